This is an optimization exercise on Yosys and OpenROAD, whose aim is small area, not a production implementation.
At most, simulation tests tie the RTL to the original design; equivalence was not proved.
Order is by start time. A run may have started before the one above it ended, and the first run may already hold edits.
Not every run is shown, and edits may drop behaviour that the tests do not exercise.
For runs 11, 12, 15 and 26, only the layout was checked, not whether the RTL still works.
The flow treats the clock pin as an ideal source, which a real chip does not have.
Power is estimated from default activity; no workload was simulated.

--- flow/config.mk ---
export PLATFORM = sky130hd
export DESIGN_NAME = dma_pgen
export DESIGN_NICKNAME = dma_pgen
export VERILOG_FILES = /design/flow/design.v
export SDC_FILE = /design/flow/constraint.sdc
export NUM_CORES = 4
export LEC_CHECK = 0
export CAP_MARGIN = 20
export CORE_MARGIN = 2
export CORE_UTILIZATION = 40
export SLEW_MARGIN = 20
--- flow/constraint.sdc ---
create_clock -name core_clock -period 5.0 [get_ports {clk}]
set_input_delay 1.0000 -clock core_clock [delete_from_list [all_inputs] [get_ports {clk}]]
set_output_delay 1.0000 -clock core_clock [all_outputs]
set_load 0.01 [all_outputs]
--- flow/design.v ---
`timescale 1ns/1ns
package dram_pkg;
  localparam int ADDR_WIDTH = 32;
  localparam int CH_WIDTH   = 5;    
  localparam int BK_WIDTH   = 4;    
  localparam int ROW_WIDTH  = 14;
  localparam int COL_WIDTH  = 5;
  localparam int COL_LSB   = 3;
  localparam int BK_LSB    = 8;
  localparam int ROW_LSB   = 12;
  localparam int CH_LSB    = 26;
  localparam int RANGE_BIT = 31;    
  localparam int CFR_IDX_LSB = 3;   
  localparam int CFR_NUM     = 4;
  typedef logic [ADDR_WIDTH-1:0]      host_addr_t;
  typedef logic [CH_WIDTH-1:0]        ch_addr_t;
  typedef logic [BK_WIDTH-1:0]        bk_addr_t;
  typedef logic [ROW_WIDTH-1:0]       row_addr_t;
  typedef logic [COL_WIDTH-1:0]       col_addr_t;
  typedef logic [$clog2(CFR_NUM)-1:0] cfr_idx_t;
endpackage
`timescale 1ns/1ns
package dma_pkt_pkg;
  localparam int DATA_WIDTH = 64;
  localparam int MASK_WIDTH = DATA_WIDTH / 8;   
  typedef logic [DATA_WIDTH-1:0] data_t;
  typedef logic [MASK_WIDTH-1:0] mask_t;        
  typedef enum logic {
    DRAM_RANGE = 1'b0,
    CFR_RANGE  = 1'b1
  } addr_range_t;
  typedef enum logic {
    WRITE = 1'b0,
    READ  = 1'b1
  } req_type_t;
  typedef enum logic [1:0] {
    DEST_WR   = 2'd0,   
    DEST_RD   = 2'd1,   
    DEST_DREG = 2'd2    
  } dest_t;
endpackage
`timescale 1ns/1ns
`timescale 1ns/1ns
`timescale 1ns/1ns
`timescale 1ns/1ns
module dma_pgen #(
  parameter int QUE_DEPTH = 8,
  parameter int QUE_PFULL = 5
) (
  input  logic                   clk,
  input  logic                   rst,
  input  logic                   in_valid,
  output logic                   in_ready,
  input  dram_pkg::host_addr_t   in_addr,
  input  dma_pkt_pkg::data_t     in_data,
  input  dma_pkt_pkg::mask_t     in_mask,
  input  logic                   in_isrd,
  output logic                   icnt_valid,
  input  logic                   icnt_rdy,
  output dma_pkt_pkg::req_type_t icnt_req_type,
  output dram_pkg::ch_addr_t     icnt_ch,
  output dram_pkg::bk_addr_t     icnt_bk,
  output dram_pkg::row_addr_t    icnt_row,
  output dram_pkg::col_addr_t    icnt_col,
  output dma_pkt_pkg::data_t     icnt_data,
  output dma_pkt_pkg::mask_t     icnt_mask,
  output logic                   orde_valid,
  input  logic                   orde_rdy,
  output dram_pkg::ch_addr_t     orde_ch,
  output dram_pkg::bk_addr_t     orde_bk,
  output dram_pkg::row_addr_t    orde_row,
  output dram_pkg::col_addr_t    orde_col,
  output logic                   dreg_valid,
  input  logic                   dreg_rdy,
  output dma_pkt_pkg::data_t     dreg_data
);
  localparam int NSLOT = 6;    
  localparam int EW    = 102;  
  logic       init_done;   
  logic       dec_valid;   
  logic       dec_mk;      
  logic [2:0] tk_ptr;      
  logic [2:0] rd_ptr;      
  logic       empty, pfull, take, exq_wr, load, pop;
  logic [2:0] tk_nx, rd_nx, wr_ptr;
  assign tk_nx  = {tk_ptr[1:0], ~tk_ptr[2]};
  assign rd_nx  = {rd_ptr[1:0], ~rd_ptr[2]};
  assign empty  = (tk_ptr == rd_ptr);
  assign pfull  = (tk_nx == rd_ptr);      
  assign take   = dec_valid && !pfull;
  assign exq_wr = take && dec_mk;
  assign wr_ptr = (dec_valid && dec_mk) ? tk_nx : tk_ptr;
  assign in_ready = init_done && (!dec_valid || !pfull);
  assign load     = in_valid && in_ready;
  always_ff @(posedge clk or posedge rst) begin
    if (rst) begin
      init_done <= 1'b0;
      dec_valid <= 1'b0;
      tk_ptr    <= '0;
      rd_ptr    <= '0;
    end else begin
      init_done <= 1'b1;
      if (load)        dec_valid <= 1'b1;
      else if (!pfull) dec_valid <= 1'b0;
      if (exq_wr) tk_ptr <= tk_nx;
      if (pop)    rd_ptr <= rd_nx;
    end
  end
  logic        in_cfr;
  logic [1:0]  in_idx;
  logic [63:0] cfr_reg [4];
  logic [63:0] cfr_d;
  assign in_cfr = in_addr[31];
  assign in_idx = in_addr[4:3];
  assign cfr_d  = rst ? '0 : in_data;
  always_ff @(posedge clk) begin
    for (int r = 0; r < 4; r++) begin
      for (int b = 0; b < 8; b++) begin
        if (rst || (load && in_cfr && !in_isrd && in_idx == r && in_mask[b])) begin
          cfr_reg[r][8*b +: 8] <= cfr_d[8*b +: 8];
        end
      end
    end
  end
  logic [EW-1:0]    slot [NSLOT];
  logic [EW-1:0]    ent_d;
  logic [NSLOT-1:0] wr_sel, rd_sel;
  assign ent_d = {in_cfr, in_isrd, in_addr[30:3],
                  (in_cfr && in_isrd) ? cfr_reg[in_idx] : in_data, in_mask};
  assign wr_sel = {wr_ptr[2] & ~wr_ptr[1], wr_ptr[1] & ~wr_ptr[0], wr_ptr[2] & wr_ptr[0],
                   ~wr_ptr[2] & wr_ptr[1], ~wr_ptr[1] & wr_ptr[0], ~wr_ptr[2] & ~wr_ptr[0]};
  assign rd_sel = {rd_ptr[2] & ~rd_ptr[1], rd_ptr[1] & ~rd_ptr[0], rd_ptr[2] & rd_ptr[0],
                   ~rd_ptr[2] & rd_ptr[1], ~rd_ptr[1] & rd_ptr[0], ~rd_ptr[2] & ~rd_ptr[0]};
  always_ff @(posedge clk) begin
    if (load) dec_mk <= !in_cfr || in_isrd;
    for (int k = 0; k < NSLOT; k++) begin
      if (load && wr_sel[k]) slot[k] <= ent_d;
    end
  end
  logic [EW-1:0] head;
  always_comb begin
    head = '0;
    for (int k = 0; k < NSLOT; k++) begin
      head = head | (slot[k] & {EW{rd_sel[k]}});
    end
  end
  logic h_cfr, h_rd;
  assign h_cfr = head[101];
  assign h_rd  = head[100];
  assign icnt_valid = !empty && !h_cfr && (!h_rd || orde_rdy);
  assign orde_valid = !empty && !h_cfr && h_rd && icnt_rdy;
  assign dreg_valid = !empty && h_cfr;
  assign pop        = !empty && (h_cfr ? dreg_rdy : (icnt_rdy && (!h_rd || orde_rdy)));
  assign icnt_req_type = dma_pkt_pkg::req_type_t'(h_rd);
  assign {icnt_ch, icnt_row, icnt_bk, icnt_col} = head[99:72];   
  assign {orde_ch, orde_row, orde_bk, orde_col} = head[99:72];
  assign icnt_data = head[71:8];
  assign dreg_data = head[71:8];
  assign icnt_mask = head[7:0];
endmodule
--- flow/run.sh ---
#!/bin/bash
# synth_recipe.tcl (not shown) runs the flow's synth.tcl, then flattens the netlist and writes it again
# the make line also repeats each setting of config.mk as NAME=value (left out here)
make -C /OpenROAD-flow-scripts/flow DESIGN_CONFIG=/design/flow/config.mk WORK_HOME=/design/flow/orfs CLKGATE_MAP_FILE= SYNTH_SCRIPT=/design/flow/synth_recipe.tcl finish
==> impl_results.md, run 1 <==
* Clock buffer depth at 3
* CTS resizes at 0
* Synth Instances at 1,812
* Maxcap violations at 0
* Synth Flop Type: edfxtp_1
* Max_slew headroom at between 30% and 40%
* Startpoint Class: flip-flop
* First-pass GRT wire length at 121,000 µm
* Final net count at approximately 2,200
* HPWL Detailed at about 46,000 µm
* Share of cells above drive strength 1 at 15.7%
* R2R cell count at 6
* Die area at 0.0866 mm²
* Avg Synthesized Cell Area at 18.6 µm²
* Sequential share of the synthesized area at 78.0%
* Setup Buffers After CTS at 0
* Antenna violations before repair at 5
* Synthesized cell area at 0.0337 mm²
* Rows at about 110
* Largest cells by area after synthesis: edfxtp_1 (77%), a22oi_1 (6.6%), mux4_2 (4.3%)
* Mux contribution to synthesized area at under 10%
* CP max FO at 18
* Final period utilization at 88.3%
* Residual DRC at 0
* Adder-cell share of the synthesized area at 0%
* Setup Viol. Count Final at 0
* Die X at between 200 and 300 µm
* Chip Height at 294 µm
* Num CTS Buffers at 92
* Worst-path clk slew at 0.06 ns
* GPL Wtd Cong at about 0.7
* Number of global-route vias before repair at 18,000
* Run status: finished clean
* P_leak at 13.2 nW
* Top cell type's share of synthesized area at 77.4%
* IO Port Bufs at 304
* Synth top cells by count: edfxtp_1 (869), a22oi_1 (297), nand3_1 (126), buf_4 (93), nor2b_1 (71)
* Io pins at 308
* Reg2Reg Setup Slack at 2.07 ns
* Layout area overhead at 20.0%
* Worst Hold Depth at 2
* Number of synthesized register bits at between 800 and 900
* Compound-Gate Fraction of Synth Area at 7.33%
* Pwr Total at 23.6 mW
* Reg2reg start: rd_ptr[0]
* Yosys cell types at 46
* All-Layer GR Usage at roughly a fifth
* Post-Route WL at 83,300 µm
* Final hold vios at 0
* Core area at 0.0836 mm²
* Hold path start: init_done
* Via count at 17,700
* Peak Freq at 0.227 GHz
* Max VDD drop at 0.000387 V
* WS Path Type: reg2out
* Worst Hold Class: reg2reg
* Most common cell in the synthesized netlist: edfxtp_1
* Warnings, synthesis at 3
* Vias per cell at 5.53
* Root Driver: clkbuf_16
* # hold bufs at CTS at 0
* Initial drt markers at 1,375
* Gr ovfl total at 0
* Sink Count at just under 900
* Final Max Slew Viols at 0
* WL/cell at about 26 µm
* Max reg flops at just over 600
* Post-synthesis xor/xnor area fraction at 0.178%
* WHS Endpoint: dec_valid
* Skew final at approximately 0.014 ns
* TritonCTS clock tree: done
* Crit path time final at 4.41 ns
* Simple-gate share of the synthesized area at 4.21%
* Largest family of logic cells by synthesized area: compound AO/OA/AOI/OAI gates
* Drt first pass iters at 5
* Routed Antenna Nets at 0
* Async S/R FF share, synth at 0.912%
* EDFF count, synth at 869
* Crit path capture type: output pin
* H-Tree Depth at 3
* R2R Path End: cfr_reg[1][52]
* Largest net degree at the start of global routing at 100
* Initial Util at roughly 40%
* Cell taking the most area after synthesis: edfxtp_1
* Cell area power density at around 580 mW/mm²
* Req. time, crit path at 4.00 ns
* Clk latency of the worst-skew pair at 0.63 ns
* Fin Hold WS at roughly 0.57 ns
* Arrival @ worst endpoint at 3.41 ns
* RSZ-0062 raised after global routing: false
* Least-Margin Pin Slew at 0.967 ns
layout make-up:
class | instances | area [µm²]
Antenna cell | 1 | 2.50
Clock buffer | 114 | 2460
Clock inverter | 52 | 552
Fill cell | 6882 | 43100
Inverter | 6 | 25.0
Multi-Input combinational cell | 731 | 6270
Sequential cell | 877 | 26300
Tap cell | 1080 | 1350
Timing Repair Buffer | 339 | 3500
cell families (layout without fill, tap and decap cells):
logic type | after synthesis | count (layout)
AO/OA/AOI/OAI | 322 | 322
XOR/XNOR | 6 | 6
buffers and inverters | 204 | 511
flip-flops | 877 | 877
multiplexers | 133 | 133
other | 1 | 2
AND/OR/NAND/NOR | 269 | 269
cell usage in the layout (no fill, tap or decap), types with 2 or more instances in the layout:
cell	Yosys	final
clkbuf_16	0	94
mux2i_1	3	3
inv_2	1	2
clkinv_1	0	15
nor3_1	2	2
nor3_4	1	2
o21ai_0	3	3
nor2_4	0	5
a22oi_2	3	3
nor2b_1	71	68
edfxtp_1	869	869
inv_6	0	2
clkinv_2	0	15
a21oi_4	0	2
buf_12	0	16
dfrtp_1	8	8
a221oi_1	7	7
bufinv_16	0	10
xnor2_1	4	4
buf_4	93	21
nand3b_1	2	2
clkbuf_1	56	17
nand3_1	126	126
clkbuf_8	0	3
nor2_1	10	5
and2_1	2	2
nand2_1	47	46
a21oi_1	5	3
clkinv_8	0	3
nor2b_4	0	3
inv_1	4	3
mux2_2	66	66
a22oi_1	297	297
clkinvlp_4	0	6
mux4_2	64	64
clkdlybuf4s50_1	0	301
worst max-delay path: stages (launching register included):
cell and delay [ns]:
dfrtp_1 0.66, nor2b_4 0.80, buf_4 0.36, a22oi_1 0.09
nand3_1 0.24, clkdlybuf4s50_1 0.59
through the flow:
step	utilization [%]	instances	worst slack, ns	instance area [µm²]	setup TNS (ns)
2_1_floorplan	-	1812	-1.66	33700	-726.12
3_3_place_gp	44.8	3033	0.997	37400	0
3_5_place_dp	44.8	3033	0.950	37400	0
4_1_cts	48.4	3199	0.427	40500	0
5_1_grt	48.4	3199	0.366	40500	0
6_report	48.4	3200	0.587	40500	0
power by group:
part           switching, mW  internal [mW]  total (mW)
clock network           2.72           4.00        6.73
logic                   4.26           3.49        7.75
registers              0.238           8.87        9.11
total                   7.22           16.4        23.6
routing by layer:
metal,track usage [%],vias to the layer above,wire length [µm]
met5,0,-,40
met4,5.67,6,1770
met3,3.25,112,5210
met2,32.1,630,40900
met1,25.9,9186,35400
li1,-,7751,-
worst max-delay path by stage:
stage	depth (start not counted)	from	slack, ns	end
3_5_place_dp	6	in_isrd	0.95	cfr_reg[1][48]
2_1_floorplan	2	in_valid	-1.66	slot[3][0]
6_report	5	rd_ptr[1]	0.59	icnt_data[37]
5_1_grt	6	rd_ptr[1]	0.37	orde_valid
4_1_cts	5	rd_ptr[1]	0.43	icnt_data[37]
3_3_place_gp	6	in_isrd	1.0	cfr_reg[1][48]
==> run 2, diff against run 1 <==
--- a/flow/config.mk
+++ b/flow/config.mk
@@ -8,4 +8,5 @@
 export CAP_MARGIN = 20
 export CORE_MARGIN = 2
 export CORE_UTILIZATION = 40
+export CTS_BUF_LIST = sky130_fd_sc_hd__clkbuf_4
 export SLEW_MARGIN = 20
==> impl_results.md, run 2 <==
* Run status: finished clean
* All-Layer GR Usage at 19.5%
* Share of cells above drive strength 1 at between 20% and 30%
* P_leak at 13.4 nW
* H-Tree Depth at 4
* Pwr Total at between 20 and 25 mW
* Maxcap violations at 0
* Cell area power density at 565 mW/mm²
* Top cell type's share of synthesized area at 77.4%
* Synth Flop Type: edfxtp_1
* Residual DRC at 0
* Fin cells at ~3,400
* HPWL Detailed at roughly 46,000 µm
* Die X at 294 µm
* Synth Instances at 1,812
* Pint at ~15 mW
* Sink Count at 877
* Io pins at 308
* Clock buffer depth at 3
* Max_slew headroom at 36.2%
* Initial drt markers at 1,374
* Final Max Slew Viols at 0
* Async S/R FF share, synth at 0.912%
* Synth top cells by count: edfxtp_1 (869), a22oi_1 (297), nand3_1 (126), buf_4 (93), nor2b_1 (71)
* Crit path capture type: output pin
* Warnings, synthesis at 3
* Most common cell after layout, fill and taps aside: edfxtp_1
* Most common cell in the synthesized netlist: edfxtp_1
* Drt first pass iters at 5
* Rows at 106
* Yosys cell types at 46
* Max VDD drop at roughly 0.00036 V
* Setup TNS at 0 ns
* CP max FO at 23
* Initial Util at about two fifths
* Cell taking the most area after synthesis: edfxtp_1
* Max reg flops at just over 600
* Final period utilization at 95.3%
* Post-Route WL at around 85,000 µm
* Startpoint Class: flip-flop
* Chip Height at 294 µm
* Gr ovfl total at 0
* Root Driver: clkbuf_4
* Via count at 18,500
* Largest net degree at the start of global routing at 100
* Sequential share of the synthesized area at around four fifths
* RSZ-0062 raised after global routing: false
* Setup Viol. Count Final at 0
* GPL Wtd Cong at slightly above 0.7
* Skew final at 0.0654 ns
* Routed Antenna Nets at 0
* Flop pwr share at 40.0%
* Clk latency of the worst-skew pair at about 1.1 ns
* WS Path Type: reg2out
* Switching share of power at 32.2%
* Number of global-route vias before repair at 19,000
* Layout area overhead at 19.4%
* Final net count at 2,288
* Clock network fraction of total power at 25.5%
* Worst-path clk slew at 0.07 ns
* Least-Margin Pin Slew at ~0.96 ns
* WL/cell at 24.8 µm
* Psw at between 7 and 8 mW
* First-pass GRT wire length at between 100,000 and 150,000 µm
* Die area at between 0.08 and 0.09 mm²
* Synthesized cell area at 0.0337 mm²
* Core area at approximately 0.084 mm²
* Final hold vios at 0
* Crit path time final at between 4 and 5 ns
* Commonest non-fill, non-tap cells in the layout: edfxtp_1 (869), clkbuf_4 (304), clkdlybuf4s50_1 (301)
* Comb power frac at 34.5%
* EDFF count, synth at between 800 and 900
* Worst Hold Class: in2async
* Arrival @ worst endpoint at approximately 3.8 ns
* Cells after DPL at approximately 3,000
* Req. time, crit path at 4.00 ns
* Avg Synthesized Cell Area at ~19 µm²
* Largest cells by area after synthesis: edfxtp_1 (77%), a22oi_1 (6.6%), mux4_2 (4.3%)
* Peak Freq at 0.210 GHz
* Number of synthesized register bits at 877
* IO Port Bufs at 304
* Antenna violations before repair at 6
* TritonCTS clock tree: done
* Vias per cell at 5.41
* Num CTS Buffers at ~220
run 2: cell count changes in the layout (fill, tap and decap cells not counted), sizes merged:
cell / previous run / this run
inv: 8 / 12
clkinvlp: 6 / 2
clkbuf: 114 / 304
clkinv: 34 / 62
bufinv: 10 / 4
buf: 38 / 44
run 2: per-stage QoR:
stage	util, %	setup slack, ns	instance area, µm²	hold slack, ns
2_1_floorplan	-	-1.66	33700	0.527
3_3_place_gp	44.8	0.997	37400	0.556
3_5_place_dp	44.8	0.950	37400	0.556
4_1_cts	48.2	0.0452	40200	0.309
5_1_grt	48.2	0.0691	40200	0.369
6_report	48.2	0.233	40200	0.429
run 2: final timing paths:
path	depth (start not counted)	endpoint	start	slack, ns
max	5	icnt_data[60]	rd_ptr[1]	0.23
min	2	tk_ptr[0]	rst	0.43
max reg2reg	6	cfr_reg[1][63]	rd_ptr[0]	2.10
min reg2reg	2	dec_valid	init_done	0.57
max in group asynchronous	2	rd_ptr[2]	rst	3.96
min in group core_clock	1	slot[2][72]	in_addr[3]	0.51
run 2: worst max-delay path: stages, from the launching register on:
cell and delay [ns]:
dfrtp_1 0.57, and2b_4 0.74, buf_4 0.47, a22oi_1 0.16, nand3_1 0.24, clkdlybuf4s50_1 0.58
run 2: repair_timing:
action / in CTS / in global routing
hold buffers: 0 / 0
setup buffers: 6 / 0
resized for setup: 0 / 1
endpoints found under the setup margin: 2 / 3
run 2: logic make-up (layout without fill, tap and decap cells):
family / Yosys count / count (layout) / synth area share [%]
other: 1 / 2 / 0.0111
DFF: 877 / 877 / 78.0
muxes: 133 / 133 / 6.57
AOI/OAI and AO/OA: 322 / 322 / 7.33
buffers and inverters: 204 / 729 / 3.68
and+or+nand+nor: 269 / 269 / 4.21
xor gates and xnor gates: 6 / 6 / 0.178
run 2: final cells by class:
| class | instances | area (µm²) |
|---|---|---|
| Antenna cell | 1 | 2.50 |
| Clock buffer | 304 | 2280 |
| Clock inverter | 74 | 449 |
| Fill cell | 7064 | 43300 |
| Inverter | 6 | 25.0 |
| Multi-Input combinational cell | 731 | 6270 |
| Sequential cell | 877 | 26300 |
| Tap cell | 1080 | 1350 |
| Timing Repair Buffer | 345 | 3560 |
run 2: metal layers:
layer  wire length, µm  vias to the layer above  track usage [%]
li1                  -                     8156                -
met1             35800                     9465             25.5
met2             41500                      712             32.2
met3              5350                      154             4.41
met4              1960                        8             6.83
met5                57                        -                0
run 2: power by group through the flow:
stage / logic (mW) / registers [mW] / clock network, mW
final: 7.83 / 9.10 / 5.80
after global routing: 8.35 / 9.15 / 6.32
after CTS: 7.95 / 9.10 / 5.97
after detailed placement: 7.87 / 9.26 / 0
after global placement: 7.83 / 9.22 / 0
after floorplan: 4.35 / 9.23 / 0
==> run 3, diff against run 2 <==
--- a/flow/config.mk
+++ b/flow/config.mk
@@ -8,5 +8,5 @@
 export CAP_MARGIN = 20
 export CORE_MARGIN = 2
 export CORE_UTILIZATION = 40
-export CTS_BUF_LIST = sky130_fd_sc_hd__clkbuf_4
+export CTS_BUF_LIST = sky130_fd_sc_hd__clkbuf_8
 export SLEW_MARGIN = 20
==> impl_results.md, run 3 <==
* GPL Wtd Cong at between 0.7 and 0.8
* Initial Util at 40.3%
* Clock network fraction of total power at 25.8%
* Share of cells above drive strength 1 at 17.1%
* Fin util at approximately half
* Residual DRC at 0
* Number of global-route vias before repair at approximately 18,000
* Post-Route WL at ~84,000 µm
* Final Max Slew Viols at 0
* Psw at 7.28 mW
* GRT Max-Usage Layer: met2
* Layout area overhead at 19.2%
* Warnings, synthesis at 3
* Yosys cell types at 46
* Avg Synthesized Cell Area at approximately 19 µm²
* P_leak at 13.3 nW
* Crit path capture type: output pin
* Met1 Usage GRT at 25.8%
* Chip Height at 294 µm
* CTS resizes at 0
* Worst path max stage delay at 0.72 ns
* Met3 GRT Util at 3.93%
* Max VDD drop at about 0.00035 V
* Async S/R FF share, synth at 0.912%
* Sink Count at 877
* HPWL Detailed at 45,800 µm
* RSZ-0062 raised after global routing: false
* Synth Instances at 1,812
* Number of synthesized register bits at 877
* Most common cell after layout, fill and taps aside: edfxtp_1
* Hold path start: init_done
* WL/cell at 25.6 µm
* Fin Hold WS at around 0.57 ns
* Final hold vios at 0
* Final net count at 2,212
* Core area at around 0.084 mm²
* Io pins at 308
* Top cell type's share of synthesized area at 77.4%
* Fillers at roughly 7,000
* WS Path Type: reg2out
* Rows at 106
* Most common cell in the synthesized netlist: edfxtp_1
* Gr ovfl total at 0
* Switching share of power at 32.0%
* Maxcap violations at 0
* Sequential share of the synthesized area at 78.0%
* Cell area after layout at 0.0402 mm²
* First-pass GRT wire length at approximately 120,000 µm
* Max_slew headroom at a little under two fifths
* Reg2reg start: rd_ptr[1]
* Commonest non-fill, non-tap cells in the layout: edfxtp_1 (869), clkdlybuf4s50_1 (301), a22oi_1 (297)
* Placed cell area at 0.0374 mm²
* All-Layer GR Usage at 19.4%
* IO Port Bufs at 304
* Pint at approximately 15 mW
* Arrival @ worst endpoint at 3.57 ns
* CP Cell Sequence: and2b_4 -> buf_4 -> a22oi_1 -> nand3_1 -> clkdlybuf4s50_1
* Worst Hold Class: reg2reg
* Via count at 18,000
* Routed Antenna Nets at 0
* Largest net degree at the start of global routing at 100
* Setup Viol. Count Final at 0
* Synthesized cell area at 0.0337 mm²
* # hold bufs at CTS at 0
* R2R Path End: cfr_reg[1][49]
* Root Driver: clkbuf_8
* Cell area power density at 566 mW/mm²
* WHS Endpoint: dec_valid
* Run status: finished clean
* Cell taking the most area after synthesis: edfxtp_1
* Startpoint Class: flip-flop
* Vias per cell at 5.47
* CP max FO at 23
* Synth top cells by count: edfxtp_1 (869), a22oi_1 (297), nand3_1 (126), buf_4 (93), nor2b_1 (71)
* R2R cell count at 6
* Max reg flops at 612
* Clock buffer depth at 3
* Final period utilization at 91.4%
* GR Layer Usage met2 at 32.3%
* Num CTS Buffers at approximately 150
* Largest cells by area after synthesis: edfxtp_1 (77%), a22oi_1 (6.6%), mux4_2 (4.3%)
* H-Tree Depth at 4
* EDFF count, synth at 869
* Comb power frac at 34.1%
* Skew final at 0.0365 ns
* Worst Hold Depth at 2
* TritonCTS clock tree: done
* Peak Freq at between 0.2 and 0.25 GHz
* Drt first pass iters at 5
* Die X at 294 µm
* Clk latency of the worst-skew pair at 0.78 ns
* Worst-path clk slew at 0.06 ns
* Die area at 0.0866 mm²
* Antenna violations before repair at 5
* Crit path time final at 4.57 ns
* Setup Buffers After CTS at 0
* Synth Flop Type: edfxtp_1
* Req. time, crit path at 4.00 ns
* Worst path slowest cell: dfrtp_1
* Reg2Reg Setup Slack at 2.07 ns
* Initial drt markers at 1,449
* Least-Margin Pin Slew at 0.936 ns
* Flop pwr share at 40.1%
-- run 3: cell count changes in the layout (fill, tap and decap cells not counted), moves of 5 or more --
cell	before	now
clkinv_1	51	37
clkbuf_8	0	150
clkbuf_4	304	0
clkinv_2	9	14
inv_1	3	45
buf_4	26	21
-- run 3: logic make-up (layout without fill, tap and decap cells) --
logic type | Yosys count | after routing | synth area share (%)
compound gates | 322 | 322 | 7.33
xor+xnor | 6 | 6 | 0.178
buf+inv | 204 | 604 | 3.68
flops | 877 | 877 | 78.0
mux | 133 | 133 | 6.57
other cells | 1 | 4 | 0.0111
simple gates | 269 | 269 | 4.21
-- run 3: worst max path at each step --
| stage | from | endpoint | slack [ns] | cells after the start |
|---|---|---|---|---|
| after floorplan | in_valid | slot[3][0] | -1.66 | 2 |
| after global placement | in_isrd | cfr_reg[1][48] | 1.0 | 6 |
| after detailed placement | in_isrd | cfr_reg[1][48] | 0.95 | 6 |
| after CTS | rd_ptr[1] | icnt_data[37] | 0.27 | 5 |
| after global routing | rd_ptr[1] | orde_valid | 0.21 | 6 |
| final | rd_ptr[2] | icnt_data[60] | 0.43 | 5 |
-- run 3: power groups by stage --
stage | clock, mW | combinational [mW] | sequential [mW]
final | 5.88 | 7.76 | 9.11
after global routing | 6.34 | 8.29 | 9.16
after CTS | 6.02 | 7.90 | 9.11
after detailed placement | 0 | 7.87 | 9.26
after global placement | 0 | 7.83 | 9.22
after floorplan | 0 | 4.35 | 9.23
-- run 3: cell type report --
class | instances | area [µm²] | area share (%)
repair buffers | 339 | 3500 | 8.72
clock inverters | 109 | 642 | 1.60
diodes | 3 | 7.51 | 0.0187
well taps | 1080 | 1350 | 3.36
clock buffers | 150 | 2060 | 5.14
multi-input cells | 731 | 6270 | 15.6
inverters | 6 | 25.0 | 0.0623
flip-flops and latches | 877 | 26300 | 65.5
-- run 3: per-stage QoR --
stage | total power, mW | setup TNS (ns) | instances | setup WS, ns
finish | 22.7 | 0 | 3295 | 0.430
global route | 23.8 | 0 | 3295 | 0.214
floorplan | 13.6 | -726.12 | 1812 | -1.66
global placement | 17.0 | 0 | 3033 | 0.997
detailed placement | 17.1 | 0 | 3033 | 0.950
CTS | 23.0 | 0 | 3292 | 0.266
-- run 3: critical path: cells and delay by family, from the launching register on --
| kind | cells | cell delay [ns] |
|---|---|---|
| AOI/OAI and AO/OA | 1 | 0.15 |
| buffers and inverters | 2 | 1.04 |
| DFF | 1 | 0.72 |
| and+or+nand+nor | 2 | 0.88 |
-- run 3: metal layers --
layer,up-vias,wire length (µm)
met5,-,55
met4,8,1600
met3,117,5060
met2,641,41800
met1,9371,35900
li1,7879,-
==> run 4, diff against run 3 <==
--- a/flow/config.mk
+++ b/flow/config.mk
@@ -8,5 +8,7 @@
 export CAP_MARGIN = 20
 export CORE_MARGIN = 2
 export CORE_UTILIZATION = 40
-export CTS_BUF_LIST = sky130_fd_sc_hd__clkbuf_8
+export CTS_BUF_LIST = sky130_fd_sc_hd__clkbuf_16
+export CTS_CLUSTER_DIAMETER = 80
+export CTS_CLUSTER_SIZE = 24
 export SLEW_MARGIN = 20
==> impl_results.md, run 4 <==
* Cell area after layout at approximately 0.039 mm²
* Cell area power density at between 500 and 600 mW/mm²
* P_leak at 12.5 nW
* Rows at 106
* Gr ovfl total at 0
* Sequential share of the synthesized area at between 70% and 80%
* Pwr Total at roughly 21 mW
* Chip Height at 294 µm
* Comb power frac at a little under two fifths
* Worst path max stage delay at 0.81 ns
* Sink Count at 877
* H-Tree Depth at 2
* All-Layer GR Usage at 18.8%
* Synth top cells by count: edfxtp_1 (869), a22oi_1 (297), nand3_1 (126), buf_4 (93), nor2b_1 (71)
* Req. time, crit path at 4.00 ns
* Reg2reg start: rd_ptr[0]
* Max reg flops at 612
* Ant. Diodes at 0
* # hold bufs at CTS at 0
* Num CTS Buffers at 47
* Skew final at 0.0309 ns
* Fin Hold WS at 0.578 ns
* Most common cell in the synthesized netlist: edfxtp_1
* Switching share of power at 32.3%
* Final Max Slew Viols at 0
* Startpoint Class: flip-flop
* Worst path slowest cell: nor2b_4
* WS Path Type: reg2out
* Clock buffer depth at 3
* Number of synthesized register bits at 877
* HPWL Detailed at 45,800 µm
* Initial drt markers at 1,494
* First-pass GRT wire length at 119,000 µm
* Antenna violations before repair at 5
* Largest net degree at the start of global routing at 100
* Clock network fraction of total power at 19.9%
* Arrival @ worst endpoint at 3.42 ns
* Setup Buffers After CTS at 0
* Worst Hold Depth at 2
* Share of cells above drive strength 1 at 12.9%
* Routed Antenna Nets at 0
* R2R Path End: cfr_reg[1][49]
* Crit path time final at 4.42 ns
* RSZ-0062 raised after global routing: false
* Vias per cell at between 5 and 6
* CTS resizes at 0
* Psw at 6.80 mW
* WL/cell at 26.6 µm
* Root Driver: clkbuf_16
* Yosys cell types at 46
* CP Cell Sequence: nor2b_4 -> buf_4 -> a22oi_1 -> nand3_1 -> clkdlybuf4s50_1
* Max VDD drop at 0.000446 V
* R2R cell count at 6
* Worst-path clk slew at 0.09 ns
* Worst Hold Class: reg2reg
* Clk latency of the worst-skew pair at 0.62 ns
* EDFF count, synth at 869
* Fin util at 46.5%
* Setup Viol. Count Final at 0
* Least-Margin Pin Slew at 0.960 ns
* Final period utilization at 88.4%
* Drt first pass iters at 5
* Most common cell after layout, fill and taps aside: edfxtp_1
* Number of global-route vias before repair at roughly 18,000
* Residual DRC at 0
* Commonest non-fill, non-tap cells in the layout: edfxtp_1 (869), clkdlybuf4s50_1 (301), a22oi_1 (297)
* Die area at 0.0866 mm²
* Setup TNS at 0 ns
* Core area at 0.0836 mm²
* Initial Util at 40.3%
* Post-Route WL at between 80,000 and 90,000 µm
* IO Port Bufs at slightly above 300
* Area occupied by multi-input gates at 0.00627 mm²
* Warnings, synthesis at 3
* Fillers at 7,007
* Placed cell area at 0.0374 mm²
* Die X at about 290 µm
* Synth Instances at 1,812
* Hold path start: init_done
* Final hold vios at 0
* Crit path capture type: output pin
* Critical path startpoint: rd_ptr[1]
* Reg2Reg Setup Slack at between 2 and 2.5 ns
* TritonCTS clock tree: done
* Io pins at 308
* Layout area overhead at 15.4%
* Register area at 0.0263 mm²
* Async S/R FF share, synth at 0.912%
* Crit path max-delay family: simple AND/OR/NAND/NOR gates
* Peak Freq at 0.226 GHz
* Max_slew headroom at 36.0%
* Flop pwr share at 43.2%
* WHS Endpoint: dec_valid
* Maxcap violations at 0
* Largest cells by area after synthesis: edfxtp_1 (77%), a22oi_1 (6.6%), mux4_2 (4.3%)
* Synthesized cell area at 0.0337 mm²
* Buffers & Inverters on Critical Path at 2
* Run status: finished clean
* Pint at 14.2 mW
* Synth Flop Type: edfxtp_1
* Cell taking the most area after synthesis: edfxtp_1
* GPL Wtd Cong at 0.716
* Top cell type's share of synthesized area at between 70% and 80%
* CP max FO at 18
* Via count at between 15,000 and 20,000
* Avg Synthesized Cell Area at approximately 19 µm²
* Final net count at 2,113
-- run 4: cell families (layout without fill, tap and decap cells) --
family / after synthesis / in the layout / synth area share, %
and+or+nand+nor: 269 / 269 / 4.21
AOI/OAI and AO/OA: 322 / 322 / 7.33
xor gates and xnor gates: 6 / 6 / 0.178
other: 1 / 1 / 0.0111
DFF: 877 / 877 / 78.0
buffers and inverters: 204 / 414 / 3.68
muxes: 133 / 133 / 6.57
-- run 4: tightest hold or removal path: stages (launching register included) --
cell and delay (ns):
dfrtp_1 0.42, nand2_1 0.07, nand2_1 0.06
-- run 4: cell type report --
class / instances / area share, %
clock inverter: 20 / 0.547
timing repair buffer: 339 / 9.01
tap: 1080 / 3.48
sequential: 877 / 67.6
multi-input combinational: 731 / 16.1
inverter: 6 / 0.0644
clock buffer: 49 / 3.15
-- run 4: through the flow --
stage                     instances  setup slack (ns)
after global placement         3033             0.997
after detailed placement       3033             0.950
after global routing           3102             0.360
after floorplan                1812             -1.66
after CTS                      3102             0.430
final                          3102             0.581
-- run 4: worst max-delay path by stage --
stage | depth (start not counted) | end
2_1_floorplan | 2 | slot[3][0]
3_5_place_dp | 6 | cfr_reg[1][48]
6_report | 5 | icnt_data[37]
5_1_grt | 6 | orde_valid
4_1_cts | 5 | icnt_data[37]
3_3_place_gp | 6 | cfr_reg[1][48]
-- run 4: per-layer routing --
| layer | vias to the layer above | GRT usage, % | share of wire (%) |
|---|---|---|---|
| li1 | 7595 | - | - |
| met1 | 9042 | 26.0 | 44 |
| met2 | 524 | 31.7 | 49 |
| met3 | 96 | 2.74 | 5.3 |
| met4 | 8 | 4.42 | 2.1 |
| met5 | - | 0 | 0.067 |
-- run 4: power by group through the flow --
stage / Sequential, mW / Combinational (mW) / Clock (mW)
3_3_place_gp: 9.22 / 7.83 / 0
3_5_place_dp: 9.26 / 7.87 / 0
4_1_cts: 9.09 / 7.90 / 4.31
6_report: 9.09 / 7.75 / 4.18
2_1_floorplan: 9.23 / 4.35 / 0
5_1_grt: 9.15 / 8.29 / 4.55
==> run 5, diff against run 4 <==
--- a/flow/config.mk
+++ b/flow/config.mk
@@ -8,7 +8,7 @@
 export CAP_MARGIN = 20
 export CORE_MARGIN = 2
 export CORE_UTILIZATION = 40
-export CTS_BUF_LIST = sky130_fd_sc_hd__clkbuf_16
-export CTS_CLUSTER_DIAMETER = 80
-export CTS_CLUSTER_SIZE = 24
+export CTS_BUF_LIST = sky130_fd_sc_hd__clkbuf_8
+export CTS_CLUSTER_DIAMETER = 60
+export CTS_CLUSTER_SIZE = 14
 export SLEW_MARGIN = 20
==> impl_results.md, run 5 <==
* EDFF count, synth at approximately 870
* Synthesized cell area at approximately 0.034 mm²
* Crit path time final at 4.50 ns
* Clock network fraction of total power at 19.7%
* Least-Margin Pin Slew at 0.961 ns
* Final period utilization at 90.0%
* Req. time, crit path at ~4 ns
* Number of global-route vias before repair at 17,800
* Hold path start: init_done
* Skew final at 0.0254 ns
* Rows at about 110
* Max VDD drop at around 0.00037 V
* Buffers & Inverters on Critical Path at 2
* Final hold vios at 0
* Worst-path clk slew at 0.09 ns
* Setup Buffers After CTS at 0
* Synth top cells by count: edfxtp_1 (869), a22oi_1 (297), nand3_1 (126), buf_4 (93), nor2b_1 (71)
* TritonCTS clock tree: done
* Cell taking the most area after synthesis: edfxtp_1
* Number of synthesized register bits at 877
* Cell area power density at roughly 540 mW/mm²
* Crit path capture type: output pin
* Comb power frac at ~37%
* H-Tree Depth at 3
* Pint at 14.2 mW
* Worst Hold Depth at 2
* Reg2reg start: rd_ptr[0]
* Initial drt markers at 1,430
* Layout area overhead at 15.4%
* CP max FO at 23
* Worst Hold Class: reg2reg
* Synth Instances at 1,812
* HPWL Detailed at 45,800 µm
* Sink Count at 877
* First-pass GRT wire length at 120,000 µm
* Min setup slack post-route at about 0.5 ns
* Routed Antenna Nets at 0
* Largest net degree at the start of global routing at 100
* WHS Endpoint: dec_valid
* Synth Flop Type: edfxtp_1
* Clk latency of the worst-skew pair at 0.68 ns
* Residual DRC at 0
* R2R cell count at 6
* Io pins at 308
* P_leak at 12.5 nW
* Most common cell after layout, fill and taps aside: edfxtp_1
* Root Driver: clkbuf_8
* Reg2Reg Setup Slack at 2.07 ns
* Sequential share of the synthesized area at 78.0%
* Initial Util at 40.3%
* Clock buffer depth at 3
* GPL Wtd Cong at 0.716
* Commonest non-fill, non-tap cells in the layout: edfxtp_1 (869), clkdlybuf4s50_1 (301), a22oi_1 (297)
* Async S/R FF share, synth at 0.912%
* RSZ-0062 raised after global routing: false
* Num CTS Buffers at 79
* CP Cell Sequence: and2b_4 -> buf_4 -> a22oi_1 -> nand3_1 -> clkdlybuf4s50_1
* Peak Freq at 0.222 GHz
* Setup Viol. Count Final at 0
* R2R Path End: cfr_reg[1][48]
* Warnings, synthesis at 3
* Worst path max stage delay at approximately 0.73 ns
* Post-placement setup slack at 0.950 ns
* Register area at 0.0263 mm²
* Switching share of power at 32.6%
* Fin Hold WS at 0.579 ns
* Share of cells above drive strength 1 at between 10% and 20%
* Startpoint Class: flip-flop
* Drt first pass iters at 5
* WL/cell at 26.5 µm
* Antenna violations before repair at 5
* Arrival @ worst endpoint at 3.50 ns
* Die X at roughly 290 µm
* Gr ovfl total at 0
* Core area at 0.0836 mm²
* Final Max Slew Viols at 0
* Cells after DPL at approximately 3,000
* Maxcap violations at 0
* Largest cells by area after synthesis: edfxtp_1 (77%), a22oi_1 (6.6%), mux4_2 (4.3%)
* CTS resizes at 0
* Via count at 17,700
* All-Layer GR Usage at 19.1%
* Area occupied by multi-input gates at about 0.0063 mm²
* Fin cells at approximately 3,100
* Post-Route WL at 83,200 µm
* Final net count at 2,145
* Max reg flops at ~610
* IO Port Bufs at 304
* Chip Height at between 200 and 300 µm
* Top cell type's share of synthesized area at 77.4%
* # hold bufs at CTS at 0
* Yosys cell types at 46
* Avg Synthesized Cell Area at 18.6 µm²
* Run status: finished clean
* Die area at 0.0866 mm²
* Max_slew headroom at a little over a third
* Vias per cell at 5.61
* Fillers at 7,036
* Worst path slowest cell: dfrtp_1
* Crit path max-delay family: buffers and inverters
* WS Path Type: reg2out
* Flop pwr share at 43.3%
* Fin util at 46.6%
* Most common cell in the synthesized netlist: edfxtp_1
* Psw at 6.85 mW
-- run 5: cell counts after synthesis --
Identical to the previous run, type by type.
-- run 5: power by group through the flow --
stage                     Combinational (mW)  Sequential, mW  Clock, mW
after global routing                    8.28            9.15       4.54
after floorplan                         4.35            9.23          0
after global placement                  7.83            9.22          0
after CTS                               7.90            9.09       4.27
final                                   7.76            9.09       4.14
after detailed placement                7.87            9.26          0
-- run 5: cell families after synthesis --
group                  synth area share (%)
multiplexers                           6.57
AO/OA/AOI/OAI                          7.33
other                                0.0111
flip-flops                             78.0
AND/OR/NAND/NOR                        4.21
XOR/XNOR                              0.178
buffers and inverters                  3.68
-- run 5: final cells by class --
type,instances,share of cell area (%)
Sequential cell,877,67.6
Multi-Input combinational cell,731,16.1
Timing Repair Buffer,339,9.00
Tap cell,1080,3.47
Clock buffer,83,2.94
Clock inverter,29,0.801
Inverter,6,0.0643
Antenna cell,2,0.0129
-- run 5: routing by layer --
metal,share of wire (%),GRT usage (%)
met1,44,26.4
met2,49,31.6
met3,5.4,2.87
met4,2.0,5.28
met5,0.061,0
-- run 5: how the worst max path moves through the flow --
stage,from,to,slack (ns),cells past startpoint
2_1_floorplan,in_valid,slot[3][0],-1.66,2
3_3_place_gp,in_isrd,cfr_reg[1][48],1.0,6
3_5_place_dp,in_isrd,cfr_reg[1][48],0.95,6
4_1_cts,rd_ptr[1],icnt_data[37],0.34,5
5_1_grt,rd_ptr[1],orde_valid,0.29,6
6_report,rd_ptr[2],icnt_data[60],0.50,5
-- run 5: per-stage QoR --
stage,total power [mW],area (µm²),TNS [ns]
2_1_floorplan,13.6,33700,-726.12
3_3_place_gp,17.0,37400,0
3_5_place_dp,17.1,37400,0
4_1_cts,21.3,38900,0
5_1_grt,22.0,38900,0
6_report,21.0,38900,0
-- run 5: tightest hold or removal path, delay by kind of cell, from the launching register on --
family           cells  cell delay, ns
DFF                  1            0.42
and+or+nand+nor      2            0.13
==> run 6, diff against run 5 <==
--- a/flow/config.mk
+++ b/flow/config.mk
@@ -9,6 +9,6 @@
 export CORE_MARGIN = 2
 export CORE_UTILIZATION = 40
 export CTS_BUF_LIST = sky130_fd_sc_hd__clkbuf_8
-export CTS_CLUSTER_DIAMETER = 60
-export CTS_CLUSTER_SIZE = 14
+export CTS_CLUSTER_DIAMETER = 50
+export CTS_CLUSTER_SIZE = 18
 export SLEW_MARGIN = 20
==> impl_results.md, run 6 <==
* Rows at 106
* Largest net degree at the start of global routing at 100
* Max VDD drop at 0.000365 V
* Final Max Slew Viols at 0
* Warnings, synthesis at 3
* Max_slew headroom at 37.5%
* EDFF count, synth at around 870
* Arrival @ worst endpoint at roughly 3.5 ns
* Clock buffer depth at 3
* Die area at 0.0866 mm²
* Routed Antenna Nets at 0
* WL/cell at between 20 and 30 µm
* Crit path time final at 4.53 ns
* Antenna violations before repair at 5
* Largest cells by area after synthesis: edfxtp_1 (77%), a22oi_1 (6.6%), mux4_2 (4.3%)
* Worst path max stage delay at roughly 0.75 ns
* Num CTS Buffers at just under 90
* P_leak at 12.8 nW
* R2R cell count at 6
* Synth Instances at between 1,500 and 2,000
* Commonest non-fill, non-tap cells in the layout: edfxtp_1 (869), clkdlybuf4s50_1 (301), a22oi_1 (297)
* Setup TNS at 0 ns
* WS Path Type: reg2out
* Avg Synthesized Cell Area at between 15 and 20 µm²
* Async S/R FF share, synth at 0.912%
* Sequential share of the synthesized area at 78.0%
* Skew final at 0.0365 ns
* Yosys cell types at 46
* First-pass GRT wire length at between 100,000 and 150,000 µm
* HPWL Detailed at 45,800 µm
* Hold path start: init_done
* Layout area overhead at 17.2%
* Reg2Reg Setup Slack at ~2 ns
* Vias per cell at 5.51
* Number of synthesized register bits at 877
* Run status: finished clean
* Maxcap violations at 0
* Least-Margin Pin Slew at 0.937 ns
* Worst path slowest cell: dfrtp_1
* Fin util at 47.3%
* WHS Endpoint: dec_valid
* RSZ-0062 raised after global routing: false
* Number of global-route vias before repair at 18,000
* Most common cell after layout, fill and taps aside: edfxtp_1
* Critical path startpoint: rd_ptr[2]
* Sink Count at 877
* Synth Flop Type: edfxtp_1
* # hold bufs at CTS at 0
* IO Port Bufs at 304
* Synth top cells by count: edfxtp_1 (869), a22oi_1 (297), nand3_1 (126), buf_4 (93), nor2b_1 (71)
* Final period utilization at 90.6%
* Clk latency of the worst-skew pair at 0.70 ns
* Fin Hold WS at 0.576 ns
* TritonCTS clock tree: done
* Cell area power density at about 550 mW/mm²
* Setup Viol. Count Final at 0
* Top cell type's share of synthesized area at 77.4%
* Final hold vios at 0
* Peak Freq at 0.221 GHz
* Most common cell in the synthesized netlist: edfxtp_1
* Die X at 294 µm
* Initial drt markers at about 1,500
* Residual DRC at 0
* GPL Wtd Cong at 0.716
* Worst-path clk slew at 0.10 ns
* Final net count at 2,155
* Io pins at 308
* Reg2reg start: rd_ptr[2]
* Share of cells above drive strength 1 at 16.7%
* Startpoint Class: flip-flop
* Synthesized cell area at 0.0337 mm²
* Drt first pass iters at 5
* Placed cell area at roughly 0.037 mm²
* Req. time, crit path at 4.00 ns
* Root Driver: clkbuf_8
* Worst Hold Class: reg2reg
* Cell area after layout at 0.0395 mm²
* R2R Path End: cfr_reg[1][53]
* Gr ovfl total at 0
* Via count at between 15,000 and 20,000
* All-Layer GR Usage at 19.1%
* Core area at 0.0836 mm²
* Initial Util at 40.3%
* CP Cell Sequence: and2b_4 -> buf_4 -> a22oi_1 -> nand3_1 -> clkdlybuf4s50_1
* Crit path capture type: output pin
* Worst Hold Depth at 2
* CP max FO at 23
* CTS resizes at 0
* Max reg flops at ~600
* Chip Height at 294 µm
* Setup Buffers After CTS at 0
* H-Tree Depth at 3
* Post-Route WL at 83,000 µm
* Cell taking the most area after synthesis: edfxtp_1
-- run 6: cell counts after synthesis --
Identical to the previous run, type by type.
-- run 6: cell type report --
class	instances	area, µm²
antenna	2	5.00
clock buffer	91	1250
clock inverter	72	796
sequential	877	26300
multi-input combinational	731	6270
timing repair buffer	339	3500
fill	6979	44100
inverter	6	25.0
tap	1080	1350
-- run 6: how the worst max path moves through the flow --
stage / end / slack [ns] / cells after the start
2_1_floorplan: slot[3][0] / -1.66 / 2
3_3_place_gp: cfr_reg[1][48] / 1.0 / 6
3_5_place_dp: cfr_reg[1][48] / 0.95 / 6
4_1_cts: icnt_data[37] / 0.29 / 5
5_1_grt: orde_valid / 0.24 / 6
6_report: icnt_data[60] / 0.47 / 5
-- run 6: where the power goes --
part	switching [mW]	leakage (nW)	internal, mW
Combinational	4.26	3.45	3.49
Sequential	0.240	8.31	8.85
Clock	2.77	1.02	2.26
-- run 6: critical path: cells and delay by family (launching register included) --
| kind | cells | cell delay [ns] |
|---|---|---|
| buffers and inverters | 2 | 1.04 |
| and+or+nand+nor | 2 | 0.86 |
| DFF | 1 | 0.75 |
| AOI/OAI and AO/OA | 1 | 0.15 |
-- run 6: logic make-up after synthesis --
family | after synthesis | synth area share [%]
compound gates | 322 | 7.33
xor+xnor | 6 | 0.178
buf+inv | 204 | 3.68
flops | 877 | 78.0
mux | 133 | 6.57
other cells | 1 | 0.0111
simple gates | 269 | 4.21
-- run 6: stage by stage --
stage / cells / power (mW) / setup slack (ns)
after CTS: 3196 / 22.2 / 0.289
after global placement: 3033 / 17.0 / 0.997
after detailed placement: 3033 / 17.1 / 0.950
after global routing: 3198 / 22.9 / 0.241
after floorplan: 1812 / 13.6 / -1.66
final: 3198 / 21.9 / 0.472
-- run 6: per-layer routing --
metal  up-vias  GRT usage [%]  routed length [µm]
met3        97           3.07                4890
met5         -              0                  57
met1      9161           26.0               35700
met4         8           5.24                1600
met2       603           32.0               40700
li1       7746              -                   -
==> run 7, diff against run 6 <==
==> flow/flow/run.sh (new file) <==
#!/bin/bash
# Standard layout, with the smallest buffer on the ports and no CTS dummy loads.
set -euo pipefail
bash standard.sh \
  "BUFFER_PORTS_ARGS=-buffer_cell sky130_fd_sc_hd__buf_1" \
  "CTS_ARGS=-sink_clustering_enable -repair_clock_nets -dont_use_dummy_load" \
  finish > standard.log 2>&1
==> flow/standard.sh (new file) <==
#!/bin/bash
# synth_recipe.tcl (not shown) runs the flow's synth.tcl, then flattens the netlist and writes it again
# the make line also repeats each setting of config.mk as NAME=value (left out here)
make -C /OpenROAD-flow-scripts/flow DESIGN_CONFIG=/design/flow/config.mk WORK_HOME=/design/flow/orfs CLKGATE_MAP_FILE= SYNTH_SCRIPT=/design/flow/synth_recipe.tcl "${@:-finish}"
--- a/flow/config.mk
+++ b/flow/config.mk
@@ -8,7 +8,4 @@
 export CAP_MARGIN = 20
 export CORE_MARGIN = 2
 export CORE_UTILIZATION = 40
-export CTS_BUF_LIST = sky130_fd_sc_hd__clkbuf_8
-export CTS_CLUSTER_DIAMETER = 50
-export CTS_CLUSTER_SIZE = 18
 export SLEW_MARGIN = 20
removed: flow/run.sh
==> impl_results.md, run 7 <==
* Run status: finished clean
* Synth top cells by count: edfxtp_1 (869), a22oi_1 (297), nand3_1 (126), buf_4 (93), nor2b_1 (71)
* GPL Wtd Cong at roughly 0.7
* Skew final at between 0.06 and 0.07 ns
* Cell taking the most area after synthesis: edfxtp_1
* CP max FO at 42
* WL/cell at 26.0 µm
* H-Tree Depth at 3
* R2R cell count at 6
* Cell area after layout at 0.0378 mm²
* Yosys cell types at 46
* Root Driver: clkbuf_16
* Fin Hold WS at 0.596 ns
* Drt first pass iters at 5
* Vias per cell at 5.58
* IO Port Bufs at about 300
* Startpoint Class: flip-flop
* Most common cell in the synthesized netlist: edfxtp_1
* Sequential share of the synthesized area at between 70% and 80%
* Chip Height at 294 µm
* Fillers at between 7,000 and 8,000
* Number of synthesized register bits at approximately 900
* Synthesized cell area at 0.0337 mm²
* Number of global-route vias before repair at 17,600
* Layout area overhead at 12.2%
* HPWL Detailed at 46,400 µm
* Final net count at ~2,200
* Arrival @ worst endpoint at 3.15 ns
* Largest cells by area after synthesis: edfxtp_1 (77%), a22oi_1 (6.6%), mux4_2 (4.3%)
* Worst Hold Depth at 2
* Antenna violations before repair at 10
* Max_slew headroom at slightly below 30%
* All-Layer GR Usage at 18.5%
* # hold bufs at CTS at 0
* Crit path time final at around 4.1 ns
* Setup Viol. Count Final at 0
* Peak Freq at between 0.2 and 0.25 GHz
* CTS resizes at 0
* TritonCTS clock tree: done
* Core area at between 0.08 and 0.09 mm²
* Maxcap violations at 0
* Worst-path clk slew at 0.05 ns
* Die area at 0.0866 mm²
* Setup TNS at 0 ns
* Top cell type's share of synthesized area at 77.4%
* Clk latency of the worst-skew pair at ~0.65 ns
* Least-Margin Pin Slew at 1.07 ns
* Most common cell after layout, fill and taps aside: edfxtp_1
* Final period utilization at 83.0%
* Routed Antenna Nets at 0
* Sink Count at a little under 900
* Area occupied by multi-input gates at 0.00627 mm²
* P_leak at 12.0 nW
* Max VDD drop at 0.000307 V
* Clock buffer depth at 3
* Final Max Slew Viols at 0
* Met3 GRT Util at between 3 and 4%
* Io pins at 308
* Residual DRC at 0
* Register area at 0.0263 mm²
* WS Path Type: reg2out
* First-pass GRT wire length at approximately 120,000 µm
* Synth Flop Type: edfxtp_1
* Crit path capture type: output pin
* Largest net degree at the start of global routing at 81
* Setup Buffers After CTS at 0
* Post-Route WL at 81,200 µm
* Avg Synthesized Cell Area at 18.6 µm²
* GRT Max-Usage Layer: met2
* Rows at 106
* Num CTS Buffers at 91
* Cell area power density at 546 mW/mm²
* Async S/R FF share, synth at 0.912%
* Synth Instances at 1,812
* Share of cells above drive strength 1 at 14.3%
* Req. time, crit path at around 4 ns
* Via count at 17,500
* Commonest non-fill, non-tap cells in the layout: edfxtp_1 (869), buf_1 (301), a22oi_1 (297)
* RSZ-0062 raised after global routing: false
* Gr ovfl total at 0
* Max reg flops at 612
* EDFF count, synth at 869
* Worst Hold Class: reg2reg
* Met1 Usage GRT at between 20% and 30%
* Initial Util at 40.3%
* GR Layer Usage met2 at 30.8%
* Final hold vios at 0
* Warnings, synthesis at 3
* Die X at 294 µm
* Fin util at a little under half
* Initial drt markers at 1,486
* Placed cell area at about 0.036 mm²
## run 7: path summary, 6_finish.rpt
check / startpoint / endpoint / slack, ns
worst max register to register: rd_ptr[0] / slot[4][0] / 1.99
min in group asynchronous: rst / rd_ptr[2] / 1.38
worst min register to register: init_done / dec_valid / 0.60
worst min-delay path: init_done / dec_valid / 0.60
worst max-delay path: rd_ptr[2] / dreg_data[12] / 0.85
max in group asynchronous: rst / tk_ptr[2] / 3.47
## run 7: metal layers
layer | wire length [µm] | share of wire [%] | up-vias
li1 | - | - | 7668
met1 | 34500 | 43 | 9043
met2 | 39700 | 49 | 626
met3 | 5610 | 6.9 | 104
met4 | 1320 | 1.6 | 14
met5 | 91 | 0.11 | -
## run 7: where the power goes
part,internal (mW),leakage [nW],switching (mW)
Sequential,8.87,8.31,0.236
Clock,3.17,1.12,2.42
Combinational,1.75,2.61,4.18
## run 7: per-stage QoR
stage,std cells,total power [mW],setup WS [ns]
floorplan,1812,13.6,-1.66
global placement,3035,15.2,1.26
detailed placement,3035,15.3,1.24
CTS,3126,20.9,0.781
global route,3128,21.6,0.688
finish,3129,20.6,0.851
## run 7: logic make-up after synthesis
logic type	Yosys count	synth area share [%]
DFF	877	78.0
AOI/OAI and AO/OA	322	7.33
and+or+nand+nor	269	4.21
buffers and inverters	204	3.68
muxes	133	6.57
xor gates and xnor gates	6	0.178
other	1	0.0111
## run 7: final cells by class
cell class | instances | share of cell area [%]
timing repair buffer | 341 | 4.15
inverter | 6 | 0.0662
multi-input combinational | 731 | 16.6
sequential | 877 | 69.6
antenna | 3 | 0.0199
clock buffer | 91 | 6.03
tap | 1080 | 3.58
## run 7: worst max-delay path, cell delays in order, from the launching register on
cell     delay [ns]
dfrtp_1        0.70
and2b_4        0.80
buf_4          0.49
a22oi_1        0.15
nand3_1        0.19
buf_1          0.17
==> run 8, diff against run 7 <==
==> flow/run.sh (new file) <==
#!/bin/bash
# synth_recipe.tcl (not shown) runs the flow's synth.tcl, then flattens the netlist and writes it again
# the make line also repeats each setting of config.mk as NAME=value (left out here)
make -C /OpenROAD-flow-scripts/flow DESIGN_CONFIG=/design/flow/config.mk WORK_HOME=/design/flow/orfs CLKGATE_MAP_FILE= SYNTH_SCRIPT=/design/flow/synth_recipe.tcl finish
--- a/flow/config.mk
+++ b/flow/config.mk
@@ -8,4 +8,7 @@
 export CAP_MARGIN = 20
 export CORE_MARGIN = 2
 export CORE_UTILIZATION = 40
+export CTS_BUF_LIST = sky130_fd_sc_hd__clkbuf_16
+export CTS_CLUSTER_DIAMETER = 100
+export CTS_CLUSTER_SIZE = 32
 export SLEW_MARGIN = 20
removed: flow/flow/run.sh
removed: flow/standard.sh
==> impl_results.md, run 8 <==
* Crit path time final at 4.41 ns
* Placed cell area at 0.0374 mm²
* Cell area power density at 529 mW/mm²
* Run status: finished clean
* WL/cell at 26.7 µm
* Pint at 13.8 mW
* Avg Synthesized Cell Area at 18.6 µm²
* Initial Util at 40.3%
* Most common cell after layout, fill and taps aside: edfxtp_1
* Routed Antenna Nets at 0
* Comb power frac at 38.1%
* Reg2Reg Setup Slack at 2.03 ns
* First-pass GRT wire length at 119,000 µm
* Fin Hold WS at ~0.58 ns
* Maxcap violations at 0
* Die X at 294 µm
* CTS resizes at 0
* Rows at 106
* Synthesized cell area at 0.0337 mm²
* Number of synthesized register bits at 877
* Warnings, synthesis at 3
* Largest net degree at the start of global routing at 100
* Cell taking the most area after synthesis: edfxtp_1
* Async S/R FF share, synth at less than 1%
* Least-Margin Pin Slew at 0.928 ns
* Root Driver: clkbuf_16
* Sequential share of the synthesized area at about 78%
* Core area at ~0.084 mm²
* Chip Height at 294 µm
* Worst Hold Class: reg2reg
* Peak Freq at 0.227 GHz
* Via count at approximately 17,000
* WS Path Type: reg2out
* Req. time, crit path at 4.00 ns
* # hold bufs at CTS at 0
* Pwr Total at 20.4 mW
* Min setup slack post-route at 0.595 ns
* Drt first pass iters at 5
* HPWL Detailed at 45,800 µm
* Io pins at 308
* EDFF count, synth at 869
* Most common cell in the synthesized netlist: edfxtp_1
* Ant. Diodes at 0
* Sink Count at 877
* Clock network fraction of total power at 17.3%
* Vias per cell at 5.63
* Fillers at 7,047
* Setup Buffers After CTS at 0
* Final net count at 2,100
* GPL Wtd Cong at 0.716
* IO Port Bufs at 304
* Final period utilization at 88.1%
* Synth top cells by count: edfxtp_1 (869), a22oi_1 (297), nand3_1 (126), buf_4 (93), nor2b_1 (71)
* Layout area overhead at 14.1%
* Area occupied by multi-input gates at ~0.0063 mm²
* Psw at 6.60 mW
* Skew final at 0.0179 ns
* Num CTS Buffers at 34
* Gr ovfl total at 0
* Antenna violations before repair at 4
* Largest cells by area after synthesis: edfxtp_1 (77%), a22oi_1 (6.6%), mux4_2 (4.3%)
* Share of cells above drive strength 1 at about an eighth
* Synth Flop Type: edfxtp_1
* Max VDD drop at 0.000457 V
* P_leak at around 12 nW
* Flop pwr share at 44.6%
* Yosys cell types at 46
* TritonCTS clock tree: done
* Number of global-route vias before repair at 17,500
* Clock buffer depth at 3
* Residual DRC at 0
* Final hold vios at 0
* H-Tree Depth at 2
* RSZ-0062 raised after global routing: false
* Commonest non-fill, non-tap cells in the layout: edfxtp_1 (869), clkdlybuf4s50_1 (301), a22oi_1 (297)
* Max reg flops at 612
* Clk latency of the worst-skew pair at 0.60 ns
* Register area at about 0.026 mm²
* Switching share of power at 32.4%
* Crit path capture type: output pin
* CP max FO at 18
* Synth Instances at 1,812
* All-Layer GR Usage at between 10% and 20%
* Final Max Slew Viols at 0
* Startpoint Class: flip-flop
* Setup Viol. Count Final at 0
* Cell area after layout at 0.0385 mm²
* Post-Route WL at ~82,000 µm
* Top cell type's share of synthesized area at around 77%
* Post-placement setup slack at ~0.95 ns
* Die area at 0.0866 mm²
* Initial drt markers at 1,397
* Arrival @ worst endpoint at 3.41 ns
* Worst-path clk slew at 0.11 ns
* Max_slew headroom at 38.1%
[run 8: cell counts after synthesis]
Identical to the previous run, type by type.
[run 8: power groups by stage]
stage / clock network (mW) / logic (mW) / registers [mW]
after floorplan: 0 / 4.35 / 9.23
after global placement: 0 / 7.83 / 9.22
after detailed placement: 0 / 7.87 / 9.26
final: 3.52 / 7.76 / 9.09
after CTS: 3.64 / 7.90 / 9.09
after global routing: 3.86 / 8.28 / 9.14
[run 8: final timing paths]
check | cells after the start | startpoint | endpoint
max in group asynchronous | 2 | rst | dec_valid
setup reg to reg | 6 | rd_ptr[0] | cfr_reg[1][49]
min in group asynchronous | 2 | rst | tk_ptr[1]
hold / removal | 2 | init_done | dec_valid
setup / recovery | 5 | rd_ptr[1] | dreg_data[24]
hold reg to reg | 2 | init_done | dec_valid
[run 8: kinds of logic (layout without fill, tap and decap cells)]
kind of cell | Yosys count | count (layout) | share of synthesized area, %
AOI/OAI and AO/OA | 322 | 322 | 7.33
xor gates and xnor gates | 6 | 6 | 0.178
buffers and inverters | 204 | 391 | 3.68
DFF | 877 | 877 | 78.0
muxes | 133 | 133 | 6.57
other | 1 | 1 | 0.0111
and+or+nand+nor | 269 | 269 | 4.21
[run 8: metrics by stage]
stage	instances	setup TNS, ns	util [%]
after floorplan	1812	-726.12	-
after global placement	3033	0	44.8
after detailed placement	3033	0	44.8
after CTS	3079	0	46.0
after global routing	3079	0	46.0
final	3079	0	46.0
[run 8: worst max-delay path, cell delays in order, from the launching register on]
cell and delay [ns]:
dfrtp_1 0.68, nor2b_4 0.83, buf_4 0.37, a22oi_1 0.12, nand3_1 0.23, clkdlybuf4s50_1 0.57
[run 8: area by class of cell]
type / instances / share of cell area [%]
clock inverters: 9 / 0.247
multi-input cells: 731 / 16.3
clock buffers: 37 / 2.41
well taps: 1080 / 3.51
flip-flops and latches: 877 / 68.4
inverters: 6 / 0.0651
repair buffers: 339 / 9.10
[run 8: routing by layer]
layer	track usage (%)	up-vias	wire length, µm
li1	-	7550	-
met1	26.1	9139	35700
met2	31.8	545	40600
met3	2.45	81	4330
met4	3.77	8	1430
met5	0	-	57
==> run 9, diff against run 8 <==
==> flow/flow/run.sh (new file) <==
#!/bin/bash
# Standard layout, with the smallest buffer on the ports and no CTS dummy loads.
set -euo pipefail
bash standard.sh \
  "BUFFER_PORTS_ARGS=-buffer_cell sky130_fd_sc_hd__buf_1" \
  "CTS_ARGS=-sink_clustering_enable -repair_clock_nets -dont_use_dummy_load -buf_list sky130_fd_sc_hd__clkbuf_16 -sink_clustering_size 24 -sink_clustering_max_diameter 80" \
  finish > standard.log 2>&1
==> flow/standard.sh (new file) <==
#!/bin/bash
# synth_recipe.tcl (not shown) runs the flow's synth.tcl, then flattens the netlist and writes it again
# the make line also repeats each setting of config.mk as NAME=value (left out here)
make -C /OpenROAD-flow-scripts/flow DESIGN_CONFIG=/design/flow/config.mk WORK_HOME=/design/flow/orfs CLKGATE_MAP_FILE= SYNTH_SCRIPT=/design/flow/synth_recipe.tcl "${@:-finish}"
--- a/flow/config.mk
+++ b/flow/config.mk
@@ -8,7 +8,4 @@
 export CAP_MARGIN = 20
 export CORE_MARGIN = 2
 export CORE_UTILIZATION = 40
-export CTS_BUF_LIST = sky130_fd_sc_hd__clkbuf_16
-export CTS_CLUSTER_DIAMETER = 100
-export CTS_CLUSTER_SIZE = 32
 export SLEW_MARGIN = 20
removed: flow/run.sh
==> impl_results.md, run 9 <==
* Most common cell after layout, fill and taps aside: edfxtp_1
* Num CTS Buffers at 47
* Maxcap violations at 0
* Core area at between 0.08 and 0.09 mm²
* Skew final at 0.0429 ns
* Max VDD drop at 0.000310 V
* Die area at 0.0866 mm²
* Clock buffer depth at 3
* Gr ovfl total at 0
* CTS resizes at 0
* Pwr Total at approximately 19 mW
* Cells after DPL at 3,035
* Final Max Slew Viols at 0
* Peak Freq at 0.239 GHz
* GPL Wtd Cong at 0.712
* Worst path max stage delay at slightly above 0.8 ns
* Synth Flop Type: edfxtp_1
* Async S/R FF share, synth at 0.912%
* Req. time, crit path at ~4 ns
* # hold bufs at CTS at 0
* WL/cell at roughly 26 µm
* Final period utilization at a little over four fifths
* Setup Viol. Count Final at 0
* Crit path time final at 4.18 ns
* Via count at approximately 17,000
* Most common cell in the synthesized netlist: edfxtp_1
* All-Layer GR Usage at 18.2%
* Top cell type's share of synthesized area at 77.4%
* Final net count at approximately 2,100
* Setup Buffers After CTS at 0
* Layout area overhead at 8.89%
* Max_slew headroom at between 20% and 30%
* H-Tree Depth at 2
* Largest cells by area after synthesis: edfxtp_1 (77%), a22oi_1 (6.6%), mux4_2 (4.3%)
* Sink Count at slightly below 900
* Initial drt markers at 1,352
* Fin cells at just over 3,000
* Chip Height at approximately 290 µm
* Max reg flops at 612
* Routed Antenna Nets at 0
* Crit path capture type: output pin
* Number of synthesized register bits at 877
* Largest net degree at the start of global routing at 81
* Post-placement setup slack at about 1.2 ns
* Setup TNS at 0 ns
* HPWL Detailed at approximately 46,000 µm
* Run status: finished clean
* Avg Synthesized Cell Area at about 19 µm²
* Least-Margin Pin Slew at 1.09 ns
* Crit path max-delay family: simple AND/OR/NAND/NOR gates
* Switching share of power at 34.7%
* Worst Hold Class: reg2reg
* Sequential share of the synthesized area at 78.0%
* RSZ-0062 raised after global routing: false
* Die X at about 300 µm
* TritonCTS clock tree: done
* Share of cells above drive strength 1 at 12.4%
* P_leak at 11.5 nW
* Cell taking the most area after synthesis: edfxtp_1
* Pint at 12.3 mW
* Yosys cell types at 46
* EDFF count, synth at 869
* Comb power frac at 31.6%
* Startpoint Class: flip-flop
* Clk latency of the worst-skew pair at 0.60 ns
* Vias per cell at about 5.6
* Root Driver: clkbuf_16
* Synth top cells by count: edfxtp_1 (869), a22oi_1 (297), nand3_1 (126), buf_4 (93), nor2b_1 (71)
* Worst-path clk slew at 0.09 ns
* Placed cell area at roughly 0.036 mm²
* Final hold vios at 0
* Antenna violations before repair at 9
* Clock network fraction of total power at about a fifth
* WS Path Type: reg2out
* Synth Instances at 1,812
* CP Cell Sequence: and2b_4 -> buf_4 -> a22oi_1 -> nand3_1 -> buf_1
* Worst path slowest cell: and2b_4
* Arrival @ worst endpoint at 3.18 ns
* Warnings, synthesis at 3
* Psw at 6.51 mW
* CP max FO at 42
* Io pins at 308
* Buffers & Inverters on Critical Path at 2
* IO Port Bufs at 304
* Residual DRC at 0
* Flop pwr share at 48.4%
* Number of global-route vias before repair at 17,300
* First-pass GRT wire length at 115,000 µm
* Commonest non-fill, non-tap cells in the layout: edfxtp_1 (869), buf_1 (301), a22oi_1 (297)
* Initial Util at 40.3%
* Min setup slack post-route at 0.817 ns
* Cell area after layout at 0.0367 mm²
* Cell area power density at between 500 and 600 mW/mm²
* Rows at 106
* Post-Route WL at 80,400 µm
* Synthesized cell area at 0.0337 mm²
* Drt first pass iters at 5
==> run 9: cells by family (layout without fill, tap and decap cells) <==
group	Yosys count	in the layout	synth area share, %
AOI/OAI and AO/OA	322	322	7.33
xor gates and xnor gates	6	6	0.178
buffers and inverters	204	394	3.68
DFF	877	877	78.0
muxes	133	133	6.57
other	1	5	0.0111
and+or+nand+nor	269	269	4.21
==> run 9: worst paths after layout <==
kind	from	endpoint	slack, ns	cells past startpoint
max	rd_ptr[2]	icnt_data[11]	0.82	5
min in group asynchronous	rst	rd_ptr[2]	1.37	3
min reg2reg	init_done	dec_valid	0.60	2
max in group asynchronous	rst	tk_ptr[2]	3.45	3
max reg2reg	rd_ptr[0]	slot[4][18]	1.94	6
min	init_done	dec_valid	0.60	2
==> run 9: worst min-delay path, delay by kind of cell (launching register included) <==
family | cells | cell delay, ns
DFF | 1 | 0.41
and+or+nand+nor | 2 | 0.14
==> run 9: final cells by class <==
type | count | area (µm²)
fillers | 7246 | 46900
flip-flops and latches | 877 | 26300
inverters | 6 | 25.0
multi-input cells | 731 | 6270
repair buffers | 341 | 1570
clock buffers | 47 | 1180
well taps | 1080 | 1350
diodes | 4 | 10.0
==> run 9: power by group through the flow <==
stage               registers, mW  logic, mW  clock network, mW
finish                       9.09       5.93               3.77
global route                 9.14       6.45               4.13
CTS                          9.09       6.05               3.89
detailed placement           9.26       6.03                  0
global placement             9.22       6.00                  0
floorplan                    9.23       4.35                  0
==> run 9: per-layer routing <==
metal | vias to the layer above | track usage [%] | routed length [µm]
met5 | - | 0 | 94
met4 | 14 | 3.47 | 1160
met3 | 88 | 3.03 | 4620
met2 | 532 | 30.8 | 39400
met1 | 9073 | 25.1 | 35100
li1 | 7582 | - | -
==> run 9: stage by stage <==
stage               hold WS [ns]  util (%)
floorplan                  0.527         -
global placement           0.559      42.5
detailed placement         0.581      42.5
CTS                        0.595      43.9
global route               0.642      43.9
finish                     0.595      43.9
==> run 10, diff against run 9 <==
==> flow/flow/run.sh (replaced) <==
#!/bin/bash
# Standard layout, with the smallest buffer on the ports and no CTS dummy loads.
set -euo pipefail
bash standard.sh \
  "BUFFER_PORTS_ARGS=-buffer_cell sky130_fd_sc_hd__buf_1" \
  "CTS_ARGS=-sink_clustering_enable -repair_clock_nets -dont_use_dummy_load -buf_list sky130_fd_sc_hd__clkbuf_16 -sink_clustering_size 30 -sink_clustering_max_diameter 90" \
  finish > standard.log 2>&1
==> impl_results.md, run 10 <==
* Cell area power density at 506 mW/mm²
* Root Driver: clkbuf_16
* Largest net degree at the start of global routing at 81
* Max VDD drop at roughly 0.00031 V
* Max reg flops at 612
* WS Path Type: reg2out
* CTS resizes at 0
* Clock buffer depth at 3
* Sink Count at a little under 900
* RSZ-0062 raised after global routing: false
* All-Layer GR Usage at 18.2%
* Final net count at 2,106
* Setup Viol. Count Final at 0
* Cell taking the most area after synthesis: edfxtp_1
* Cell area after layout at between 0.03 and 0.04 mm²
* Synth top cells by count: edfxtp_1 (869), a22oi_1 (297), nand3_1 (126), buf_4 (93), nor2b_1 (71)
* GPL Wtd Cong at 0.712
* Initial drt markers at 1,460
* CP max FO at 42
* Residual DRC at 0
* Share of cells above drive strength 1 at 12.0%
* Cells after DPL at 3,035
* Largest cells by area after synthesis: edfxtp_1 (77%), a22oi_1 (6.6%), mux4_2 (4.3%)
* # hold bufs at CTS at 0
* Max_slew headroom at 22.5%
* Yosys cell types at 46
* Initial Util at 40.3%
* WL/cell at 26.2 µm
* Routed Antenna Nets at 0
* WHS Endpoint: dec_valid
* Area occupied by multi-input gates at approximately 0.0063 mm²
* HPWL Detailed at 46,400 µm
* Rows at 106
* Commonest non-fill, non-tap cells in the layout: edfxtp_1 (869), buf_1 (301), a22oi_1 (297)
* Maxcap violations at 0
* Run status: finished clean
* Number of synthesized register bits at just under 900
* Avg Synthesized Cell Area at 18.6 µm²
* Io pins at approximately 310
* Setup TNS at 0 ns
* Register area at roughly 0.026 mm²
* Layout area overhead at 8.22%
* Worst-path clk slew at around 0.10 ns
* Pwr Total at 18.5 mW
* P_leak at 11.4 nW
* Synthesized cell area at 0.0337 mm²
* Async S/R FF share, synth at less than 1%
* Arrival @ worst endpoint at 3.18 ns
* Fillers at between 7,000 and 8,000
* Startpoint Class: flip-flop
* Core area at ~0.084 mm²
* TritonCTS clock tree: done
* Clk latency of the worst-skew pair at 0.60 ns
* Req. time, crit path at 4.00 ns
* Number of global-route vias before repair at 17,200
* Most common cell after layout, fill and taps aside: edfxtp_1
* Reg2Reg Setup Slack at 1.91 ns
* Antenna violations before repair at 11
* Reg2reg start: rd_ptr[0]
* Crit path capture type: output pin
* H-Tree Depth at 2
* Most common cell in the synthesized netlist: edfxtp_1
* Skew final at slightly above 0.05 ns
* Top cell type's share of synthesized area at 77.4%
* EDFF count, synth at 869
* Final period utilization at 83.6%
* First-pass GRT wire length at 115,000 µm
* Gr ovfl total at 0
* Via count at 17,300
* Placed cell area at between 0.03 and 0.04 mm²
* R2R Path End: slot[4][18]
* Drt first pass iters at 5
* Warnings, synthesis at 3
* IO Port Bufs at 304
* Final Max Slew Viols at 0
* Fin cells at between 3,000 and 4,000
* Sequential share of the synthesized area at 78.0%
* Num CTS Buffers at 38
* Synth Flop Type: edfxtp_1
* Crit path time final at ~4.2 ns
* Vias per cell at 5.61
* Synth Instances at 1,812
* Die area at 0.0866 mm²
* Hold path start: init_done
* Setup Buffers After CTS at 0
* R2R cell count at 6
* Least-Margin Pin Slew at about 1.2 ns
* Final hold vios at 0
* Worst Hold Class: reg2reg
* Post-Route WL at 80,500 µm
* Die X at 294 µm
* Chip Height at ~290 µm
* Worst Hold Depth at 2
* Peak Freq at 0.239 GHz
==> run 10: kinds of logic (layout without fill, tap and decap cells) <==
kind of cell	Yosys count	in the layout	share of synthesized area [%]
AO/OA/AOI/OAI	322	322	7.33
other	1	5	0.0111
buffers and inverters	204	385	3.68
flip-flops	877	877	78.0
XOR/XNOR	6	6	0.178
multiplexers	133	133	6.57
AND/OR/NAND/NOR	269	269	4.21
==> run 10: worst max-delay path by stage <==
stage | depth (start not counted) | to | startpoint | slack, ns
2_1_floorplan | 2 | slot[3][0] | in_valid | -1.66
5_1_grt | 5 | icnt_row[8] | rd_ptr[2] | 0.66
3_5_place_dp | 6 | cfr_reg[1][30] | in_addr[3] | 1.24
6_report | 5 | icnt_data[11] | rd_ptr[2] | 0.82
3_3_place_gp | 6 | cfr_reg[1][30] | in_addr[3] | 1.26
4_1_cts | 5 | icnt_data[11] | rd_ptr[2] | 0.76
==> run 10: area by class of cell <==
cell class / instances / share of cell area (%)
diodes: 4 / 0.0274
repair buffers: 341 / 4.30
flip-flops and latches: 877 / 72.1
clock buffers: 38 / 2.61
multi-input cells: 731 / 17.2
inverters: 6 / 0.0686
well taps: 1080 / 3.71
==> run 10: routing by layer <==
layer | wire [µm] | up-vias | share of wire (%) | track usage, %
li1 | - | 7542 | - | -
met1 | 34600 | 9072 | 43 | 25.2
met2 | 39600 | 565 | 49 | 30.7
met3 | 5030 | 70 | 6.2 | 3.05
met4 | 1130 | 14 | 1.4 | 3.60
met5 | 92 | - | 0.11 | 0
==> run 10: worst max-delay path, stage by stage, from the launching register on <==
cell and delay, ns:
dfrtp_1 0.71, and2b_4 0.83, buf_4 0.50, a22oi_1 0.16, nand3_1 0.17, buf_1 0.17
==> run 10: per-stage QoR <==
stage	utilization, %	hold slack, ns	setup slack, ns
after floorplan	-	0.527	-1.66
after global placement	42.5	0.559	1.26
after detailed placement	42.5	0.581	1.24
after CTS	43.6	0.592	0.763
after global routing	43.6	0.646	0.655
final	43.6	0.587	0.822
==> run 10: report_power, final <==
part           switching (mW)  internal [mW]
combinational            4.19           1.75
clock                    2.05           1.37
sequential              0.238           8.85
total                    6.48           12.0
==> run 11, diff against run 10 <==
--- a/flow/design.v
+++ b/flow/design.v
@@ -125,8 +125,15 @@
   logic [EW-1:0]    slot [NSLOT];
   logic [EW-1:0]    ent_d;
   logic [NSLOT-1:0] wr_sel, rd_sel;
-  assign ent_d = {in_cfr, in_isrd, in_addr[30:3],
-                  (in_cfr && in_isrd) ? cfr_reg[in_idx] : in_data, in_mask};
+  logic        cfr_rd;
+  logic [63:0] ent_data;
+  assign cfr_rd   = in_cfr && in_isrd;
+  assign ent_data = (in_data    & {64{!cfr_rd}}) |
+                    (cfr_reg[0] & {64{cfr_rd && in_idx == 2'd0}}) |
+                    (cfr_reg[1] & {64{cfr_rd && in_idx == 2'd1}}) |
+                    (cfr_reg[2] & {64{cfr_rd && in_idx == 2'd2}}) |
+                    (cfr_reg[3] & {64{cfr_rd && in_idx == 2'd3}});
+  assign ent_d = {in_cfr, in_isrd, in_addr[30:3], ent_data, in_mask};
   assign wr_sel = {wr_ptr[2] & ~wr_ptr[1], wr_ptr[1] & ~wr_ptr[0], wr_ptr[2] & wr_ptr[0],
                    ~wr_ptr[2] & wr_ptr[1], ~wr_ptr[1] & wr_ptr[0], ~wr_ptr[2] & ~wr_ptr[0]};
   assign rd_sel = {rd_ptr[2] & ~rd_ptr[1], rd_ptr[1] & ~rd_ptr[0], rd_ptr[2] & rd_ptr[0],
--- a/flow/config.mk
+++ b/flow/config.mk
@@ -5,6 +5,7 @@
 export SDC_FILE = /design/flow/constraint.sdc
 export NUM_CORES = 4
 export LEC_CHECK = 0
+export ABC_AREA = 1
 export CAP_MARGIN = 20
 export CORE_MARGIN = 2
 export CORE_UTILIZATION = 40
==> impl_results.md, run 11 <==
* Run status: finished clean
* Drt first pass iters at 5
* Post-synthesis xor/xnor area fraction at less than 1%
* Async S/R FF share, synth at less than 1%
* Die area at 0.0867 mm²
* Peak Freq at around 0.25 GHz
* Avg Synthesized Cell Area at ~14 µm²
* Largest family of logic cells by synthesized area: simple AND/OR/NAND/NOR gates
* Post-placement setup slack at 1.35 ns
* EDFF count, synth at 869
* Req. time, crit path at 4.00 ns
* Pint at 11.8 mW
* Die X at 294 µm
* Num CTS Buffers at 37
* Hold path start: tk_ptr[1]
* P_leak at 12.2 nW
* Commonest non-fill, non-tap cells in the layout: edfxtp_1 (869), nand2_1 (620), buf_1 (303)
* Max VDD drop at 0.000319 V
* Most common cell in the synthesized netlist: edfxtp_1
* Synth Flop Type: edfxtp_1
* Yosys cell types at 29
* Share of cells above drive strength 1 at 4.47%
* Max reg flops at 612
* Comb power frac at 31.8%
* R2R Path End: slot[3][92]
* Flop pwr share at 49.6%
* Gr ovfl total at 0
* Initial Util at 40.4%
* Reg2reg start: tk_ptr[1]
* Core area at around 0.084 mm²
* Post-Route WL at 85,500 µm
* Reg2Reg Setup Slack at 2.27 ns
* Clock buffer depth at 3
* Root Driver: clkbuf_16
* Chip Height at 294 µm
* IO Port Bufs at 304
* All-Layer GR Usage at 19.3%
* WL/cell at 23.5 µm
* Min setup slack post-route at 0.951 ns
* Final period utilization at 81.0%
* WS Path Type: reg2out
* Worst-path clk slew at 0.11 ns
* Largest cells by area after synthesis: edfxtp_1 (77%), nand2_1 (6.9%), nand3_1 (2.4%)
* Residual DRC at 0
* Worst path slowest cell: nor2_4
* Psw at about 6.5 mW
* Final hold vios at 0
* Clk latency of the worst-skew pair at around 0.62 ns
* Clock network fraction of total power at 18.6%
* Warnings, synthesis at 3
* Antenna violations before repair at 15
* Sink Count at 877
* TritonCTS clock tree: done
* Cell area power density at about 500 mW/mm²
* Fin util at 43.8%
* Largest net degree at the start of global routing at a little over 80
* CP Cell Sequence: inv_4 -> nor2_4 -> buf_4 -> nand2_1 -> nand4_1 -> buf_1
* Skew final at 0.0846 ns
* Switching share of power at approximately 36%
* Simple-gate share of the synthesized area at between 10% and 20%
* Synthesized cell area at between 0.03 and 0.04 mm²
* Final net count at about 2,700
* CTS resizes at 0
* Layout area overhead at 8.51%
* Via count at 19,800
* Worst path max stage delay at 0.73 ns
* Routed Antenna Nets at 0
* Number of synthesized register bits at 877
* RSZ-0062 raised after global routing: false
* Number of global-route vias before repair at 18,900
* Crit path capture type: output pin
* Arrival @ worst endpoint at 3.05 ns
* Vias per cell at 5.44
* Final Max Slew Viols at 0
* # hold bufs at CTS at 0
* Initial drt markers at 1,658
* GPL Wtd Cong at 0.763
* Compound-Gate Fraction of Synth Area at under 10%
* Setup Buffers After CTS at 0
* R2R cell count at 6
* Most common cell after layout, fill and taps aside: edfxtp_1
* Crit path to: icnt_data[37]
* Mux contribution to synthesized area at 0%
* Setup Viol. Count Final at 0
* Least-Margin Pin Slew at 0.983 ns
* Critical path startpoint: rd_ptr[2]
* CP max FO at 26
* Synth Instances at 2,376
* Adder-cell share of the synthesized area at 0%
* Synth top cells by count: edfxtp_1 (869), nand2_1 (621), nand3_1 (165), nand4_1 (108), buf_4 (93)
* HPWL Detailed at 49,900 µm
* Cell taking the most area after synthesis: edfxtp_1
* Top cell type's share of synthesized area at 77.3%
* Crit path time final at 4.05 ns
* H-Tree Depth at 2
* First-pass GRT wire length at ~120,000 µm
* Startpoint Class: flip-flop
* Maxcap violations at 0
* Rows at roughly 110
* Worst Hold Class: reg2reg
* Io pins at 308
* Sequential share of the synthesized area at approximately 78%
* Max_slew headroom at roughly 34%
[run 11: cell count changes after synthesis, moves of 64 or more]
cell | previous run | this run
nor2b_1 | 71 | 0
nand2_1 | 47 | 621
mux2_2 | 66 | 0
a22oi_1 | 297 | 64
inv_1 | 4 | 85
nand4_1 | 0 | 108
mux4_2 | 64 | 0
[run 11: cells by family (layout without fill, tap and decap cells)]
| logic type | Yosys count | count (layout) |
|---|---|---|
| AO/OA/AOI/OAI | 216 | 216 |
| AND/OR/NAND/NOR | 979 | 979 |
| other | 1 | 5 |
| flip-flops | 877 | 877 |
| buffers and inverters | 300 | 476 |
| XOR/XNOR | 3 | 3 |
[run 11: worst max-delay path, delay by kind of cell (launching register included)]
| family | cells | cell delay (ns) |
|---|---|---|
| simple gates | 3 | 1.00 |
| buf+inv | 3 | 0.79 |
| flops | 1 | 0.64 |
[run 11: layer usage]
metal,vias up,share of wire (%),GRT usage (%),wire (µm)
li1,8925,-,-,-
met2,687,49,32.5,41700
met3,107,6.9,3.37,5860
met1,10000,43,26.4,36300
met5,-,0.19,0,163
met4,24,1.6,3.67,1360
[run 11: worst min path at each step]
stage                           end  slack [ns]  cells past startpoint
after floorplan           tk_ptr[1]        0.52                      2
after global placement    tk_ptr[1]        0.55                      2
after detailed placement  tk_ptr[1]        0.56                      2
after CTS                 tk_ptr[1]        0.58                      2
after global routing      rd_ptr[2]        0.66                      2
final                     tk_ptr[1]        0.58                      2
[run 11: per-stage QoR]
| stage | hold WS [ns] | total power [mW] | TNS [ns] | cell area [µm²] | cells |
|---|---|---|---|---|---|
| 2_1_floorplan | 0.515 | 13.4 | -388.96 | 33800 | 2376 |
| 3_3_place_gp | 0.554 | 15.1 | 0 | 35700 | 3593 |
| 3_5_place_dp | 0.560 | 15.1 | 0 | 35700 | 3594 |
| 4_1_cts | 0.579 | 18.5 | 0 | 36600 | 3631 |
| 5_1_grt | 0.661 | 19.2 | 0 | 36600 | 3633 |
| 6_report | 0.577 | 18.3 | 0 | 36600 | 3636 |
[run 11: layout make-up]
type | count | area [µm²]
Antenna cell | 4 | 10.0
Multi-Input combinational cell | 1199 | 6010
Sequential cell | 877 | 26300
Clock buffer | 37 | 926
Fill cell | 7327 | 46900
Inverter | 91 | 354
Timing Repair Buffer | 348 | 1670
Tap cell | 1080 | 1350
[run 11: power by group through the flow]
stage	combinational (mW)	clock, mW	sequential [mW]
4_1_cts	5.92	3.49	9.06
3_3_place_gp	5.85	0	9.20
2_1_floorplan	4.14	0	9.21
6_report	5.80	3.40	9.06
3_5_place_dp	5.90	0	9.23
5_1_grt	6.36	3.71	9.11
==> run 12, diff against run 11 <==
--- a/flow/config.mk
+++ b/flow/config.mk
@@ -8,5 +8,5 @@
 export ABC_AREA = 1
 export CAP_MARGIN = 20
 export CORE_MARGIN = 2
-export CORE_UTILIZATION = 40
+export CORE_UTILIZATION = 60
 export SLEW_MARGIN = 20
==> impl_results.md, run 12 <==
* Initial Util at 61.0%
* Yosys cell types at 29
* Max VDD drop at 0.000371 V
* Arrival @ worst endpoint at 2.98 ns
* Cells after DPL at roughly 3,300
* Synthesized cell area at ~0.034 mm²
* Comb power frac at 31.0%
* CP max FO at 33
* Chip Height at approximately 240 µm
* Post-placement setup slack at 1.54 ns
* TritonCTS clock tree: done
* Sequential share of the synthesized area at between 70% and 80%
* Register area at 0.0263 mm²
* Crit path capture type: output pin
* Clock network fraction of total power at between 10% and 20%
* H-Tree Depth at 2
* Final Max Slew Viols at 0
* P_leak at ~12 nW
* Skew final at 0.0402 ns
* IO Port Bufs at 304
* Gr ovfl total at 0
* Most common cell after layout, fill and taps aside: edfxtp_1
* Psw at 6.27 mW
* Worst-path clk slew at 0.08 ns
* Top cell type's share of synthesized area at 77.3%
* Die X at 241 µm
* Warnings, synthesis at 3
* Sink Count at 877
* Initial drt markers at between 1,500 and 2,000
* Vias per cell at 5.92
* EDFF count, synth at 869
* Max reg flops at 612
* Final period utilization at between 70 and 80%
* RSZ-0062 raised after global routing: false
* Avg Synthesized Cell Area at 14.2 µm²
* Post-Route WL at 77,800 µm
* Fin Hold WS at 0.584 ns
* Final net count at 2,657
* Switching share of power at 34.8%
* Largest net degree at the start of global routing at 94
* Req. time, crit path at 4.00 ns
* Synth Flop Type: edfxtp_1
* Number of synthesized register bits at 877
* Commonest non-fill, non-tap cells in the layout: edfxtp_1 (869), nand2_1 (620), buf_1 (303)
* Num CTS Buffers at 37
* Share of cells above drive strength 1 at under 10%
* Worst Hold Class: reg2reg
* Via count at 19,500
* Max_slew headroom at 33.4%
* Drt first pass iters at 5
* Worst path slowest cell: nor2_4
* Setup Buffers After CTS at 0
* Crit path time final at 3.98 ns
* Clk latency of the worst-skew pair at ~0.6 ns
* Clock buffer depth at 3
* Startpoint Class: flip-flop
* Least-Margin Pin Slew at 0.999 ns
* Layout area overhead at 7.00%
* Worst path max stage delay at approximately 0.67 ns
* Async S/R FF share, synth at less than 1%
* Synth Instances at around 2,400
* First-pass GRT wire length at approximately 110,000 µm
* Pwr Total at 18.0 mW
* Final hold vios at 0
* CP Cell Sequence: inv_4 -> nor2_4 -> buf_12 -> a22o_1 -> a21oi_1 -> nand4_1 -> buf_1
* Cell taking the most area after synthesis: edfxtp_1
* HPWL Detailed at 43,800 µm
* Synth top cells by count: edfxtp_1 (869), nand2_1 (621), nand3_1 (165), nand4_1 (108), buf_4 (93)
* Most common cell in the synthesized netlist: edfxtp_1
* Setup Viol. Count Final at 0
* Die area at 0.0582 mm²
* Run status: finished clean
* Io pins at just over 300
* CTS resizes at 0
* # hold bufs at CTS at 0
* Area occupied by multi-input gates at around 0.006 mm²
* WL/cell at between 20 and 25 µm
* GPL Wtd Cong at 0.765
* Peak Freq at 0.251 GHz
* WS Path Type: reg2out
* Number of global-route vias before repair at 18,400
* Largest cells by area after synthesis: edfxtp_1 (77%), nand2_1 (6.9%), nand3_1 (2.4%)
* Routed Antenna Nets at 0
* Flop pwr share at 50.3%
* Fin cells at 3,296
* Core area at 0.0553 mm²
* Maxcap violations at 0
* Fillers at 4,077
* Antenna violations before repair at 10
* Worst Hold Depth at 2
* All-Layer GR Usage at 26.7%
* Root Driver: clkbuf_16
* Rows at 86
* Cell area power density at 499 mW/mm²
* Min setup slack post-route at 1.02 ns
* R2R cell count at 5
* Residual DRC at 0
* Pint at 11.7 mW
run 12: cell types whose count changed in the layout (fill, tap and decap cells not counted), sizes merged:
cell and change:
buf -8, clkinv +1, inv -1
run 12: metrics by stage:
stage / util, % / area, µm² / TNS [ns]
2_1_floorplan: - / 33800 / -388.96
5_1_grt: 65.3 / 36100 / 0
3_5_place_dp: 63.6 / 35200 / 0
6_report: 65.3 / 36100 / 0
3_3_place_gp: 63.6 / 35200 / 0
4_1_cts: 65.3 / 36100 / 0
run 12: path summary, 6_finish.rpt:
check,start,endpoint,slack (ns)
setup / recovery,rd_ptr[0],icnt_data[25],1.02
hold / removal,tk_ptr[1],tk_ptr[1],0.58
setup reg to reg,tk_ptr[1],slot[3][26],1.83
hold reg to reg,tk_ptr[1],tk_ptr[1],0.58
max in group asynchronous,rst,rd_ptr[1],3.90
min in group asynchronous,rst,tk_ptr[0],0.74
run 12: critical path, delay by kind of cell, from the launching register on:
family                 cells  cell delay (ns)
AOI/OAI and AO/OA          2             0.21
DFF                        1             0.59
and+or+nand+nor            2             0.96
buffers and inverters      3             0.61
run 12: cell families (layout without fill, tap and decap cells):
family                    Yosys count  count (layout)  share of synthesized area (%)
buffers and inverters             300             468                           4.60
AOI/OAI and AO/OA                 216             216                           4.91
and+or+nand+nor                   979             979                           12.5
other                               1               5                         0.0111
xor gates and xnor gates            3               3                         0.0779
DFF                               877             877                           77.9
run 12: area by class of cell:
cell class / count / area share, %
Sequential cell: 877 / 72.8
Inverter: 91 / 0.981
Clock buffer: 37 / 2.56
Tap cell: 748 / 2.59
Antenna cell: 4 / 0.0277
Multi-Input combinational cell: 1199 / 16.6
Timing Repair Buffer: 340 / 4.36
run 12: power groups by stage:
stage / combinational, mW / clock, mW / sequential (mW)
6_report: 5.59 / 3.37 / 9.06
5_1_grt: 6.15 / 3.63 / 9.11
4_1_cts: 5.66 / 3.42 / 9.06
3_5_place_dp: 5.64 / 0 / 9.23
3_3_place_gp: 5.62 / 0 / 9.20
2_1_floorplan: 4.14 / 0 / 9.21
run 12: per-layer routing:
| metal | GRT usage [%] | share of wire [%] | routed length (µm) |
|---|---|---|---|
| met2 | 44.5 | 49 | 37900 |
| met5 | 0 | 0.12 | 91 |
| met1 | 37.9 | 42 | 32800 |
| met4 | 5.57 | 1.5 | 1170 |
| met3 | 4.20 | 7.4 | 5750 |
==> run 13, diff against run 12 <==
--- a/flow/design.v
+++ b/flow/design.v
@@ -112,7 +112,9 @@
   logic [63:0] cfr_d;
   assign in_cfr = in_addr[31];
   assign in_idx = in_addr[4:3];
-  assign cfr_d  = rst ? '0 : in_data;
+  logic        cfr_rd;
+  assign cfr_rd = in_cfr && in_isrd;
+  assign cfr_d  = in_data & {64{!(rst || cfr_rd)}};
   always_ff @(posedge clk) begin
     for (int r = 0; r < 4; r++) begin
       for (int b = 0; b < 8; b++) begin
@@ -125,10 +127,8 @@
   logic [EW-1:0]    slot [NSLOT];
   logic [EW-1:0]    ent_d;
   logic [NSLOT-1:0] wr_sel, rd_sel;
-  logic        cfr_rd;
   logic [63:0] ent_data;
-  assign cfr_rd   = in_cfr && in_isrd;
-  assign ent_data = (in_data    & {64{!cfr_rd}}) |
+  assign ent_data = cfr_d |
                     (cfr_reg[0] & {64{cfr_rd && in_idx == 2'd0}}) |
                     (cfr_reg[1] & {64{cfr_rd && in_idx == 2'd1}}) |
                     (cfr_reg[2] & {64{cfr_rd && in_idx == 2'd2}}) |
--- a/flow/config.mk
+++ b/flow/config.mk
@@ -5,8 +5,7 @@
 export SDC_FILE = /design/flow/constraint.sdc
 export NUM_CORES = 4
 export LEC_CHECK = 0
-export ABC_AREA = 1
 export CAP_MARGIN = 20
 export CORE_MARGIN = 2
-export CORE_UTILIZATION = 60
+export CORE_UTILIZATION = 40
 export SLEW_MARGIN = 20
==> impl_results.md, run 13 <==
* Fin Hold WS at 0.613 ns
* Layout area overhead at 8.97%
* Setup Buffers After CTS at 0
* Initial Util at 40.5%
* Arrival @ worst endpoint at 3.23 ns
* Synth Instances at 1,855
* Top cell type's share of synthesized area at between 70 and 80%
* Worst-path clk slew at 0.10 ns
* Final hold vios at 0
* Gr ovfl total at 0
* Crit path time final at 4.23 ns
* Most common cell in the synthesized netlist: edfxtp_1
* Avg Synthesized Cell Area at 17.6 µm²
* Req. time, crit path at approximately 4 ns
* Startpoint Class: flip-flop
* P_leak at 11.4 nW
* Most common cell after layout, fill and taps aside: edfxtp_1
* Via count at around 18,000
* Synthesized cell area at approximately 0.033 mm²
* H-Tree Depth at 2
* Reg2Reg Setup Slack at 1.69 ns
* Worst path max stage delay at 0.77 ns
* Root Driver: clkbuf_16
* Number of synthesized register bits at 877
* Chip Height at 290 µm
* Post-Route WL at 79,900 µm
* Cell area power density at between 500 and 600 mW/mm²
* Die area at 0.0840 mm²
* Crit path capture type: output pin
* Largest cells by area after synthesis: edfxtp_1 (80%), a22oi_1 (8.2%), buf_4 (2.2%)
* Largest net degree at the start of global routing at 59
* Clk latency of the worst-skew pair at 0.61 ns
* Drt first pass iters at 5
* Run status: finished clean
* Initial drt markers at 1,575
* Worst path slowest cell: dfrtp_1
* Skew final at around 0.078 ns
* IO Port Bufs at 304
* Warnings, synthesis at 3
* Rows at 104
* Max_slew headroom at 26.4%
* Commonest non-fill, non-tap cells in the layout: edfxtp_1 (869), a22oi_1 (356), buf_1 (303)
* Buffers & Inverters on Critical Path at 3
* Crit path max-delay family: buffers and inverters
* CP max FO at 53
* Core area at 0.0807 mm²
* First-pass GRT wire length at 116,000 µm
* Die X at 290 µm
* Max VDD drop at 0.000274 V
* Final Max Slew Viols at 0
* Antenna violations before repair at 4
* # hold bufs at CTS at 0
* WS Path Type: reg2out
* Async S/R FF share, synth at 0.912%
* WL/cell at 25.7 µm
* Cell taking the most area after synthesis: edfxtp_1
* Setup Viol. Count Final at 0
* EDFF count, synth at between 800 and 900
* CTS resizes at 0
* Clock buffer depth at 3
* Vias per cell at ~5.6
* Pwr Total at 18.3 mW
* Least-Margin Pin Slew at 1.10 ns
* Number of global-route vias before repair at 17,300
* Post-placement setup slack at 1.42 ns
* All-Layer GR Usage at 18.5%
* Final period utilization at a little over four fifths
* Io pins at 308
* TritonCTS clock tree: done
* GPL Wtd Cong at between 0.7 and 0.8
* Worst Hold Class: reg2reg
* Max reg flops at between 600 and 700
* Synth top cells by count: edfxtp_1 (869), a22oi_1 (356), nand3_1 (100), buf_4 (94), clkbuf_1 (77)
* Min setup slack post-route at 0.774 ns
* Yosys cell types at 35
* Routed Antenna Nets at 0
* CP Cell Sequence: clkinv_1 -> nor2_4 -> buf_12 -> a22oi_1 -> nand3_1 -> buf_1
* Peak Freq at 0.237 GHz
* Synth Flop Type: edfxtp_1
* Share of cells above drive strength 1 at 5.46%
* Residual DRC at 0
* Final net count at 2,165
* Fin cells at 3,113
* Cells after DPL at 3,075
* Sequential share of the synthesized area at 80.5%
* Sink Count at between 800 and 900
* Maxcap violations at 0
* Num CTS Buffers at 37
* RSZ-0062 raised after global routing: false
* HPWL Detailed at 45,900 µm
-- run 13: where the power goes --
| part | internal, mW | switching [mW] |
|---|---|---|
| logic | 1.63 | 4.27 |
| registers | 8.87 | 0.226 |
| clock network | 1.34 | 2.02 |
| total | 11.8 | 6.52 |
-- run 13: area by class of cell --
class | instances | area, µm²
diodes | 1 | 2.50
clock buffers | 37 | 926
fillers | 7033 | 45100
inverters | 8 | 30.0
multi-input cells | 776 | 5390
flip-flops and latches | 877 | 26300
well taps | 1060 | 1330
repair buffers | 354 | 1640
-- run 13: cell families after synthesis --
group           count (synthesis)  share of synthesized area [%]
compound gates                485                           11.4
xor+xnor                        6                          0.161
buf+inv                       202                           3.48
flops                         877                           80.5
mux                             4                          0.126
other cells                     1                         0.0115
simple gates                  280                           4.40
-- run 13: per-layer routing --
metal	GRT usage (%)	vias up	wire length, µm	share of wire (%)
li1	-	7781	-	-
met1	26.2	9086	35200	44
met2	30.6	595	38500	48
met3	3.16	69	5000	6.3
met4	3.24	4	1150	1.4
met5	0	-	21	0.026
-- run 13: path summary, 6_finish.rpt --
kind	start	endpoint	cells after the start
max	rd_ptr[0]	icnt_data[32]	6
min reg2reg	tk_ptr[1]	tk_ptr[2]	1
max in group asynchronous	rst	dec_valid	3
min	tk_ptr[1]	tk_ptr[2]	1
max reg2reg	rd_ptr[2]	cfr_reg[0][55]	5
min in group asynchronous	rst	rd_ptr[1]	3
-- run 13: metrics by stage --
| step | cell area, µm² | util [%] | TNS [ns] |
|---|---|---|---|
| 6_report | 35600 | 44.1 | 0 |
| 5_1_grt | 35600 | 44.1 | 0 |
| 4_1_cts | 35600 | 44.1 | 0 |
| 3_5_place_dp | 34700 | 43.0 | 0 |
| 3_3_place_gp | 34700 | 43.0 | 0 |
| 2_1_floorplan | 32700 | - | -909.83 |
==> run 14, diff against run 13 <==
--- a/flow/config.mk
+++ b/flow/config.mk
@@ -7,5 +7,5 @@
 export LEC_CHECK = 0
 export CAP_MARGIN = 20
 export CORE_MARGIN = 2
-export CORE_UTILIZATION = 40
+export CORE_UTILIZATION = 55
 export SLEW_MARGIN = 20
==> impl_results.md, run 14 <==
* Largest cells by area after synthesis: edfxtp_1 (80%), a22oi_1 (8.2%), buf_4 (2.2%)
* Die area at slightly above 0.06 mm²
* Crit path time final at 4.27 ns
* Setup Viol. Count Final at 0
* Comb power frac at 31.6%
* Crit path capture type: output pin
* Fin util at 59.8%
* Clock buffer depth at 3
* HPWL Detailed at roughly 43,000 µm
* IO Port Bufs at around 300
* Synth Flop Type: edfxtp_1
* Run status: finished clean
* RSZ-0062 raised after global routing: false
* Share of cells above drive strength 1 at 4.81%
* Root Driver: clkbuf_16
* H-Tree Depth at 2
* Max VDD drop at 0.000430 V
* Startpoint Class: flip-flop
* Worst-path clk slew at about 0.12 ns
* Avg Synthesized Cell Area at 17.6 µm²
* Initial Util at 55.5%
* Largest family of logic cells by synthesized area: compound AO/OA/AOI/OAI gates
* Routed Antenna Nets at 0
* WS Path Type: reg2out
* Post-Route WL at 76,300 µm
* Synth top cells by count: edfxtp_1 (869), a22oi_1 (356), nand3_1 (100), buf_4 (94), clkbuf_1 (77)
* GPL Wtd Cong at approximately 0.74
* Maxcap violations at 0
* Compound-Gate Fraction of Synth Area at 11.4%
* Warnings, synthesis at 3
* # hold bufs at CTS at 0
* Synth Instances at 1,855
* Final period utilization at between 80% and 90%
* Drt first pass iters at 5
* Adder-cell share of the synthesized area at 0%
* Least-Margin Pin Slew at 0.983 ns
* Number of global-route vias before repair at 16,800
* WL/cell at roughly 27 µm
* Io pins at 308
* Die X at 248 µm
* Chip Height at approximately 250 µm
* Psw at 6.46 mW
* Layout area overhead at 7.71%
* Gr ovfl total at 0
* Pwr Total at between 15 and 20 mW
* Antenna violations before repair at 2
* Peak Freq at 0.234 GHz
* Clk latency of the worst-skew pair at 0.61 ns
* Cell taking the most area after synthesis: edfxtp_1
* Post-synthesis xor/xnor area fraction at less than 1%
* Setup Buffers After CTS at 0
* Sequential share of the synthesized area at 80.5%
* Initial drt markers at 1,583
* Most common cell in the synthesized netlist: edfxtp_1
* Async S/R FF share, synth at 0.912%
* TritonCTS clock tree: done
* Top cell type's share of synthesized area at 79.9%
* Max reg flops at 612
* Via count at about 18,000
* Residual DRC at 0
* Req. time, crit path at ~4 ns
* Arrival @ worst endpoint at 3.27 ns
* Max_slew headroom at 34.3%
* First-pass GRT wire length at 111,000 µm
* CTS resizes at 0
* Commonest non-fill, non-tap cells in the layout: edfxtp_1 (869), a22oi_1 (356), buf_1 (303)
* Final net count at 2,151
* Simple-gate share of the synthesized area at 4.40%
* Fillers at 4,389
* Most common cell after layout, fill and taps aside: edfxtp_1
* Final hold vios at 0
* Cell area power density at 520 mW/mm²
* Synthesized cell area at 0.0327 mm²
* Vias per cell at roughly 6.2
* Num CTS Buffers at 37
* P_leak at approximately 11 nW
* Largest net degree at the start of global routing at 79
* EDFF count, synth at 869
* Core area at 0.0589 mm²
* Yosys cell types at 35
* Number of synthesized register bits at 877
* Rows at 89
* Switching share of power at 35.3%
* Flop pwr share at about 50%
* Sink Count at 877
* CP max FO at 36
* All-Layer GR Usage at 24.8%
* Skew final at around 0.05 ns
* Worst Hold Class: reg2reg
* Pint at 11.8 mW
* Final Max Slew Viols at 0
* Mux contribution to synthesized area at 0.126%
* Clock network fraction of total power at 18.6%
==> run 14: cell type report <==
| type | instances | area (µm²) | area share, % |
|---|---|---|---|
| clock buffers | 37 | 926 | 2.63 |
| diodes | 2 | 5.00 | 0.0142 |
| multi-input cells | 776 | 5390 | 15.3 |
| inverters | 8 | 30.0 | 0.0853 |
| repair buffers | 340 | 1590 | 4.51 |
| well taps | 773 | 967 | 2.75 |
| flip-flops and latches | 877 | 26300 | 74.7 |
==> run 14: cell families (layout without fill, tap and decap cells) <==
group,count (synthesis),count (layout)
other,1,3
XOR/XNOR,6,6
buffers and inverters,202,385
AO/OA/AOI/OAI,485,485
flip-flops,877,877
AND/OR/NAND/NOR,280,280
multiplexers,4,4
==> run 14: metal layers <==
metal  GRT usage (%)  up-vias  wire length [µm]
met1            36.9     9087             33500
met2            39.0      584             36200
li1                -     7758                 -
met3            3.62       99              4930
met4            6.48        2              1680
met5               0        -                13
==> run 14: power by group through the flow <==
stage / clock network [mW] / registers [mW] / logic (mW)
after floorplan: 0 / 9.26 / 4.12
after detailed placement: 0 / 9.27 / 5.82
after global placement: 0 / 9.24 / 5.80
final: 3.41 / 9.11 / 5.78
after CTS: 3.47 / 9.10 / 5.84
after global routing: 3.71 / 9.16 / 6.31
==> run 14: worst paths after layout <==
| check | start | end | slack [ns] | depth (start not counted) |
|---|---|---|---|---|
| max in group asynchronous | rst | dec_valid | 4.06 | 3 |
| min in group asynchronous | rst | rd_ptr[1] | 0.69 | 3 |
| hold / removal | dec_valid | dec_valid | 0.60 | 2 |
| setup reg to reg | rd_ptr[1] | cfr_reg[0][44] | 1.65 | 5 |
| hold reg to reg | dec_valid | dec_valid | 0.60 | 2 |
| setup / recovery | rd_ptr[0] | icnt_mask[7] | 0.73 | 6 |
==> run 14: stage by stage <==
stage	std cells	setup slack (ns)	hold slack [ns]	instance area [µm²]	setup TNS [ns]
after floorplan	1855	-1.84	0.502	32700	-909.83
after global placement	2774	1.38	0.572	34300	0
after detailed placement	2774	1.33	0.589	34300	0
after CTS	2811	0.682	0.608	35200	0
after global routing	2812	0.587	0.656	35200	0
final	2813	0.730	0.596	35200	0
==> run 14: critical path, cell delays in order (launching register included) <==
cell and delay [ns]:
dfrtp_1 0.84, clkinv_1 0.51, nor2_4 0.25, buf_4 0.48, a22oi_1 0.12, nand3_1 0.12, buf_1 0.34
==> run 15, diff against run 14 <==
--- a/flow/design.v
+++ b/flow/design.v
@@ -109,17 +109,17 @@
   logic        in_cfr;
   logic [1:0]  in_idx;
   logic [63:0] cfr_reg [4];
-  logic [63:0] cfr_d;
   assign in_cfr = in_addr[31];
   assign in_idx = in_addr[4:3];
-  logic        cfr_rd;
+  logic        cfr_rd, keep_n;
+  logic [63:0] ent_data;      
   assign cfr_rd = in_cfr && in_isrd;
-  assign cfr_d  = in_data & {64{!(rst || cfr_rd)}};
+  assign keep_n = !(rst || cfr_rd);
   always_ff @(posedge clk) begin
     for (int r = 0; r < 4; r++) begin
       for (int b = 0; b < 8; b++) begin
         if (rst || (load && in_cfr && !in_isrd && in_idx == r && in_mask[b])) begin
-          cfr_reg[r][8*b +: 8] <= cfr_d[8*b +: 8];
+          cfr_reg[r][8*b +: 8] <= ent_data[8*b +: 8];
         end
       end
     end
@@ -127,12 +127,15 @@
   logic [EW-1:0]    slot [NSLOT];
   logic [EW-1:0]    ent_d;
   logic [NSLOT-1:0] wr_sel, rd_sel;
-  logic [63:0] ent_data;
-  assign ent_data = cfr_d |
-                    (cfr_reg[0] & {64{cfr_rd && in_idx == 2'd0}}) |
-                    (cfr_reg[1] & {64{cfr_rd && in_idx == 2'd1}}) |
-                    (cfr_reg[2] & {64{cfr_rd && in_idx == 2'd2}}) |
-                    (cfr_reg[3] & {64{cfr_rd && in_idx == 2'd3}});
+  logic [3:0]  cfr_sel;
+  assign cfr_sel = {4{cfr_rd && !rst}} & {in_idx == 2'd3, in_idx == 2'd2, in_idx == 2'd1, in_idx == 2'd0};
+  for (genvar i = 0; i < 64; i++) begin : g_ent
+    logic t0, t1;
+    aoi222 u_t0 (.a1(cfr_reg[0][i]), .a2(cfr_sel[0]), .b1(cfr_reg[1][i]), .b2(cfr_sel[1]),
+                 .c1(cfr_reg[2][i]), .c2(cfr_sel[2]), .y(t0));
+    aoi22  u_t1 (.a1(cfr_reg[3][i]), .a2(cfr_sel[3]), .b1(in_data[i]), .b2(keep_n), .y(t1));
+    assign ent_data[i] = !(t0 && t1);
+  end
   assign ent_d = {in_cfr, in_isrd, in_addr[30:3], ent_data, in_mask};
   assign wr_sel = {wr_ptr[2] & ~wr_ptr[1], wr_ptr[1] & ~wr_ptr[0], wr_ptr[2] & wr_ptr[0],
                    ~wr_ptr[2] & wr_ptr[1], ~wr_ptr[1] & wr_ptr[0], ~wr_ptr[2] & ~wr_ptr[0]};
@@ -145,11 +148,13 @@
     end
   end
   logic [EW-1:0] head;
-  always_comb begin
-    head = '0;
-    for (int k = 0; k < NSLOT; k++) begin
-      head = head | (slot[k] & {EW{rd_sel[k]}});
-    end
+  for (genvar i = 0; i < EW; i++) begin : g_head
+    logic t0, t1;
+    aoi222 u_t0 (.a1(slot[0][i]), .a2(rd_sel[0]), .b1(slot[1][i]), .b2(rd_sel[1]),
+                 .c1(slot[2][i]), .c2(rd_sel[2]), .y(t0));
+    aoi222 u_t1 (.a1(slot[3][i]), .a2(rd_sel[3]), .b1(slot[4][i]), .b2(rd_sel[4]),
+                 .c1(slot[5][i]), .c2(rd_sel[5]), .y(t1));
+    assign head[i] = !(t0 && t1);
   end
   logic h_cfr, h_rd;
   assign h_cfr = head[101];
@@ -165,3 +170,15 @@
   assign dreg_data = head[71:8];
   assign icnt_mask = head[7:0];
 endmodule
+module aoi222 (
+  input  logic a1, a2, b1, b2, c1, c2,
+  output logic y
+);
+  assign y = !((a1 && a2) || (b1 && b2) || (c1 && c2));
+endmodule
+module aoi22 (
+  input  logic a1, a2, b1, b2,
+  output logic y
+);
+  assign y = !((a1 && a2) || (b1 && b2));
+endmodule
--- a/flow/config.mk
+++ b/flow/config.mk
@@ -7,5 +7,7 @@
 export LEC_CHECK = 0
 export CAP_MARGIN = 20
 export CORE_MARGIN = 2
-export CORE_UTILIZATION = 55
+export CORE_UTILIZATION = 40
 export SLEW_MARGIN = 20
+export SYNTH_HIERARCHICAL = 1
+export SYNTH_MINIMUM_KEEP_SIZE = 0
==> impl_results.md, run 15 <==
* Synth Flop Type: edfxtp_1
* Cell taking the most area after synthesis: edfxtp_1
* Worst-path clk slew at 0.11 ns
* Die area at 0.0821 mm²
* Peak Freq at 0.249 GHz
* Area occupied by multi-input gates at 0.00501 mm²
* Fillers at 6,750
* Avg Synthesized Cell Area at 20.0 µm²
* Residual DRC at 0
* Crit path capture type: output pin
* Cell area power density at 519 mW/mm²
* All-Layer GR Usage at approximately a fifth
* Number of synthesized register bits at approximately 880
* Number of global-route vias before repair at approximately 17,000
* Run status: finished clean
* # hold bufs at CTS at 0
* Io pins at 308
* IO Port Bufs at 304
* Initial drt markers at about 2,400
* Final period utilization at 80.3%
* Largest cells by area after synthesis: edfxtp_1 (82%), a222oi_1 (8.4%), a22oi_2 (2.5%)
* P_leak at approximately 11 nW
* Post-Route WL at 80,900 µm
* H-Tree Depth at 2
* Most common cell after layout, fill and taps aside: edfxtp_1
* WS Path Type: reg2out
* Maxcap violations at 0
* Most common cell in the synthesized netlist: edfxtp_1
* Largest net degree at the start of global routing at between 60 and 70
* GPL Wtd Cong at 0.695
* Die X at between 200 and 300 µm
* Worst Hold Class: reg2reg
* Vias per cell at 5.91
* Max reg flops at 612
* Clk latency of the worst-skew pair at 0.60 ns
* Register area at 0.0263 mm²
* Layout area overhead at 10.5%
* Async S/R FF share, synth at 0.912%
* Synth top cells by count: edfxtp_1 (869), a222oi_1 (268), nand2_1 (180), buf_4 (92), a22oi_2 (64)
* Sink Count at 877
* Skew final at 0.0467 ns
* Commonest non-fill, non-tap cells in the layout: edfxtp_1 (869), buf_1 (303), a222oi_1 (268)
* RSZ-0062 raised after global routing: false
* EDFF count, synth at 869
* Via count at 17,300
* Max VDD drop at 0.000343 V
* Cell area after layout at ~0.035 mm²
* Fin Hold WS at 0.559 ns
* CTS resizes at 0
* Top cell type's share of synthesized area at 81.7%
* Final Max Slew Viols at 0
* First-pass GRT wire length at 116,000 µm
* Chip Height at 287 µm
* Gr ovfl total at 0
* Drt first pass iters at 13
* Max_slew headroom at 27.0%
* Final hold vios at 0
* Num CTS Buffers at 37
* Setup Viol. Count Final at 0
* Root Driver: clkbuf_16
* Initial Util at 40.4%
* Synth Instances at 1,597
* Req. time, crit path at 4.00 ns
* Core area at 0.0790 mm²
* Final net count at 1,995
* Antenna violations before repair at 11
* Routed Antenna Nets at 0
* Warnings, synthesis at 11
* Crit path time final at 4.02 ns
* Sequential share of the synthesized area at 82.3%
* WL/cell at approximately 28 µm
* Synthesized cell area at 0.0319 mm²
* Rows at slightly above 100
* Setup Buffers After CTS at 0
* CP max FO at 40
* Arrival @ worst endpoint at 3.02 ns
* Setup TNS at 0 ns
* TritonCTS clock tree: done
* Yosys cell types at 40
* Startpoint Class: flip-flop
* HPWL Detailed at 43,700 µm
* Share of cells above drive strength 1 at under 10%
* Least-Margin Pin Slew at around 1.1 ns
* Clock buffer depth at 3
* Placed cell area at 0.0344 mm²
## run 15: final timing paths
check	depth (start not counted)	from	to	slack, ns
setup / recovery	5	rd_ptr[2]	icnt_data[9]	0.98
hold / removal	2	init_done	dec_valid	0.56
setup reg to reg	5	rd_ptr[1]	slot[2][38]	1.86
hold reg to reg	2	init_done	dec_valid	0.56
max in group asynchronous	2	rst	tk_ptr[1]	3.08
min in group asynchronous	2	rst	rd_ptr[2]	1.30
## run 15: final cells by class
| type | count | area share [%] |
|---|---|---|
| inverters | 4 | 0.0425 |
| well taps | 1050 | 3.72 |
| multi-input cells | 609 | 14.2 |
| repair buffers | 355 | 4.96 |
| diodes | 1 | 0.00709 |
| flip-flops and latches | 877 | 74.5 |
| clock buffers | 37 | 2.62 |
## run 15: through the flow
stage               util, %  setup WS (ns)  total power, mW  instances
detailed placement     43.5           1.16             15.2       2895
global route           44.7          0.870             19.2       2932
floorplan                 -          -1.74             13.3       1597
CTS                    44.7          0.940             18.5       2932
finish                 44.7          0.984             18.3       2933
global placement       43.5           1.31             15.2       2895
## run 15: per-module statistics from Yosys, one instance, submodules excluded
module	cells inside	area (µm²)	flops+latches	times used
dma_pgen	1265	28500	877	1
aoi222	1	10.0	0	268
aoi22	1	12.5	0	64
## run 15: metal layers
layer | track usage (%) | routed length, µm | share of wire (%)
met1 | 26.8 | 33400 | 41
met2 | 32.2 | 39500 | 49
met3 | 3.43 | 6770 | 8.4
met4 | 3.04 | 1040 | 1.3
met5 | 0 | 112 | 0.14
## run 15: worst max-delay path, stage by stage, from the launching register on
cell	delay [ns]
dfrtp_1	0.56
nor2_4	0.55
buf_4	0.63
a222oi_1	0.23
nand2_1	0.24
buf_1	0.18
## run 15: report_power, final
| group | internal (mW) | switching, mW |
|---|---|---|
| logic | 1.70 | 4.15 |
| registers | 8.89 | 0.243 |
| clock network | 1.34 | 2.02 |
| total | 11.9 | 6.41 |
## run 15: kinds of logic after synthesis
kind of cell / synth area share [%]
buf+inv: 2.48
other cells: 0.0117
simple gates: 2.95
xor+xnor: 0.270
mux: 0.172
compound gates: 11.8
flops: 82.3
==> run 16, diff against run 15 <==
--- a/flow/design.v
+++ b/flow/design.v
@@ -130,11 +130,11 @@
   logic [3:0]  cfr_sel;
   assign cfr_sel = {4{cfr_rd && !rst}} & {in_idx == 2'd3, in_idx == 2'd2, in_idx == 2'd1, in_idx == 2'd0};
   for (genvar i = 0; i < 64; i++) begin : g_ent
-    logic t0, t1;
+    logic t0;
     aoi222 u_t0 (.a1(cfr_reg[0][i]), .a2(cfr_sel[0]), .b1(cfr_reg[1][i]), .b2(cfr_sel[1]),
                  .c1(cfr_reg[2][i]), .c2(cfr_sel[2]), .y(t0));
-    aoi22  u_t1 (.a1(cfr_reg[3][i]), .a2(cfr_sel[3]), .b1(in_data[i]), .b2(keep_n), .y(t1));
-    assign ent_data[i] = !(t0 && t1);
+    ao221n u_t1 (.a1(cfr_reg[3][i]), .a2(cfr_sel[3]), .b1(in_data[i]), .b2(keep_n), .cn(t0),
+                 .y(ent_data[i]));
   end
   assign ent_d = {in_cfr, in_isrd, in_addr[30:3], ent_data, in_mask};
   assign wr_sel = {wr_ptr[2] & ~wr_ptr[1], wr_ptr[1] & ~wr_ptr[0], wr_ptr[2] & wr_ptr[0],
@@ -176,9 +176,9 @@
 );
   assign y = !((a1 && a2) || (b1 && b2) || (c1 && c2));
 endmodule
-module aoi22 (
-  input  logic a1, a2, b1, b2,
+module ao221n (
+  input  logic a1, a2, b1, b2, cn,
   output logic y
 );
-  assign y = !((a1 && a2) || (b1 && b2));
+  assign y = (a1 && a2) || (b1 && b2) || !cn;
 endmodule
==> flow/flow/run.sh (replaced) <==
#!/bin/bash
# Standard layout, with the smallest buffer on the ports and no CTS dummy loads.
set -euo pipefail
bash standard.sh \
  "BUFFER_PORTS_ARGS=-buffer_cell sky130_fd_sc_hd__buf_1" \
  "CTS_ARGS=-sink_clustering_enable -repair_clock_nets -dont_use_dummy_load -buf_list {sky130_fd_sc_hd__clkbuf_8 sky130_fd_sc_hd__clkbuf_16} -sink_clustering_size 20 -sink_clustering_max_diameter 70" \
  finish > standard.log 2>&1
==> impl_results.md, run 16 <==
* TritonCTS clock tree: done
* Post-synthesis xor/xnor area fraction at 0.273%
* P_leak at around 11 nW
* Cell taking the most area after synthesis: edfxtp_1
* Largest net degree at the start of global routing at 57
* Crit path time final at 3.95 ns
* Fin util at 44.9%
* Hold path start: init_done
* CTS resizes at 0
* Largest cells by area after synthesis: edfxtp_1 (83%), a222oi_1 (8.5%), buf_4 (2.2%)
* Cell area power density at 536 mW/mm²
* GPL Wtd Cong at 0.695
* Top cell type's share of synthesized area at 82.5%
* All-Layer GR Usage at 19.3%
* Synth Flop Type: edfxtp_1
* Min setup slack post-route at 1.05 ns
* Routed Antenna Nets at 0
* CP Cell Sequence: nor2b_4 -> buf_4 -> a222oi_1 -> nand2_1 -> buf_1
* Startpoint Class: flip-flop
* Synth top cells by count: edfxtp_1 (869), a222oi_1 (268), nand2_1 (180), buf_4 (92), a22oi_1 (65)
* Fillers at 6,756
* Cell area after layout at 0.0353 mm²
* Final Max Slew Viols at 0
* Reg2Reg Setup Slack at 1.98 ns
* Yosys cell types at 39
* Compound-Gate Fraction of Synth Area at between 10 and 15%
* Async S/R FF share, synth at less than 1%
* Gr ovfl total at 0
* H-Tree Depth at 2
* Skew final at 0.0556 ns
* Arrival @ worst endpoint at between 2 and 3 ns
* Adder-cell share of the synthesized area at 0%
* Worst Hold Class: reg2reg
* Num CTS Buffers at 54
* Layout area overhead at 11.7%
* Synth Instances at 1,597
* Clock buffer depth at 3
* Post-placement setup slack at around 1.5 ns
* Crit path capture type: output pin
* Max reg flops at 612
* Mux contribution to synthesized area at 0.174%
* Number of global-route vias before repair at 17,400
* Reg2reg start: rd_ptr[1]
* Initial drt markers at between 2,000 and 2,500
* WS Path Type: reg2out
* Die area at 0.0813 mm²
* WHS Endpoint: dec_valid
* Worst-path clk slew at 0.08 ns
* Chip Height at approximately 290 µm
* Sequential share of the synthesized area at 83.1%
* Setup Viol. Count Final at 0
* Via count at between 15,000 and 20,000
* Most common cell after layout, fill and taps aside: edfxtp_1
* HPWL Detailed at 43,300 µm
* Simple-gate share of the synthesized area at 2.98%
* EDFF count, synth at 869
* Sink Count at 877
* Setup Buffers After CTS at 0
* Least-Margin Pin Slew at 1.14 ns
* Largest family of logic cells by synthesized area: compound AO/OA/AOI/OAI gates
* Clk latency of the worst-skew pair at 0.63 ns
* Rows at 103
* Worst path slowest cell: nor2b_4
* First-pass GRT wire length at 116,000 µm
* Post-Route WL at ~80,000 µm
* Core area at 0.0786 mm²
* Antenna violations before repair at 7
* Residual DRC at 0
* Req. time, crit path at about 4 ns
* Final hold vios at 0
* Peak Freq at 0.253 GHz
* Drt first pass iters at 9
* Avg Synthesized Cell Area at 19.8 µm²
* Worst Hold Depth at 2
* IO Port Bufs at 304
* CP max FO at 23
* Vias per cell at 5.86
* Number of synthesized register bits at a little under 900
* Max_slew headroom at 24.2%
* Run status: finished clean
* Share of cells above drive strength 1 at just over 7%
* Max VDD drop at between 0.0003 and 0.0004 V
* Placed cell area at about 0.034 mm²
* Initial Util at 40.2%
* Setup TNS at 0 ns
* Most common cell in the synthesized netlist: edfxtp_1
* Synthesized cell area at 0.0316 mm²
* Final net count at 2,017
* WL/cell at approximately 27 µm
* R2R cell count at 5
* Io pins at 308
* Worst path max stage delay at roughly 0.73 ns
* Warnings, synthesis at 11
* Die X at 285 µm
* # hold bufs at CTS at 0
* RSZ-0062 raised after global routing: false
* Commonest non-fill, non-tap cells in the layout: edfxtp_1 (869), buf_1 (303), a222oi_1 (268)
* Root Driver: clkbuf_16
* Maxcap violations at 0
* Final period utilization at between 70% and 80%
* R2R Path End: slot[4][34]
-- run 16: cell count changes in the layout (fill, tap and decap cells not counted), sizes merged --
cell / delta
clkbuf: +17
buf: +5
diode: +3
-- run 16: area by class of cell --
class | count | area, µm² | area share, %
flip-flops and latches | 877 | 26300 | 74.4
multi-input cells | 609 | 4690 | 13.3
repair buffers | 360 | 1650 | 4.67
clock buffers | 54 | 1350 | 3.83
well taps | 1050 | 1310 | 3.72
inverters | 4 | 15.0 | 0.0425
diodes | 4 | 10.0 | 0.0283
-- run 16: kinds of logic after synthesis --
| group | Yosys count |
|---|---|
| AND/OR/NAND/NOR | 221 |
| other | 1 |
| flip-flops | 877 |
| XOR/XNOR | 6 |
| AO/OA/AOI/OAI | 376 |
| multiplexers | 5 |
| buffers and inverters | 111 |
-- run 16: Yosys stat by module, one instance, submodules excluded --
| module | cells | area (µm²) | flip-flops and latches |
|---|---|---|---|
| ao221n | 2 | 11.3 | 0 |
| aoi222 | 1 | 10.0 | 0 |
| dma_pgen | 1201 | 28200 | 877 |
-- run 16: metal layers --
metal / vias to the layer above / part of all wire [%] / track usage, %
met5: - / 0.051 / 0
met4: 6 / 1.7 / 4.33
met3: 92 / 6.8 / 2.62
met2: 716 / 51 / 33.6
met1: 9023 / 41 / 25.7
li1: 7506 / - / -
-- run 16: how the worst max path moves through the flow --
stage | start | endpoint | slack [ns] | depth (start not counted)
finish | rd_ptr[2] | icnt_data[29] | 1.05 | 5
global route | rd_ptr[2] | dreg_data[29] | 0.92 | 5
CTS | rd_ptr[2] | dreg_data[29] | 0.96 | 5
detailed placement | in_isrd | slot[2][42] | 1.51 | 7
global placement | in_isrd | slot[3][46] | 1.61 | 7
floorplan | in_valid | slot[2][0] | -1.74 | 2
-- run 16: worst max-delay path, delay by kind of cell (launching register included) --
family / cells / cell delay, ns
AOI/OAI and AO/OA: 1 / 0.15
buffers and inverters: 2 / 0.66
DFF: 1 / 0.61
and+or+nand+nor: 2 / 0.96
-- run 16: stage by stage --
step                hold slack, ns  power [mW]  cells
floorplan                    0.491        13.3   1597
global placement             0.527        15.0   2900
detailed placement           0.527        15.1   2900
CTS                          0.548        19.1   2954
global route                 0.603        19.8   2957
finish                       0.563        18.9   2958
-- run 16: report_power, final --
| group | switching [mW] | leakage, nW | internal [mW] | total, mW |
|---|---|---|---|---|
| clock network | 2.17 | 0.665 | 1.91 | 4.07 |
| logic | 4.06 | 2.37 | 1.65 | 5.71 |
| registers | 0.236 | 8.33 | 8.90 | 9.13 |
==> run 17, diff against run 16 <==
==> flow/flow/run.sh (replaced) <==
#!/bin/bash
# Standard layout, with the smallest buffer on the ports and no CTS dummy loads.
set -euo pipefail
bash standard.sh \
  "BUFFER_PORTS_ARGS=-buffer_cell sky130_fd_sc_hd__buf_1" \
  "CTS_ARGS=-sink_clustering_enable -repair_clock_nets -dont_use_dummy_load -buf_list sky130_fd_sc_hd__clkbuf_16 -sink_clustering_size 30 -sink_clustering_max_diameter 90" \
  finish > standard.log 2>&1
==> impl_results.md, run 17 <==
* Run status: finished clean
* Met1 Usage GRT at approximately 26%
* Yosys cell types at 39
* Sequential share of the synthesized area at 83.1%
* Fin util at 44.4%
* Worst Hold Depth at 2
* Antenna violations before repair at 7
* Worst-path clk slew at 0.11 ns
* Largest net degree at the start of global routing at 57
* Die area at 0.0813 mm²
* First-pass GRT wire length at 115,000 µm
* Post-Route WL at 80,100 µm
* Chip Height at 285 µm
* Setup Buffers After CTS at 0
* Avg Synthesized Cell Area at 19.8 µm²
* Pwr Total at about 18 mW
* Vias per cell at 5.85
* GRT Max-Usage Layer: met2
* Largest cells by area after synthesis: edfxtp_1 (83%), a222oi_1 (8.5%), buf_4 (2.2%)
* Switching share of power at a little over a third
* WS Path Type: reg2out
* Rows at 103
* Root Driver: clkbuf_16
* Crit path time final at 3.99 ns
* Io pins at 308
* P_leak at 11.2 nW
* Synthesized cell area at 0.0316 mm²
* Crit path capture type: output pin
* Worst Hold Class: reg2reg
* Async S/R FF share, synth at 0.912%
* # hold bufs at CTS at 0
* Clock network fraction of total power at 18.5%
* Via count at 17,200
* Synth Instances at 1,597
* Number of synthesized register bits at 877
* Least-Margin Pin Slew at 1.11 ns
* Num CTS Buffers at 37
* IO Port Bufs at 304
* Maxcap violations at 0
* Initial Util at 40.2%
* Commonest non-fill, non-tap cells in the layout: edfxtp_1 (869), buf_1 (303), a222oi_1 (268)
* Routed Antenna Nets at 0
* Comb power frac at 31.4%
* Flop pwr share at about half
* GPL Wtd Cong at 0.695
* Cell area after layout at 0.0349 mm²
* CP max FO at 23
* Startpoint Class: flip-flop
* Final hold vios at 0
* Clock buffer depth at 3
* Most common cell after layout, fill and taps aside: edfxtp_1
* Peak Freq at between 0.2 and 0.3 GHz
* Synth Flop Type: edfxtp_1
* Max_slew headroom at 25.8%
* Cell taking the most area after synthesis: edfxtp_1
* Met3 GRT Util at 2.33%
* Cell area power density at 522 mW/mm²
* R2R cell count at 5
* Final period utilization at roughly four fifths
* Sink Count at 877
* Initial drt markers at 2,316
* Clk latency of the worst-skew pair at between 0.5 and 0.6 ns
* Placed cell area at 0.0340 mm²
* HPWL Detailed at 43,300 µm
* Core area at between 0.07 and 0.08 mm²
* GR Layer Usage met2 at 33.5%
* Arrival @ worst endpoint at 2.99 ns
* TritonCTS clock tree: done
* Pint at 11.9 mW
* Skew final at 0.0301 ns
* Psw at 6.33 mW
* CTS resizes at 0
* EDFF count, synth at 869
* Top cell type's share of synthesized area at 82.5%
* Max VDD drop at 0.000367 V
* Share of cells above drive strength 1 at 6.46%
* Layout area overhead at 10.4%
* Min setup slack post-route at slightly above 1 ns
* Fin Hold WS at roughly 0.57 ns
* Final Max Slew Viols at 0
* Die X at approximately 290 µm
* Number of global-route vias before repair at 17,200
* Setup Viol. Count Final at 0
* Max reg flops at slightly above 600
* Drt first pass iters at 9
* Final net count at 2,001
* RSZ-0062 raised after global routing: false
* WL/cell at 27.2 µm
* H-Tree Depth at 2
* Residual DRC at 0
* Warnings, synthesis at 11
* Synth top cells by count: edfxtp_1 (869), a222oi_1 (268), nand2_1 (180), buf_4 (92), a22oi_1 (65)
* Req. time, crit path at 4.00 ns
* All-Layer GR Usage at 19.1%
* Most common cell in the synthesized netlist: edfxtp_1
* Post-placement setup slack at about 1.5 ns
* Gr ovfl total at 0
==> run 17: cell counts after synthesis <==
No cell type changed its count.
==> run 17: worst paths after layout <==
| kind | from | end | slack [ns] |
|---|---|---|---|
| worst max-delay path | rd_ptr[2] | dreg_data[29] | 1.01 |
| worst min-delay path | init_done | dec_valid | 0.57 |
| worst max register to register | rd_ptr[1] | slot[4][34] | 1.95 |
| worst min register to register | init_done | dec_valid | 0.57 |
| max in group asynchronous | rst | rd_ptr[0] | 3.25 |
| min in group asynchronous | rst | rd_ptr[2] | 1.16 |
==> run 17: Yosys stat by module (local to each module, per instance) <==
module    area [µm²]  flops+latches
aoi222          10.0              0
ao221n          11.3              0
dma_pgen       28200            877
==> run 17: cells by family (layout without fill, tap and decap cells) <==
| kind of cell | count (synthesis) | after routing | share of synthesized area, % |
|---|---|---|---|
| AOI/OAI and AO/OA | 376 | 376 | 10.9 |
| buffers and inverters | 111 | 402 | 2.50 |
| DFF | 877 | 877 | 83.1 |
| muxes | 5 | 5 | 0.174 |
| and+or+nand+nor | 221 | 221 | 2.98 |
| xor gates and xnor gates | 6 | 6 | 0.273 |
| other | 1 | 5 | 0.0119 |
==> run 17: per-stage QoR <==
stage | std cells | TNS [ns]
global route | 2941 | 0
global placement | 2900 | 0
CTS | 2937 | 0
detailed placement | 2900 | 0
floorplan | 1597 | -852.40
finish | 2942 | 0
==> run 17: final cells by class <==
class	count	area [µm²]
antenna	4	10.0
clock buffer	37	926
fill	6798	43700
inverter	4	15.0
multi-input combinational	609	4690
sequential	877	26300
tap	1050	1310
timing repair buffer	361	1680
==> run 17: layer usage <==
layer  routed length, µm  vias up
met2               40400      665
met1               33000     8984
li1                    -     7471
met3                5120       76
met5                  41        -
met4                1450        6
==> run 17: power by group through the flow <==
stage                     Sequential, mW  Clock [mW]  Combinational (mW)
final                               9.13        3.37                5.72
after global routing                9.19        3.72                6.18
after CTS                           9.13        3.48                5.81
after detailed placement            9.30           0                5.80
after global placement              9.26           0                5.79
after floorplan                     9.27           0                4.05
==> run 17: worst max-delay path, cell delays in order (launching register included) <==
cell,delay (ns)
dfrtp_1,0.62
nor2b_4,0.72
buf_4,0.48
a222oi_1,0.15
nand2_1,0.24
buf_1,0.18
==> run 18, diff against run 17 <==
==> flow/flow/run.sh (replaced) <==
#!/bin/bash
# Standard layout, with the smallest buffer on the ports and no CTS dummy loads.
set -euo pipefail
bash standard.sh \
  "BUFFER_PORTS_ARGS=-buffer_cell sky130_fd_sc_hd__buf_1" \
  "CTS_ARGS=-sink_clustering_enable -repair_clock_nets -dont_use_dummy_load -buf_list sky130_fd_sc_hd__clkbuf_16 -sink_clustering_size 36 -sink_clustering_max_diameter 70" \
  finish > standard.log 2>&1
==> impl_results.md, run 18 <==
* Max reg flops at between 600 and 700
* Gr ovfl total at 0
* Top cell type's share of synthesized area at 82.5%
* Startpoint Class: flip-flop
* Maxcap violations at 0
* Clk latency of the worst-skew pair at 0.64 ns
* Largest net degree at the start of global routing at 57
* Routed Antenna Nets at 0
* Async S/R FF share, synth at less than 1%
* Most common cell in the synthesized netlist: edfxtp_1
* Cell taking the most area after synthesis: edfxtp_1
* Setup Viol. Count Final at 0
* Num CTS Buffers at 45
* Pwr Total at roughly 19 mW
* CP max FO at 23
* Final net count at ~2,000
* Cell area after layout at roughly 0.035 mm²
* GPL Wtd Cong at 0.695
* Worst-path clk slew at 0.06 ns
* Residual DRC at 0
* Die X at 285 µm
* Req. time, crit path at roughly 4 ns
* Chip Height at ~290 µm
* Reg2reg start: rd_ptr[1]
* Final Max Slew Viols at 0
* R2R Path End: slot[4][41]
* WHS Endpoint: dec_valid
* CTS resizes at 0
* WL/cell at about 27 µm
* R2R cell count at 5
* Worst path max stage delay at 0.71 ns
* Synth Flop Type: edfxtp_1
* Number of global-route vias before repair at between 15,000 and 20,000
* Sink Count at 877
* Final period utilization at around four fifths
* TritonCTS clock tree: done
* Rows at 103
* Crit path max-delay family: simple AND/OR/NAND/NOR gates
* H-Tree Depth at 2
* Clock buffer depth at 3
* IO Port Bufs at 304
* Share of cells above drive strength 1 at 6.86%
* Crit path capture type: output pin
* Io pins at 308
* Placed cell area at between 0.03 and 0.04 mm²
* Crit path time final at ~4 ns
* HPWL Detailed at 43,300 µm
* Worst path slowest cell: nor2b_4
* Largest cells by area after synthesis: edfxtp_1 (83%), a222oi_1 (8.5%), buf_4 (2.2%)
* CP Cell Sequence: nor2b_4 -> buf_4 -> a222oi_1 -> nand2_1 -> buf_1
* Avg Synthesized Cell Area at ~20 µm²
* Antenna violations before repair at 7
* Least-Margin Pin Slew at between 1 and 1.5 ns
* Via count at about 17,000
* Synth top cells by count: edfxtp_1 (869), a222oi_1 (268), nand2_1 (180), buf_4 (92), a22oi_1 (65)
* Post-Route WL at 80,200 µm
* Buffers & Inverters on Critical Path at 2
* Number of synthesized register bits at a little under 900
* EDFF count, synth at between 800 and 900
* Synth Instances at 1,597
* Fin util at 44.7%
* # hold bufs at CTS at 0
* Skew final at 0.0952 ns
* Max VDD drop at 0.000365 V
* WS Path Type: reg2out
* Worst Hold Depth at 2
* Arrival @ worst endpoint at 2.94 ns
* Cell area power density at around 530 mW/mm²
* Worst Hold Class: reg2reg
* Fin cells at ~3,000
* Drt first pass iters at 13
* Run status: finished clean
* Setup Buffers After CTS at 0
* Hold path start: dec_valid
* Most common cell after layout, fill and taps aside: edfxtp_1
* Die area at 0.0813 mm²
* Yosys cell types at 39
* First-pass GRT wire length at 115,000 µm
* Initial drt markers at 2,276
* Sequential share of the synthesized area at 83.1%
* Peak Freq at 0.254 GHz
* Warnings, synthesis at 11
* Core area at 0.0786 mm²
* Cells after DPL at 2,900
* Reg2Reg Setup Slack at 1.96 ns
* All-Layer GR Usage at 19.2%
* Final hold vios at 0
* Synthesized cell area at 0.0316 mm²
* Root Driver: clkbuf_16
* P_leak at 11.3 nW
* Fillers at around 6,800
* Layout area overhead at 11.1%
* Vias per cell at approximately 5.9
* Commonest non-fill, non-tap cells in the layout: edfxtp_1 (869), buf_1 (303), a222oi_1 (268)
* Initial Util at 40.2%
* Max_slew headroom at 26.3%
* RSZ-0062 raised after global routing: false
* Fin Hold WS at 0.623 ns
-- run 18: cell counts after synthesis --
No cell type changed its count.
-- run 18: per-stage QoR --
| step | setup TNS, ns | worst slack [ns] |
|---|---|---|
| 2_1_floorplan | -852.40 | -1.74 |
| 3_3_place_gp | 0 | 1.61 |
| 3_5_place_dp | 0 | 1.51 |
| 4_1_cts | 0 | 0.963 |
| 5_1_grt | 0 | 0.922 |
| 6_report | 0 | 1.06 |
-- run 18: logic make-up after synthesis --
logic type | after synthesis | synth area share, %
and+or+nand+nor | 221 | 2.98
buffers and inverters | 111 | 2.50
DFF | 877 | 83.1
other | 1 | 0.0119
AOI/OAI and AO/OA | 376 | 10.9
xor gates and xnor gates | 6 | 0.273
muxes | 5 | 0.174
-- run 18: worst reg2reg max path, stage by stage (launching register included) --
cell and delay [ns]:
dfrtp_1 0.65, xnor2_4 0.14, nand4_4 0.14, nand3_1 0.49, a21oi_4 0.31, buf_4 0.88
-- run 18: power by group --
part           total, mW  leakage, nW  internal [mW]  switching [mW]
sequential          9.13         8.33           8.89           0.235
clock               3.70        0.555           1.60            2.09
combinational       5.72         2.38           1.66            4.07
total               18.6         11.3           12.2            6.40
-- run 18: worst max path at each step --
stage               depth (start not counted)       from  slack (ns)       endpoint
finish                                      5  rd_ptr[2]        1.06  dreg_data[29]
global route                                5  rd_ptr[2]        0.92  dreg_data[29]
CTS                                         5  rd_ptr[2]        0.96  dreg_data[29]
detailed placement                          7    in_isrd        1.51    slot[2][42]
global placement                            7    in_isrd        1.61    slot[3][46]
floorplan                                   2   in_valid       -1.74     slot[2][0]
-- run 18: metal layers --
metal  part of all wire, %  vias to the layer above  global-route usage, %
met4                   2.0                        6                   4.50
met5                 0.051                        -                      0
met3                   7.0                       93                   2.50
met2                    50                      727                   33.6
li1                      -                     7492                      -
met1                    41                     8984                   25.6
-- run 18: layout make-up --
| type | instances | area (µm²) | area share, % |
|---|---|---|---|
| Antenna cell | 4 | 10.0 | 0.0285 |
| Sequential cell | 877 | 26300 | 74.9 |
| Timing Repair Buffer | 361 | 1680 | 4.78 |
| Multi-Input combinational cell | 609 | 4690 | 13.3 |
| Clock buffer | 45 | 1130 | 3.21 |
| Inverter | 4 | 15.0 | 0.0427 |
| Tap cell | 1050 | 1310 | 3.74 |
-- run 18: modules after synthesis, one instance, submodules excluded --
module,times used,cell area [µm²],flip-flops and latches
aoi222,268,10.0,0
dma_pgen,1,28200,877
ao221n,64,11.3,0
==> run 19, diff against run 18 <==
==> flow/flow/run.sh (replaced) <==
#!/bin/bash
# Standard layout, with the smallest buffer on the ports and no CTS dummy loads.
set -euo pipefail
bash standard.sh \
  "BUFFER_PORTS_ARGS=-buffer_cell sky130_fd_sc_hd__buf_1" \
  "CTS_ARGS=-sink_clustering_enable -repair_clock_nets -dont_use_dummy_load -buf_list sky130_fd_sc_hd__clkbuf_16 -sink_clustering_size 30 -sink_clustering_max_diameter 90" \
  finish > standard.log 2>&1
--- a/flow/config.mk
+++ b/flow/config.mk
@@ -5,9 +5,9 @@
 export SDC_FILE = /design/flow/constraint.sdc
 export NUM_CORES = 4
 export LEC_CHECK = 0
-export CAP_MARGIN = 20
+export CAP_MARGIN = 5
 export CORE_MARGIN = 2
 export CORE_UTILIZATION = 40
-export SLEW_MARGIN = 20
+export SLEW_MARGIN = 5
 export SYNTH_HIERARCHICAL = 1
 export SYNTH_MINIMUM_KEEP_SIZE = 0
==> impl_results.md, run 19 <==
* First-pass GRT wire length at 115,000 µm
* P_leak at 11.2 nW
* WHS Endpoint: dec_valid
* Psw at 6.32 mW
* Synth Flop Type: edfxtp_1
* Fin util at 44.4%
* Final period utilization at approximately four fifths
* Residual DRC at 0
* Startpoint Class: flip-flop
* CP Cell Sequence: nor2b_4 -> buf_4 -> a222oi_1 -> nand2_1 -> buf_1
* Warnings, synthesis at 11
* Fin cells at 2,941
* Die X at roughly 290 µm
* Skew final at 0.0322 ns
* Most common cell in the synthesized netlist: edfxtp_1
* # hold bufs at CTS at 0
* Critical path depth in cells at 5
* Most common cell after layout, fill and taps aside: edfxtp_1
* Maxcap violations at 0
* Commonest non-fill, non-tap cells in the layout: edfxtp_1 (869), buf_1 (303), a222oi_1 (268)
* Sink Count at slightly below 900
* R2R Path End: slot[4][45]
* HPWL Detailed at between 40,000 and 50,000 µm
* Worst Hold Class: reg2reg
* All-Layer GR Usage at 19.1%
* Number of global-route vias before repair at 17,200
* Largest net degree at the start of global routing at between 50 and 60
* Die area at between 0.08 and 0.09 mm²
* Antenna violations before repair at 7
* Sequential share of the synthesized area at 83.1%
* Post-placement setup slack at 1.51 ns
* WL/cell at roughly 27 µm
* H-Tree Depth at 2
* Avg Synthesized Cell Area at 19.8 µm²
* Peak Freq at 0.250 GHz
* Post-Route WL at 79,900 µm
* CP max FO at 23
* Reg2reg start: rd_ptr[1]
* Number of synthesized register bits at approximately 900
* Crit path capture type: output pin
* Vias per cell at 5.86
* R2R cell count at 5
* Worst path slowest cell: nor2b_4
* Cell taking the most area after synthesis: edfxtp_1
* Drt first pass iters at 10
* Pwr Total at 18.2 mW
* Initial Util at 40.2%
* Fillers at a little under 7,000
* Final hold vios at 0
* Final net count at 2,000
* Cells after DPL at ~2,900
* Register area at roughly 0.026 mm²
* Worst Hold Depth at 2
* Pint at 11.9 mW
* Area occupied by multi-input gates at 0.00469 mm²
* Synthesized cell area at ~0.032 mm²
* WS Path Type: reg2out
* Clock buffer depth at 3
* Synth Instances at 1,597
* Io pins at 308
* Via count at roughly 17,000
* Switching share of power at 34.7%
* Fin Hold WS at 0.572 ns
* Rows at 103
* Comb power frac at a little under a third
* Setup Buffers After CTS at 0
* Worst path max stage delay at 0.73 ns
* Least-Margin Pin Slew at 1.14 ns
* Run status: finished clean
* Routed Antenna Nets at 0
* Top cell type's share of synthesized area at between 80% and 90%
* Chip Height at 285 µm
* Flop pwr share at between 50% and 60%
* Max VDD drop at between 0.0003 and 0.0004 V
* Gr ovfl total at 0
* Hold path start: init_done
* Arrival @ worst endpoint at 2.99 ns
* Worst-path clk slew at between 0.1 and 0.15 ns
* Initial drt markers at roughly 2,400
* TritonCTS clock tree: done
* Largest cells by area after synthesis: edfxtp_1 (83%), a222oi_1 (8.5%), buf_4 (2.2%)
* Buffers & Inverters on Critical Path at 2
* Synth top cells by count: edfxtp_1 (869), a222oi_1 (268), nand2_1 (180), buf_4 (92), a22oi_1 (65)
* Req. time, crit path at 4.00 ns
* Reg2Reg Setup Slack at 1.94 ns
* Max_slew headroom at around a quarter
* Layout area overhead at 10.3%
* Cell area power density at 522 mW/mm²
* Share of cells above drive strength 1 at 6.41%
* EDFF count, synth at 869
* Setup Viol. Count Final at 0
* Clock network fraction of total power at 18.5%
* Crit path max-delay family: simple AND/OR/NAND/NOR gates
* Placed cell area at 0.0340 mm²
* Root Driver: clkbuf_16
* Async S/R FF share, synth at 0.912%
* Crit path time final at 3.99 ns
* Clk latency of the worst-skew pair at 0.58 ns
* GPL Wtd Cong at 0.695
* RSZ-0062 raised after global routing: false
* Cell area after layout at between 0.03 and 0.04 mm²
* Max reg flops at 612
* Num CTS Buffers at 37
* Setup TNS at 0 ns
* CTS resizes at 0
* IO Port Bufs at 304
* Core area at between 0.07 and 0.08 mm²
* Min setup slack post-route at 1.01 ns
* Final Max Slew Viols at 0
* Yosys cell types at 39
[run 19: cell counts after synthesis]
No cell type changed its count.
[run 19: power by group through the flow]
stage,logic (mW),clock network [mW],registers (mW)
floorplan,4.05,0,9.27
global placement,5.79,0,9.26
detailed placement,5.80,0,9.30
CTS,5.81,3.48,9.13
global route,6.18,3.72,9.19
finish,5.72,3.36,9.13
[run 19: area by class of cell]
type,count,area share [%]
flip-flops and latches,877,75.4
repair buffers,360,4.73
diodes,4,0.0287
clock buffers,37,2.65
multi-input cells,609,13.4
inverters,4,0.0430
well taps,1050,3.76
[run 19: how the worst max path moves through the flow]
stage               from             to  slack [ns]
2_1_floorplan   in_valid     slot[2][0]       -1.74
3_3_place_gp     in_isrd    slot[3][46]        1.61
3_5_place_dp     in_isrd    slot[2][42]        1.51
4_1_cts        rd_ptr[2]  dreg_data[29]        0.94
5_1_grt        rd_ptr[2]  dreg_data[29]        0.89
6_report       rd_ptr[2]  dreg_data[29]        1.01
[run 19: layer usage]
layer | vias to the layer above | wire (µm) | track usage (%)
met5 | - | 41 | 0
met4 | 6 | 1500 | 4.24
met3 | 80 | 5180 | 2.33
met2 | 685 | 40300 | 33.5
met1 | 8992 | 33000 | 25.6
li1 | 7468 | - | -
[run 19: tightest hold or removal path: cells and delay by family, from the launching register on]
family	cells	cell delay (ns)
DFF	1	0.40
and+or+nand+nor	2	0.15
[run 19: cell families (layout without fill, tap and decap cells)]
kind of cell	after synthesis	in the layout	share of synthesized area, %
xor gates and xnor gates	6	6	0.273
DFF	877	877	83.1
buffers and inverters	111	401	2.50
other	1	5	0.0119
AOI/OAI and AO/OA	376	376	10.9
muxes	5	5	0.174
and+or+nand+nor	221	221	2.98
[run 19: Yosys stat by module (local to each module, per instance)]
module,flops+latches,times used
dma_pgen,877,1
ao221n,0,64
aoi222,0,268
==> run 20, diff against run 19 <==
--- a/flow/config.mk
+++ b/flow/config.mk
@@ -5,9 +5,9 @@
 export SDC_FILE = /design/flow/constraint.sdc
 export NUM_CORES = 4
 export LEC_CHECK = 0
-export CAP_MARGIN = 5
+export CAP_MARGIN = 0
 export CORE_MARGIN = 2
 export CORE_UTILIZATION = 40
-export SLEW_MARGIN = 5
+export SLEW_MARGIN = 0
 export SYNTH_HIERARCHICAL = 1
 export SYNTH_MINIMUM_KEEP_SIZE = 0
==> impl_results.md, run 20 <==
* Run status: finished clean
* Max reg flops at 612
* Largest cells by area after synthesis: edfxtp_1 (83%), a222oi_1 (8.5%), buf_4 (2.2%)
* Final Max Slew Viols at 0
* Via count at 17,200
* Initial drt markers at around 2,400
* Setup Viol. Count Final at 0
* First-pass GRT wire length at 115,000 µm
* Number of synthesized register bits at a little under 900
* CTS resizes at 0
* Commonest non-fill, non-tap cells in the layout: edfxtp_1 (869), buf_1 (303), a222oi_1 (268)
* WS Path Type: reg2out
* Final period utilization at 79.9%
* GPL Wtd Cong at slightly below 0.7
* CP max FO at 23
* Sequential share of the synthesized area at 83.1%
* All-Layer GR Usage at 19.1%
* Cells after DPL at 2,900
* Maxcap violations at 0
* Synthesized cell area at 0.0316 mm²
* Hold path start: init_done
* WHS Endpoint: dec_valid
* Startpoint Class: flip-flop
* Num CTS Buffers at 37
* Arrival @ worst endpoint at about 3.0 ns
* Antenna violations before repair at 7
* Cell area power density at 522 mW/mm²
* Setup Buffers After CTS at 0
* Warnings, synthesis at 11
* Cell taking the most area after synthesis: edfxtp_1
* Async S/R FF share, synth at 0.912%
* TritonCTS clock tree: done
* Fin cells at 2,941
* CP Cell Sequence: nor2b_4 -> buf_4 -> a222oi_1 -> nand2_1 -> buf_1
* Most common cell after layout, fill and taps aside: edfxtp_1
* IO Port Bufs at 304
* Die area at 0.0813 mm²
* Req. time, crit path at 4.00 ns
* Die X at around 290 µm
* Flop pwr share at 50.1%
* Switching share of power at about a third
* Core area at between 0.07 and 0.08 mm²
* Residual DRC at 0
* Rows at 103
* Clock network fraction of total power at a little under a fifth
* Synth Instances at 1,597
* Post-placement setup slack at 1.51 ns
* Top cell type's share of synthesized area at 82.5%
* Chip Height at 285 µm
* Comb power frac at 31.4%
* Most common cell in the synthesized netlist: edfxtp_1
* RSZ-0062 raised after global routing: false
* Synth top cells by count: edfxtp_1 (869), a222oi_1 (268), nand2_1 (180), buf_4 (92), a22oi_1 (65)
* Worst Hold Class: reg2reg
* Initial Util at approximately 40%
* Worst Hold Depth at 2
* Share of cells above drive strength 1 at under 10%
* Worst-path clk slew at 0.11 ns
* Reg2Reg Setup Slack at between 1.5 and 2 ns
* Worst path slowest cell: nor2b_4
* Yosys cell types at 39
* Reg2reg start: rd_ptr[1]
* Drt first pass iters at 10
* Gr ovfl total at 0
* HPWL Detailed at between 40,000 and 50,000 µm
* Io pins at 308
* R2R cell count at 5
* Sink Count at 877
* Number of global-route vias before repair at 17,200
* Max VDD drop at 0.000369 V
* Max_slew headroom at 23.7%
* H-Tree Depth at 2
* EDFF count, synth at a little under 900
* Peak Freq at between 0.2 and 0.3 GHz
* Final net count at 2,000
* Routed Antenna Nets at 0
* Least-Margin Pin Slew at about 1.1 ns
* Synth Flop Type: edfxtp_1
* Root Driver: clkbuf_16
* Crit path time final at 3.99 ns
* Pwr Total at 18.2 mW
* Worst path max stage delay at approximately 0.73 ns
* WL/cell at 27.2 µm
* Largest net degree at the start of global routing at 57
* P_leak at 11.2 nW
* Min setup slack post-route at just over 1 ns
* R2R Path End: slot[4][45]
* Skew final at between 0.03 and 0.04 ns
* Final hold vios at 0
* # hold bufs at CTS at 0
* Avg Synthesized Cell Area at 19.8 µm²
* Layout area overhead at 10.3%
* Crit path capture type: output pin
* Setup TNS at 0 ns
* Post-Route WL at about 80,000 µm
* Clk latency of the worst-skew pair at 0.58 ns
* Psw at about 6.3 mW
* Vias per cell at 5.86
* Pint at 11.9 mW
* Clock buffer depth at 3
run 20: cell counts after synthesis:
No cell type changed its count.
run 20: routing by layer:
metal / wire (µm) / global-route usage (%)
met5: 41 / 0
met4: 1500 / 4.24
met3: 5180 / 2.33
met2: 40300 / 33.5
met1: 33000 / 25.6
run 20: area by class of cell:
cell class / count / area (µm²)
Timing Repair Buffer: 360 / 1650
Inverter: 4 / 15.0
Clock buffer: 37 / 926
Tap cell: 1050 / 1310
Sequential cell: 877 / 26300
Antenna cell: 4 / 10.0
Multi-Input combinational cell: 609 / 4690
Fill cell: 6800 / 43700
run 20: modules after synthesis, one instance, submodules excluded:
module / times used / flops+latches
aoi222: 268 / 0
dma_pgen: 1 / 877
ao221n: 64 / 0
run 20: worst max-delay path by stage:
stage                     startpoint       endpoint  cells past startpoint  slack, ns
after floorplan             in_valid     slot[2][0]                      2      -1.74
after global placement       in_isrd    slot[3][46]                      7       1.61
after detailed placement     in_isrd    slot[2][42]                      7       1.51
after CTS                  rd_ptr[2]  dreg_data[29]                      5       0.94
after global routing       rd_ptr[2]  dreg_data[29]                      5       0.89
final                      rd_ptr[2]  dreg_data[29]                      5       1.01
run 20: logic make-up (layout without fill, tap and decap cells):
| kind of cell | after synthesis | after routing | synth area share [%] |
|---|---|---|---|
| flops | 877 | 877 | 83.1 |
| mux | 5 | 5 | 0.174 |
| simple gates | 221 | 221 | 2.98 |
| xor+xnor | 6 | 6 | 0.273 |
| buf+inv | 111 | 401 | 2.50 |
| other cells | 1 | 5 | 0.0119 |
| compound gates | 376 | 376 | 10.9 |
run 20: critical path, delay by kind of cell, from the launching register on:
kind / cells / cell delay (ns)
compound gates: 1 / 0.15
buf+inv: 2 / 0.66
flops: 1 / 0.63
simple gates: 2 / 0.97
run 20: power groups by stage:
stage | combinational [mW] | sequential [mW] | clock (mW)
floorplan | 4.05 | 9.27 | 0
finish | 5.72 | 9.13 | 3.36
CTS | 5.81 | 9.13 | 3.48
detailed placement | 5.80 | 9.30 | 0
global route | 6.18 | 9.19 | 3.72
global placement | 5.79 | 9.26 | 0
run 20: per-stage QoR:
stage | util [%] | cell area (µm²) | hold WS [ns]
after CTS | 44.4 | 34900 | 0.552
after global placement | 43.2 | 34000 | 0.527
final | 44.4 | 34900 | 0.572
after detailed placement | 43.2 | 34000 | 0.527
after global routing | 44.4 | 34900 | 0.608
after floorplan | - | 31600 | 0.491
==> run 21, diff against run 20 <==
--- a/flow/design.v
+++ b/flow/design.v
@@ -111,14 +111,25 @@
   logic [63:0] cfr_reg [4];
   assign in_cfr = in_addr[31];
   assign in_idx = in_addr[4:3];
-  logic        cfr_rd, keep_n;
+  logic [3:0]  cfr_ok;
+  logic        cfr_rd, cfr_wr, ok_sel;
+  logic [7:0]  keep;          
   logic [63:0] ent_data;      
   assign cfr_rd = in_cfr && in_isrd;
-  assign keep_n = !(rst || cfr_rd);
+  assign cfr_wr = load && in_cfr && !in_isrd;
+  assign ok_sel = cfr_ok[in_idx];
+  assign keep   = {8{!cfr_rd}} & ({8{!in_cfr || ok_sel}} | in_mask);
+  always_ff @(posedge clk or posedge rst) begin
+    if (rst) begin
+      cfr_ok <= '0;
+    end else if (cfr_wr) begin
+      cfr_ok[in_idx] <= 1'b1;
+    end
+  end
   always_ff @(posedge clk) begin
     for (int r = 0; r < 4; r++) begin
       for (int b = 0; b < 8; b++) begin
-        if (rst || (load && in_cfr && !in_isrd && in_idx == r && in_mask[b])) begin
+        if (cfr_wr && in_idx == r && (in_mask[b] || !cfr_ok[r])) begin
           cfr_reg[r][8*b +: 8] <= ent_data[8*b +: 8];
         end
       end
@@ -128,12 +139,13 @@
   logic [EW-1:0]    ent_d;
   logic [NSLOT-1:0] wr_sel, rd_sel;
   logic [3:0]  cfr_sel;
-  assign cfr_sel = {4{cfr_rd && !rst}} & {in_idx == 2'd3, in_idx == 2'd2, in_idx == 2'd1, in_idx == 2'd0};
+  assign cfr_sel = {4{cfr_rd}} & cfr_ok &
+                   {in_idx == 2'd3, in_idx == 2'd2, in_idx == 2'd1, in_idx == 2'd0};
   for (genvar i = 0; i < 64; i++) begin : g_ent
     logic t0;
     aoi222 u_t0 (.a1(cfr_reg[0][i]), .a2(cfr_sel[0]), .b1(cfr_reg[1][i]), .b2(cfr_sel[1]),
                  .c1(cfr_reg[2][i]), .c2(cfr_sel[2]), .y(t0));
-    ao221n u_t1 (.a1(cfr_reg[3][i]), .a2(cfr_sel[3]), .b1(in_data[i]), .b2(keep_n), .cn(t0),
+    ao221n u_t1 (.a1(cfr_reg[3][i]), .a2(cfr_sel[3]), .b1(in_data[i]), .b2(keep[i/8]), .cn(t0),
                  .y(ent_data[i]));
   end
   assign ent_d = {in_cfr, in_isrd, in_addr[30:3], ent_data, in_mask};
--- a/flow/config.mk
+++ b/flow/config.mk
@@ -5,9 +5,9 @@
 export SDC_FILE = /design/flow/constraint.sdc
 export NUM_CORES = 4
 export LEC_CHECK = 0
-export CAP_MARGIN = 0
+export CAP_MARGIN = 20
 export CORE_MARGIN = 2
 export CORE_UTILIZATION = 40
-export SLEW_MARGIN = 0
+export SLEW_MARGIN = 20
 export SYNTH_HIERARCHICAL = 1
 export SYNTH_MINIMUM_KEEP_SIZE = 0
==> impl_results.md, run 21 <==
* Run status: finished clean
* Psw at 6.47 mW
* IO Port Bufs at 304
* Req. time, crit path at roughly 4.0 ns
* GPL Wtd Cong at 0.714
* Fillers at 6,811
* Worst Hold Class: in2async
* Routed Antenna Nets at 0
* Initial drt markers at 2,425
* Mux contribution to synthesized area at 0.268%
* GRT Max-Usage Layer: met2
* Final net count at just over 2,000
* Synthesized cell area at 0.0318 mm²
* Final hold vios at 0
* HPWL Detailed at 44,500 µm
* Maxcap violations at 0
* First-pass GRT wire length at approximately 120,000 µm
* CP Cell Sequence: and2_4 -> buf_4 -> a222oi_1 -> nand2_1 -> buf_1
* Async S/R FF share, synth at 1.36%
* GR Layer Usage met2 at ~32%
* CP max FO at between 60 and 70
* Clk latency of the worst-skew pair at 0.60 ns
* Gr ovfl total at 0
* Synth Flop Type: edfxtp_1
* Yosys cell types at a little over 40
* R2R cell count at 5
* Num CTS Buffers at 37
* Vias per cell at ~5.9
* Drt first pass iters at 13
* WL/cell at 27.6 µm
* Compound-Gate Fraction of Synth Area at a little over a tenth
* Top cell type's share of synthesized area at 82.1%
* Die X at around 290 µm
* Clock buffer depth at 3
* Synth Instances at 1,616
* Final period utilization at 84.6%
* Worst-path clk slew at approximately 0.10 ns
* Core area at approximately 0.08 mm²
* Simple-gate share of the synthesized area at 3.17%
* Residual DRC at 0
* P_leak at 11.0 nW
* Flop pwr share at 49.5%
* Io pins at 308
* Pint at 11.8 mW
* Crit path capture type: output pin
* Met3 GRT Util at 3.26%
* Initial Util at 40.3%
* TritonCTS clock tree: done
* Adder-cell share of the synthesized area at 0%
* RSZ-0062 raised after global routing: false
* Crit path max-delay family: simple AND/OR/NAND/NOR gates
* Sink Count at 881
* Startpoint Class: flip-flop
* Max reg flops at 612
* Post-Route WL at 81,900 µm
* Setup Viol. Count Final at 0
* Avg Synthesized Cell Area at 19.7 µm²
* Max_slew headroom at 15.8%
* Root Driver: clkbuf_16
* Crit path time final at between 4 and 5 ns
* Arrival @ worst endpoint at 3.23 ns
* Critical path depth in cells at 5
* Die area at 0.0818 mm²
* Largest family of logic cells by synthesized area: compound AO/OA/AOI/OAI gates
* Number of global-route vias before repair at 17,400
* Post-synthesis xor/xnor area fraction at less than 1%
* Cell taking the most area after synthesis: edfxtp_1
* Commonest non-fill, non-tap cells in the layout: edfxtp_1 (869), buf_1 (304), a222oi_1 (268)
* CTS resizes at 0
* Share of cells above drive strength 1 at 6.94%
* Setup Buffers After CTS at 0
* Via count at 17,500
* Peak Freq at between 0.2 and 0.25 GHz
* Ant. Diodes at 0
* Worst path slowest cell: and2_4
* Final Max Slew Viols at 0
* Buffers & Inverters on Critical Path at 2
* EDFF count, synth at 869
* Max VDD drop at 0.000265 V
* Min setup slack post-route at between 0.7 and 0.8 ns
* WS Path Type: reg2out
* Met1 Usage GRT at 27.1%
* Number of synthesized register bits at 881
* Switching share of power at 35.4%
* Worst path max stage delay at 0.97 ns
* All-Layer GR Usage at 19.4%
* Antenna violations before repair at 5
* Cell area power density at 521 mW/mm²
* Skew final at 0.0602 ns
* Rows at 103
* Post-placement setup slack at roughly 1.1 ns
* Sequential share of the synthesized area at between 80% and 90%
* Warnings, synthesis at 11
* H-Tree Depth at 2
* # hold bufs at CTS at 0
* Most common cell after layout, fill and taps aside: edfxtp_1
* Synth top cells by count: edfxtp_1 (869), a222oi_1 (268), nand2_1 (170), buf_4 (94), a22oi_1 (65)
* Largest cells by area after synthesis: edfxtp_1 (82%), a222oi_1 (8.4%), buf_4 (2.2%)
* Most common cell in the synthesized netlist: edfxtp_1
* Pwr Total at between 15 and 20 mW
* Clock network fraction of total power at 18.4%
* Largest net degree at the start of global routing at 103
* Comb power frac at roughly a third
* Layout area overhead at 10.6%
* Least-Margin Pin Slew at 1.25 ns
* Chip Height at 286 µm
## run 21: power groups by stage
stage / combinational, mW / clock, mW / sequential [mW]
6_report: 5.86 / 3.38 / 9.07
5_1_grt: 6.29 / 3.70 / 9.12
4_1_cts: 5.94 / 3.48 / 9.07
3_5_place_dp: 5.93 / 0 / 9.24
3_3_place_gp: 5.92 / 0 / 9.20
2_1_floorplan: 4.12 / 0 / 9.17
## run 21: worst register-to-register path, cell delays in order, from the launching register on
cell,delay [ns]
dfrtp_1,0.87
mux4_2,0.68
nor2_1,0.07
o21ai_0,0.97
a22oi_1,0.18
nand2_1,0.32
## run 21: kinds of logic (layout without fill, tap and decap cells)
family | after synthesis | in the layout
other | 1 | 1
AO/OA/AOI/OAI | 383 | 383
XOR/XNOR | 6 | 6
buffers and inverters | 114 | 414
flip-flops | 881 | 881
AND/OR/NAND/NOR | 225 | 225
multiplexers | 6 | 6
## run 21: final timing paths
| check | start | endpoint | slack [ns] |
|---|---|---|---|
| max in group asynchronous | rst | tk_ptr[2] | 4.19 |
| hold reg to reg | init_done | dec_valid | 0.59 |
| setup / recovery | rd_ptr[2] | dreg_data[44] | 0.77 |
| hold / removal | rst | init_done | 0.47 |
| min in group core_clock | init_done | dec_valid | 0.59 |
| setup reg to reg | cfr_ok[1] | slot[3][66] | 1.69 |
## run 21: per-module statistics from Yosys, one instance, submodules excluded
| module | cells inside | area (µm²) | flip-flops and latches | times used |
|---|---|---|---|---|
| ao221n | 2 | 11.3 | 0 | 64 |
| aoi222 | 1 | 10.0 | 0 | 268 |
| dma_pgen | 1220 | 28400 | 881 | 1 |
## run 21: area by class of cell
cell class	count	area, µm²	area share, %
clock buffer	37	926	2.63
sequential	881	26400	75.1
timing repair buffer	366	1780	5.07
inverter	11	41.3	0.117
multi-input combinational	621	4700	13.4
tap	1050	1310	3.74
## run 21: through the flow
stage	util [%]	TNS, ns	hold slack, ns	instances	instance area (µm²)
after floorplan	-	-810.48	0.513	1616	31800
after global placement	43.4	0	0.546	2929	34200
after detailed placement	43.4	0	0.563	2929	34200
after CTS	44.6	0	0.448	2966	35200
after global routing	44.6	0	0.505	2966	35200
final	44.6	0	0.474	2966	35200
## run 21: metal layers
| metal | share of wire (%) | up-vias | wire (µm) |
|---|---|---|---|
| met5 | 0.082 | - | 67 |
| met4 | 1.6 | 10 | 1280 |
| met3 | 7.9 | 88 | 6450 |
| met2 | 48 | 792 | 39700 |
| met1 | 42 | 9089 | 34400 |
| li1 | - | 7537 | - |
==> run 22, diff against run 21 <==
--- a/flow/config.mk
+++ b/flow/config.mk
@@ -7,7 +7,7 @@
 export LEC_CHECK = 0
 export CAP_MARGIN = 20
 export CORE_MARGIN = 2
-export CORE_UTILIZATION = 40
+export CORE_UTILIZATION = 55
 export SLEW_MARGIN = 20
 export SYNTH_HIERARCHICAL = 1
 export SYNTH_MINIMUM_KEEP_SIZE = 0
==> impl_results.md, run 22 <==
* Worst Hold Class: in2async
* Area occupied by multi-input gates at 0.00469 mm²
* Chip Height at 244 µm
* Max_slew headroom at between 20% and 30%
* Synthesized cell area at 0.0318 mm²
* Layout area overhead at 8.81%
* Peak Freq at ~0.23 GHz
* Initial drt markers at ~2,300
* Top cell type's share of synthesized area at just over 80%
* Largest net degree at the start of global routing at 74
* Die area at 0.0598 mm²
* Startpoint Class: flip-flop
* Psw at 6.24 mW
* Setup Buffers After CTS at 0
* Crit path time final at 4.32 ns
* Pint at 11.8 mW
* WL/cell at between 20 and 30 µm
* TritonCTS clock tree: done
* Synth Instances at between 1,500 and 2,000
* Final net count at about 2,000
* Run status: finished clean
* Async S/R FF share, synth at 1.36%
* GPL Wtd Cong at 0.714
* Die X at about 240 µm
* Largest cells by area after synthesis: edfxtp_1 (82%), a222oi_1 (8.4%), buf_4 (2.2%)
* H-Tree Depth at 2
* Least-Margin Pin Slew at 1.08 ns
* Yosys cell types at 41
* Synth Flop Type: edfxtp_1
* All-Layer GR Usage at 24.5%
* Final Max Slew Viols at 0
* Antenna violations before repair at 2
* Rows at between 80 and 90
* Register area at about 0.026 mm²
* Core area at 0.0575 mm²
* Post-Route WL at 74,200 µm
* Comb power frac at 31.4%
* RSZ-0062 raised after global routing: false
* Commonest non-fill, non-tap cells in the layout: edfxtp_1 (869), buf_1 (304), a222oi_1 (268)
* Clock buffer depth at 3
* Number of synthesized register bits at 881
* Avg Synthesized Cell Area at 19.7 µm²
* Skew final at approximately 0.048 ns
* Drt first pass iters at 10
* Req. time, crit path at 4.00 ns
* Fillers at 4,239
* WS Path Type: reg2out
* Most common cell in the synthesized netlist: edfxtp_1
* Vias per cell at around 6.5
* Final hold vios at 0
* Initial Util at between 50% and 60%
* Crit path capture type: output pin
* Cell taking the most area after synthesis: edfxtp_1
* Synth top cells by count: edfxtp_1 (869), a222oi_1 (268), nand2_1 (170), buf_4 (94), a22oi_1 (65)
* Clk latency of the worst-skew pair at 0.60 ns
* Post-placement setup slack at 1.28 ns
* Max reg flops at 612
* Min setup slack post-route at 0.681 ns
* Sequential share of the synthesized area at 83.0%
* Gr ovfl total at 0
* Num CTS Buffers at 35
* Max VDD drop at 0.000484 V
* Worst-path clk slew at 0.11 ns
* EDFF count, synth at 869
* Cell area after layout at 0.0346 mm²
* IO Port Bufs at between 300 and 400
* Root Driver: clkbuf_16
* Flop pwr share at between 50% and 60%
* Switching share of power at 34.7%
* Arrival @ worst endpoint at 3.32 ns
* P_leak at 10.9 nW
* Ant. Diodes at 0
* First-pass GRT wire length at 108,000 µm
* Sink Count at 881
* # hold bufs at CTS at 0
* Final period utilization at 86.4%
* Residual DRC at 0
* Share of cells above drive strength 1 at around 5.7%
* Most common cell after layout, fill and taps aside: edfxtp_1
* Setup Viol. Count Final at 0
* Clock network fraction of total power at 18.3%
* Routed Antenna Nets at 0
* Placed cell area at 0.0337 mm²
* CTS resizes at 0
* Io pins at 308
* Warnings, synthesis at 11
* HPWL Detailed at just over 40,000 µm
* CP max FO at 65
* Cell area power density at 520 mW/mm²
* Maxcap violations at 0
* Via count at 17,300
* Number of global-route vias before repair at 16,700
-- run 22: cell counts after synthesis --
No cell type changed its count.
-- run 22: layer usage --
metal | global-route usage (%) | vias to the layer above | share of wire, %
li1 | - | 7495 | -
met4 | 5.51 | 4 | 1.7
met3 | 3.17 | 80 | 7.5
met5 | 0 | - | 0.039
met2 | 41.5 | 755 | 51
met1 | 34.4 | 8954 | 40
-- run 22: area by class of cell --
class / instances / share of cell area [%]
Sequential cell: 881 / 76.3
Tap cell: 765 / 2.77
Inverter: 11 / 0.119
Multi-Input combinational cell: 621 / 13.6
Clock buffer: 35 / 2.53
Timing Repair Buffer: 343 / 4.72
-- run 22: cells by family after synthesis --
logic type	synth area share, %
flops	83.0
compound gates	10.8
simple gates	3.17
buf+inv	2.51
xor+xnor	0.236
mux	0.268
other cells	0.0118
-- run 22: power groups by stage --
stage	logic [mW]	clock network, mW	registers [mW]
2_1_floorplan	4.12	0	9.17
3_3_place_gp	5.69	0	9.19
3_5_place_dp	5.71	0	9.23
4_1_cts	5.72	3.36	9.06
5_1_grt	6.11	3.60	9.10
6_report	5.65	3.29	9.06
-- run 22: critical path, cell delays in order (launching register included) --
cell and delay [ns]:
dfrtp_1 0.56, and2_4 0.54, a222oi_1 0.95, nand3_1 0.20, nor3b_1 0.25, buf_1 0.17
-- run 22: per-stage QoR --
step                      hold slack [ns]  util (%)  total power [mW]  setup TNS [ns]  cells
after floorplan                     0.513         -              13.3         -810.48   1616
after global placement              0.543      58.7              14.9               0   2621
after detailed placement            0.543      58.7              14.9               0   2621
after CTS                           0.360      60.2              18.1               0   2656
after global routing                0.396      60.2              18.8               0   2656
final                               0.378      60.2              18.0               0   2656
-- run 22: final timing paths --
path	start	to	slack, ns	cells past startpoint
max in group asynchronous	rst	dec_valid	4.24	2
worst max register to register	rd_ptr[2]	rd_ptr[1]	1.70	6
worst min-delay path	rst	cfr_ok[3]	0.38	2
worst max-delay path	rd_ptr[2]	orde_valid	0.68	5
min in group core_clock	init_done	dec_valid	0.56	2
worst min register to register	init_done	dec_valid	0.56	2
-- run 22: modules after synthesis (local to each module, per instance) --
module | cells inside | cell area, µm² | flip-flops and latches
dma_pgen | 1220 | 28400 | 881
ao221n | 2 | 11.3 | 0
aoi222 | 1 | 10.0 | 0
==> run 23, diff against run 22 <==
--- a/flow/config.mk
+++ b/flow/config.mk
@@ -7,7 +7,7 @@
 export LEC_CHECK = 0
 export CAP_MARGIN = 20
 export CORE_MARGIN = 2
-export CORE_UTILIZATION = 55
+export CORE_UTILIZATION = 60
 export SLEW_MARGIN = 20
 export SYNTH_HIERARCHICAL = 1
 export SYNTH_MINIMUM_KEEP_SIZE = 0
==> impl_results.md, run 23 <==
* Via count at 17,300
* Async S/R FF share, synth at 1.36%
* Largest cells by area after synthesis: edfxtp_1 (82%), a222oi_1 (8.4%), buf_4 (2.2%)
* Number of global-route vias before repair at 16,700
* Initial Util at between 60 and 70%
* Req. time, crit path at 4.00 ns
* Arrival @ worst endpoint at between 3 and 4 ns
* # hold bufs at CTS at 0
* Die area at 0.0549 mm²
* GPL Wtd Cong at 0.744
* Most common cell after layout, fill and taps aside: edfxtp_1
* Synth Instances at 1,616
* Final period utilization at a little over four fifths
* Avg Synthesized Cell Area at 19.7 µm²
* Least-Margin Pin Slew at 1.08 ns
* Chip Height at 234 µm
* Startpoint Class: flip-flop
* P_leak at 10.9 nW
* Peak Freq at 0.237 GHz
* Drt first pass iters at 13
* Comb power frac at 31.2%
* Routed Antenna Nets at 0
* R2R cell count at 6
* Switching share of power at 34.6%
* Die X at about 230 µm
* Cell area power density at 522 mW/mm²
* Final net count at 2,011
* Antenna violations before repair at 7
* WS Path Type: reg2out
* TritonCTS clock tree: done
* Post-Route WL at 72,900 µm
* Pint at 11.8 mW
* Synth top cells by count: edfxtp_1 (869), a222oi_1 (268), nand2_1 (170), buf_4 (94), a22oi_1 (65)
* Vias per cell at 6.68
* Initial drt markers at approximately 2,400
* Clock network fraction of total power at 18.5%
* Clock buffer depth at 3
* Setup Viol. Count Final at 0
* Yosys cell types at 41
* Synth Flop Type: edfxtp_1
* WL/cell at 28.1 µm
* CP max FO at 63
* Share of cells above drive strength 1 at 6.06%
* EDFF count, synth at between 800 and 900
* Clk latency of the worst-skew pair at 0.60 ns
* Io pins at 308
* Flop pwr share at 50.3%
* First-pass GRT wire length at 105,000 µm
* CTS resizes at 0
* Final hold vios at 0
* Crit path capture type: output pin
* Max_slew headroom at 28.2%
* Layout area overhead at 8.60%
* Final Max Slew Viols at 0
* Largest net degree at the start of global routing at 102
* Cells after DPL at 2,550
* Max VDD drop at between 0.0004 and 0.0005 V
* Sink Count at 881
* Setup Buffers After CTS at 0
* Fin cells at 2,592
* Reg2reg start: rd_ptr[2]
* HPWL Detailed at 39,100 µm
* Root Driver: clkbuf_16
* Psw at between 6 and 7 mW
* Cell taking the most area after synthesis: edfxtp_1
* Reg2Reg Setup Slack at 1.65 ns
* Gr ovfl total at 0
* Sequential share of the synthesized area at 83.0%
* Warnings, synthesis at 11
* Core area at 0.0524 mm²
* Rows at 84
* RSZ-0062 raised after global routing: false
* R2R Path End: rd_ptr[2]
* IO Port Bufs at slightly above 300
* Run status: finished clean
* H-Tree Depth at 2
* Maxcap violations at 0
* Max reg flops at 612
* Residual DRC at 0
* All-Layer GR Usage at 26.4%
* Number of synthesized register bits at 881
* Worst Hold Class: in2async
* Crit path time final at 4.21 ns
* Num CTS Buffers at 36
* Top cell type's share of synthesized area at 82.1%
* Skew final at 0.0440 ns
* Commonest non-fill, non-tap cells in the layout: edfxtp_1 (869), buf_1 (304), a222oi_1 (268)
* Setup TNS at 0 ns
* Synthesized cell area at 0.0318 mm²
* Most common cell in the synthesized netlist: edfxtp_1
* Worst-path clk slew at 0.11 ns
-- run 23: cell counts after synthesis --
Identical to the previous run, type by type.
-- run 23: Yosys stat by module (local to each module, per instance) --
module | flip-flops and latches | copies in the design | cell area (µm²) | cells inside
ao221n | 0 | 64 | 11.3 | 2
dma_pgen | 881 | 1 | 28400 | 1220
aoi222 | 0 | 268 | 10.0 | 1
-- run 23: kinds of logic after synthesis --
logic type / after synthesis / share of synthesized area [%]
simple gates: 225 / 3.17
mux: 6 / 0.268
buf+inv: 114 / 2.51
compound gates: 383 / 10.8
flops: 881 / 83.0
xor+xnor: 6 / 0.236
other cells: 1 / 0.0118
-- run 23: per-layer routing --
metal  vias up  GRT usage, %  share of wire (%)
met5         -             0              0.059
met4         6          7.59                2.3
met3       100          4.09                8.4
met2       768          42.8                 49
met1      8913          37.6                 40
li1       7517             -                  -
-- run 23: area by class of cell --
| cell class | count | area, µm² |
|---|---|---|
| inverter | 11 | 41.3 |
| fill | 3577 | 17900 |
| multi-input combinational | 621 | 4700 |
| clock buffer | 36 | 901 |
| sequential | 881 | 26400 |
| tap | 688 | 861 |
| antenna | 6 | 15.0 |
| timing repair buffer | 349 | 1620 |
-- run 23: worst max path at each step --
stage / depth (start not counted) / end / slack, ns / startpoint
2_1_floorplan: 2 / slot[2][0] / -1.67 / in_valid
3_3_place_gp: 6 / slot[3][43] / 1.38 / in_addr[4]
3_5_place_dp: 6 / slot[0][66] / 1.38 / in_addr[4]
4_1_cts: 5 / orde_valid / 0.83 / rd_ptr[2]
5_1_grt: 5 / orde_valid / 0.68 / rd_ptr[2]
6_report: 5 / orde_valid / 0.79 / rd_ptr[2]
-- run 23: per-stage QoR --
stage	instance area (µm²)	power [mW]	utilization, %	hold slack [ns]	setup WS [ns]
after floorplan	31800	13.3	-	0.513	-1.67
after global placement	33600	14.8	64.1	0.542	1.38
after detailed placement	33600	14.9	64.1	0.548	1.38
after CTS	34500	18.1	65.8	0.378	0.829
after global routing	34500	18.9	65.8	0.417	0.675
final	34500	18.0	65.8	0.382	0.788
-- run 23: worst max-delay path, cell delays in order, from the launching register on --
cell and delay (ns):
dfrtp_1 0.54, and2_4 0.56, a222oi_1 0.86, nand3_1 0.21, nor3b_1 0.26, buf_1 0.18
-- run 23: power by group through the flow --
stage	sequential (mW)	combinational, mW	clock (mW)
6_report	9.06	5.62	3.33
5_1_grt	9.11	6.14	3.62
4_1_cts	9.06	5.66	3.39
3_5_place_dp	9.23	5.65	0
3_3_place_gp	9.20	5.60	0
2_1_floorplan	9.17	4.12	0
==> run 24, diff against run 23 <==
==> flow/flow/run.sh (replaced) <==
#!/bin/bash
# Standard layout, with the smallest buffer on the ports, no CTS dummy loads,
# and cells downsized where timing allows after CTS.
set -euo pipefail
bash standard.sh \
  "BUFFER_PORTS_ARGS=-buffer_cell sky130_fd_sc_hd__buf_1" \
  "CTS_ARGS=-sink_clustering_enable -repair_clock_nets -dont_use_dummy_load -buf_list sky130_fd_sc_hd__clkbuf_16 -sink_clustering_size 30 -sink_clustering_max_diameter 90" \
  "POST_CTS_TCL=$PWD/flow/recover.tcl" \
  finish > standard.log 2>&1
==> flow/flow/recover.tcl (new file) <==
# After CTS: downsize cells on paths with timing slack to spare, then re-legalize.
puts "POST_CTS: downsizing cells with slack to spare"
estimate_parasitics -placement
report_design_area
repair_timing -recover_power 100 -verbose
report_design_area
detailed_placement
check_placement -verbose
--- a/flow/config.mk
+++ b/flow/config.mk
@@ -7,7 +7,7 @@
 export LEC_CHECK = 0
 export CAP_MARGIN = 20
 export CORE_MARGIN = 2
-export CORE_UTILIZATION = 60
+export CORE_UTILIZATION = 40
 export SLEW_MARGIN = 20
 export SYNTH_HIERARCHICAL = 1
 export SYNTH_MINIMUM_KEEP_SIZE = 0
==> impl_results.md, run 24 <==
* Run status: finished clean
* Placed cell area at 0.0342 mm²
* Avg Synthesized Cell Area at 19.7 µm²
* P_leak at 11.0 nW
* Number of global-route vias before repair at 17,400
* Cell taking the most area after synthesis: edfxtp_1
* Worst Hold Class: in2async
* Max VDD drop at 0.000263 V
* HPWL Detailed at 44,500 µm
* Post-Route WL at 81,500 µm
* Synth Instances at 1,616
* Crit path capture type: output pin
* R2R Path End: cfr_reg[3][55]
* Clk latency of the worst-skew pair at 0.60 ns
* Initial Util at between 40% and 50%
* Maxcap violations at 0
* WL/cell at 27.4 µm
* Req. time, crit path at 4.00 ns
* Synthesized cell area at 0.0318 mm²
* Sink Count at 881
* Async S/R FF share, synth at 1.36%
* Least-Margin Pin Slew at about 1.2 ns
* WS Path Type: reg2out
* Fin cells at 2,975
* Core area at 0.0789 mm²
* Gr ovfl total at 0
* R2R cell count at 4
* Post-placement setup slack at ~1.1 ns
* Cells after DPL at 2,929
* Die area at 0.0818 mm²
* Layout area overhead at 10.5%
* GPL Wtd Cong at 0.714
* Commonest non-fill, non-tap cells in the layout: edfxtp_1 (869), buf_1 (293), a222oi_1 (268)
* Setup TNS at 0 ns
* Warnings, synthesis at 11
* Antenna violations before repair at 5
* EDFF count, synth at 869
* Final period utilization at 88.8%
* Cell area power density at 521 mW/mm²
* Io pins at slightly above 300
* Crit path time final at 4.44 ns
* Min setup slack post-route at 0.560 ns
* Setup Viol. Count Final at 0
* Initial drt markers at 2,439
* Most common cell in the synthesized netlist: edfxtp_1
* Die X at around 290 µm
* Number of synthesized register bits at roughly 880
* Final Max Slew Viols at 0
* Drt first pass iters at 9
* Final hold vios at 0
* Arrival @ worst endpoint at 3.44 ns
* Share of cells above drive strength 1 at 5.45%
* Chip Height at 286 µm
* Sequential share of the synthesized area at 83.0%
* Largest net degree at the start of global routing at 103
* Vias per cell at 5.91
* Crit path max-delay family: simple AND/OR/NAND/NOR gates
* Routed Antenna Nets at 0
* Max reg flops at 612
* Ant. Diodes at 0
* Largest cells by area after synthesis: edfxtp_1 (82%), a222oi_1 (8.4%), buf_4 (2.2%)
* Via count at 17,600
* Skew final at just under 0.06 ns
* Yosys cell types at 41
* Peak Freq at 0.225 GHz
* Reg2Reg Setup Slack at roughly 1.6 ns
* CP Cell Sequence: and2_4 -> clkbuf_2 -> a222oi_1 -> nand2_1 -> buf_1
* Residual DRC at 0
* Worst-path clk slew at 0.11 ns
* RSZ-0062 raised after global routing: false
* IO Port Bufs at 304
* Most common cell after layout, fill and taps aside: edfxtp_1
* Worst path slowest cell: and2_4
* Synth Flop Type: edfxtp_1
* Final net count at about 2,000
* Startpoint Class: flip-flop
* Worst path max stage delay at 0.98 ns
* Synth top cells by count: edfxtp_1 (869), a222oi_1 (268), nand2_1 (170), buf_4 (94), a22oi_1 (65)
* Reg2reg start: rd_ptr[1]
* First-pass GRT wire length at 117,000 µm
* Rows at 103
* Buffers & Inverters on Critical Path at 2
* All-Layer GR Usage at 19.4%
* Max_slew headroom at 21.8%
* Fin util at 44.6%
* CP max FO at 65
* TritonCTS clock tree: done
* Top cell type's share of synthesized area at 82.1%
* Cell area after layout at 0.0351 mm²
## run 24: final cells by class
| type | instances | area, µm² |
|---|---|---|
| Sequential cell | 881 | 26400 |
| Multi-Input combinational cell | 621 | 4620 |
| Tap cell | 1050 | 1310 |
| Fill cell | 6829 | 43700 |
| Inverter | 11 | 41.3 |
| Timing Repair Buffer | 375 | 1850 |
| Clock buffer | 37 | 926 |
## run 24: logic make-up after synthesis
kind of cell / synth area share (%)
buffers and inverters: 2.51
muxes: 0.268
and+or+nand+nor: 3.17
other: 0.0118
AOI/OAI and AO/OA: 10.8
xor gates and xnor gates: 0.236
DFF: 83.0
## run 24: worst max path at each step
stage                     slack [ns]        from  cells after the start            end
after floorplan                -1.67    in_valid                      2     slot[2][0]
final                           0.56   rd_ptr[2]                      5  dreg_data[44]
after detailed placement        1.11  in_addr[3]                      6    slot[3][66]
after global placement          1.20  in_addr[3]                      6    slot[3][70]
after global routing            0.41   rd_ptr[2]                      5  icnt_data[44]
## run 24: report_power, final
group	internal [mW]	total (mW)	switching (mW)
combinational	1.71	5.87	4.16
clock	1.34	3.38	2.04
sequential	8.81	9.07	0.260
total	11.9	18.3	6.45
## run 24: stage by stage
stage / total power, mW / hold slack, ns
finish: 18.3 / 0.463
global route: 19.1 / 0.505
detailed placement: 15.2 / 0.563
global placement: 15.1 / 0.546
floorplan: 13.3 / 0.513
## run 24: routing by layer
layer	up-vias	track usage [%]	wire length (µm)
li1	7549	-	-
met1	9120	27.0	33900
met2	798	32.3	39500
met3	93	3.37	6640
met4	10	3.91	1420
met5	-	0	61
## run 24: Yosys stat by module (local to each module, per instance)
module,cell area [µm²],copies in the design,cells inside,flops+latches
dma_pgen,28400,1,1220,881
aoi222,10.0,268,1,0
ao221n,11.3,64,2,0
==> run 25, diff against run 24 <==
==> flow/flow/run.sh (replaced) <==
#!/bin/bash
# Standard layout, with the smallest buffer on the ports and no CTS dummy loads.
set -euo pipefail
bash standard.sh \
  "BUFFER_PORTS_ARGS=-buffer_cell sky130_fd_sc_hd__buf_1" \
  "CTS_ARGS=-sink_clustering_enable -repair_clock_nets -dont_use_dummy_load -buf_list sky130_fd_sc_hd__clkbuf_16 -sink_clustering_size 30 -sink_clustering_max_diameter 90" \
  finish > standard.log 2>&1
--- a/flow/config.mk
+++ b/flow/config.mk
@@ -7,7 +7,7 @@
 export LEC_CHECK = 0
 export CAP_MARGIN = 20
 export CORE_MARGIN = 2
-export CORE_UTILIZATION = 40
+export CORE_UTILIZATION = 50
 export SLEW_MARGIN = 20
 export SYNTH_HIERARCHICAL = 1
 export SYNTH_MINIMUM_KEEP_SIZE = 0
removed: flow/flow/recover.tcl
==> impl_results.md, run 25 <==
* Run status: finished clean
* Max reg flops at 612
* Number of synthesized register bits at 881
* Largest net degree at the start of global routing at a little over 100
* Final hold vios at 0
* Initial drt markers at 2,544
* Worst-path clk slew at 0.10 ns
* Cell area power density at 520 mW/mm²
* First-pass GRT wire length at 110,000 µm
* Arrival @ worst endpoint at 3.30 ns
* WS Path Type: reg2out
* Fin cells at between 2,000 and 3,000
* Die area at 0.0656 mm²
* WL/cell at 27.6 µm
* Register area at 0.0264 mm²
* Layout area overhead at 9.22%
* Maxcap violations at 0
* HPWL Detailed at roughly 41,000 µm
* Final Max Slew Viols at 0
* All-Layer GR Usage at between 20% and 30%
* Area occupied by multi-input gates at 0.00470 mm²
* Clk latency of the worst-skew pair at 0.60 ns
* Initial Util at 50.5%
* Residual DRC at 0
* Core area at 0.0630 mm²
* # hold bufs at CTS at 0
* Least-Margin Pin Slew at around 1.1 ns
* Avg Synthesized Cell Area at just under 20 µm²
* Largest cells by area after synthesis: edfxtp_1 (82%), a222oi_1 (8.4%), buf_4 (2.2%)
* Via count at 17,200
* Skew final at ~0.025 ns
* Rows at just over 90
* Worst path max stage delay at around 0.90 ns
* Fin util at 55.2%
* Synth top cells by count: edfxtp_1 (869), a222oi_1 (268), nand2_1 (170), buf_4 (94), a22oi_1 (65)
* IO Port Bufs at 304
* EDFF count, synth at 869
* CP Cell Sequence: and2_4 -> buf_4 -> a222oi_1 -> nand2_1 -> buf_1
* Crit path max-delay family: simple AND/OR/NAND/NOR gates
* Final period utilization at 86.0%
* Req. time, crit path at about 4 ns
* Synthesized cell area at 0.0318 mm²
* Number of global-route vias before repair at 17,100
* Async S/R FF share, synth at 1.36%
* Num CTS Buffers at 35
* RSZ-0062 raised after global routing: false
* Gr ovfl total at 0
* Drt first pass iters at 12
* Synth Flop Type: edfxtp_1
* Chip Height at 256 µm
* Crit path capture type: output pin
* Worst path slowest cell: and2_4
* Io pins at 308
* Share of cells above drive strength 1 at 5.91%
* Routed Antenna Nets at 0
* Synth Instances at 1,616
* Cell taking the most area after synthesis: edfxtp_1
* CTS resizes at 0
* Root Driver: clkbuf_16
* Buffers & Inverters on Critical Path at 2
* P_leak at roughly 11 nW
* Post-Route WL at 75,700 µm
* GPL Wtd Cong at 0.712
* Fillers at between 4,000 and 5,000
* Die X at 256 µm
* Yosys cell types at 41
* Antenna violations before repair at 6
* Max VDD drop at 0.000419 V
* Startpoint Class: flip-flop
* Warnings, synthesis at 11
* CP max FO at 64
* TritonCTS clock tree: done
* Commonest non-fill, non-tap cells in the layout: edfxtp_1 (869), buf_1 (304), a222oi_1 (268)
* H-Tree Depth at 2
* Max_slew headroom at 26.3%
* Most common cell in the synthesized netlist: edfxtp_1
* Cells after DPL at 2,706
* Final net count at 2,008
* Setup Viol. Count Final at 0
* Setup Buffers After CTS at 0
* Peak Freq at 0.233 GHz
* Vias per cell at 6.29
* Most common cell after layout, fill and taps aside: edfxtp_1
* Clock buffer depth at 3
* Sink Count at 881
* Worst Hold Class: in2async
* Top cell type's share of synthesized area at 82.1%
* Sequential share of the synthesized area at 83.0%
* Crit path time final at 4.30 ns
[run 25: cell counts after synthesis]
No cell type changed its count.
[run 25: modules after synthesis (local to each module, per instance)]
module	cells	copies in the design
aoi222	1	268
dma_pgen	1220	1
ao221n	2	64
[run 25: final timing paths]
| kind | startpoint | to | slack [ns] | cells after the start |
|---|---|---|---|---|
| max reg2reg | cfr_ok[1] | cfr_reg[1][35] | 2.08 | 4 |
| min | rst | cfr_ok[2] | 0.48 | 2 |
| max | rd_ptr[2] | orde_col[0] | 0.70 | 5 |
| max in group asynchronous | rst | cfr_ok[1] | 4.19 | 2 |
| min reg2reg | init_done | dec_valid | 0.57 | 2 |
| min in group core_clock | init_done | dec_valid | 0.57 | 2 |
[run 25: logic make-up (layout without fill, tap and decap cells)]
logic type	after synthesis	after routing	synth area share (%)
flops	881	881	83.0
compound gates	383	383	10.8
simple gates	225	225	3.17
buf+inv	114	393	2.51
xor+xnor	6	6	0.236
mux	6	6	0.268
other cells	1	2	0.0118
[run 25: per-stage QoR]
| step | setup TNS, ns | setup slack (ns) | total power, mW | cell area [µm²] | hold WS (ns) |
|---|---|---|---|---|---|
| floorplan | -810.48 | -1.67 | 13.3 | 31800 | 0.513 |
| global placement | 0 | 1.26 | 14.9 | 33800 | 0.537 |
| detailed placement | 0 | 1.25 | 15.0 | 33900 | 0.545 |
| CTS | 0 | 0.665 | 18.2 | 34700 | 0.455 |
| finish | 0 | 0.702 | 18.0 | 34700 | 0.481 |
| global route | 0 | 0.567 | 18.8 | 34700 | 0.486 |
[run 25: layout make-up]
type	instances	area share, %
Sequential cell	881	76.0
Antenna cell	1	0.00721
Clock buffer	35	2.52
Timing Repair Buffer	347	4.78
Inverter	11	0.119
Tap cell	846	3.05
Multi-Input combinational cell	621	13.5
[run 25: where the power goes]
part	total [mW]	switching, mW	internal [mW]
sequential	9.07	0.262	8.81
combinational	5.68	4.00	1.69
clock	3.29	2.02	1.27
[run 25: routing by layer]
layer / GRT usage (%) / share of wire [%] / vias to the layer above
met5: 0 / 0.091 / -
met3: 3.77 / 7.8 / 110
met4: 5.96 / 2.4 / 10
met2: 37.9 / 49 / 722
li1: - / - / 7492
met1: 30.8 / 41 / 8902
==> run 26, diff against run 25 <==
--- a/flow/design.v
+++ b/flow/design.v
@@ -137,7 +137,6 @@
   end
   logic [EW-1:0]    slot [NSLOT];
   logic [EW-1:0]    ent_d;
-  logic [NSLOT-1:0] wr_sel, rd_sel;
   logic [3:0]  cfr_sel;
   assign cfr_sel = {4{cfr_rd}} & cfr_ok &
                    {in_idx == 2'd3, in_idx == 2'd2, in_idx == 2'd1, in_idx == 2'd0};
@@ -149,24 +148,26 @@
                  .y(ent_data[i]));
   end
   assign ent_d = {in_cfr, in_isrd, in_addr[30:3], ent_data, in_mask};
-  assign wr_sel = {wr_ptr[2] & ~wr_ptr[1], wr_ptr[1] & ~wr_ptr[0], wr_ptr[2] & wr_ptr[0],
-                   ~wr_ptr[2] & wr_ptr[1], ~wr_ptr[1] & wr_ptr[0], ~wr_ptr[2] & ~wr_ptr[0]};
-  assign rd_sel = {rd_ptr[2] & ~rd_ptr[1], rd_ptr[1] & ~rd_ptr[0], rd_ptr[2] & rd_ptr[0],
-                   ~rd_ptr[2] & rd_ptr[1], ~rd_ptr[1] & rd_ptr[0], ~rd_ptr[2] & ~rd_ptr[0]};
+  localparam int NGRP = 6;
+  localparam int GW   = EW / NGRP;
+  logic [NSLOT-1:0] wr_en [NGRP];
+  logic [EW-1:0]    head;
+  for (genvar g = 0; g < NGRP; g++) begin : g_grp
+    jdec_en u_wr (.en(load), .p(wr_ptr), .sel(wr_en[g]));
+    head_grp #(.W(GW)) u_head (
+      .p  (rd_ptr),
+      .s0 (slot[0][g*GW +: GW]), .s1 (slot[1][g*GW +: GW]), .s2 (slot[2][g*GW +: GW]),
+      .s3 (slot[3][g*GW +: GW]), .s4 (slot[4][g*GW +: GW]), .s5 (slot[5][g*GW +: GW]),
+      .y  (head[g*GW +: GW])
+    );
+  end
   always_ff @(posedge clk) begin
     if (load) dec_mk <= !in_cfr || in_isrd;
     for (int k = 0; k < NSLOT; k++) begin
-      if (load && wr_sel[k]) slot[k] <= ent_d;
-    end
-  end
-  logic [EW-1:0] head;
-  for (genvar i = 0; i < EW; i++) begin : g_head
-    logic t0, t1;
-    aoi222 u_t0 (.a1(slot[0][i]), .a2(rd_sel[0]), .b1(slot[1][i]), .b2(rd_sel[1]),
-                 .c1(slot[2][i]), .c2(rd_sel[2]), .y(t0));
-    aoi222 u_t1 (.a1(slot[3][i]), .a2(rd_sel[3]), .b1(slot[4][i]), .b2(rd_sel[4]),
-                 .c1(slot[5][i]), .c2(rd_sel[5]), .y(t1));
-    assign head[i] = !(t0 && t1);
+      for (int g = 0; g < NGRP; g++) begin
+        if (wr_en[g][k]) slot[k][g*GW +: GW] <= ent_d[g*GW +: GW];
+      end
+    end
   end
   logic h_cfr, h_rd;
   assign h_cfr = head[101];
@@ -194,3 +195,29 @@
 );
   assign y = (a1 && a2) || (b1 && b2) || !cn;
 endmodule
+module jdec_en (
+  input  logic       en,
+  input  logic [2:0] p,
+  output logic [5:0] sel
+);
+  assign sel = {6{en}} & {p[2] & ~p[1], p[1] & ~p[0], p[2] & p[0],
+                          ~p[2] & p[1], ~p[1] & p[0], ~p[2] & ~p[0]};
+endmodule
+module head_grp #(
+  parameter int W = 17
+) (
+  input  logic [2:0]   p,
+  input  logic [W-1:0] s0, s1, s2, s3, s4, s5,
+  output logic [W-1:0] y
+);
+  logic [5:0] sel;
+  jdec_en u_dec (.en(1'b1), .p(p), .sel(sel));
+  for (genvar i = 0; i < W; i++) begin : g_bit
+    logic t0, t1;
+    aoi222 u_t0 (.a1(s0[i]), .a2(sel[0]), .b1(s1[i]), .b2(sel[1]), .c1(s2[i]), .c2(sel[2]),
+                 .y(t0));
+    aoi222 u_t1 (.a1(s3[i]), .a2(sel[3]), .b1(s4[i]), .b2(sel[4]), .c1(s5[i]), .c2(sel[5]),
+                 .y(t1));
+    assign y[i] = !(t0 && t1);
+  end
+endmodule
==> impl_results.md, run 26 <==
* Run status: finished clean
* All-Layer GR Usage at approximately 22%
* Initial Util at 50.4%
* Vias per cell at 6.27
* Startpoint Class: flip-flop
* Critical path depth in cells at 5
* Layout area overhead at 8.65%
* Setup TNS at 0 ns
* Maxcap violations at 0
* Die area at 0.0667 mm²
* Share of cells above drive strength 1 at between 5 and 6%
* P_leak at 11.5 nW
* Max VDD drop at 0.000263 V
* Residual DRC at 0
* Arrival @ worst endpoint at 3.23 ns
* WL/cell at 27.1 µm
* Clock buffer depth at 3
* Reg2reg start: rd_ptr[0]
* H-Tree Depth at 2
* Peak Freq at 0.237 GHz
* Commonest non-fill, non-tap cells in the layout: edfxtp_1 (869), buf_1 (304), a222oi_1 (268)
* Io pins at just over 300
* Fin Hold WS at roughly 0.43 ns
* Largest cells by area after synthesis: edfxtp_1 (81%), a222oi_1 (8.3%), buf_4 (2.1%)
* Rows at 93
* Final Max Slew Viols at 0
* R2R cell count at 5
* Comb power frac at 25.0%
* WS Path Type: reg2out
* Clk latency of the worst-skew pair at approximately 0.59 ns
* Least-Margin Pin Slew at ~1.1 ns
* Root Driver: clkbuf_16
* CP max FO at 17
* First-pass GRT wire length at 111,000 µm
* Switching share of power at 31.9%
* Sink Count at 881
* Clock network fraction of total power at 20.1%
* Synthesized cell area at 0.0323 mm²
* Pint at 11.4 mW
* Flop pwr share at 54.9%
* Number of global-route vias before repair at 17,000
* Gr ovfl total at 0
* Final hold vios at 0
* Post-Route WL at approximately 76,000 µm
* Async S/R FF share, synth at 1.36%
* Die X at 258 µm
* Cell area after layout at 0.0351 mm²
* Most common cell after layout, fill and taps aside: edfxtp_1
* IO Port Bufs at 304
* Setup Viol. Count Final at 0
* Final net count at 2,072
* RSZ-0062 raised after global routing: false
* Synth top cells by count: edfxtp_1 (869), a222oi_1 (268), nand2_1 (174), buf_4 (92), a22oi_1 (64)
* Setup Buffers After CTS at 0
* R2R Path End: slot[4][101]
* Worst-path clk slew at roughly 0.10 ns
* Crit path to: icnt_mask[6]
* # hold bufs at CTS at 0
* Antenna violations before repair at 14
* Max_slew headroom at 25.2%
* Number of synthesized register bits at between 800 and 900
* Synth Instances at 1,662
* Cell area power density at 475 mW/mm²
* Final period utilization at between 80% and 90%
* Crit path capture type: output pin
* Top cell type's share of synthesized area at 80.7%
* Chip Height at 258 µm
* Initial drt markers at about 2,600
* Avg Synthesized Cell Area at 19.5 µm²
* Critical path startpoint: rd_ptr[2]
* Crit path time final at 4.23 ns
* Worst Hold Class: in2async
* Drt first pass iters at 11
* Warnings, synthesis at 12
* Worst path slowest cell: and3b_1
* Via count at 17,700
* Largest net degree at the start of global routing at 57
* EDFF count, synth at between 800 and 900
* Most common cell in the synthesized netlist: edfxtp_1
* Sequential share of the synthesized area at 81.6%
* Num CTS Buffers at 36
* Yosys cell types at 41
* Skew final at 0.0581 ns
* TritonCTS clock tree: done
* Placed cell area at 0.0342 mm²
* Req. time, crit path at 4.00 ns
* Routed Antenna Nets at 0
* Synth Flop Type: edfxtp_1
* Reg2Reg Setup Slack at 1.38 ns
* Crit path max-delay family: simple AND/OR/NAND/NOR gates
* Psw at 5.32 mW
* GPL Wtd Cong at around 0.72
* CTS resizes at 0
* Cell taking the most area after synthesis: edfxtp_1
* Fillers at about 5,000
* Max reg flops at about 610
* CP Cell Sequence: buf_4 -> and3b_1 -> a222oi_1 -> nand2_1 -> buf_1
* HPWL Detailed at 45,200 µm
* Worst path max stage delay at between 0.8 and 0.9 ns
* Core area at 0.0642 mm²
* Buffers & Inverters on Critical Path at 2
run 26: worst reg2reg max path, cell delays in order (launching register included):
cell,delay (ns)
dfrtp_1,0.91
xor2_2,0.23
nand4_4,0.22
nor2b_2,0.60
buf_4,0.35
and3b_1,0.92
run 26: cells by family after synthesis:
group / share of synthesized area [%]
AO/OA/AOI/OAI: 10.6
multiplexers: 0.294
AND/OR/NAND/NOR: 4.84
flip-flops: 81.6
buffers and inverters: 2.34
XOR/XNOR: 0.186
other: 0.0813
run 26: stage by stage:
step           util, %  instances  power, mW  setup slack, ns
2_1_floorplan        -       1692       12.2            0.315
3_3_place_gp      53.3       2778       13.4             1.04
3_5_place_dp      53.3       2778       13.5            0.947
4_1_cts           54.7       2814       16.8            0.552
5_1_grt           54.7       2819       17.4            0.568
6_report          54.7       2821       16.7            0.774
run 26: power by group through the flow:
stage | Combinational (mW) | Clock [mW] | Sequential [mW]
2_1_floorplan | 3.01 | 0 | 9.18
3_3_place_gp | 4.16 | 0 | 9.29
3_5_place_dp | 4.22 | 0 | 9.32
4_1_cts | 4.22 | 3.43 | 9.15
5_1_grt | 4.52 | 3.67 | 9.21
6_report | 4.18 | 3.35 | 9.15
run 26: per-layer routing:
layer,routed length (µm),global-route usage [%]
met3,6440,3.93
met1,30900,31.3
met5,70,0
met4,1510,6.02
met2,37500,36.5
run 26: per-module statistics from Yosys, one instance, submodules excluded, a selection:
module	flip-flops and latches	cell area [µm²]	cells inside	times used
dma_pgen	881	27900	1086	1
ao221n	0	11.3	2	64
aoi222	0	10.0	1	268
jdec_en	0	55.1	6	12
run 26: how the worst min path moves through the flow:
| stage | start | end | slack, ns | cells after the start |
|---|---|---|---|---|
| 2_1_floorplan | init_done | dec_valid | 0.49 | 2 |
| 3_3_place_gp | init_done | dec_valid | 0.56 | 2 |
| 3_5_place_dp | init_done | dec_valid | 0.56 | 2 |
| 4_1_cts | rst | dec_valid | 0.42 | 2 |
| 5_1_grt | rst | dec_valid | 0.44 | 2 |
| 6_report | rst | dec_valid | 0.43 | 2 |
run 26: cell type report:
cell class / instances / area, µm² / share of cell area, %
diodes: 7 / 17.5 / 0.0498
clock buffers: 36 / 901 / 2.56
inverters: 10 / 37.5 / 0.107
multi-input cells: 702 / 5360 / 15.2
flip-flops and latches: 881 / 26400 / 75.1
well taps: 855 / 1070 / 3.04
repair buffers: 330 / 1360 / 3.87

-- re-timing with driven ports --
The flow's constraints put no driver on any port. The routed layouts listed below were extracted and timed again, unchanged, in two steps. Step 1: set_driving_cell puts a clkbuf_16 on clk and a buf_2 on each other input, an assumption about the parent block. Step 2 also shifts input and output timing later by t, the mid clock arrival at the registers, as if the neighbouring blocks saw the same clock. a / b / c = no drivers / after step 1 / after step 2; a / b = the first two.
run	shift t [ns]	setup slack, ns	latest minus earliest clock arrival (ns)
run 1	0.688	0.587 / 0.525 / 0.972	0.021 / 0.020
run 2	1.063	0.233 / 0.174 / 0.992	0.084 / 0.084
run 3	0.820	0.430 / 0.368 / 0.952	0.049 / 0.050
run 4	0.669	0.581 / 0.514 / 0.924	0.031 / 0.031
run 5	0.730	0.502 / 0.442 / 0.961	0.029 / 0.029
run 6	0.746	0.472 / 0.411 / 0.969	0.038 / 0.038
run 7	0.685	0.851 / 0.788 / 1.310	0.065 / 0.065
run 8	0.647	0.595 / 0.533 / 0.941	0.023 / 0.023
run 9	0.643	0.817 / 0.754 / 1.264	0.049 / 0.048
run 10	0.631	0.822 / 0.759 / 1.315	0.053 / 0.053
run 11	0.650	0.951 / 0.883 / 1.279	0.089 / 0.090
run 12	0.635	1.021 / 0.959 / 1.505	0.054 / 0.054
run 13	0.635	0.774 / 0.710 / 1.345	0.078 / 0.079
run 14	0.637	0.730 / 0.667 / 1.305	0.067 / 0.067
run 15	0.635	0.984 / 0.922 / 1.044	0.047 / 0.047
run 16	0.661	1.045 / 0.981 / 1.498	0.063 / 0.063
run 17	0.635	1.013 / 0.948 / 1.523	0.045 / 0.045
run 18	0.654	1.060 / 0.996 / 1.510	0.096 / 0.095
run 19	0.635	1.007 / 0.943 / 1.493	0.044 / 0.044
run 20	0.635	1.007 / 0.943 / 1.493	0.044 / 0.044
run 21	0.629	0.771 / 0.709 / 0.948	0.065 / 0.065
run 22	0.642	0.681 / 0.615 / 1.257	0.048 / 0.048
run 23	0.645	0.788 / 0.725 / 1.362	0.044 / 0.044
run 24	0.631	0.560 / 0.499 / 0.842	0.063 / 0.063
run 25	0.641	0.702 / 0.642 / 1.206	0.038 / 0.038
run 26	0.621	0.774 / 0.714 / 0.829	0.069 / 0.069
After both steps setup and hold are still met in every run listed.
